This is an optimization exercise on Yosys and OpenROAD, whose aim is small area, not a production implementation.
Only simulation tests tie the RTL to the original design; equivalence was not proved.
Runs are listed by start time; runs that overlapped did not see each other's results, and the first one shown may already differ from the original design.
Not every run is shown, and edits may drop behaviour that the tests do not exercise.
The flow treats the clock pin as an ideal source, which a real chip does not have.
Power and IR drop assume default switching activity.

File: flow/run.sh
#!/bin/bash
# synth_recipe.tcl (not shown) runs the flow's synth.tcl, then flattens the netlist and writes it again
# the make line also repeats each setting of config.mk as NAME=value (left out here)
make -C /OpenROAD-flow-scripts/flow DESIGN_CONFIG=/design/flow/config.mk WORK_HOME=/design/flow/orfs CLKGATE_MAP_FILE= SYNTH_SCRIPT=/design/flow/synth_recipe.tcl finish
File: flow/config.mk
export PLATFORM = sky130hd
export DESIGN_NAME = neuron_status_sequencer
export DESIGN_NICKNAME = neuron_status_sequencer
export VERILOG_FILES = /design/flow/design.v
export SDC_FILE = /design/flow/constraint.sdc
export NUM_CORES = 4
export LEC_CHECK = 0
export CAP_MARGIN = 20
export CORE_MARGIN = 2
export CORE_UTILIZATION = 40
export SLEW_MARGIN = 20
File: flow/constraint.sdc
create_clock -name core_clock -period 6.0 [get_ports {Clock}]
set_input_delay 1.2000 -clock core_clock [delete_from_list [all_inputs] [get_ports {Clock}]]
set_output_delay 1.2000 -clock core_clock [all_outputs]
set_load 0.01 [all_outputs]
File: flow/design.v
module neuron_status_sequencer #(
  parameter int DATA_WIDTH        = 64,
  parameter int TREF_WIDTH        = 5,
  parameter int NEURON_ADDR_WIDTH = 4
) (
  input  logic                         Clock,
  input  logic                         Reset,
  input  logic                         Start,
  input  logic                         InitWrEn,
  input  logic [NEURON_ADDR_WIDTH-1:0] InitAddr,
  input  logic signed [DATA_WIDTH-1:0] InitVmem,
  output logic                         UpdateEnable,
  output logic [NEURON_ADDR_WIDTH-1:0] NeuronAddr,
  output logic signed [DATA_WIDTH-1:0] Vmem,
  output logic signed [DATA_WIDTH-1:0] gex,
  output logic signed [DATA_WIDTH-1:0] gin,
  output logic [TREF_WIDTH+2:0]        RefVal,
  input  logic signed [DATA_WIDTH-1:0] VmemIn,
  input  logic signed [DATA_WIDTH-1:0] gexIn,
  input  logic signed [DATA_WIDTH-1:0] ginIn,
  input  logic [TREF_WIDTH+2:0]        RefValIn,
  input  logic                         SpikeIn,
  output logic                         SpikeValid,
  output logic [NEURON_ADDR_WIDTH-1:0] SpikeAddr,
  output logic                         Busy,
  output logic                         Done
);
  localparam int NUM_NEURONS = 1 << NEURON_ADDR_WIDTH;
  localparam int REF_WIDTH   = TREF_WIDTH + 3;
  typedef enum logic [1:0] {
    ST_IDLE,
    ST_ISSUE,
    ST_CAPTURE,
    ST_DONE
  } state_t;
  state_t state;
  logic signed [DATA_WIDTH-1:0] vmem_q   [NUM_NEURONS];
  logic signed [DATA_WIDTH-1:0] gex_q    [NUM_NEURONS];
  logic signed [DATA_WIDTH-1:0] gin_q    [NUM_NEURONS];
  logic        [REF_WIDTH-1:0]  refval_q [NUM_NEURONS];
  logic [NEURON_ADDR_WIDTH-1:0] spike_addr_q;
  logic init_write;
  logic capture_write;
  assign init_write    = (state == ST_IDLE) && InitWrEn;
  assign capture_write = (state == ST_CAPTURE);
  assign Vmem   = vmem_q[NeuronAddr];
  assign gex    = gex_q[NeuronAddr];
  assign gin    = gin_q[NeuronAddr];
  assign RefVal = refval_q[NeuronAddr];
  assign SpikeValid = capture_write && SpikeIn;
  assign SpikeAddr  = SpikeValid ? NeuronAddr : spike_addr_q;
  always_ff @(posedge Clock) begin
    if (Reset) begin
      state        <= ST_IDLE;
      NeuronAddr   <= '0;
      UpdateEnable <= 1'b0;
      Busy         <= 1'b0;
      Done         <= 1'b0;
    end else begin
      UpdateEnable <= 1'b0;
      Done         <= 1'b0;
      case (state)
        ST_IDLE: begin
          if (Start) begin
            state        <= ST_ISSUE;
            NeuronAddr   <= '0;
            UpdateEnable <= 1'b1;
            Busy         <= 1'b1;
          end
        end
        ST_ISSUE: begin
          state <= ST_CAPTURE;
        end
        ST_CAPTURE: begin
          if (NeuronAddr == NEURON_ADDR_WIDTH'(NUM_NEURONS - 1)) begin
            state      <= ST_DONE;
            NeuronAddr <= '0;
            Done       <= 1'b1;
          end else begin
            state        <= ST_ISSUE;
            NeuronAddr   <= NeuronAddr + 1'b1;
            UpdateEnable <= 1'b1;
          end
        end
        ST_DONE: begin
          state      <= ST_IDLE;
          NeuronAddr <= '0;
          Busy       <= 1'b0;
        end
        default: begin
          state      <= ST_IDLE;
          NeuronAddr <= '0;
          Busy       <= 1'b0;
        end
      endcase
    end
  end
  always_ff @(posedge Clock) begin
    if (Reset) begin
      for (int i = 0; i < NUM_NEURONS; i++) begin
        vmem_q[i]   <= '0;
        gex_q[i]    <= '0;
        gin_q[i]    <= '0;
        refval_q[i] <= '0;
      end
    end else if (init_write) begin
      vmem_q[InitAddr]   <= InitVmem;
      gex_q[InitAddr]    <= '0;
      gin_q[InitAddr]    <= '0;
      refval_q[InitAddr] <= '0;
    end else if (capture_write) begin
      vmem_q[NeuronAddr]   <= VmemIn;
      gex_q[NeuronAddr]    <= gexIn;
      gin_q[NeuronAddr]    <= ginIn;
      refval_q[NeuronAddr] <= RefValIn;
    end
  end
  always_ff @(posedge Clock) begin
    if (Reset) begin
      spike_addr_q <= '0;
    end else if (SpikeValid) begin
      spike_addr_q <= NeuronAddr;
    end
  end
endmodule
==> summary.md, run 1 <==
| Metric | Value |
|---|---|
| Fill cells | 29,050 |
| Synth unique cells | 33 |
| Vias in the first global route | 84,112 |
| Total Wirelength | 424,000 um |
| Critical Path AT | 4.46 ns |
| Final hold viol count | 0 |
| Port bufs | 484 |
| Pre-CTS WS | 0.763 ns |
| First-pass GRT wire length | 603,000 um |
| Row count | 213 |
| RePlAce Congestion | 0.771 |
| Die height | 586 um |
| Seq/Total Area, Yosys | 71.3% |
| Final setup viols | 0 |
| Routed len/inst | 30.2 um |
| Max VDD drop | 0.000253 V |
| Tmin final | 5.66 ns |
| Prevailing post-synth register cell | edfxtp_1 |
| Worst Hold Class | register to register |
| Worst-path clk slew | 0.06 ns |
| Clock latency (worst-skew pair) | 0.93 ns |
| Chip Width | 586 um |
| Final period util | 94.3% |
| P_leak | 50.8 nW |
| Initial Utilization | 40.2% |
| Slowest CP cell | nand2b_4 |
| Synthesis-stage register bit count | 3,217 |
| Final cell count without fillers | 14,061 |
| Clk sinks | 3,217 |
| Global route overflow | 0 |
| Critical Path End Type | primary output |
| Area occupied by multi-input gates | 0.0355 sq mm |
| Core box area | 0.337 sq mm |
| Ys Warns | 1 |
| RSZ-0062 raised after global routing | false |
| Worst path cell trace | nand2b_4, buf_4, o22ai_1, nor2_1, clkdlybuf4s50_1 |
| Reg area | 0.0964 sq mm |
| Root Buffer | clkbuf_16 |
| Final Skew | 0.0449 ns |
| Syn_area_per_cell | 15.1 sq um |
| Status | no timing/DRC/antenna violations |
| Placed cells | 13,439 |
| Num CTS Buffers | 340 |
| Synth Instances | 8,971 |
| Routed wl met2 | 211,000 um |
| Met3 WL | 38,300 um |
| Hold_buf cts | 0 |
| GRT Util Overall | 24.5% |
| Post-CTS setup buffer count | 0 |
| Share of layout cells above drive strength 1 | 16.9% |
| Post-layout util | 46.6% |
| Max Cap Violations | 0 |
| Post-Syn Area | 0.135 sq mm |
| Max H-tree Level | 5 |
| CTS Buffer Depth | 4 |
| EDFF count, synth | 3,200 |
| Initial antenna violation count | 13 |
| Fin nets | 9,540 |
| Post-cts resize count | 0 |
| Wl on met1 | 160,000 um |
| Setup slack after layout | 0.342 ns |
| Max layer used | met5 |
| Die Footprint | 0.343 sq mm |
| Fmax | 0.177 GHz |
| Max FO, Critical Path | 34 |
| Via count | 82,095 |
| Pwr Total | 48.8 mW |
| Max-slew violations | 0 |
| Post-route ant nets | 0 |
| Slew headroom | 14.3% |
| Initial DRC count | 9,956 |
| Boundary pin count | 485 |
| CTS tree | built |
| Dpl hpwl | 229,000 um |
| Largest net degree at the start of global routing | 135 |
| Fraction of registers with async set/reset | 0% |
| Data required, critical path | 4.80 ns |
| Initial DRT Pass Iterations | 5 |
| Crit Path Class | register to primary output |
| CP max stage delay | 0.88 ns |
| Worst slew pin tran | 1.29 ns |
| Pwr/cell area | 311 mW/mm^2 |
| Vias per Instance | 5.84 |
| # DRC | 0 |
| Area Overhead vs Synth | 15.9% |
| Worst setup SP type | register |
power breakdown:
part / internal, mW / switching (mW)
Sequential: 25.5 / 0.222
Combinational: 1.05 / 1.74
Clock: 11.3 / 9.04
Total: 37.8 / 11.0
state kept, by name, indices dropped and copies added, names as in the netlist, named ones only:
register,count
gin_q,1024
vmem_q,1024
refval_q,128
UpdateEnable,1
Busy,1
Done,1
spike_addr_q,4
state,2
gex_q,1024
NeuronAddr,4
area by class of cell:
| class | instances | area share, % |
|---|---|---|
| flip-flops and latches | 3217 | 61.5 |
| multi-input cells | 4905 | 22.7 |
| clock buffers | 414 | 5.60 |
| repair buffers | 800 | 5.48 |
| well taps | 4515 | 3.60 |
| clock inverters | 203 | 1.16 |
| diodes | 5 | 0.00798 |
| inverters | 2 | 0.00479 |
cell usage after synthesis (3+ instances only):
cell	number	area share [%]
mux2_2	7	0.058
mux2i_1	67	0.50
nand2b_1	25	0.12
or2_2	3	0.014
a21oi_1	4	0.015
nor2_1	3318	9.2
nand4_1	17	0.079
nor2b_1	11	0.051
edfxtp_1	3200	71
o22ai_1	218	1.0
buf_1	68	0.19
dfxtp_1	17	0.25
buf_2	258	0.95
mux4_2	800	13
and2_1	4	0.018
clkbuf_1	520	1.4
nand2_1	233	0.65
a22oi_1	182	1.0
critical path: cells and delay by family (launching register included):
family | cells | cell delay (ns)
simple gates | 2 | 1.43
compound gates | 1 | 0.15
flops | 1 | 0.71
buf+inv | 2 | 1.11
layer usage:
layer,up-vias,track usage (%)
met5,-,0
met4,4,8.05
met3,736,3.46
met2,4423,41.5
met1,43241,32.5
li1,33691,-
logic make-up (layout without fill, tap and decap cells):
group	Yosys count	after routing	synth area share, %
compound gates	412	412	2.08
xor+xnor	1	1	0.00647
fa+ha+maj	1	1	0.00925
buf+inv	849	1419	2.60
flops	3217	3217	71.3
mux	874	874	13.9
other cells	0	5	0
simple gates	3617	3617	10.2
worst paths after layout:
kind / startpoint / end / slack, ns / depth (start not counted)
max: register / gin[51] / 0.34 / 5
min: Busy$_SDFFE_PP0P_ / Busy$_SDFFE_PP0P_ / 0.52 / 2
max reg2reg: state[1]$_SDFFE_PP0P_ / gin_q[15][47]$_SDFFCE_PN0P_ / 1.76 / 6
min reg2reg: Busy$_SDFFE_PP0P_ / Busy$_SDFFE_PP0P_ / 0.52 / 2
stage by stage:
step / cell area [sq um] / hold slack [ns] / TNS, ns
after floorplan: 135000 / 0.524 / -1219.74
after global placement: 146000 / 0.497 / 0
after detailed placement: 146000 / 0.512 / 0
after CTS: 157000 / 0.530 / 0
after global routing: 157000 / 0.587 / 0
final: 157000 / 0.522 / 0
cell usage in the layout, fill, tap and decap left out, types with 5 or more instances in the layout:
cell / n
a22oi_1: 182
buf_12: 109
buf_4: 206
bufinv_16: 17
clkbuf_1: 74
clkbuf_16: 340
clkdlybuf4s50_1: 484
clkinv_1: 90
clkinv_16: 9
clkinv_2: 56
clkinv_8: 9
clkinvlp_4: 6
dfxtp_1: 13
diode_2: 5
edfxtp_1: 3200
inv_16: 7
inv_6: 6
mux2_2: 7
mux2i_1: 66
mux4_2: 800
nand2_1: 231
nand2b_4: 18
nand4_1: 17
nor2_1: 3317
nor2b_1: 9
o22ai_1: 218
==> run 2, diff against run 1 <==
==> flow/design.v (replaced) <==
module neuron_status_sequencer #(
  parameter int DATA_WIDTH        = 64,
  parameter int TREF_WIDTH        = 5,
  parameter int NEURON_ADDR_WIDTH = 4
) (
  input  logic                         Clock,
  input  logic                         Reset,
  input  logic                         Start,
  input  logic                         InitWrEn,
  input  logic [NEURON_ADDR_WIDTH-1:0] InitAddr,
  input  logic signed [DATA_WIDTH-1:0] InitVmem,
  output logic                         UpdateEnable,
  output logic [NEURON_ADDR_WIDTH-1:0] NeuronAddr,
  output logic signed [DATA_WIDTH-1:0] Vmem,
  output logic signed [DATA_WIDTH-1:0] gex,
  output logic signed [DATA_WIDTH-1:0] gin,
  output logic [TREF_WIDTH+2:0]        RefVal,
  input  logic signed [DATA_WIDTH-1:0] VmemIn,
  input  logic signed [DATA_WIDTH-1:0] gexIn,
  input  logic signed [DATA_WIDTH-1:0] ginIn,
  input  logic [TREF_WIDTH+2:0]        RefValIn,
  input  logic                         SpikeIn,
  output logic                         SpikeValid,
  output logic [NEURON_ADDR_WIDTH-1:0] SpikeAddr,
  output logic                         Busy,
  output logic                         Done
);
  localparam int NUM_NEURONS = 1 << NEURON_ADDR_WIDTH;
  localparam int REF_WIDTH   = TREF_WIDTH + 3;
  localparam int G_WIDTH     = 2 * DATA_WIDTH + REF_WIDTH;
  logic capture;
  assign UpdateEnable = Busy & ~capture & ~Done;
  always_ff @(posedge Clock) begin
    if (Reset) begin
      Busy       <= 1'b0;
      capture    <= 1'b0;
      Done       <= 1'b0;
      NeuronAddr <= '0;
    end else if (!Busy) begin
      Busy <= Start;
    end else if (Done) begin
      Busy <= 1'b0;
      Done <= 1'b0;
    end else if (!capture) begin
      capture <= 1'b1;
    end else begin
      capture    <= 1'b0;
      NeuronAddr <= NeuronAddr + 1'b1;
      Done       <= &NeuronAddr;
    end
  end
  logic init_write;
  assign init_write = ~Busy & InitWrEn;
  logic [NUM_NEURONS-1:0] vmem_v;
  logic [NUM_NEURONS-1:0] g_v;
  always_ff @(posedge Clock) begin
    for (int i = 0; i < NUM_NEURONS; i++) begin
      if (Reset) begin
        vmem_v[i] <= 1'b0;
        g_v[i]    <= 1'b0;
      end else if (init_write && InitAddr == i) begin
        vmem_v[i] <= 1'b1;
        g_v[i]    <= 1'b0;
      end else if (capture && NeuronAddr == i) begin
        vmem_v[i] <= 1'b1;
        g_v[i]    <= 1'b1;
      end
    end
  end
  logic [DATA_WIDTH-1:0] vmem_q [NUM_NEURONS];
  logic [DATA_WIDTH-1:0] vmem_wd;
  assign vmem_wd = capture ? VmemIn : InitVmem;
  always_ff @(posedge Clock) begin
    for (int i = 0; i < NUM_NEURONS; i++) begin
      if ((init_write && InitAddr == i) || (capture && NeuronAddr == i))
        vmem_q[i] <= vmem_wd;
    end
  end
  always_comb begin
    Vmem = '0;
    for (int i = 0; i < NUM_NEURONS; i++)
      Vmem = Vmem | (vmem_q[i] & {DATA_WIDTH{vmem_v[i] && NeuronAddr == i}});
  end
  logic [G_WIDTH-1:0] g_q [NUM_NEURONS];
  always_ff @(posedge Clock) begin
    if (capture) begin
      for (int i = 0; i < NUM_NEURONS - 1; i++)
        g_q[i] <= g_q[i+1];
      g_q[NUM_NEURONS-1] <= {gexIn, ginIn, RefValIn};
    end
  end
  logic g_ok;
  assign g_ok = g_v[NeuronAddr];
  assign {gex, gin, RefVal} = g_q[0] & {G_WIDTH{g_ok}};
  logic [NEURON_ADDR_WIDTH-1:0] spike_addr_q;
  assign SpikeValid = capture & SpikeIn;
  assign SpikeAddr  = SpikeValid ? NeuronAddr : spike_addr_q;
  always_ff @(posedge Clock) begin
    if (Reset)
      spike_addr_q <= '0;
    else if (SpikeValid)
      spike_addr_q <= NeuronAddr;
  end
endmodule
==> summary.md, run 2 <==
| Metric | Value |
|---|---|
| Status | no timing/DRC/antenna violations |
| Fill cells | 21,067 |
| Setup TNS | 0 ns |
| Seq/Total Area, Yosys | 92.2% |
| Row count | 188 |
| Vias per Instance | 4.93 |
| Most frequent cells after synthesis | 3,200 x edfxtp_1, 258 x a22oi_1, 137 x and2_1, 131 x nand3_1, 109 x clkbuf_1 |
| P_leak | 40.5 nW |
| Final hold viol count | 0 |
| Initial antenna violation count | 6 |
| Area Overhead vs Synth | 19.7% |
| Max Cap Violations | 0 |
| Final setup viols | 0 |
| Hold_buf cts | 0 |
| Tmin final | 5.61 ns |
| Num CTS Buffers | 341 |
| Power share of the clock group | 40.6% |
| Boundary pin count | 485 |
| RSZ-0062 raised after global routing | false |
| Yosys top cell area share | 91.3% |
| Post-DP Area | 0.115 sq mm |
| Net Sw Frac | 19.9% |
| FF-to-FF setup slack | 2.57 ns |
| Max-slew violations | 0 |
| Port bufs | 484 |
| Vias in the first global route | 43,182 |
| Clk sinks | 3,243 |
| Initial Utilization | 40.1% |
| Area occupied by multi-input gates | 0.00786 sq mm |
| Sw Pwr | 9.71 mW |
| Fin nets | 5,476 |
| Slew headroom | 26.2% |
| Critical Path AT | 4.41 ns |
| Post-CTS setup buffer count | 0 |
| Max FO, Critical Path | 28 |
| Max H-tree Level | 5 |
| Part of the power in registers | 55.6% |
| Routed len/inst | 21.0 um |
| Top-count cell post-synth | edfxtp_1 |
| Critical Path End Type | primary output |
| Synth Instances | 4,420 |
| Final period util | 93.4% |
| Worst Hold Class | register to register |
| CTS Buffer Depth | 4 |
| Worst setup SP type | register |
| Fraction of registers with async set/reset | 0% |
| Largest net degree at the start of global routing | 206 |
| Prevailing post-synth register cell | edfxtp_1 |
| Max reg flops | 2,176 |
| Max VDD drop | 0.000269 V |
| Worst slew pin tran | 1.11 ns |
| Die Footprint | 0.267 sq mm |
| Via count | 44,217 |
| Root Buffer | clkbuf_16 |
| Die height | 517 um |
| Post-cts resize count | 0 |
| Share of layout cells above drive strength 1 | 12.6% |
| Fmax | 0.178 GHz |
| Reg area | 0.0970 sq mm |
| Post-route cell area | 0.126 sq mm |
| Largest Register | g_q |
| RePlAce Congestion | 0.764 |
| Chip Width | 517 um |
| P_int | 39.1 mW |
| Data required, critical path | 4.80 ns |
| Leading post-synthesis cells by cell area | edfxtp_1 91%, a22oi_1 1.8%, dfxtp_1 0.82% |
| Synthesis-stage register bit count | 3,243 |
| Largest registers | g_q (2176), vmem_q (1024) |
| Initial DRT Pass Iterations | 7 |
| Cell taking the most area after synthesis | edfxtp_1 |
| Worst-path clk slew | 0.06 ns |
| Commonest non-fill, non-tap cells in the layout | 3,200 x edfxtp_1, 482 x clkdlybuf4s50_1, 347 x clkbuf_16, 258 x a22oi_1, 137 x and2_1 |
| # DRC | 0 |
| Comb pwr share | 3.8% |
| First-pass GRT wire length | 274,000 um |
| Most common cell after layout, fill and taps aside | edfxtp_1 |
| Synth unique cells | 46 |
| Final Skew | 0.0882 ns |
| Core box area | 0.262 sq mm |
| Pwr/cell area | 388 mW/mm^2 |
| Post-Syn Area | 0.105 sq mm |
| Clock latency (worst-skew pair) | 0.92 ns |
| EDFF count, synth | 3,200 |
| CTS tree | built |
| Dpl hpwl | 100,000 um |
| Crit Path Class | register to primary output |
| GRT Util Overall | 13.7% |
| Initial DRC count | 4,693 |
| Post-route ant nets | 0 |
| Ys Warns | 3 |
| Total Wirelength | 188,000 um |
| Syn_area_per_cell | 23.8 sq um |
| Global route overflow | 0 |
run 2: final timing paths:
check / from / end / cells past startpoint
min: g_q[6][17]$_DFFE_PP_ / g_q[5][17]$_DFFE_PP_ / 0
max reg2reg: capture$_SDFFE_PP0P_ / g_q[13][104]$_DFFE_PP_ / 3
min reg2reg: g_q[6][17]$_DFFE_PP_ / g_q[5][17]$_DFFE_PP_ / 0
max: NeuronAddr[0]$_SDFFE_PP0P_ / Vmem[51] / 9
run 2: per-layer routing:
layer | global-route usage [%] | part of all wire [%]
met1 | 19.5 | 43
met5 | 0 | 0.0069
met4 | 4.88 | 2.8
met2 | 20.7 | 46
met3 | 3.15 | 8.0
run 2: power by group through the flow:
stage	sequential (mW)	combinational [mW]	clock [mW]
global route	27.2	2.02	21.3
finish	27.1	1.86	19.8
floorplan	28.8	0.518	0
detailed placement	27.6	1.89	0
global placement	27.6	1.85	0
CTS	27.1	1.89	20.4
run 2: through the flow:
stage	setup slack [ns]	hold WS [ns]	util, %	std cells	total power, mW
finish	0.394	0.353	48.1	8960	48.8
global route	0.220	0.376	48.1	8957	50.6
CTS	0.0472	0.350	48.1	8955	49.5
detailed placement	1.05	0.405	44.0	8371	29.5
global placement	1.13	0.400	44.0	8371	29.4
floorplan	-11.09	0.400	-	4420	29.3
run 2: logic make-up after synthesis:
| family | after synthesis | synth area share [%] |
|---|---|---|
| flip-flops | 3243 | 92.2 |
| AO/OA/AOI/OAI | 558 | 4.35 |
| AND/OR/NAND/NOR | 381 | 1.99 |
| buffers and inverters | 160 | 0.641 |
| multiplexers | 71 | 0.779 |
| adder cells (fa/ha/maj) | 4 | 0.0476 |
| XOR/XNOR | 3 | 0.0250 |
run 2: critical path: stages, from the launching register on:
cell	delay, ns
dfxtp_1	0.40
inv_1	0.21
ha_1	0.46
and4b_4	0.70
buf_4	0.46
a22o_1	0.21
a221oi_1	0.05
nand3_1	0.13
a211o_1	0.25
clkdlybuf4s50_1	0.59
run 2: cell type report:
type,count,area share (%)
sequential,3243,77.0
clock buffer,404,7.09
multi-input combinational,1017,6.24
timing repair buffer,590,4.88
tap,3515,3.49
clock inverter,180,1.30
inverter,6,0.0179
antenna,5,0.00993
==> run 3, diff against run 2 <==
--- a/flow/config.mk
+++ b/flow/config.mk
@@ -7,5 +7,8 @@
 export LEC_CHECK = 0
 export CAP_MARGIN = 20
 export CORE_MARGIN = 2
-export CORE_UTILIZATION = 40
+export CORE_UTILIZATION = 55
+export CTS_BUF_LIST = sky130_fd_sc_hd__clkbuf_4 sky130_fd_sc_hd__clkbuf_8
+export CTS_CLUSTER_SIZE = 25
+export PLACE_DENSITY = 0.65
 export SLEW_MARGIN = 20
==> summary.md, run 3 <==
| Metric | Value |
|---|---|
| Status | no timing/DRC/antenna violations |
| Max Cap Violations | 0 |
| Syn_area_per_cell | 23.8 sq um |
| Most common cell after layout, fill and taps aside | edfxtp_1 |
| Synth unique cells | 46 |
| Fraction of registers with async set/reset | 0% |
| Area occupied by multi-input gates | 0.00786 sq mm |
| Synthesis-stage register bit count | 3,243 |
| RePlAce Congestion | 0.801 |
| Top-count cell post-synth | edfxtp_1 |
| Die height | 441 um |
| Multiplexer area fraction after synthesis | 0.779% |
| Vias per Instance | 5.42 |
| Row count | 160 |
| Data required, critical path | 4.80 ns |
| Initial DRC count | 4,696 |
| Yosys top cell area share | 91.3% |
| Root Buffer | clkbuf_8 |
| Largest registers | g_q (2176), vmem_q (1024) |
| Leading post-synthesis cells by cell area | edfxtp_1 91%, a22oi_1 1.8%, dfxtp_1 0.82% |
| Worst hold slack | 0.356 ns |
| RSZ-0062 raised after global routing | false |
| Post-Syn Area | 0.105 sq mm |
| Fin nets | 5,600 |
| Fill cells | 12,542 |
| Reg area | 0.0970 sq mm |
| Compound-Gate Fraction of Synth Area | 4.35% |
| Seq/Total Area, Yosys | 92.2% |
| Initial DRT Pass Iterations | 6 |
| Critical Path AT | 4.48 ns |
| Fmax | 0.176 GHz |
| Max H-tree Level | 5 |
| Final hold viol count | 0 |
| First-pass GRT wire length | 263,000 um |
| Area Overhead vs Synth | 16.9% |
| Via count | 44,423 |
| Max-slew violations | 0 |
| Dpl hpwl | 94,000 um |
| Port bufs | 484 |
| Final period util | 94.7% |
| Adder-cell share of the synthesized area | 0.0476% |
| GRT Util Overall | 18.3% |
| Num CTS Buffers | 490 |
| Final setup viols | 0 |
| Hold_buf cts | 0 |
| CTS Buffer Depth | 4 |
| Post-route ant nets | 0 |
| Largest net degree at the start of global routing | 201 |
| Largest Register | g_q |
| Routed len/inst | 22.0 um |
| Worst setup SP type | register |
| Initial Utilization | 55.3% |
| Max VDD drop | 0.000277 V |
| # DRC | 0 |
| Cell taking the most area after synthesis | edfxtp_1 |
| Xor/xnor cell area share of the yosys netlist | 0.0250% |
| Total Wirelength | 180,000 um |
| Critical Path End Type | primary output |
| CTS tree | built |
| Placed cells | 7,342 |
| Ys Warns | 3 |
| Setup TNS | 0 ns |
| P_leak | 39.9 nW |
| Worst Hold Class | register to register |
| Max reg flops | 2,176 |
| Global route overflow | 0 |
| Final Skew | 0.0827 ns |
| Main combinational cell family by area after synthesis | compound AO/OA/AOI/OAI gates |
| Core box area | 0.190 sq mm |
| Worst-path clk slew | 0.06 ns |
| Synth Instances | 4,420 |
| Chip Width | 441 um |
| Prevailing post-synth register cell | edfxtp_1 |
| Max FO, Critical Path | 24 |
| Slew headroom | 26.6% |
| Final cell count without fillers | 8,197 |
| Clock latency (worst-skew pair) | 1.08 ns |
| Crit Path Class | register to primary output |
| Clk sinks | 3,243 |
| EDFF count, synth | 3,200 |
| Die Footprint | 0.195 sq mm |
| Boundary pin count | 485 |
| Worst slew pin tran | 1.10 ns |
| Share of layout cells above drive strength 1 | 15.9% |
| Most frequent cells after synthesis | 3,200 x edfxtp_1, 258 x a22oi_1, 137 x and2_1, 131 x nand3_1, 109 x clkbuf_1 |
| Vias in the first global route | 43,892 |
| Initial antenna violation count | 7 |
| Tmin final | 5.68 ns |
| Simple-gate share of the synthesized area | 1.99% |
| Pwr/cell area | 369 mW/mm^2 |
| Commonest non-fill, non-tap cells in the layout | 3,200 x edfxtp_1, 495 x clkbuf_8, 483 x clkdlybuf4s50_1, 258 x a22oi_1, 150 x clkbuf_4 |
## run 3: cell counts after synthesis
Identical to the previous run, type by type.
## run 3: final cells by class
class | count | area share [%]
Clock inverter | 205 | 0.849
Antenna cell | 5 | 0.0102
Inverter | 6 | 0.0183
Tap cell | 2511 | 2.56
Timing Repair Buffer | 565 | 4.86
Clock buffer | 645 | 6.46
Multi-Input combinational cell | 1017 | 6.39
Sequential cell | 3243 | 78.9
## run 3: worst max-delay path, stage by stage, from the launching register on
cell,delay (ns)
dfxtp_1,0.40
inv_1,0.19
ha_1,0.46
and3_2,0.75
buf_4,0.47
a22oi_1,0.15
nand3_1,0.25
a211o_1,0.16
clkdlybuf4s50_1,0.53
## run 3: timing repair
| item | CTS | global route |
|---|---|---|
| gates resized for setup | 1 | 2 |
| endpoints found under the setup margin | 32 | 36 |
| endpoints found under the hold margin | 0 | 0 |
| setup buffers | 0 | 0 |
| pin swaps | 0 | 0 |
## run 3: kinds of logic after synthesis
family / Yosys count
DFF: 3243
and+or+nand+nor: 381
adders and majority gates: 4
muxes: 71
buffers and inverters: 160
AOI/OAI and AO/OA: 558
xor gates and xnor gates: 3
## run 3: through the flow
stage | setup slack [ns] | util [%] | power (mW) | instance area (sq um)
after floorplan | -11.09 | - | 29.3 | 105000
after global placement | 1.25 | 59.9 | 29.4 | 114000
after detailed placement | 1.17 | 59.9 | 29.5 | 114000
after CTS | 0.0463 | 64.6 | 46.0 | 123000
after global routing | 0.0264 | 64.6 | 47.2 | 123000
final | 0.317 | 64.6 | 45.4 | 123000
## run 3: power by group
| part | total (mW) | switching, mW | internal [mW] |
|---|---|---|---|
| Clock | 16.4 | 7.64 | 8.79 |
| Combinational | 1.86 | 1.29 | 0.566 |
| Sequential | 27.1 | 0.311 | 26.8 |
## run 3: layer usage
| layer | track usage [%] | up-vias | routed length, um |
|---|---|---|---|
| met5 | 0 | - | 0 |
| met4 | 8.51 | 0 | 6480 |
| met3 | 4.66 | 406 | 14400 |
| met2 | 29.4 | 1720 | 89100 |
| met1 | 23.6 | 22154 | 70300 |
| li1 | - | 20143 | - |
## run 3: path summary, 6_finish.rpt
path,startpoint,endpoint,slack [ns],cells after the start
max,NeuronAddr[0]$_SDFFE_PP0P_,Vmem[59],0.32,8
min,g_q[3][85]$_DFFE_PP_,g_q[2][85]$_DFFE_PP_,0.36,0
max reg2reg,capture$_SDFFE_PP0P_,g_q[15][17]$_DFFE_PP_,2.64,3
min reg2reg,g_q[3][85]$_DFFE_PP_,g_q[2][85]$_DFFE_PP_,0.36,0
==> run 4, diff against run 3 <==
--- a/flow/config.mk
+++ b/flow/config.mk
@@ -8,7 +8,7 @@
 export CAP_MARGIN = 20
 export CORE_MARGIN = 2
 export CORE_UTILIZATION = 55
-export CTS_BUF_LIST = sky130_fd_sc_hd__clkbuf_4 sky130_fd_sc_hd__clkbuf_8
-export CTS_CLUSTER_SIZE = 25
+export CTS_CLUSTER_DIAMETER = 60
+export CTS_CLUSTER_SIZE = 30
 export PLACE_DENSITY = 0.65
 export SLEW_MARGIN = 20
==> summary.md, run 4 <==
| Metric | Value |
|---|---|
| Top-count cell post-synth | edfxtp_1 |
| Via count | 42,528 |
| Critical Path End Type | primary output |
| Routed len/inst | 22.9 um |
| Max FO, Critical Path | 27 |
| Largest registers | g_q (2176), vmem_q (1024) |
| Hold Crit Depth | 0 |
| Most common cell after layout, fill and taps aside | edfxtp_1 |
| Initial Utilization | 55.3% |
| Die Footprint | 0.195 sq mm |
| Min-Delay Endpoint | g_q[14][124]$_DFFE_PP_ |
| Ys Warns | 3 |
| Worst setup SP type | register |
| Final hold viol count | 0 |
| Fmax | 0.178 GHz |
| Placed cells | 7,342 |
| Commonest non-fill, non-tap cells in the layout | 3,200 x edfxtp_1, 483 x clkdlybuf4s50_1, 258 x a22oi_1, 175 x clkbuf_16, 137 x and2_1 |
| Max reg flops | 2,176 |
| Post-route ant nets | 0 |
| P_leak | 38.1 nW |
| Row count | 160 |
| Setup TNS | 0 ns |
| Max Cap Violations | 0 |
| Root Buffer | clkbuf_16 |
| Capture point of the worst reg-to-reg path | g_q[14][1]$_DFFE_PP_ |
| Worst R2R Start | capture$_SDFFE_PP0P_ |
| Slew headroom | 25.4% |
| Synth Instances | 4,420 |
| Worst slew pin tran | 1.12 ns |
| First-pass GRT wire length | 254,000 um |
| Synthesis-stage register bit count | 3,243 |
| Prevailing post-synth register cell | edfxtp_1 |
| Hold_buf cts | 0 |
| Max-slew violations | 0 |
| EDFF count, synth | 3,200 |
| Status | no timing/DRC/antenna violations |
| Global route overflow | 0 |
| Boundary pin count | 485 |
| Initial DRT Pass Iterations | 7 |
| RSZ-0062 raised after global routing | false |
| Initial antenna violation count | 8 |
| # DRC | 0 |
| CTS tree | built |
| Leading post-synthesis cells by cell area | edfxtp_1 91%, a22oi_1 1.8%, dfxtp_1 0.82% |
| RePlAce Congestion | 0.801 |
| Worst Hold Class | register to register |
| Worst-path clk slew | 0.11 ns |
| CTS Buffer Depth | 3 |
| Largest Register | g_q |
| Final setup viols | 0 |
| Max VDD drop | 0.000235 V |
| FF-to-FF setup slack | 2.71 ns |
| Data required, critical path | 4.80 ns |
| Fraction of registers with async set/reset | 0% |
| Final period util | 93.7% |
| Fin nets | 5,280 |
| Hold path start | g_q[15][124]$_DFFE_PP_ |
| Seq/Total Area, Yosys | 92.2% |
| Syn_area_per_cell | 23.8 sq um |
| Clk sinks | 3,243 |
| Chip Width | 441 um |
| Yosys top cell area share | 91.3% |
| Clock latency (worst-skew pair) | 0.83 ns |
| GRT Util Overall | 17.7% |
| Port bufs | 484 |
| Share of layout cells above drive strength 1 | 9.59% |
| Core box area | 0.190 sq mm |
| Final Skew | 0.0321 ns |
| Vias per Instance | 5.55 |
| Cell taking the most area after synthesis | edfxtp_1 |
| Vias in the first global route | 40,637 |
| Dpl hpwl | 94,000 um |
| Most frequent cells after synthesis | 3,200 x edfxtp_1, 258 x a22oi_1, 137 x and2_1, 131 x nand3_1, 109 x clkbuf_1 |
| Pwr/cell area | 353 mW/mm^2 |
| Tmin final | 5.62 ns |
| Area Overhead vs Synth | 14.2% |
| Num CTS Buffers | 170 |
| Crit Path Class | register to primary output |
| Max H-tree Level | 4 |
| Die height | 441 um |
| Synth unique cells | 46 |
| Total Wirelength | 175,000 um |
| Final cell count without fillers | 7,656 |
| R2r worst-path depth | 3 |
| Initial DRC count | 4,979 |
| Post-Syn Area | 0.105 sq mm |
| Largest net degree at the start of global routing | 201 |
| Critical Path AT | 4.42 ns |
| Worst setup path start | NeuronAddr[2]$_SDFFE_PP0P_ |
==> run 4: cell counts after synthesis <==
No cell type changed its count.
==> run 4: how the worst max path moves through the flow <==
stage | endpoint | slack (ns) | cells past startpoint
after CTS | Vmem[16] | 0.19 | 9
after global routing | Vmem[48] | 0.14 | 8
after floorplan | vmem_q[11][0]$_DFFE_PP_ | -11.09 | 4
after global placement | Vmem[29] | 1.25 | 9
after detailed placement | Vmem[16] | 1.17 | 9
final | Vmem[48] | 0.38 | 8
==> run 4: cell families after synthesis <==
kind of cell,share of synthesized area [%]
buffers and inverters,0.641
and+or+nand+nor,1.99
xor gates and xnor gates,0.0250
muxes,0.779
adders and majority gates,0.0476
AOI/OAI and AO/OA,4.35
DFF,92.2
==> run 4: final cells by class <==
class                      count  area (sq um)
timing repair buffer         565          5970
tap                         2511          3140
sequential                  3243         97000
inverter                       6          22.5
antenna                        5          12.5
fill                       12720         70100
clock buffer                 183          4410
multi-input combinational   1017          7860
clock inverter               126          1720
==> run 4: per-stage QoR <==
| step | util [%] | hold slack [ns] | setup slack [ns] | total power, mW | instance area, sq um |
|---|---|---|---|---|---|
| floorplan | - | 0.400 | -11.09 | 29.3 | 105000 |
| global placement | 59.9 | 0.400 | 1.25 | 29.4 | 114000 |
| detailed placement | 59.9 | 0.405 | 1.17 | 29.5 | 114000 |
| CTS | 63.1 | 0.401 | 0.188 | 42.9 | 120000 |
| global route | 63.1 | 0.410 | 0.139 | 43.9 | 120000 |
| finish | 63.1 | 0.401 | 0.376 | 42.4 | 120000 |
==> run 4: power by group <==
part           switching [mW]  internal (mW)  total (mW)
logic                    1.29          0.566        1.86
clock network            7.49           6.06        13.5
registers               0.311           26.7        27.0
==> run 4: critical path: stages (launching register included) <==
cell and delay (ns):
dfxtp_1 0.79, buf_4 0.30, nor2b_1 0.35, and3_2 0.61
buf_4 0.50, a22oi_1 0.17, nand3_1 0.12, a211o_1 0.15
clkdlybuf4s50_1 0.57
==> run 4: layer usage <==
metal  routed length [um]  track usage [%]
met4                 6060             6.94
met1                69900             23.8
met3                12000             3.33
met5                    0                0
met2                87300             29.0
==> run 4: what timing repair did <==
action                     CTS  global route
setup endpoints to repair    0             1
setup buffers                0             0
gates resized for setup      0             1
hold endpoints to repair     0             0
==> run 5, diff against run 4 <==
==> flow/flow/run.sh (new file) <==
#!/bin/bash
# Standard ORFS layout (standard.sh, standard synthesis included) with two changes:
# ports are buffered with the smallest buffer, sky130_fd_sc_hd__buf_1, and CTS inserts
# no dummy loads. Each tool's output is logged under orfs/logs; make's output goes to
# flow_make.log in the work folder.
set -euo pipefail
export BUFFER_PORTS_ARGS="-buffer_cell sky130_fd_sc_hd__buf_1"
export CTS_ARGS="-sink_clustering_enable -repair_clock_nets -dont_use_dummy_load -sink_clustering_size 30 -sink_clustering_max_diameter 60"
bash standard.sh finish > flow_make.log 2>&1
==> flow/standard.sh (new file) <==
#!/bin/bash
# synth_recipe.tcl (not shown) runs the flow's synth.tcl, then flattens the netlist and writes it again
# the make line also repeats each setting of config.mk as NAME=value (left out here)
make -C /OpenROAD-flow-scripts/flow DESIGN_CONFIG=/design/flow/config.mk WORK_HOME=/design/flow/orfs CLKGATE_MAP_FILE= SYNTH_SCRIPT=/design/flow/synth_recipe.tcl "${@:-finish}"
removed: flow/run.sh
==> summary.md, run 5 <==
| Metric | Value |
|---|---|
| Vias in the first global route | 40,451 |
| Chip Width | 441 um |
| Syn_area_per_cell | 23.8 sq um |
| GRT Util Overall | 17.3% |
| Dpl hpwl | 93,300 um |
| Die height | 441 um |
| Max H-tree Level | 4 |
| Final period util | 91.0% |
| Post-Syn Area | 0.105 sq mm |
| Commonest non-fill, non-tap cells in the layout | 3,200 x edfxtp_1, 482 x buf_1, 258 x a22oi_1, 169 x clkbuf_16, 137 x and2_1 |
| CTS Buffer Depth | 3 |
| Synth unique cells | 46 |
| Area Overhead vs Synth | 9.25% |
| Fmax | 0.183 GHz |
| Critical Path AT | 4.26 ns |
| Top-count cell post-synth | edfxtp_1 |
| Tmin final | 5.46 ns |
| Data required, critical path | 4.80 ns |
| Global route overflow | 0 |
| Yosys top cell area share | 91.3% |
| Share of layout cells above drive strength 1 | 7.36% |
| Pwr/cell area | 346 mW/mm^2 |
| Clk sinks | 3,243 |
| Seq/Total Area, Yosys | 92.2% |
| Final Skew | 0.0874 ns |
| Die Footprint | 0.195 sq mm |
| Max FO, Critical Path | 28 |
| Fin nets | 5,282 |
| Total Wirelength | 170,000 um |
| Boundary pin count | 485 |
| Via count | 42,274 |
| Post-CTS setup buffer count | 0 |
| Final setup viols | 0 |
| Initial DRT Pass Iterations | 9 |
| Leading post-synthesis cells by cell area | edfxtp_1 91%, a22oi_1 1.8%, dfxtp_1 0.82% |
| Final cell count without fillers | 7,516 |
| CTS tree | built |
| Most common cell after layout, fill and taps aside | edfxtp_1 |
| Post-route ant nets | 0 |
| Prevailing post-synth register cell | edfxtp_1 |
| Clock latency (worst-skew pair) | 0.82 ns |
| Ys Warns | 3 |
| Final hold viol count | 0 |
| RSZ-0062 raised after global routing | false |
| Synthesis-stage register bit count | 3,243 |
| Vias per Instance | 5.62 |
| Worst-path clk slew | 0.10 ns |
| Worst hold slack | 0.368 ns |
| RePlAce Congestion | 0.801 |
| # DRC | 0 |
| Max reg flops | 2,176 |
| Setup TNS | 0 ns |
| Max VDD drop | 0.000262 V |
| Root Buffer | clkbuf_16 |
| P_leak | 36.0 nW |
| Hold_buf cts | 0 |
| Max Cap Violations | 0 |
| Port bufs | 484 |
| Num CTS Buffers | 169 |
| Routed len/inst | 22.7 um |
| Cell taking the most area after synthesis | edfxtp_1 |
| Largest registers | g_q (2176), vmem_q (1024) |
| Initial DRC count | 4,530 |
| Initial antenna violation count | 6 |
| Largest net degree at the start of global routing | 207 |
| Placed cells | 7,345 |
| Synth Instances | 4,420 |
| First-pass GRT wire length | 251,000 um |
| Wl on met1 | 69,500 um |
| Worst Hold Class | register to register |
| Largest Register | g_q |
| Post-cts resize count | 0 |
| EDFF count, synth | 3,200 |
| Max-slew violations | 0 |
| Row count | 160 |
| Core box area | 0.190 sq mm |
| Worst setup SP type | register |
| Met3 WL | 10,700 um |
| Initial Utilization | 55.3% |
| Max layer used | met4 |
| Critical Path End Type | primary output |
| Crit Path Class | register to primary output |
| Fraction of registers with async set/reset | 0% |
| Worst slew pin tran | 1.13 ns |
| Status | no timing/DRC/antenna violations |
| Most frequent cells after synthesis | 3,200 x edfxtp_1, 258 x a22oi_1, 137 x and2_1, 131 x nand3_1, 109 x clkbuf_1 |
| Routed wl met2 | 85,400 um |
| Slew headroom | 24.8% |
run 5: cell count changes in the layout (fill, tap and decap cells not counted), sizes merged:
| cell | change |
|---|---|
| buf | +485 |
| bufinv | -5 |
| clkbuf | -13 |
| clkdlybuf4s50 | -483 |
| clkinv | -54 |
| clkinvlp | -7 |
| diode | -3 |
| inv | -60 |
run 5: cell type report:
class / instances / area [sq um]
Sequential cell: 3243 / 97000
Fill cell: 13193 / 75300
Multi-Input combinational cell: 1017 / 7860
Clock buffer: 169 / 4230
Inverter: 6 / 22.5
Timing Repair Buffer: 568 / 2720
Antenna cell: 2 / 5.00
Tap cell: 2511 / 3140
run 5: path summary, 6_finish.rpt:
check	from	end	slack, ns	depth (start not counted)
max	NeuronAddr[3]$_SDFFE_PP0P_	Vmem[1]	0.54	7
min	g_q[11][119]$_DFFE_PP_	g_q[10][119]$_DFFE_PP_	0.37	0
max reg2reg	NeuronAddr[2]$_SDFFE_PP0P_	vmem_q[12][52]$_DFFE_PP_	2.76	3
min reg2reg	g_q[11][119]$_DFFE_PP_	g_q[10][119]$_DFFE_PP_	0.37	0
run 5: per-layer routing:
metal | vias to the layer above | GRT usage, %
li1 | 19160 | -
met1 | 21488 | 23.4
met2 | 1371 | 28.8
met3 | 255 | 2.99
met4 | 0 | 5.75
met5 | - | 0
run 5: worst max-delay path, stage by stage, from the launching register on:
cell and delay [ns]:
dfxtp_1 0.96, nor2b_1 0.44, and3_2 0.88, buf_4 0.48
a222oi_1 0.15, nand3_1 0.12, a211o_1 0.17, buf_1 0.17
run 5: metrics by stage:
step | power [mW] | setup slack, ns | utilization [%] | area (sq um)
after floorplan | 29.3 | -11.09 | - | 105000
after global placement | 29.1 | 1.58 | 58.2 | 111000
after detailed placement | 29.2 | 1.45 | 58.2 | 111000
after CTS | 40.3 | 0.515 | 60.4 | 115000
after global routing | 41.2 | 0.323 | 60.4 | 115000
final | 39.8 | 0.539 | 60.4 | 115000
run 5: power by group:
group	switching, mW	internal (mW)
sequential	0.313	26.7
combinational	1.29	0.304
clock	6.15	5.00
total	7.76	32.0
run 5: logic make-up after synthesis:
| logic type | share of synthesized area, % |
|---|---|
| AO/OA/AOI/OAI | 4.35 |
| XOR/XNOR | 0.0250 |
| adder cells (fa/ha/maj) | 0.0476 |
| buffers and inverters | 0.641 |
| flip-flops | 92.2 |
| multiplexers | 0.779 |
| AND/OR/NAND/NOR | 1.99 |
==> run 6, diff against run 5 <==
--- a/flow/design.v
+++ b/flow/design.v
@@ -69,7 +69,7 @@
   end
   logic [DATA_WIDTH-1:0] vmem_q [NUM_NEURONS];
   logic [DATA_WIDTH-1:0] vmem_wd;
-  assign vmem_wd = capture ? VmemIn : InitVmem;
+  assign vmem_wd = (VmemIn & {DATA_WIDTH{capture}}) | (InitVmem & {DATA_WIDTH{~Busy}});
   always_ff @(posedge Clock) begin
     for (int i = 0; i < NUM_NEURONS; i++) begin
       if ((init_write && InitAddr == i) || (capture && NeuronAddr == i))
--- a/flow/flow/run.sh
+++ b/flow/flow/run.sh
@@ -5,5 +5,5 @@
 # flow_make.log in the work folder.
 set -euo pipefail
 export BUFFER_PORTS_ARGS="-buffer_cell sky130_fd_sc_hd__buf_1"
-export CTS_ARGS="-sink_clustering_enable -repair_clock_nets -dont_use_dummy_load -sink_clustering_size 30 -sink_clustering_max_diameter 60"
+export CTS_ARGS="-sink_clustering_enable -repair_clock_nets -dont_use_dummy_load -sink_clustering_size 36 -sink_clustering_max_diameter 70"
 bash standard.sh finish > flow_make.log 2>&1
--- a/flow/config.mk
+++ b/flow/config.mk
@@ -8,7 +8,7 @@
 export CAP_MARGIN = 20
 export CORE_MARGIN = 2
 export CORE_UTILIZATION = 55
-export CTS_CLUSTER_DIAMETER = 60
-export CTS_CLUSTER_SIZE = 30
+export CTS_CLUSTER_DIAMETER = 70
+export CTS_CLUSTER_SIZE = 36
 export PLACE_DENSITY = 0.65
 export SLEW_MARGIN = 20
==> summary.md, run 6 <==
| Metric | Value |
|---|---|
| Status | no timing/DRC/antenna violations |
| Most common cell after layout, fill and taps aside | edfxtp_1 |
| Num CTS Buffers | 137 |
| Post-CTS setup buffer count | 0 |
| Synthesis-stage register bit count | 3,243 |
| Cell taking the most area after synthesis | edfxtp_1 |
| FF-to-FF setup slack | 2.63 ns |
| Fmax | 0.174 GHz |
| Clk sinks | 3,243 |
| Die Footprint | 0.195 sq mm |
| Vias per Instance | 5.67 |
| Top-count cell post-synth | edfxtp_1 |
| Final Skew | 0.0877 ns |
| Worst R2R Start | NeuronAddr[1]$_SDFFE_PP0P_ |
| Dpl hpwl | 96,100 um |
| Total Wirelength | 175,000 um |
| Yosys top cell area share | 91.4% |
| Leading post-synthesis cells by cell area | edfxtp_1 91%, a22oi_1 1.8%, a22o_1 1.1% |
| Die height | 441 um |
| Worst Hold Class | register to register |
| Fin nets | 5,250 |
| Synth Instances | 4,427 |
| Via count | 42,471 |
| Clock latency (worst-skew pair) | 0.80 ns |
| Final setup viols | 0 |
| Syn_area_per_cell | 23.7 sq um |
| GRT Util Overall | 17.6% |
| Port bufs | 484 |
| Max-slew violations | 0 |
| Post-route cell area | 0.114 sq mm |
| Capture point of the worst reg-to-reg path | vmem_q[15][23]$_DFFE_PP_ |
| Boundary pin count | 485 |
| Prevailing post-synth register cell | edfxtp_1 |
| Synth unique cells | 44 |
| Max reg flops | 2,176 |
| Largest net degree at the start of global routing | 209 |
| Area Overhead vs Synth | 8.51% |
| Crit Path Class | register to primary output |
| Pwr Total | 38.8 mW |
| Root Buffer | clkbuf_16 |
| Vias in the first global route | 40,005 |
| Post-route ant nets | 0 |
| Initial DRC count | 4,961 |
| Worst-path clk slew | 0.10 ns |
| Tmin final | 5.73 ns |
| Initial DRT Pass Iterations | 8 |
| Share of layout cells above drive strength 1 | 5.51% |
| CTS tree | built |
| Post-layout util | 60.0% |
| Seq/Total Area, Yosys | 92.2% |
| Max H-tree Level | 4 |
| Ys Warns | 3 |
| Max Cap Violations | 0 |
| CTS Buffer Depth | 3 |
| Post-Syn Area | 0.105 sq mm |
| Post-cts resize count | 0 |
| Post-DP Area | 0.111 sq mm |
| Max FO, Critical Path | 37 |
| Min-Delay Endpoint | g_q[2][74]$_DFFE_PP_ |
| RePlAce Congestion | 0.799 |
| Reg area | 0.0970 sq mm |
| Initial Utilization | 55.3% |
| Most frequent cells after synthesis | 3,200 x edfxtp_1, 258 x a22oi_1, 138 x nand3_1, 137 x and2_1, 127 x a22o_1 |
| Data required, critical path | 4.80 ns |
| P_leak | 35.7 nW |
| Largest Register | g_q |
| Final period util | 95.6% |
| R2r worst-path depth | 4 |
| First-pass GRT wire length | 252,000 um |
| RSZ-0062 raised after global routing | false |
| Final hold viol count | 0 |
| Slew headroom | 24.5% |
| Row count | 160 |
| Critical Path AT | 4.53 ns |
| Critical Path End Type | primary output |
| Area occupied by multi-input gates | 0.00774 sq mm |
| Pwr/cell area | 340 mW/mm^2 |
| Worst setup SP type | register |
| # DRC | 0 |
| Commonest non-fill, non-tap cells in the layout | 3,200 x edfxtp_1, 484 x buf_1, 258 x a22oi_1, 137 x and2_1, 137 x clkbuf_16 |
| Routed len/inst | 23.4 um |
| Worst slew pin tran | 1.13 ns |
| Fill cells | 13,159 |
| Core box area | 0.190 sq mm |
| Largest registers | g_q (2176), vmem_q (1024) |
| Setup TNS | 0 ns |
| Chip Width | 441 um |
| EDFF count, synth | 3,200 |
| Hold_buf cts | 0 |
| Initial antenna violation count | 2 |
| Fraction of registers with async set/reset | 0% |
| Global route overflow | 0 |
| Max VDD drop | 0.000278 V |
| Hold Crit Depth | 0 |
| Hold path start | g_q[3][74]$_DFFE_PP_ |
==> run 6: changes by cell type in the layout (fill, tap and decap cells not counted), sizes merged, moves of 4 or more <==
cell / delta
o21ai: +6
nand3: +7
o21bai: -4
clkbuf: -33
mux2: -64
o22ai: -10
a31o: +7
a22o: +64
==> run 6: layout make-up <==
cell class	instances	share of cell area [%]
well taps	2511	2.75
clock buffers	137	3.01
diodes	3	0.00658
repair buffers	567	2.42
multi-input cells	1020	6.79
inverters	4	0.0132
flip-flops and latches	3243	85.0
==> run 6: per-stage QoR <==
stage / std cells / hold WS (ns) / setup WS (ns)
6_report: 7485 / 0.323 / 0.266
2_1_floorplan: 4427 / 0.400 / -13.37
3_5_place_dp: 7344 / 0.405 / 1.13
5_1_grt: 7483 / 0.324 / 0.130
3_3_place_gp: 7344 / 0.400 / 1.25
4_1_cts: 7481 / 0.319 / 0.223
==> run 6: kinds of logic (layout without fill, tap and decap cells) <==
family                   Yosys count  in the layout  synth area share (%)
AO/OA/AOI/OAI                    620            620                  4.88
XOR/XNOR                           3              3                0.0250
adder cells (fa/ha/maj)            4              4                0.0476
buffers and inverters            164            708                 0.688
flip-flops                      3243           3243                  92.2
multiplexers                       7              7                0.0940
other                              0              3                     0
AND/OR/NAND/NOR                  386            386                  2.02
==> run 6: routing by layer <==
layer | vias up | part of all wire [%] | GRT usage [%]
met3 | 269 | 6.3 | 2.71
met5 | - | 0.0074 | 0
met2 | 1349 | 51 | 29.6
met1 | 21699 | 40 | 23.8
met4 | 2 | 3.1 | 5.93
li1 | 19152 | - | -
==> run 6: worst max path at each step <==
stage                                           from           end  slack, ns  cells past startpoint
after global routing      NeuronAddr[1]$_SDFFE_PP0P_      Vmem[29]       0.13                      7
after floorplan                 capture$_SDFFE_PP0P_  SpikeAddr[2]     -13.37                      2
after CTS                 NeuronAddr[1]$_SDFFE_PP0P_      Vmem[15]       0.22                      7
after detailed placement  NeuronAddr[1]$_SDFFE_PP0P_      Vmem[15]       1.13                      7
after global placement    NeuronAddr[1]$_SDFFE_PP0P_      Vmem[29]       1.25                      7
final                     NeuronAddr[1]$_SDFFE_PP0P_      Vmem[29]       0.27                      7
==> run 6: report_power, final <==
group	switching, mW	total [mW]	internal [mW]
logic	1.33	1.62	0.288
clock network	5.99	10.1	4.11
registers	0.299	27.0	26.7
==> run 6: critical path, cell delays in order, from the launching register on <==
cell      delay [ns]
dfxtp_1         0.67
ha_1            0.72
and3_2          0.87
buf_4           0.68
a221oi_1        0.19
nand3_1         0.11
a211o_1         0.27
buf_1           0.19
==> run 7, diff against run 6 <==
--- a/flow/flow/run.sh
+++ b/flow/flow/run.sh
@@ -5,5 +5,5 @@
 # flow_make.log in the work folder.
 set -euo pipefail
 export BUFFER_PORTS_ARGS="-buffer_cell sky130_fd_sc_hd__buf_1"
-export CTS_ARGS="-sink_clustering_enable -repair_clock_nets -dont_use_dummy_load -sink_clustering_size 36 -sink_clustering_max_diameter 70"
+export CTS_ARGS="-sink_clustering_enable -repair_clock_nets -dont_use_dummy_load -sink_clustering_size 40 -sink_clustering_max_diameter 60"
 bash standard.sh finish > flow_make.log 2>&1
--- a/flow/config.mk
+++ b/flow/config.mk
@@ -7,8 +7,8 @@
 export LEC_CHECK = 0
 export CAP_MARGIN = 20
 export CORE_MARGIN = 2
-export CORE_UTILIZATION = 55
-export CTS_CLUSTER_DIAMETER = 70
-export CTS_CLUSTER_SIZE = 36
-export PLACE_DENSITY = 0.65
+export CORE_UTILIZATION = 70
+export CTS_CLUSTER_DIAMETER = 60
+export CTS_CLUSTER_SIZE = 40
+export PLACE_DENSITY = 0.75
 export SLEW_MARGIN = 20
==> summary.md, run 7 <==
| Metric | Value |
|---|---|
| Total Wirelength | 177,000 um |
| EDFF count, synth | 3,200 |
| Root Buffer | clkbuf_16 |
| Vias in the first global route | 41,637 |
| Seq/Total Area, Yosys | 92.2% |
| Synth unique cells | 44 |
| Share of layout cells above drive strength 1 | 5.55% |
| Max FO, Critical Path | 41 |
| Worst Hold Class | register to register |
| Critical Path End Type | primary output |
| P_leak | 35.8 nW |
| Data required, critical path | 4.80 ns |
| First-pass GRT wire length | 256,000 um |
| Post-cts resize count | 0 |
| Boundary pin count | 485 |
| Largest net degree at the start of global routing | 206 |
| Top-count cell post-synth | edfxtp_1 |
| Most common cell after layout, fill and taps aside | edfxtp_1 |
| Via count | 43,020 |
| Final period util | 94.5% |
| Yosys top cell area share | 91.4% |
| Row count | 142 |
| Ys Warns | 3 |
| Die Footprint | 0.153 sq mm |
| Synthesis-stage register bit count | 3,243 |
| Synth Instances | 4,427 |
| Leading post-synthesis cells by cell area | edfxtp_1 91%, a22oi_1 1.8%, a22o_1 1.1% |
| Dpl hpwl | 93,500 um |
| Num CTS Buffers | 149 |
| Chip Width | 391 um |
| Initial DRT Pass Iterations | 8 |
| GRT Util Overall | 23.1% |
| Worst setup SP type | register |
| Slew headroom | 28.6% |
| Tmin final | 5.67 ns |
| Syn_area_per_cell | 23.7 sq um |
| Post-route cell area | 0.114 sq mm |
| Routed len/inst | 25.3 um |
| Area Overhead vs Synth | 8.14% |
| Largest registers | g_q (2176), vmem_q (1024) |
| Prevailing post-synth register cell | edfxtp_1 |
| Global route overflow | 0 |
| Max VDD drop | 0.000392 V |
| Fmax | 0.176 GHz |
| Max reg flops | 2,176 |
| Core box area | 0.149 sq mm |
| Clk sinks | 3,243 |
| Final hold viol count | 0 |
| Post-CTS setup buffer count | 0 |
| Final setup viols | 0 |
| Hold_buf cts | 0 |
| Clock latency (worst-skew pair) | 0.79 ns |
| # DRC | 0 |
| RePlAce Congestion | 0.825 |
| Initial Utilization | 70.3% |
| Final Skew | 0.0785 ns |
| Initial antenna violation count | 7 |
| Most frequent cells after synthesis | 3,200 x edfxtp_1, 258 x a22oi_1, 138 x nand3_1, 137 x and2_1, 127 x a22o_1 |
| CTS tree | built |
| Port bufs | 484 |
| Commonest non-fill, non-tap cells in the layout | 3,200 x edfxtp_1, 484 x buf_1, 258 x a22oi_1, 149 x clkbuf_16, 137 x and2_1 |
| Cell taking the most area after synthesis | edfxtp_1 |
| Max H-tree Level | 4 |
| Status | no timing/DRC/antenna violations |
| R2r worst-path depth | 3 |
| Pwr/cell area | 344 mW/mm^2 |
| Post-DP Area | 0.110 sq mm |
| Critical Path AT | 4.47 ns |
| Fraction of registers with async set/reset | 0% |
| Pwr Total | 39.2 mW |
| Vias per Instance | 6.15 |
| Hold Crit Depth | 0 |
| Post-layout util | 76.1% |
| Setup slack after layout | 0.330 ns |
| Die height | 391 um |
| Initial DRC count | 5,108 |
| Fin nets | 5,252 |
| Largest Register | g_q |
| Worst slew pin tran | 1.07 ns |
| Post-route ant nets | 0 |
| CTS Buffer Depth | 3 |
| Max-slew violations | 0 |
| Worst-path clk slew | 0.09 ns |
| Max Cap Violations | 0 |
| Setup TNS | 0 ns |
| Pre-CTS WS | 1.11 ns |
| Crit Path Class | register to primary output |
| Post-Syn Area | 0.105 sq mm |
| RSZ-0062 raised after global routing | false |
[run 7: cell counts after synthesis]
Identical to the previous run, type by type.
[run 7: logic make-up (layout without fill, tap and decap cells)]
group                      after synthesis  after routing  synth area share [%]
AOI/OAI and AO/OA                      620            620                  4.88
and+or+nand+nor                        386            386                  2.02
adders and majority gates                4              4                0.0476
other                                    0              2                     0
DFF                                   3243           3243                  92.2
buffers and inverters                  164            710                 0.688
muxes                                    7              7                0.0940
xor gates and xnor gates                 3              3                0.0250
[run 7: worst paths after layout]
check                             startpoint                    end  slack, ns
setup / recovery  NeuronAddr[1]$_SDFFE_PP0P_               Vmem[19]       0.33
hold / removal          g_q[1][21]$_DFFE_PP_   g_q[0][21]$_DFFE_PP_       0.38
setup reg to reg        capture$_SDFFE_PP0P_  g_q[12][77]$_DFFE_PP_       2.57
hold reg to reg         g_q[1][21]$_DFFE_PP_   g_q[0][21]$_DFFE_PP_       0.38
[run 7: cell type report]
class / instances / area (sq um)
well taps: 2016 / 2520
clock buffers: 149 / 3730
repair buffers: 557 / 2700
flip-flops and latches: 3243 / 97000
multi-input cells: 1020 / 7730
fillers: 7668 / 35800
inverters: 4 / 15.0
diodes: 2 / 5.00
[run 7: per-layer routing]
metal	up-vias	GRT usage, %	share of wire (%)
met5	-	0	0.012
met4	4	7.95	3.0
met3	296	4.28	8.9
met2	1962	37.3	50
met1	21605	32.6	39
li1	19153	-	-
[run 7: power by group]
group / total [mW] / switching [mW] / leakage [nW] / internal, mW
logic: 1.59 / 1.31 / 4.17 / 0.283
clock network: 10.4 / 5.99 / 1.84 / 4.44
registers: 27.1 / 0.373 / 29.8 / 26.8
total: 39.2 / 7.67 / 35.8 / 31.5
[run 7: per-stage QoR]
| step | cells | hold WS (ns) |
|---|---|---|
| after global routing | 6989 | 0.393 |
| after detailed placement | 6839 | 0.405 |
| final | 6991 | 0.384 |
| after CTS | 6988 | 0.387 |
| after global placement | 6836 | 0.400 |
| after floorplan | 4427 | 0.400 |
[run 7: worst max-delay path, stage by stage (launching register included)]
cell and delay (ns):
dfxtp_1 0.47, inv_1 0.19, ha_1 0.61, and4b_2 0.80
buf_4 0.67, a22o_1 0.23, a221oi_1 0.06, nand3_1 0.13
a211o_1 0.18, buf_1 0.37
==> run 8, diff against run 7 <==
--- a/flow/flow/run.sh
+++ b/flow/flow/run.sh
@@ -5,5 +5,5 @@
 # flow_make.log in the work folder.
 set -euo pipefail
 export BUFFER_PORTS_ARGS="-buffer_cell sky130_fd_sc_hd__buf_1"
-export CTS_ARGS="-sink_clustering_enable -repair_clock_nets -dont_use_dummy_load -sink_clustering_size 40 -sink_clustering_max_diameter 60"
+export CTS_ARGS="-sink_clustering_enable -repair_clock_nets -dont_use_dummy_load -sink_clustering_size 30 -sink_clustering_max_diameter 60"
 bash standard.sh finish > flow_make.log 2>&1
--- a/flow/config.mk
+++ b/flow/config.mk
@@ -7,8 +7,8 @@
 export LEC_CHECK = 0
 export CAP_MARGIN = 20
 export CORE_MARGIN = 2
-export CORE_UTILIZATION = 70
+export CORE_UTILIZATION = 55
 export CTS_CLUSTER_DIAMETER = 60
-export CTS_CLUSTER_SIZE = 40
-export PLACE_DENSITY = 0.75
+export CTS_CLUSTER_SIZE = 30
+export PLACE_DENSITY = 0.65
 export SLEW_MARGIN = 20
==> summary.md, run 8 <==
| Metric | Value |
|---|---|
| Largest registers | g_q (2176), vmem_q (1024) |
| Critical Path End Type | primary output |
| P_leak | 36.1 nW |
| Total Wirelength | 176,000 um |
| Share of layout cells above drive strength 1 | 6.06% |
| Yosys top cell area share | 91.4% |
| Worst path cell trace | ha_1, and3_2, buf_4, a221oi_1, nand3_1, a211o_1, buf_1 |
| Simple-gate share of the synthesized area | 2.02% |
| Max reg flops | 2,176 |
| Seq/Total Area, Yosys | 92.2% |
| Row count | 160 |
| Xor/xnor cell area share of the yosys netlist | 0.0250% |
| Fmax | 0.174 GHz |
| Crit Path Class | register to primary output |
| Post-route cell area | 0.115 sq mm |
| CTS Buffer Depth | 3 |
| Routed len/inst | 23.4 um |
| Pwr/cell area | 346 mW/mm^2 |
| Ys Warns | 3 |
| Setup TNS | 0 ns |
| Clk sinks | 3,243 |
| Max-slew violations | 0 |
| Commonest non-fill, non-tap cells in the layout | 3,200 x edfxtp_1, 484 x buf_1, 258 x a22oi_1, 166 x clkbuf_16, 137 x and2_1 |
| Reg area | 0.0970 sq mm |
| Net Sw Frac | 19.6% |
| Area Overhead vs Synth | 9.20% |
| Post-Syn Area | 0.105 sq mm |
| Multiplexer area fraction after synthesis | 0.0940% |
| Compound-Gate Fraction of Synth Area | 4.88% |
| Initial DRC count | 5,125 |
| Sw Pwr | 7.79 mW |
| RePlAce Congestion | 0.799 |
| Worst Hold Class | register to register |
| Boundary pin count | 485 |
| Main combinational cell family by area after synthesis | compound AO/OA/AOI/OAI gates |
| Max H-tree Level | 4 |
| Post-route ant nets | 0 |
| Slew headroom | 18.3% |
| Via count | 42,771 |
| Synth Instances | 4,427 |
| CP max stage delay | 0.87 ns |
| Capture point of the worst reg-to-reg path | vmem_q[15][49]$_DFFE_PP_ |
| Largest Register | g_q |
| Worst setup SP type | register |
| Chip Width | 441 um |
| RSZ-0062 raised after global routing | false |
| Prevailing post-synth register cell | edfxtp_1 |
| P_int | 32.0 mW |
| First-pass GRT wire length | 254,000 um |
| Post-cts resize count | 0 |
| Most common cell after layout, fill and taps aside | edfxtp_1 |
| Part of the power in registers | 68.0% |
| Most frequent cells after synthesis | 3,200 x edfxtp_1, 258 x a22oi_1, 138 x nand3_1, 137 x and2_1, 127 x a22o_1 |
| Final hold viol count | 0 |
| Comb pwr share | 4.1% |
| Hold path start | g_q[3][74]$_DFFE_PP_ |
| Synth unique cells | 44 |
| Bufs and invs on worst path | 2 |
| Global route overflow | 0 |
| Max Cap Violations | 0 |
| R2r worst-path depth | 4 |
| Max VDD drop | 0.000359 V |
| CTS tree | built |
| Initial DRT Pass Iterations | 6 |
| EDFF count, synth | 3,200 |
| Clock latency (worst-skew pair) | 0.80 ns |
| Top-count cell post-synth | edfxtp_1 |
| Fin nets | 5,279 |
| Die Footprint | 0.195 sq mm |
| Area occupied by multi-input gates | 0.00774 sq mm |
| Initial Utilization | 55.3% |
| Adder-cell share of the synthesized area | 0.0476% |
| Worst R2R Start | NeuronAddr[1]$_SDFFE_PP0P_ |
| Final period util | 95.8% |
| Hold Crit Depth | 0 |
| Post-CTS setup buffer count | 0 |
| Fraction of registers with async set/reset | 0% |
| GRT Util Overall | 17.7% |
| Worst slew pin tran | 1.22 ns |
| Largest net degree at the start of global routing | 209 |
| Max FO, Critical Path | 37 |
| Initial antenna violation count | 2 |
| Root Buffer | clkbuf_16 |
| Post-DP Area | 0.111 sq mm |
| Min-Delay Endpoint | g_q[2][74]$_DFFE_PP_ |
| Status | no timing/DRC/antenna violations |
| # DRC | 0 |
| Slowest CP cell | and3_2 |
| Dpl hpwl | 96,100 um |
| Core box area | 0.190 sq mm |
| Die height | 441 um |
| Syn_area_per_cell | 23.7 sq um |
| Power share of the clock group | 27.9% |
| Final setup viols | 0 |
| Fill cells | 13,086 |
| Worst-path clk slew | 0.10 ns |
| Critical Path AT | 4.55 ns |
| Data required, critical path | 4.80 ns |
| Hold_buf cts | 0 |
| Leading post-synthesis cells by cell area | edfxtp_1 91%, a22oi_1 1.8%, a22o_1 1.1% |
| Port bufs | 484 |
| Synthesis-stage register bit count | 3,243 |
| Tmin final | 5.75 ns |
| Kind of cell adding the most delay to the critical path | simple AND/OR/NAND/NOR gates |
| Vias per Instance | 5.69 |
| Final Skew | 0.0653 ns |
| FF-to-FF setup slack | 2.62 ns |
| Num CTS Buffers | 166 |
| Cell taking the most area after synthesis | edfxtp_1 |
| Vias in the first global route | 40,418 |
run 8: changes by cell type in the layout (fill, tap and decap cells not counted), sizes merged:
cell / previous run / this run
buf: 557 / 567
clkbuf: 149 / 166
run 8: layer usage:
layer,up-vias,part of all wire [%],track usage [%]
met3,275,6.5,2.83
met5,-,0.0074,0
met1,21765,40,23.9
met2,1512,50,29.5
met4,2,3.3,6.34
li1,19217,-,-
run 8: cell type report:
type	instances	area share, %
inverter	4	0.0131
tap	2511	2.74
antenna	2	0.00436
sequential	3243	84.5
multi-input combinational	1020	6.74
clock buffer	166	3.62
timing repair buffer	567	2.40
run 8: how the worst max path moves through the flow:
stage | startpoint | to | slack, ns | cells after the start
detailed placement | NeuronAddr[1]$_SDFFE_PP0P_ | Vmem[15] | 1.13 | 7
floorplan | capture$_SDFFE_PP0P_ | SpikeAddr[2] | -13.37 | 2
CTS | NeuronAddr[1]$_SDFFE_PP0P_ | Vmem[15] | 0.24 | 7
finish | NeuronAddr[1]$_SDFFE_PP0P_ | Vmem[15] | 0.25 | 7
global route | NeuronAddr[1]$_SDFFE_PP0P_ | Vmem[52] | 0.15 | 9
global placement | NeuronAddr[1]$_SDFFE_PP0P_ | Vmem[29] | 1.25 | 7
run 8: power groups by stage:
stage,clock network [mW],registers [mW],logic [mW]
final,11.1,27.0,1.63
after global routing,12.2,27.2,1.78
after CTS,11.4,27.1,1.66
after detailed placement,0,27.6,1.66
after global placement,0,27.5,1.62
after floorplan,0,28.8,0.516
run 8: through the flow:
stage,total power [mW],setup WS [ns],instances,util (%),hold WS [ns]
global placement,29.1,1.25,7344,58.2,0.400
global route,41.1,0.151,7512,60.4,0.359
finish,39.7,0.250,7513,60.4,0.359
CTS,40.2,0.238,7510,60.4,0.357
detailed placement,29.2,1.13,7344,58.2,0.405
floorplan,29.3,-13.37,4427,-,0.400
run 8: cell families after synthesis:
logic type,count (synthesis)
DFF,3243
AOI/OAI and AO/OA,620
and+or+nand+nor,386
buffers and inverters,164
muxes,7
adders and majority gates,4
xor gates and xnor gates,3
==> run 9, diff against run 8 <==
==> flow/flow/run.sh (replaced) <==
#!/bin/bash
# Standard ORFS layout (standard.sh, standard synthesis included) with these changes:
# - ports are buffered with the smallest buffer, sky130_fd_sc_hd__buf_1;
# - CTS inserts no dummy loads and uses its own clustering settings;
# - after CTS, post_cts.tcl gives each leaf clock buffer the smallest clkbuf size that keeps
#   the estimated slew at its flip-flop clock pins under 105 ps, then legalizes placement.
# Each tool's output is logged under orfs/logs; make's output goes to flow_make.log.
set -euo pipefail
here=$(cd "$(dirname "$0")" && pwd)
export BUFFER_PORTS_ARGS="-buffer_cell sky130_fd_sc_hd__buf_1"
export CTS_ARGS="-sink_clustering_enable -repair_clock_nets -dont_use_dummy_load -sink_clustering_size 10 -sink_clustering_max_diameter 60 -buf_list sky130_fd_sc_hd__clkbuf_4"
export LEAFSIZE_TCL="$here/leafsize.tcl"
export POST_CTS_TCL="$here/post_cts.tcl"
bash standard.sh finish > flow_make.log 2>&1
==> flow/flow/leafsize.tcl (new file) <==
# Downsize clock-tree leaf buffers while every flip-flop clock pin they drive keeps its
# estimated slew under LEAF_SLEW_LIMIT (ns).
proc leaf_max_slew {inst} {
  set worst 0
  foreach it [[[$inst findITerm X] getNet] getITerms] {
    if {[$it isInputSignal] || [$it getIoType] eq "INPUT"} {
      set pin [get_pins [[$it getInst] getName]/[[$it getMTerm] getName]]
      set s [get_property $pin slew_max]
      if {$s > $worst} {set worst $s}
    }
  }
  return $worst
}
proc leaf_downsize {limit} {
  estimate_parasitics -placement
  set sizes {sky130_fd_sc_hd__clkbuf_16 sky130_fd_sc_hd__clkbuf_8 sky130_fd_sc_hd__clkbuf_4 sky130_fd_sc_hd__clkbuf_2}
  set db [ord::get_db]
  set changed 0
  foreach inst [[ord::get_db_block] getInsts] {
    set m [[$inst getMaster] getName]
    set idx [lsearch $sizes $m]
    if {$idx < 0} continue
    set out [$inst findITerm X]
    if {$out eq "NULL"} continue
    set net [$out getNet]
    if {$net eq "NULL"} continue
    # leaf: drives at least one register clock pin
    set leaf 0
    foreach it [$net getITerms] {
      if {[[$it getMTerm] getName] eq "CLK"} {set leaf 1; break}
    }
    if {!$leaf} continue
    # smallest size whose sinks meet the limit; the largest if none does
    set best [lindex $sizes 0]
    foreach sz [lreverse $sizes] {
      replace_cell [$inst getName] $sz
      if {[leaf_max_slew $inst] <= $limit} { set best $sz; break }
    }
    if {[[$inst getMaster] getName] ne $best} { replace_cell [$inst getName] $best }
    if {$best ne $m} { incr changed }
  }
  puts "leaf_downsize: $changed downsizing steps"
}
==> flow/flow/post_cts.tcl (new file) <==
# Sourced by ORFS's cts.tcl after CTS (POST_CTS_TCL).
source $::env(LEAFSIZE_TCL)
leaf_downsize 0.105
detailed_placement
check_placement -verbose
estimate_parasitics -placement
--- a/flow/config.mk
+++ b/flow/config.mk
@@ -8,7 +8,5 @@
 export CAP_MARGIN = 20
 export CORE_MARGIN = 2
 export CORE_UTILIZATION = 55
-export CTS_CLUSTER_DIAMETER = 60
-export CTS_CLUSTER_SIZE = 30
 export PLACE_DENSITY = 0.65
 export SLEW_MARGIN = 20
==> summary.md, run 9 <==
| Metric | Value |
|---|---|
| Tmin final | 5.74 ns |
| Worst setup SP type | register |
| Final setup viols | 0 |
| Yosys top cell area share | 91.4% |
| RSZ-0062 raised after global routing | false |
| Commonest non-fill, non-tap cells in the layout | 3,200 x edfxtp_1, 484 x buf_1, 344 x clkbuf_4, 258 x a22oi_1, 137 x and2_1 |
| Comb pwr share | 4.5% |
| Worst-path clk slew | 0.10 ns |
| Final period util | 95.6% |
| Most common cell after layout, fill and taps aside | edfxtp_1 |
| Critical Path End Type | primary output |
| CTS tree | built |
| Most frequent cells after synthesis | 3,200 x edfxtp_1, 258 x a22oi_1, 138 x nand3_1, 137 x and2_1, 127 x a22o_1 |
| FF-to-FF setup slack | 2.72 ns |
| Fraction of registers with async set/reset | 0% |
| Vias in the first global route | 43,237 |
| Synth Instances | 4,427 |
| Fin nets | 5,625 |
| Clk sinks | 3,243 |
| Pwr Total | 38.1 mW |
| Worst path cell trace | inv_1, ha_2, and3_4, buf_4, a221oi_1, nand3_1, a211o_1, buf_1 |
| Post-Syn Area | 0.105 sq mm |
| Largest registers | g_q (2176), vmem_q (1024) |
| Boundary pin count | 485 |
| Bufs and invs on worst path | 3 |
| Final hold viol count | 0 |
| Post-layout util | 60.6% |
| Final Skew | 0.104 ns |
| Placed cells | 7,344 |
| Core box area | 0.190 sq mm |
| Pwr/cell area | 331 mW/mm^2 |
| Post-route ant nets | 0 |
| RePlAce Congestion | 0.799 |
| Port bufs | 484 |
| Fill cells | 13,215 |
| Clock latency (worst-skew pair) | 1.37 ns |
| Routed len/inst | 23.0 um |
| Dpl hpwl | 96,100 um |
| GRT Util Overall | 18.3% |
| Post-route cell area | 0.115 sq mm |
| Fmax | 0.174 GHz |
| Power share of the clock group | 24.5% |
| Area Overhead vs Synth | 9.46% |
| Worst Hold Class | input pin to register |
| Data required, critical path | 4.80 ns |
| Max reg flops | 2,176 |
| Syn_area_per_cell | 23.7 sq um |
| CP max stage delay | 0.66 ns |
| Global route overflow | 0 |
| Net Sw Frac | 20.7% |
| Part of the power in registers | 71.1% |
| Row count | 160 |
| P_leak | 36.4 nW |
| Max FO, Critical Path | 37 |
| Worst slew pin tran | 1.14 ns |
| Sw Pwr | 7.87 mW |
| Initial antenna violation count | 4 |
| Max-slew violations | 0 |
| Die height | 441 um |
| Max VDD drop | 0.000258 V |
| Synthesis-stage register bit count | 3,243 |
| Crit Path Class | register to primary output |
| EDFF count, synth | 3,200 |
| Cell taking the most area after synthesis | edfxtp_1 |
| Slowest CP cell | buf_4 |
| Initial DRT Pass Iterations | 8 |
| Via count | 44,316 |
| Ys Warns | 3 |
| Max Cap Violations | 0 |
| P_int | 30.2 mW |
| Setup slack after layout | 0.264 ns |
| Final cell count without fillers | 7,863 |
| Slew headroom | 24.3% |
| Largest Register | g_q |
| Seq/Total Area, Yosys | 92.2% |
| Pre-CTS WS | 1.13 ns |
| Worst hold slack | 0.249 ns |
| Initial Utilization | 55.3% |
| Prevailing post-synth register cell | edfxtp_1 |
| Total Wirelength | 181,000 um |
| Status | no timing/DRC/antenna violations |
| Leading post-synthesis cells by cell area | edfxtp_1 91%, a22oi_1 1.8%, a22o_1 1.1% |
| Synth unique cells | 44 |
| Kind of cell adding the most delay to the critical path | buffers and inverters |
| Setup TNS | 0 ns |
| Critical Path AT | 4.54 ns |
| First-pass GRT wire length | 263,000 um |
| Die Footprint | 0.195 sq mm |
| Chip Width | 441 um |
| Vias per Instance | 5.64 |
| # DRC | 0 |
| Post-DP Area | 0.111 sq mm |
| Largest net degree at the start of global routing | 209 |
| Share of layout cells above drive strength 1 | 9.73% |
| Initial DRC count | 4,780 |
| Top-count cell post-synth | edfxtp_1 |
==> run 9: worst register-to-register path, stage by stage (launching register included) <==
cell,delay (ns)
dfxtp_4,0.75
buf_12,0.38
buf_4,0.63
buf_12,0.86
==> run 9: power by group through the flow <==
stage | registers (mW) | clock network, mW | logic (mW)
floorplan | 28.8 | 0 | 0.516
global placement | 27.5 | 0 | 1.62
detailed placement | 27.6 | 0 | 1.66
global route | 27.2 | 10.6 | 1.85
finish | 27.0 | 9.31 | 1.70
==> run 9: metal layers <==
| metal | global-route usage, % | part of all wire (%) |
|---|---|---|
| met5 | 0 | 0.015 |
| met1 | 24.2 | 39 |
| met4 | 8.30 | 4.0 |
| met3 | 3.70 | 7.1 |
| met2 | 29.8 | 50 |
==> run 9: cells by family (layout without fill, tap and decap cells) <==
kind of cell	after synthesis	after routing	synth area share, %
and+or+nand+nor	386	386	2.02
muxes	7	7	0.0940
buffers and inverters	164	1083	0.688
xor gates and xnor gates	3	3	0.0250
DFF	3243	3243	92.2
AOI/OAI and AO/OA	620	620	4.88
adders and majority gates	4	4	0.0476
other	0	6	0
==> run 9: path summary, 6_finish.rpt <==
path                               from                     end  cells past startpoint
min                           gexIn[54]  g_q[15][126]$_DFFE_PP_                      1
max          NeuronAddr[0]$_SDFFE_PP0P_                Vmem[29]                      8
max reg2reg        capture$_SDFFE_PP0P_   g_q[10][49]$_DFFE_PP_                      3
min reg2reg        g_q[3][54]$_DFFE_PP_    g_q[2][54]$_DFFE_PP_                      0
==> run 9: layout make-up <==
cell class	instances	area [sq um]	area share (%)
Multi-Input combinational cell	1020	7780	6.76
Timing Repair Buffer	702	4120	3.58
Clock buffer	377	3010	2.62
Sequential cell	3243	97000	84.3
Tap cell	2511	3140	2.73
Inverter	4	15.0	0.0131
Antenna cell	6	15.0	0.0131
==> run 10, diff against run 9 <==
--- a/flow/flow/run.sh
+++ b/flow/flow/run.sh
@@ -8,7 +8,7 @@
 set -euo pipefail
 here=$(cd "$(dirname "$0")" && pwd)
 export BUFFER_PORTS_ARGS="-buffer_cell sky130_fd_sc_hd__buf_1"
-export CTS_ARGS="-sink_clustering_enable -repair_clock_nets -dont_use_dummy_load -sink_clustering_size 10 -sink_clustering_max_diameter 60 -buf_list sky130_fd_sc_hd__clkbuf_4"
+export CTS_ARGS="-sink_clustering_enable -repair_clock_nets -dont_use_dummy_load -sink_clustering_size 16 -sink_clustering_max_diameter 80 -buf_list sky130_fd_sc_hd__clkbuf_8"
 export LEAFSIZE_TCL="$here/leafsize.tcl"
 export POST_CTS_TCL="$here/post_cts.tcl"
 bash standard.sh finish > flow_make.log 2>&1
==> summary.md, run 10 <==
| Metric | Value |
|---|---|
| Final period util | 95.4% |
| Largest registers | g_q (2176), vmem_q (1024) |
| Top-count cell post-synth | edfxtp_1 |
| Fraction of registers with async set/reset | 0% |
| Capture point of the worst reg-to-reg path | vmem_q[15][27]$_DFFE_PP_ |
| Initial antenna violation count | 2 |
| Final hold viol count | 0 |
| Met2 Use GR | 29.7% |
| Prevailing post-synth register cell | edfxtp_1 |
| RSZ-0062 raised after global routing | false |
| Post-Syn Area | 0.105 sq mm |
| Initial Utilization | 55.3% |
| Worst Hold Class | register to register |
| Global route overflow | 0 |
| Data required, critical path | 4.80 ns |
| Dpl hpwl | 96,100 um |
| Seq/Total Area, Yosys | 92.2% |
| Leading post-synthesis cells by cell area | edfxtp_1 91%, a22oi_1 1.8%, a22o_1 1.1% |
| Routed len/inst | 23.4 um |
| Pwr/cell area | 334 mW/mm^2 |
| Synth unique cells | 44 |
| Most frequent cells after synthesis | 3,200 x edfxtp_1, 258 x a22oi_1, 138 x nand3_1, 137 x and2_1, 127 x a22o_1 |
| GRT Util Overall | 17.8% |
| Hold path start | g_q[8][128]$_DFFE_PP_ |
| Synth Instances | 4,427 |
| Placed cells | 7,344 |
| Largest net degree at the start of global routing | 209 |
| Worst slew pin tran | 1.26 ns |
| Max VDD drop | 0.000216 V |
| Max-slew violations | 0 |
| Tmin final | 5.72 ns |
| Final setup viols | 0 |
| Initial DRC count | 4,913 |
| Critical Path AT | 4.52 ns |
| Cell taking the most area after synthesis | edfxtp_1 |
| Initial DRT Pass Iterations | 9 |
| # DRC | 0 |
| Worst setup SP type | register |
| Area Overhead vs Synth | 8.17% |
| Vias per Instance | 5.67 |
| Clock latency (worst-skew pair) | 1.00 ns |
| FF-to-FF setup slack | 2.52 ns |
| Synthesis-stage register bit count | 3,243 |
| CTS tree | built |
| Most common cell after layout, fill and taps aside | edfxtp_1 |
| Status | no timing/DRC/antenna violations |
| Setup TNS | 0 ns |
| Vias in the first global route | 40,952 |
| Row count | 160 |
| P_leak | 35.6 nW |
| Fmax | 0.175 GHz |
| EDFF count, synth | 3,200 |
| Chip Width | 441 um |
| Yosys top cell area share | 91.4% |
| Final cell count without fillers | 7,570 |
| Max Cap Violations | 0 |
| Boundary pin count | 485 |
| Ys Warns | 3 |
| Critical Path End Type | primary output |
| RePlAce Congestion | 0.799 |
| Worst-path clk slew | 0.10 ns |
| Fin nets | 5,335 |
| R2r worst-path depth | 4 |
| Core box area | 0.190 sq mm |
| Share of layout cells above drive strength 1 | 7.10% |
| Max reg flops | 2,176 |
| First-pass GRT wire length | 255,000 um |
| Post-route ant nets | 0 |
| Min-Delay Endpoint | g_q[7][128]$_DFFE_PP_ |
| Clk sinks | 3,243 |
| Commonest non-fill, non-tap cells in the layout | 3,200 x edfxtp_1, 484 x buf_1, 258 x a22oi_1, 217 x clkbuf_8, 137 x and2_1 |
| Die height | 441 um |
| Die Footprint | 0.195 sq mm |
| Global Route met1 Usage | 23.9% |
| Port bufs | 484 |
| Worst R2R Start | NeuronAddr[1]$_SDFFE_PP0P_ |
| Final Skew | 0.113 ns |
| Slew headroom | 16.1% |
| Worst hold slack | 0.344 ns |
| Syn_area_per_cell | 23.7 sq um |
| Crit Path Class | register to primary output |
| Hold Crit Depth | 0 |
| Largest Register | g_q |
| Met3 Use GR | 3.02% |
| Grt peak-use layer | met2 |
| Total Wirelength | 177,000 um |
| Via count | 42,891 |
| Max FO, Critical Path | 37 |
run 10: worst max-delay path, stage by stage (launching register included):
cell and delay, ns:
dfxtp_1 0.68, ha_1 0.71, and3_4 0.65, buf_4 0.66, a221oi_1 0.20, nand3_1 0.12, a211o_1 0.27, buf_1 0.19
run 10: cell families (layout without fill, tap and decap cells):
logic type	count (synthesis)	in the layout	synth area share [%]
muxes	7	7	0.0940
and+or+nand+nor	386	386	2.02
xor gates and xnor gates	3	3	0.0250
AOI/OAI and AO/OA	620	620	4.88
adders and majority gates	4	4	0.0476
buffers and inverters	164	793	0.688
DFF	3243	3243	92.2
other	0	3	0
run 10: worst max-delay path by stage:
stage / start / endpoint / slack [ns] / cells after the start
after floorplan: capture$_SDFFE_PP0P_ / SpikeAddr[2] / -13.37 / 2
after global placement: NeuronAddr[1]$_SDFFE_PP0P_ / Vmem[29] / 1.25 / 7
after detailed placement: NeuronAddr[1]$_SDFFE_PP0P_ / Vmem[15] / 1.13 / 7
after global routing: NeuronAddr[1]$_SDFFE_PP0P_ / Vmem[13] / 0.009 / 8
final: NeuronAddr[1]$_SDFFE_PP0P_ / Vmem[15] / 0.28 / 7
run 10: cell type report:
cell class                 instances  area [sq um]
antenna                            3          7.51
clock buffer                     222          3060
fill                           13241         76300
inverter                           4          15.0
multi-input combinational       1020          7750
sequential                      3243         97000
tap                             2511          3140
timing repair buffer             567          2760
run 10: routing by layer:
metal | routed length [um] | share of wire [%] | vias up
met3 | 11900 | 6.7 | 292
met2 | 89000 | 50 | 1566
met4 | 5890 | 3.3 | 2
met5 | 13 | 0.0073 | -
met1 | 70400 | 40 | 21755
li1 | - | - | 19276
run 10: report_power, final:
group          switching [mW]  internal [mW]  leakage, nW
clock                    6.04           3.30         1.60
sequential              0.298           26.7         29.8
combinational            1.34          0.288         4.21
total                    7.67           30.3         35.6
run 10: metrics by stage:
stage                     util (%)  power [mW]  worst slack [ns]  area, sq um
after floorplan                  -        29.3            -13.37       105000
after global placement        58.2        29.1              1.25       111000
after detailed placement      58.2        29.2              1.13       111000
after global routing          59.8        39.4           0.00902       114000
final                         59.8        38.0             0.276       114000
==> run 11, diff against run 10 <==
--- a/flow/design.v
+++ b/flow/design.v
@@ -49,37 +49,40 @@
       Done       <= &NeuronAddr;
     end
   end
+  logic [NUM_NEURONS-1:0] addr_oh;
+  always_ff @(posedge Clock) begin
+    if (Reset)
+      addr_oh <= NUM_NEURONS'(1);
+    else if (Busy && capture)
+      addr_oh <= {addr_oh[NUM_NEURONS-2:0], addr_oh[NUM_NEURONS-1]};
+  end
   logic init_write;
   assign init_write = ~Busy & InitWrEn;
-  logic [NUM_NEURONS-1:0] vmem_v;
   logic [NUM_NEURONS-1:0] g_v;
   always_ff @(posedge Clock) begin
     for (int i = 0; i < NUM_NEURONS; i++) begin
-      if (Reset) begin
-        vmem_v[i] <= 1'b0;
-        g_v[i]    <= 1'b0;
-      end else if (init_write && InitAddr == i) begin
-        vmem_v[i] <= 1'b1;
-        g_v[i]    <= 1'b0;
-      end else if (capture && NeuronAddr == i) begin
-        vmem_v[i] <= 1'b1;
-        g_v[i]    <= 1'b1;
-      end
+      if (Reset)
+        g_v[i] <= 1'b0;
+      else if (init_write && InitAddr == i)
+        g_v[i] <= 1'b0;
+      else if (capture && addr_oh[i])
+        g_v[i] <= 1'b1;
     end
   end
   logic [DATA_WIDTH-1:0] vmem_q [NUM_NEURONS];
   logic [DATA_WIDTH-1:0] vmem_wd;
-  assign vmem_wd = (VmemIn & {DATA_WIDTH{capture}}) | (InitVmem & {DATA_WIDTH{~Busy}});
+  assign vmem_wd = (VmemIn & {DATA_WIDTH{capture & ~Reset}}) |
+                   (InitVmem & {DATA_WIDTH{~Busy & ~Reset}});
   always_ff @(posedge Clock) begin
     for (int i = 0; i < NUM_NEURONS; i++) begin
-      if ((init_write && InitAddr == i) || (capture && NeuronAddr == i))
+      if (Reset || (init_write && InitAddr == i) || (capture && addr_oh[i]))
         vmem_q[i] <= vmem_wd;
     end
   end
   always_comb begin
     Vmem = '0;
     for (int i = 0; i < NUM_NEURONS; i++)
-      Vmem = Vmem | (vmem_q[i] & {DATA_WIDTH{vmem_v[i] && NeuronAddr == i}});
+      Vmem = Vmem | (vmem_q[i] & {DATA_WIDTH{addr_oh[i]}});
   end
   logic [G_WIDTH-1:0] g_q [NUM_NEURONS];
   always_ff @(posedge Clock) begin
@@ -90,7 +93,7 @@
     end
   end
   logic g_ok;
-  assign g_ok = g_v[NeuronAddr];
+  assign g_ok = |(g_v & addr_oh);
   assign {gex, gin, RefVal} = g_q[0] & {G_WIDTH{g_ok}};
   logic [NEURON_ADDR_WIDTH-1:0] spike_addr_q;
   assign SpikeValid = capture & SpikeIn;
==> summary.md, run 11 <==
| Metric | Value |
|---|---|
| Final hold viol count | 0 |
| P_int | 30.9 mW |
| Worst path cell trace | a22o_1, a221oi_1, and4_4, buf_4, nor2b_1, buf_1 |
| Worst-path clk slew | 0.10 ns |
| Kind of cell adding the most delay to the critical path | simple AND/OR/NAND/NOR gates |
| Fin nets | 5,236 |
| Slew headroom | 22.5% |
| Sw Pwr | 8.01 mW |
| Port bufs | 484 |
| Most common cell after layout, fill and taps aside | edfxtp_1 |
| RSZ-0062 raised after global routing | false |
| Most frequent cells after synthesis | 3,200 x edfxtp_1, 324 x a22o_1, 260 x a221oi_1, 157 x nor2b_1, 131 x clkbuf_1 |
| Largest Register | g_q |
| P_leak | 36.0 nW |
| Ys Warns | 3 |
| Initial antenna violation count | 4 |
| Vias per Instance | 5.70 |
| Tmin final | 4.79 ns |
| Post-Syn Area | 0.105 sq mm |
| Synth unique cells | 29 |
| Max-slew violations | 0 |
| Worst Hold Class | register to register |
| Clock latency (worst-skew pair) | 0.97 ns |
| Die Footprint | 0.194 sq mm |
| Setup slack after layout | 1.21 ns |
| First-pass GRT wire length | 258,000 um |
| Largest registers | g_q (2176), vmem_q (1024) |
| RePlAce Congestion | 0.801 |
| Cell taking the most area after synthesis | edfxtp_1 |
| # DRC | 0 |
| Data required, critical path | 4.80 ns |
| Synth Instances | 4,368 |
| Top-count cell post-synth | edfxtp_1 |
| Yosys top cell area share | 91.6% |
| Max FO, Critical Path | 52 |
| CTS tree | built |
| Vias in the first global route | 41,166 |
| Final Skew | 0.117 ns |
| Area occupied by multi-input gates | 0.00809 sq mm |
| Dpl hpwl | 91,600 um |
| Critical Path AT | 3.59 ns |
| Reg area | 0.0970 sq mm |
| Post-route ant nets | 0 |
| Total Wirelength | 178,000 um |
| Comb pwr share | 4.7% |
| Initial DRC count | 4,759 |
| Leading post-synthesis cells by cell area | edfxtp_1 92%, a22o_1 2.7%, a221oi_1 2.2% |
| CP max stage delay | 0.74 ns |
| Initial DRT Pass Iterations | 6 |
| Row count | 160 |
| Via count | 42,602 |
| Final period util | 79.8% |
| Global route overflow | 0 |
| EDFF count, synth | 3,200 |
| Core box area | 0.190 sq mm |
| Max VDD drop | 0.000234 V |
| Prevailing post-synth register cell | edfxtp_1 |
| Clk sinks | 3,243 |
| Fmax | 0.209 GHz |
| Seq/Total Area, Yosys | 92.4% |
| Final setup viols | 0 |
| Power share of the clock group | 24.1% |
| GRT Util Overall | 18.0% |
| Boundary pin count | 485 |
| Area Overhead vs Synth | 8.39% |
| Max Cap Violations | 0 |
| Worst slew pin tran | 1.16 ns |
| Fraction of registers with async set/reset | 0% |
| Pre-CTS WS | 2.09 ns |
| Routed len/inst | 23.8 um |
| Part of the power in registers | 71.2% |
| Setup TNS | 0 ns |
| Synthesis-stage register bit count | 3,243 |
| Largest net degree at the start of global routing | 208 |
| Slowest CP cell | and4_4 |
| Chip Width | 441 um |
| Max reg flops | 2,176 |
| Status | no timing/DRC/antenna violations |
| Worst setup SP type | register |
| Syn_area_per_cell | 24.0 sq um |
| Commonest non-fill, non-tap cells in the layout | 3,200 x edfxtp_1, 483 x buf_1, 264 x a22o_1, 260 x a221oi_1, 220 x clkbuf_8 |
| Net Sw Frac | 20.6% |
| Crit Path Class | register to primary output |
| Bufs and invs on worst path | 2 |
| Pwr/cell area | 342 mW/mm^2 |
| FF-to-FF setup slack | 2.75 ns |
| Initial Utilization | 55.3% |
| Fill cells | 13,176 |
| Share of layout cells above drive strength 1 | 7.78% |
| Die height | 441 um |
| Critical Path End Type | primary output |
## run 11: changes by cell type in the layout (fill, tap and decap cells not counted), sizes merged, moves of 56 or more
cell	change
nand2	+56
nand3	-138
and2	-136
a22oi	-258
a221oi	+197
a211o	-64
a22o	+197
a222oi	-64
nor2b	+148
nand4	+65
## run 11: power groups by stage
stage	clock network [mW]	registers (mW)	logic [mW]
after floorplan	0	29.4	0.674
after global placement	0	28.1	1.83
after detailed placement	0	28.2	1.87
after global routing	10.5	27.9	1.99
final	9.37	27.7	1.83
## run 11: final cells by class
type                            count  area share (%)
Multi-Input combinational cell    953            7.11
Sequential cell                  3243            85.3
Clock buffer                      224            2.69
Tap cell                         2511            2.76
Timing Repair Buffer              536            2.07
Antenna cell                        1         0.00220
Inverter                            4          0.0132
## run 11: stage by stage
| stage | cells | total power [mW] | hold WS, ns | util (%) | instance area (sq um) |
|---|---|---|---|---|---|
| 2_1_floorplan | 4368 | 30.0 | 0.400 | - | 106000 |
| 3_3_place_gp | 7247 | 30.0 | 0.400 | 58.3 | 111000 |
| 3_5_place_dp | 7247 | 30.1 | 0.405 | 58.3 | 111000 |
| 5_1_grt | 7472 | 40.3 | 0.255 | 59.9 | 114000 |
| 6_report | 7472 | 38.9 | 0.325 | 59.9 | 114000 |
## run 11: final timing paths
| check | from | end | cells past startpoint |
|---|---|---|---|
| setup reg to reg | capture$_SDFFE_PP0P_ | g_q[14][12]$_DFFE_PP_ | 3 |
| hold / removal | g_q[4][13]$_DFFE_PP_ | g_q[3][13]$_DFFE_PP_ | 0 |
| setup / recovery | addr_oh[13]$_SDFFE_PP0P_ | gex[36] | 6 |
| hold reg to reg | g_q[4][13]$_DFFE_PP_ | g_q[3][13]$_DFFE_PP_ | 0 |
## run 11: kinds of logic after synthesis
kind of cell / share of synthesized area [%]
AND/OR/NAND/NOR: 1.66
flip-flops: 92.4
buffers and inverters: 0.660
XOR/XNOR: 0.0334
AO/OA/AOI/OAI: 5.15
multiplexers: 0.0429
adder cells (fa/ha/maj): 0.0119
## run 11: layer usage
layer / share of wire [%] / GRT usage, % / vias to the layer above
li1: - / - / 19024
met1: 40 / 24.8 / 21664
met2: 50 / 29.9 / 1596
met3: 7.1 / 3.23 / 314
met4: 2.5 / 5.44 / 4
met5: 0.017 / 0 / -
==> run 12, diff against run 11 <==
--- a/flow/config.mk
+++ b/flow/config.mk
@@ -7,6 +7,6 @@
 export LEC_CHECK = 0
 export CAP_MARGIN = 20
 export CORE_MARGIN = 2
-export CORE_UTILIZATION = 55
-export PLACE_DENSITY = 0.65
+export CORE_UTILIZATION = 65
+export PLACE_DENSITY = 0.72
 export SLEW_MARGIN = 20
==> summary.md, run 12 <==
| Metric | Value |
|---|---|
| Fraction of registers with async set/reset | 0% |
| Ys Warns | 3 |
| Most common cell after layout, fill and taps aside | edfxtp_1 |
| Chip Width | 406 um |
| Final hold viol count | 0 |
| Max VDD drop | 0.000279 V |
| Global route overflow | 0 |
| Max reg flops | 2,176 |
| Worst Hold Class | register to register |
| Yosys top cell area share | 91.6% |
| Pre-CTS WS | 2.12 ns |
| Worst setup SP type | register |
| Clock latency (worst-skew pair) | 0.96 ns |
| Fmax | 0.206 GHz |
| # DRC | 0 |
| Commonest non-fill, non-tap cells in the layout | 3,200 x edfxtp_1, 483 x buf_1, 264 x a22o_1, 260 x a221oi_1, 219 x clkbuf_8 |
| Post-route ant nets | 0 |
| Final setup viols | 0 |
| Worst slew pin tran | 1.21 ns |
| Final Skew | 0.0683 ns |
| Crit Path Class | register to primary output |
| Wl on met1 | 69,700 um |
| Cell taking the most area after synthesis | edfxtp_1 |
| Share of layout cells above drive strength 1 | 7.63% |
| Initial DRT Pass Iterations | 6 |
| Area occupied by multi-input gates | 0.00809 sq mm |
| Die height | 406 um |
| Initial Utilization | 65.4% |
| Top-count cell post-synth | edfxtp_1 |
| Routed len/inst | 24.3 um |
| Max-slew violations | 0 |
| Boundary pin count | 485 |
| Die Footprint | 0.165 sq mm |
| Core box area | 0.160 sq mm |
| Leading post-synthesis cells by cell area | edfxtp_1 92%, a22o_1 2.7%, a221oi_1 2.2% |
| Max Cap Violations | 0 |
| Initial DRC count | 4,799 |
| Synth unique cells | 29 |
| Met3 WL | 16,100 um |
| Final period util | 81.0% |
| Data required, critical path | 4.80 ns |
| Clk sinks | 3,243 |
| Fill cells | 9,267 |
| Total Wirelength | 173,000 um |
| Setup TNS | 0 ns |
| Largest net degree at the start of global routing | 225 |
| Status | no timing/DRC/antenna violations |
| Pwr/cell area | 342 mW/mm^2 |
| Tmin final | 4.86 ns |
| RSZ-0062 raised after global routing | false |
| EDFF count, synth | 3,200 |
| Most frequent cells after synthesis | 3,200 x edfxtp_1, 324 x a22o_1, 260 x a221oi_1, 157 x nor2b_1, 131 x clkbuf_1 |
| Prevailing post-synth register cell | edfxtp_1 |
| Largest Register | g_q |
| Initial antenna violation count | 9 |
| Syn_area_per_cell | 24.0 sq um |
| Slew headroom | 19.5% |
| Synthesis-stage register bit count | 3,243 |
| Area Overhead vs Synth | 7.95% |
| Critical Path AT | 3.66 ns |
| First-pass GRT wire length | 250,000 um |
| Vias per Instance | 6.00 |
| P_leak | 35.9 nW |
| RePlAce Congestion | 0.810 |
| Dpl hpwl | 89,300 um |
| Largest registers | g_q (2176), vmem_q (1024) |
| Vias in the first global route | 40,297 |
| Routed wl met2 | 82,900 um |
| Worst hold slack | 0.392 ns |
| Reg area | 0.0970 sq mm |
| CTS tree | built |
| Row count | 147 |
| Seq/Total Area, Yosys | 92.4% |
| Fin nets | 5,228 |
| Max FO, Critical Path | 74 |
| GRT Util Overall | 20.8% |
| Max layer used | met5 |
| Critical Path End Type | primary output |
| Via count | 42,691 |
| Post-Syn Area | 0.105 sq mm |
| Setup slack after layout | 1.14 ns |
| Port bufs | 484 |
| Worst-path clk slew | 0.10 ns |
| Synth Instances | 4,368 |
| Pwr Total | 38.7 mW |
==> run 12: cell count changes in the layout (fill, tap and decap cells not counted) <==
cell | before | now
buf_12 | 12 | 11
buf_16 | 0 | 1
clkbuf_2 | 3 | 2
clkbuf_16 | 0 | 1
buf_4 | 40 | 33
clkbuf_8 | 220 | 219
clkbuf_4 | 2 | 0
diode_2 | 1 | 6
buf_6 | 0 | 2
==> run 12: worst paths after layout <==
path	end	slack [ns]	cells after the start	startpoint
setup / recovery	gin[11]	1.14	6	addr_oh[8]$_SDFFE_PP0P_
hold / removal	g_q[8][122]$_DFFE_PP_	0.39	0	g_q[9][122]$_DFFE_PP_
setup reg to reg	g_q[14][94]$_DFFE_PP_	2.80	3	capture$_SDFFE_PP0P_
hold reg to reg	g_q[8][122]$_DFFE_PP_	0.39	0	g_q[9][122]$_DFFE_PP_
==> run 12: power by group <==
| part | internal [mW] | total [mW] | switching, mW |
|---|---|---|---|
| clock network | 3.29 | 9.23 | 5.94 |
| registers | 27.2 | 27.7 | 0.487 |
| logic | 0.369 | 1.81 | 1.45 |
==> run 12: cells by family (layout without fill, tap and decap cells) <==
family / Yosys count / in the layout / synth area share [%]
adders and majority gates: 1 / 1 / 0.0119
AOI/OAI and AO/OA: 637 / 637 / 5.15
muxes: 4 / 4 / 0.0429
other: 0 / 6 / 0
and+or+nand+nor: 307 / 307 / 1.66
xor gates and xnor gates: 4 / 4 / 0.0334
buffers and inverters: 172 / 756 / 0.660
DFF: 3243 / 3243 / 92.4
==> run 12: final cells by class <==
cell class / count / area share [%]
inverters: 4 / 0.0133
diodes: 6 / 0.0133
repair buffers: 531 / 2.06
well taps: 2160 / 2.39
clock buffers: 221 / 2.69
flip-flops and latches: 3243 / 85.7
multi-input cells: 953 / 7.14
==> run 12: metrics by stage <==
| stage | util [%] | std cells | instance area [sq um] |
|---|---|---|---|
| 2_1_floorplan | - | 4368 | 106000 |
| 3_3_place_gp | 68.7 | 6890 | 110000 |
| 3_5_place_dp | 68.7 | 6890 | 110000 |
| 5_1_grt | 70.6 | 7114 | 113000 |
| 6_report | 70.6 | 7118 | 113000 |
==> run 12: per-layer routing <==
metal | global-route usage [%] | vias to the layer above
met5 | 0 | -
met4 | 5.80 | 2
met3 | 4.10 | 303
met2 | 32.7 | 1913
met1 | 30.7 | 21453
li1 | - | 19020
==> run 12: worst max-delay path, cell delays in order, from the launching register on <==
cell,delay (ns)
dfxtp_4,0.56
a22o_1,0.27
a221oi_1,0.24
and4_4,0.88
buf_12,0.33
nor2b_1,0.11
buf_1,0.15
==> run 13, diff against run 12 <==
==> flow/config.mk (replaced) <==
export PLATFORM = sky130hd
export DESIGN_NAME = neuron_status_sequencer
export DESIGN_NICKNAME = neuron_status_sequencer
export VERILOG_FILES = /design/flow/design.v
export SDC_FILE = /design/flow/constraint.sdc
export NUM_CORES = 4
export LEC_CHECK = 0
export CAP_MARGIN = 5
export CORE_MARGIN = 2
export CORE_UTILIZATION = 55
export PLACE_DENSITY = 0.65
export SLEW_MARGIN = 5
==> summary.md, run 13 <==
| Metric | Value |
|---|---|
| Status | no timing/DRC/antenna violations |
| Largest net degree at the start of global routing | 208 |
| Routed len/inst | 23.8 um |
| Max Cap Violations | 0 |
| Setup TNS | 0 ns |
| Max FO, Critical Path | 52 |
| Hold path start | g_q[4][13]$_DFFE_PP_ |
| Initial DRC count | 4,759 |
| Syn_area_per_cell | 24.0 sq um |
| Worst Hold Class | register to register |
| Synth unique cells | 29 |
| Initial antenna violation count | 4 |
| Commonest non-fill, non-tap cells in the layout | 3,200 x edfxtp_1, 483 x buf_1, 264 x a22o_1, 260 x a221oi_1, 220 x clkbuf_8 |
| Slew headroom | 22.5% |
| Largest registers | g_q (2176), vmem_q (1024) |
| Pwr Total | 38.9 mW |
| Cell taking the most area after synthesis | edfxtp_1 |
| Synthesis-stage register bit count | 3,243 |
| Worst setup SP type | register |
| Fin nets | 5,236 |
| Chip Width | 441 um |
| Fmax | 0.209 GHz |
| RSZ-0062 raised after global routing | false |
| # DRC | 0 |
| Fill cells | 13,176 |
| P_int | 30.9 mW |
| Top-count cell post-synth | edfxtp_1 |
| Post-DP Area | 0.111 sq mm |
| Part of the power in registers | 71.2% |
| Reg area | 0.0970 sq mm |
| Critical Path AT | 3.59 ns |
| RePlAce Congestion | 0.801 |
| Max VDD drop | 0.000234 V |
| Synth Instances | 4,368 |
| EDFF count, synth | 3,200 |
| Core box area | 0.190 sq mm |
| Pwr/cell area | 342 mW/mm^2 |
| Crit Path Class | register to primary output |
| Post-layout util | 59.9% |
| Total Wirelength | 178,000 um |
| Final period util | 79.8% |
| Worst hold slack | 0.325 ns |
| CTS tree | built |
| Clock latency (worst-skew pair) | 0.97 ns |
| Max reg flops | 2,176 |
| Leading post-synthesis cells by cell area | edfxtp_1 92%, a22o_1 2.7%, a221oi_1 2.2% |
| Boundary pin count | 485 |
| Placed cells | 7,247 |
| Final hold viol count | 0 |
| Dpl hpwl | 91,600 um |
| Initial DRT Pass Iterations | 6 |
| Setup slack after layout | 1.21 ns |
| Sw Pwr | 8.01 mW |
| Prevailing post-synth register cell | edfxtp_1 |
| Max-slew violations | 0 |
| Post-Syn Area | 0.105 sq mm |
| Data required, critical path | 4.80 ns |
| Vias per Instance | 5.70 |
| Most frequent cells after synthesis | 3,200 x edfxtp_1, 324 x a22o_1, 260 x a221oi_1, 157 x nor2b_1, 131 x clkbuf_1 |
| Critical Path End Type | primary output |
| Worst-path clk slew | 0.10 ns |
| Net Sw Frac | 20.6% |
| Port bufs | 484 |
| Seq/Total Area, Yosys | 92.4% |
| Worst R2R Start | capture$_SDFFE_PP0P_ |
| Yosys top cell area share | 91.6% |
| Final Skew | 0.117 ns |
| Via count | 42,602 |
| Final setup viols | 0 |
| Global route overflow | 0 |
| Area Overhead vs Synth | 8.39% |
| Initial Utilization | 55.3% |
| Clk sinks | 3,243 |
| Pre-CTS WS | 2.09 ns |
| Largest Register | g_q |
| Worst slew pin tran | 1.16 ns |
| Row count | 160 |
| Post-route ant nets | 0 |
| Power share of the clock group | 24.1% |
| Die Footprint | 0.194 sq mm |
| Vias in the first global route | 41,166 |
| Tmin final | 4.79 ns |
| Die height | 441 um |
| Final cell count without fillers | 7,472 |
| Area occupied by multi-input gates | 0.00809 sq mm |
| First-pass GRT wire length | 258,000 um |
| Ys Warns | 3 |
| GRT Util Overall | 18.0% |
| Worst setup path start | addr_oh[13]$_SDFFE_PP0P_ |
| Most common cell after layout, fill and taps aside | edfxtp_1 |
| Fraction of registers with async set/reset | 0% |
| Comb pwr share | 4.7% |
| Post-route cell area | 0.114 sq mm |
| P_leak | 36.0 nW |
| Share of layout cells above drive strength 1 | 7.78% |
run 13: cell counts after synthesis:
Identical to the previous run, type by type.
run 13: cell type report:
type                       count  share of cell area (%)
sequential                  3243                    85.3
multi-input combinational    953                    7.11
tap                         2511                    2.76
clock buffer                 224                    2.69
timing repair buffer         536                    2.07
inverter                       4                  0.0132
antenna                        1                 0.00220
run 13: cell families after synthesis:
family          Yosys count  synth area share [%]
compound gates          637                  5.15
mux                       4                0.0429
flops                  3243                  92.4
fa+ha+maj                 1                0.0119
buf+inv                 172                 0.660
simple gates            307                  1.66
xor+xnor                  4                0.0334
run 13: critical path, stage by stage (launching register included):
cell and delay (ns):
dfxtp_4 0.57, a22o_1 0.28, a221oi_1 0.27, and4_4 0.74
buf_4 0.44, nor2b_1 0.10, buf_1 0.15
run 13: power groups by stage:
| stage | clock (mW) | sequential, mW | combinational (mW) |
|---|---|---|---|
| floorplan | 0 | 29.4 | 0.674 |
| global placement | 0 | 28.1 | 1.83 |
| detailed placement | 0 | 28.2 | 1.87 |
| global route | 10.5 | 27.9 | 1.99 |
| finish | 9.37 | 27.7 | 1.83 |
run 13: final timing paths:
check	slack, ns	endpoint	depth (start not counted)
max reg2reg	2.75	g_q[14][12]$_DFFE_PP_	3
min reg2reg	0.32	g_q[3][13]$_DFFE_PP_	0
min	0.32	g_q[3][13]$_DFFE_PP_	0
max	1.21	gex[36]	6
run 13: per-layer routing:
layer | vias to the layer above | global-route usage (%) | wire length, um
met5 | - | 0 | 31
met4 | 4 | 5.44 | 4430
met3 | 314 | 3.23 | 12600
met2 | 1596 | 29.9 | 89300
met1 | 21664 | 24.8 | 71800
li1 | 19024 | - | -
==> run 14, diff against run 13 <==
--- a/flow/flow/run.sh
+++ b/flow/flow/run.sh
@@ -2,6 +2,7 @@
 # Standard ORFS layout (standard.sh, standard synthesis included) with these changes:
 # - ports are buffered with the smallest buffer, sky130_fd_sc_hd__buf_1;
 # - CTS inserts no dummy loads and uses its own clustering settings;
+# - floorplan only removes synthesis buffers (no gate upsizing before placement);
 # - after CTS, post_cts.tcl gives each leaf clock buffer the smallest clkbuf size that keeps
 #   the estimated slew at its flip-flop clock pins under 105 ps, then legalizes placement.
 # Each tool's output is logged under orfs/logs; make's output goes to flow_make.log.
@@ -11,4 +12,7 @@
 export CTS_ARGS="-sink_clustering_enable -repair_clock_nets -dont_use_dummy_load -sink_clustering_size 16 -sink_clustering_max_diameter 80 -buf_list sky130_fd_sc_hd__clkbuf_8"
 export LEAFSIZE_TCL="$here/leafsize.tcl"
 export POST_CTS_TCL="$here/post_cts.tcl"
+# Skip the floorplan-stage repair_timing, which sizes gates up against wire-load-model
+# delays of still unbuffered high-fanout nets; just remove synthesis buffers there.
+export REMOVE_ABC_BUFFERS=1
 bash standard.sh finish > flow_make.log 2>&1
--- a/flow/config.mk
+++ b/flow/config.mk
@@ -5,8 +5,8 @@
 export SDC_FILE = /design/flow/constraint.sdc
 export NUM_CORES = 4
 export LEC_CHECK = 0
-export CAP_MARGIN = 5
+export CAP_MARGIN = 20
 export CORE_MARGIN = 2
 export CORE_UTILIZATION = 55
 export PLACE_DENSITY = 0.65
-export SLEW_MARGIN = 5
+export SLEW_MARGIN = 20
==> summary.md, run 14 <==
| Metric | Value |
|---|---|
| Status | no timing/DRC/antenna violations |
| P_leak | 35.7 nW |
| Critical Path AT | 3.69 ns |
| Initial DRC count | 4,643 |
| Initial DRT Pass Iterations | 5 |
| Fin nets | 5,252 |
| Clk sinks | 3,243 |
| Via count | 42,798 |
| Worst hold slack | 0.324 ns |
| Worst Hold Class | input pin to register |
| Net Sw Frac | 20.5% |
| Setup TNS | 0 ns |
| Power share of the clock group | 24.2% |
| Data required, critical path | 4.80 ns |
| Leading post-synthesis cells by cell area | edfxtp_1 92%, a22o_1 2.7%, a221oi_1 2.2% |
| Vias in the first global route | 41,274 |
| Dpl hpwl | 93,400 um |
| Worst slew pin tran | 1.18 ns |
| Part of the power in registers | 71.2% |
| Initial Utilization | 55.3% |
| Reg area | 0.0970 sq mm |
| Final period util | 81.5% |
| Post-layout util | 59.6% |
| Worst setup SP type | register |
| Slew headroom | 21.5% |
| Met2 Use GR | 29.1% |
| Grt peak-use layer | met2 |
| Worst R2R Start | Busy$_SDFF_PP0_ |
| Global route overflow | 0 |
| Met3 Use GR | 3.94% |
| Port bufs | 484 |
| Synthesis-stage register bit count | 3,243 |
| Initial antenna violation count | 2 |
| Chip Width | 441 um |
| Placed cells | 7,264 |
| Boundary pin count | 485 |
| Capture point of the worst reg-to-reg path | vmem_q[8][55]$_DFFE_PP_ |
| RePlAce Congestion | 0.792 |
| CTS tree | built |
| Clock latency (worst-skew pair) | 1.04 ns |
| FF-to-FF setup slack | 2.84 ns |
| Cell taking the most area after synthesis | edfxtp_1 |
| Yosys top cell area share | 91.6% |
| Area Overhead vs Synth | 7.87% |
| Max FO, Critical Path | 49 |
| Pwr/cell area | 344 mW/mm^2 |
| Routed len/inst | 24.0 um |
| Max-slew violations | 0 |
| Largest Register | g_q |
| Hold Crit Depth | 1 |
| Commonest non-fill, non-tap cells in the layout | 3,200 x edfxtp_1, 483 x buf_1, 324 x a22o_1, 260 x a221oi_1, 217 x clkbuf_8 |
| Core box area | 0.190 sq mm |
| Hold path start | gexIn[52] |
| Min-Delay Endpoint | g_q[15][124]$_DFFE_PP_ |
| Largest registers | g_q (2176), vmem_q (1024) |
| Critical Path End Type | primary output |
| Final hold viol count | 0 |
| Post-DP Area | 0.110 sq mm |
| GRT Util Overall | 18.2% |
| Post-Syn Area | 0.105 sq mm |
| Global Route met1 Usage | 24.7% |
| Crit Path Class | register to primary output |
| Share of layout cells above drive strength 1 | 6.71% |
| Top-count cell post-synth | edfxtp_1 |
| Fill cells | 13,315 |
| Post-route ant nets | 0 |
| Fmax | 0.204 GHz |
| Ys Warns | 3 |
| Final cell count without fillers | 7,490 |
| Total Wirelength | 179,000 um |
| Syn_area_per_cell | 24.0 sq um |
| Final Skew | 0.0803 ns |
| Most frequent cells after synthesis | 3,200 x edfxtp_1, 324 x a22o_1, 260 x a221oi_1, 157 x nor2b_1, 131 x clkbuf_1 |
| Die Footprint | 0.194 sq mm |
| Row count | 160 |
| P_int | 30.9 mW |
| Synth unique cells | 29 |
| Max reg flops | 2,176 |
| Fraction of registers with async set/reset | 0% |
| # DRC | 0 |
| RSZ-0062 raised after global routing | false |
| Most common cell after layout, fill and taps aside | edfxtp_1 |
| EDFF count, synth | 3,200 |
| First-pass GRT wire length | 259,000 um |
| Post-route cell area | 0.113 sq mm |
| R2r worst-path depth | 5 |
| Prevailing post-synth register cell | edfxtp_1 |
| Seq/Total Area, Yosys | 92.4% |
| Worst-path clk slew | 0.10 ns |
| Die height | 441 um |
| Area occupied by multi-input gates | 0.00730 sq mm |
| Max VDD drop | 0.000223 V |
| Synth Instances | 4,368 |
| Final setup viols | 0 |
| Max Cap Violations | 0 |
| Largest net degree at the start of global routing | 221 |
| Vias per Instance | 5.71 |
| Tmin final | 4.89 ns |
| Comb pwr share | 4.6% |
| Sw Pwr | 7.98 mW |
## run 14: cell types whose count changed in the layout (fill, tap and decap cells not counted), moves of 9 or more
cell / delta
a22o_1: +60
a22o_4: -60
buf_4: +9
dfxtp_2: +16
dfxtp_4: -16
nand2_1: +9
nand2_2: +13
nand2_4: -9
nand2_8: -13
## run 14: through the flow
stage | total power, mW | setup WS [ns]
floorplan | 29.5 | -60.00
global placement | 29.9 | 1.92
detailed placement | 30.0 | 1.98
global route | 40.3 | 0.809
finish | 38.9 | 1.11
## run 14: kinds of logic (layout without fill, tap and decap cells)
logic type | count (synthesis) | count (layout) | share of synthesized area (%)
fa+ha+maj | 1 | 1 | 0.0119
mux | 4 | 4 | 0.0429
simple gates | 307 | 307 | 1.66
compound gates | 637 | 637 | 5.15
xor+xnor | 4 | 4 | 0.0334
flops | 3243 | 3243 | 92.4
other cells | 0 | 3 | 0
buf+inv | 172 | 780 | 0.660
## run 14: layout make-up
type / count / share of cell area (%)
flip-flops and latches: 3243 / 85.7
multi-input cells: 953 / 6.45
well taps: 2511 / 2.78
clock buffers: 222 / 2.72
repair buffers: 554 / 2.31
inverters: 4 / 0.0133
diodes: 3 / 0.00664
## run 14: metal layers
| layer | up-vias | routed length [um] |
|---|---|---|
| met5 | - | 0 |
| met3 | 315 | 12900 |
| met4 | 0 | 6710 |
| met2 | 1514 | 87200 |
| li1 | 19055 | - |
| met1 | 21914 | 72600 |
## run 14: how the worst max path moves through the flow
stage / from / to / slack [ns] / cells after the start
floorplan: capture$_SDFFE_PP0P_ / NeuronAddr[1]$_SDFFE_PP0P_ / -60.00 / 3
global placement: addr_oh[14]$_SDFFE_PP0P_ / gin[2] / 1.92 / 5
detailed placement: addr_oh[14]$_SDFFE_PP0P_ / gin[41] / 1.98 / 6
global route: addr_oh[14]$_SDFFE_PP0P_ / gin[33] / 0.81 / 6
finish: addr_oh[14]$_SDFFE_PP0P_ / gin[41] / 1.11 / 6
## run 14: worst max-delay path, stage by stage, from the launching register on
cell and delay [ns]:
dfxtp_2 0.55, a22o_1 0.32, a221oi_1 0.23, and4_4 0.82, buf_4 0.47, nor2b_1 0.10
buf_1 0.14
## run 14: power by group through the flow
stage | clock network (mW) | registers (mW) | logic, mW
finish | 9.39 | 27.7 | 1.78
floorplan | 0 | 29.0 | 0.463
global route | 10.5 | 27.9 | 1.94
detailed placement | 0 | 28.2 | 1.81
global placement | 0 | 28.1 | 1.78
==> run 15, diff against run 14 <==
--- a/flow/config.mk
+++ b/flow/config.mk
@@ -7,6 +7,6 @@
 export LEC_CHECK = 0
 export CAP_MARGIN = 20
 export CORE_MARGIN = 2
-export CORE_UTILIZATION = 55
-export PLACE_DENSITY = 0.65
+export CORE_UTILIZATION = 65
+export PLACE_DENSITY = 0.72
 export SLEW_MARGIN = 20
==> summary.md, run 15 <==
| Metric | Value |
|---|---|
| CTS tree | built |
| Final setup viols | 0 |
| Critical Path AT | 3.76 ns |
| Synth unique cells | 29 |
| Area Overhead vs Synth | 7.43% |
| Port bufs | 484 |
| Die height | 406 um |
| Pwr Total | 38.7 mW |
| CP max stage delay | 0.92 ns |
| Ys Warns | 3 |
| Bufs and invs on worst path | 3 |
| Most frequent cells after synthesis | 3,200 x edfxtp_1, 324 x a22o_1, 260 x a221oi_1, 157 x nor2b_1, 131 x clkbuf_1 |
| Hold path start | g_q[5][58]$_DFFE_PP_ |
| P_leak | 35.7 nW |
| Vias in the first global route | 40,519 |
| Clock latency (worst-skew pair) | 0.95 ns |
| Most common cell after layout, fill and taps aside | edfxtp_1 |
| Max reg flops | 2,176 |
| Die Footprint | 0.165 sq mm |
| Prevailing post-synth register cell | edfxtp_1 |
| Worst slew pin tran | 1.13 ns |
| Worst R2R Start | addr_oh[13]$_SDFFE_PP0P_ |
| Pwr/cell area | 344 mW/mm^2 |
| Share of layout cells above drive strength 1 | 6.75% |
| Setup TNS | 0 ns |
| # DRC | 0 |
| Initial Utilization | 65.4% |
| Synthesis-stage register bit count | 3,243 |
| Dpl hpwl | 91,500 um |
| Max-slew violations | 0 |
| Tmin final | 4.96 ns |
| First-pass GRT wire length | 251,000 um |
| Max FO, Critical Path | 84 |
| Post-Syn Area | 0.105 sq mm |
| Final Skew | 0.0767 ns |
| Largest net degree at the start of global routing | 211 |
| Commonest non-fill, non-tap cells in the layout | 3,200 x edfxtp_1, 483 x buf_1, 324 x a22o_1, 260 x a221oi_1, 219 x clkbuf_8 |
| Total Wirelength | 174,000 um |
| Worst setup SP type | register |
| Area occupied by multi-input gates | 0.00731 sq mm |
| Routed len/inst | 24.4 um |
| Final period util | 82.6% |
| Clk sinks | 3,243 |
| Largest registers | g_q (2176), vmem_q (1024) |
| Crit Path Class | register to primary output |
| Via count | 43,031 |
| Slowest CP cell | and4_4 |
| Worst path cell trace | buf_4, a22o_1, a221oi_1, and4_4, buf_12, nor2b_1, buf_1 |
| Initial DRT Pass Iterations | 6 |
| Fmax | 0.202 GHz |
| Critical Path End Type | primary output |
| EDFF count, synth | 3,200 |
| Core box area | 0.160 sq mm |
| Chip Width | 406 um |
| Fraction of registers with async set/reset | 0% |
| Data required, critical path | 4.80 ns |
| Top-count cell post-synth | edfxtp_1 |
| Post-layout util | 70.3% |
| Status | no timing/DRC/antenna violations |
| Initial antenna violation count | 7 |
| Leading post-synthesis cells by cell area | edfxtp_1 92%, a22o_1 2.7%, a221oi_1 2.2% |
| Fill cells | 9,400 |
| Reg area | 0.0970 sq mm |
| Max VDD drop | 0.000250 V |
| Largest Register | g_q |
| Cell taking the most area after synthesis | edfxtp_1 |
| Max Cap Violations | 0 |
| Worst setup path start | addr_oh[9]$_SDFFE_PP0P_ |
| Boundary pin count | 485 |
| RePlAce Congestion | 0.820 |
| Worst Hold Class | register to register |
| Final hold viol count | 0 |
| Slew headroom | 24.5% |
| Fin nets | 5,255 |
| Kind of cell adding the most delay to the critical path | simple AND/OR/NAND/NOR gates |
| Vias per Instance | 6.03 |
| GRT Util Overall | 20.8% |
| Worst-path clk slew | 0.11 ns |
| Global route overflow | 0 |
| Yosys top cell area share | 91.6% |
| RSZ-0062 raised after global routing | false |
| Post-route ant nets | 0 |
| Synth Instances | 4,368 |
| Row count | 147 |
| Initial DRC count | 5,159 |
| Syn_area_per_cell | 24.0 sq um |
| Seq/Total Area, Yosys | 92.4% |
## run 15: kinds of logic (layout without fill, tap and decap cells)
group,count (synthesis),count (layout),share of synthesized area (%)
XOR/XNOR,4,4,0.0334
AND/OR/NAND/NOR,307,307,1.66
AO/OA/AOI/OAI,637,637,5.15
other,0,2,0
multiplexers,4,4,0.0429
flip-flops,3243,3243,92.4
adder cells (fa/ha/maj),1,1,0.0119
buffers and inverters,172,783,0.660
## run 15: worst paths after layout
| check | end | slack [ns] | cells past startpoint |
|---|---|---|---|
| worst max-delay path | gex[39] | 1.04 | 7 |
| worst min-delay path | g_q[4][58]$_DFFE_PP_ | 0.36 | 0 |
| worst max register to register | vmem_q[13][57]$_DFFE_PP_ | 2.66 | 5 |
| worst min register to register | g_q[4][58]$_DFFE_PP_ | 0.36 | 0 |
## run 15: area by class of cell
| type | instances | share of cell area [%] |
|---|---|---|
| well taps | 2160 | 2.40 |
| repair buffers | 559 | 2.34 |
| multi-input cells | 953 | 6.48 |
| flip-flops and latches | 3243 | 86.1 |
| inverters | 4 | 0.0133 |
| diodes | 2 | 0.00444 |
| clock buffers | 220 | 2.70 |
## run 15: per-layer routing
| metal | vias to the layer above | GRT usage (%) | wire [um] |
|---|---|---|---|
| met5 | - | 0 | 16 |
| met4 | 4 | 6.45 | 4750 |
| met3 | 292 | 4.21 | 16100 |
| met2 | 1994 | 32.1 | 81900 |
| met1 | 21693 | 30.8 | 71300 |
| li1 | 19048 | - | - |
## run 15: per-stage QoR
step	setup WS (ns)	cells	instance area, sq um	hold WS (ns)
floorplan	-60.00	4200	104000	0.400
global placement	2.12	6919	110000	0.400
detailed placement	2.02	6919	110000	0.405
global route	0.848	7140	113000	0.289
finish	1.04	7141	113000	0.358
## run 15: report_power, final
group	internal, mW	switching [mW]	leakage [nW]
sequential	27.2	0.479	31.0
clock	3.28	5.96	1.59
combinational	0.340	1.43	3.10
==> run 16, diff against run 15 <==
--- a/flow/flow/run.sh
+++ b/flow/flow/run.sh
@@ -9,7 +9,7 @@
 set -euo pipefail
 here=$(cd "$(dirname "$0")" && pwd)
 export BUFFER_PORTS_ARGS="-buffer_cell sky130_fd_sc_hd__buf_1"
-export CTS_ARGS="-sink_clustering_enable -repair_clock_nets -dont_use_dummy_load -sink_clustering_size 16 -sink_clustering_max_diameter 80 -buf_list sky130_fd_sc_hd__clkbuf_8"
+export CTS_ARGS="-sink_clustering_enable -repair_clock_nets -dont_use_dummy_load -sink_clustering_size 10 -sink_clustering_max_diameter 60 -buf_list sky130_fd_sc_hd__clkbuf_4"
 export LEAFSIZE_TCL="$here/leafsize.tcl"
 export POST_CTS_TCL="$here/post_cts.tcl"
 # Skip the floorplan-stage repair_timing, which sizes gates up against wire-load-model
==> summary.md, run 16 <==
| Metric | Value |
|---|---|
| Status | no timing/DRC/antenna violations |
| Fmax | 0.186 GHz |
| Dpl hpwl | 91,500 um |
| Port bufs | 484 |
| CP max stage delay | 0.92 ns |
| Kind of cell adding the most delay to the critical path | simple AND/OR/NAND/NOR gates |
| Critical Path End Type | primary output |
| Most frequent cells after synthesis | 3,200 x edfxtp_1, 324 x a22o_1, 260 x a221oi_1, 157 x nor2b_1, 131 x clkbuf_1 |
| Routed len/inst | 24.1 um |
| Pwr Total | 38.9 mW |
| Comb pwr share | 4.7% |
| Vias in the first global route | 42,664 |
| Via count | 44,407 |
| Largest net degree at the start of global routing | 211 |
| Post-route ant nets | 0 |
| Vias per Instance | 5.98 |
| Setup slack after layout | 0.610 ns |
| Fin nets | 5,531 |
| Slew headroom | 25.4% |
| Chip Width | 406 um |
| Worst hold slack | 0.172 ns |
| P_int | 30.8 mW |
| First-pass GRT wire length | 259,000 um |
| Total Wirelength | 179,000 um |
| Fraction of registers with async set/reset | 0% |
| Post-layout util | 71.0% |
| Worst path cell trace | buf_4, a22o_1, a221oi_1, and4_4, buf_12, nor2b_1, buf_1 |
| Max Cap Violations | 0 |
| Die height | 406 um |
| CTS tree | built |
| Initial antenna violation count | 6 |
| Commonest non-fill, non-tap cells in the layout | 3,200 x edfxtp_1, 483 x buf_1, 333 x clkbuf_4, 324 x a22o_1, 260 x a221oi_1 |
| Clock latency (worst-skew pair) | 1.36 ns |
| Tmin final | 5.39 ns |
| Largest registers | g_q (2176), vmem_q (1024) |
| Worst-path clk slew | 0.09 ns |
| Pwr/cell area | 342 mW/mm^2 |
| Max-slew violations | 0 |
| Synthesis-stage register bit count | 3,243 |
| Final period util | 89.8% |
| Ys Warns | 3 |
| Crit Path Class | register to primary output |
| Seq/Total Area, Yosys | 92.4% |
| EDFF count, synth | 3,200 |
| Top-count cell post-synth | edfxtp_1 |
| Share of layout cells above drive strength 1 | 9.32% |
| # DRC | 0 |
| RePlAce Congestion | 0.820 |
| Synth Instances | 4,368 |
| GRT Util Overall | 21.5% |
| Syn_area_per_cell | 24.0 sq um |
| Final setup viols | 0 |
| Final Skew | 0.0916 ns |
| Max reg flops | 2,176 |
| Initial DRC count | 5,409 |
| Data required, critical path | 4.80 ns |
| RSZ-0062 raised after global routing | false |
| Pre-CTS WS | 2.02 ns |
| Worst setup SP type | register |
| Prevailing post-synth register cell | edfxtp_1 |
| Area Overhead vs Synth | 8.64% |
| Max FO, Critical Path | 84 |
| Boundary pin count | 485 |
| Part of the power in registers | 71.2% |
| Synth unique cells | 29 |
| Post-Syn Area | 0.105 sq mm |
| Largest Register | g_q |
| Core box area | 0.160 sq mm |
| Global route overflow | 0 |
| Worst slew pin tran | 1.12 ns |
| Max VDD drop | 0.000267 V |
| Worst Hold Class | input pin to register |
| Leading post-synthesis cells by cell area | edfxtp_1 92%, a22o_1 2.7%, a221oi_1 2.2% |
| Row count | 147 |
| Fill cells | 9,385 |
| Net Sw Frac | 20.9% |
| Bufs and invs on worst path | 3 |
| Critical Path AT | 4.19 ns |
| P_leak | 36.4 nW |
| Sw Pwr | 8.14 mW |
| Cell taking the most area after synthesis | edfxtp_1 |
| Clk sinks | 3,243 |
| Power share of the clock group | 24.1% |
| Slowest CP cell | and4_4 |
| Yosys top cell area share | 91.6% |
| Setup TNS | 0 ns |
| Final hold viol count | 0 |
| Initial Utilization | 65.4% |
| Initial DRT Pass Iterations | 8 |
| Most common cell after layout, fill and taps aside | edfxtp_1 |
| Die Footprint | 0.165 sq mm |
[run 16: changes by cell type in the layout (fill, tap and decap cells not counted), sizes merged]
| cell | change |
|---|---|
| dlygate4sd3 | +122 |
| clkbuf | +154 |
| diode | +8 |
[run 16: final cells by class]
class / instances / area, sq um / share of cell area (%)
well taps: 2160 / 2700 / 2.37
repair buffers: 681 / 3850 / 3.38
clock buffers: 374 / 3060 / 2.69
inverters: 4 / 15.0 / 0.0132
diodes: 10 / 25.0 / 0.0220
flip-flops and latches: 3243 / 97000 / 85.1
multi-input cells: 953 / 7310 / 6.41
[run 16: metrics by stage]
step	instance area [sq um]	cells
6_report	114000	7425
3_5_place_dp	110000	6919
2_1_floorplan	104000	4200
3_3_place_gp	110000	6919
5_1_grt	114000	7424
[run 16: worst paths after layout]
kind	from	end	slack, ns	depth (start not counted)
worst max-delay path	addr_oh[9]$_SDFFE_PP0P_	gex[5]	0.61	7
worst min-delay path	ginIn[26]	g_q[15][34]$_DFFE_PP_	0.17	1
worst max register to register	addr_oh[13]$_SDFFE_PP0P_	vmem_q[13][24]$_DFFE_PP_	2.64	5
worst min register to register	g_q[10][101]$_DFFE_PP_	g_q[9][101]$_DFFE_PP_	0.35	0
[run 16: logic make-up after synthesis]
family                   count (synthesis)  synth area share [%]
adder cells (fa/ha/maj)                  1                0.0119
AO/OA/AOI/OAI                          637                  5.15
XOR/XNOR                                 4                0.0334
buffers and inverters                  172                 0.660
flip-flops                            3243                  92.4
multiplexers                             4                0.0429
AND/OR/NAND/NOR                        307                  1.66
[run 16: per-layer routing]
layer | track usage (%) | vias up | routed length (um) | part of all wire, %
met2 | 33.0 | 2153 | 84200 | 47
li1 | - | 19749 | - | -
met1 | 31.3 | 22095 | 73000 | 41
met4 | 7.88 | 2 | 5490 | 3.1
met3 | 4.59 | 408 | 16100 | 9.0
met5 | 0 | - | 11 | 0.0061
[run 16: power by group through the flow]
stage	Combinational [mW]	Sequential (mW)	Clock [mW]
2_1_floorplan	0.463	29.0	0
3_3_place_gp	1.75	28.1	0
3_5_place_dp	1.78	28.2	0
5_1_grt	1.98	27.9	10.6
6_report	1.83	27.7	9.37
==> run 17, diff against run 16 <==
--- a/flow/flow/run.sh
+++ b/flow/flow/run.sh
@@ -9,7 +9,7 @@
 set -euo pipefail
 here=$(cd "$(dirname "$0")" && pwd)
 export BUFFER_PORTS_ARGS="-buffer_cell sky130_fd_sc_hd__buf_1"
-export CTS_ARGS="-sink_clustering_enable -repair_clock_nets -dont_use_dummy_load -sink_clustering_size 10 -sink_clustering_max_diameter 60 -buf_list sky130_fd_sc_hd__clkbuf_4"
+export CTS_ARGS="-sink_clustering_enable -repair_clock_nets -dont_use_dummy_load -sink_clustering_size 16 -sink_clustering_max_diameter 80 -buf_list sky130_fd_sc_hd__clkbuf_8"
 export LEAFSIZE_TCL="$here/leafsize.tcl"
 export POST_CTS_TCL="$here/post_cts.tcl"
 # Skip the floorplan-stage repair_timing, which sizes gates up against wire-load-model
--- a/flow/config.mk
+++ b/flow/config.mk
@@ -8,5 +8,7 @@
 export CAP_MARGIN = 20
 export CORE_MARGIN = 2
 export CORE_UTILIZATION = 65
+export GPL_ROUTABILITY_DRIVEN = 0
+export GPL_TIMING_DRIVEN = 0
 export PLACE_DENSITY = 0.72
 export SLEW_MARGIN = 20
==> summary.md, run 17 <==
| Metric | Value |
|---|---|
| Post-Syn Area | 0.105 sq mm |
| GRT Util Overall | 20.9% |
| Ys Warns | 3 |
| Crit Path Class | register to primary output |
| Dpl hpwl | 95,300 um |
| Max-slew violations | 0 |
| Placed cells | 6,934 |
| Fraction of registers with async set/reset | 0% |
| Syn_area_per_cell | 24.0 sq um |
| Worst path cell trace | buf_16, a22o_1, a221oi_1, and4_4, buf_16, buf_16, nor2b_1, buf_1 |
| Worst slew pin tran | 0.782 ns |
| Reg area | 0.0970 sq mm |
| Comb pwr share | 5.1% |
| Die Footprint | 0.165 sq mm |
| Clk sinks | 3,243 |
| Chip Width | 406 um |
| Largest Register | g_q |
| CP max stage delay | 0.74 ns |
| Most used cell, CP | buf_16 |
| Fill cells | 9,200 |
| Most common cell after layout, fill and taps aside | edfxtp_1 |
| Most frequent cells after synthesis | 3,200 x edfxtp_1, 324 x a22o_1, 260 x a221oi_1, 157 x nor2b_1, 131 x clkbuf_1 |
| CTS tree | built |
| Final period util | 88.8% |
| Die height | 406 um |
| Data required, critical path | 4.80 ns |
| Clock latency (worst-skew pair) | 0.95 ns |
| Synth Instances | 4,368 |
| Critical Path End Type | primary output |
| RSZ-0062 raised after global routing | false |
| Net Sw Frac | 20.3% |
| Core box area | 0.160 sq mm |
| Total Wirelength | 174,000 um |
| Row count | 147 |
| Fmax | 0.188 GHz |
| Tmin final | 5.33 ns |
| P_int | 31.0 mW |
| Commonest non-fill, non-tap cells in the layout | 3,200 x edfxtp_1, 483 x buf_1, 324 x a22o_1, 260 x a221oi_1, 219 x clkbuf_8 |
| Vias per Instance | 6.00 |
| Seq/Total Area, Yosys | 92.4% |
| Global Route met1 Usage | 29.6% |
| Fin nets | 5,271 |
| Worst-path clk slew | 0.10 ns |
| Boundary pin count | 485 |
| Post-route ant nets | 0 |
| Cell taking the most area after synthesis | edfxtp_1 |
| Pwr/cell area | 340 mW/mm^2 |
| EDFF count, synth | 3,200 |
| First-pass GRT wire length | 252,000 um |
| Area Overhead vs Synth | 8.92% |
| Initial DRC count | 5,112 |
| Largest net degree at the start of global routing | 69 |
| Slowest CP cell | and4_4 |
| Met3 Use GR | 3.88% |
| Power share of the clock group | 23.9% |
| Final cell count without fillers | 7,157 |
| Share of layout cells above drive strength 1 | 7.05% |
| Yosys top cell area share | 91.6% |
| Via count | 42,942 |
| Worst setup SP type | register |
| Initial antenna violation count | 9 |
| Slew headroom | 47.8% |
| Synth unique cells | 29 |
| Pwr Total | 38.9 mW |
| Max VDD drop | 0.000291 V |
| Final setup viols | 0 |
| Leading post-synthesis cells by cell area | edfxtp_1 92%, a22o_1 2.7%, a221oi_1 2.2% |
| Top-count cell post-synth | edfxtp_1 |
| Global route overflow | 0 |
| Setup TNS | 0 ns |
| Final Skew | 0.0709 ns |
| Final hold viol count | 0 |
| Prevailing post-synth register cell | edfxtp_1 |
| Worst Hold Class | register to register |
| Grt peak-use layer | met2 |
| Port bufs | 484 |
| Synthesis-stage register bit count | 3,243 |
| P_leak | 36.2 nW |
| Part of the power in registers | 71.1% |
| Initial Utilization | 65.4% |
| Max Cap Violations | 0 |
| # DRC | 0 |
| Status | no timing/DRC/antenna violations |
| Initial DRT Pass Iterations | 5 |
| Area occupied by multi-input gates | 0.00738 sq mm |
| Routed len/inst | 24.3 um |
| Max FO, Critical Path | 53 |
| Critical Path AT | 4.13 ns |
| Sw Pwr | 7.90 mW |
| Met2 Use GR | 33.5% |
| Vias in the first global route | 41,002 |
| Max reg flops | 2,176 |
| Largest registers | g_q (2176), vmem_q (1024) |
[run 17: power by group through the flow]
stage               clock (mW)  sequential [mW]  combinational (mW)
global route              10.3             27.8                2.13
finish                    9.28             27.6                1.98
global placement             0             28.9               0.869
detailed placement           0             28.2                2.00
floorplan                    0             29.0               0.463
[run 17: final cells by class]
type                       instances  share of cell area [%]
antenna                            2                 0.00438
clock buffer                     221                    2.68
inverter                           4                  0.0131
multi-input combinational        953                    6.46
sequential                      3243                    84.9
tap                             2160                    2.37
timing repair buffer             574                    3.54
[run 17: critical path, delay by kind of cell, from the launching register on]
kind	cells	cell delay, ns
buf+inv	4	1.03
simple gates	2	0.92
flops	1	0.55
compound gates	2	0.56
[run 17: cells by family (layout without fill, tap and decap cells)]
logic type | Yosys count | after routing | share of synthesized area, %
buffers and inverters | 172 | 799 | 0.660
and+or+nand+nor | 307 | 307 | 1.66
AOI/OAI and AO/OA | 637 | 637 | 5.15
muxes | 4 | 4 | 0.0429
DFF | 3243 | 3243 | 92.4
xor gates and xnor gates | 4 | 4 | 0.0334
adders and majority gates | 1 | 1 | 0.0119
other | 0 | 2 | 0
[run 17: worst paths after layout]
| kind | cells after the start | slack [ns] | start | endpoint |
|---|---|---|---|---|
| hold / removal | 0 | 0.36 | g_q[9][11]$_DFFE_PP_ | g_q[8][11]$_DFFE_PP_ |
| setup / recovery | 8 | 0.67 | addr_oh[13]$_SDFFE_PP0P_ | gin[47] |
| hold reg to reg | 0 | 0.36 | g_q[9][11]$_DFFE_PP_ | g_q[8][11]$_DFFE_PP_ |
| setup reg to reg | 8 | 2.57 | capture$_SDFFE_PP0P_ | g_q[2][59]$_DFFE_PP_ |
[run 17: layer usage]
| layer | vias to the layer above | part of all wire [%] |
|---|---|---|
| met2 | 1897 | 48 |
| met4 | 6 | 3.0 |
| met5 | - | 0.020 |
| met1 | 21610 | 40 |
| met3 | 329 | 9.0 |
| li1 | 19100 | - |
[run 17: per-stage QoR]
stage          hold slack (ns)  area [sq um]  setup WS, ns  util [%]
2_1_floorplan            0.400        104000        -60.00         -
3_3_place_gp             0.400        109000        -88.70      67.8
3_5_place_dp             0.405        111000          1.60      69.3
5_1_grt                  0.289        114000         0.463      71.2
6_report                 0.356        114000         0.674      71.2
==> run 18, diff against run 17 <==
--- a/flow/flow/run.sh
+++ b/flow/flow/run.sh
@@ -4,7 +4,7 @@
 # - CTS inserts no dummy loads and uses its own clustering settings;
 # - floorplan only removes synthesis buffers (no gate upsizing before placement);
 # - after CTS, post_cts.tcl gives each leaf clock buffer the smallest clkbuf size that keeps
-#   the estimated slew at its flip-flop clock pins under 105 ps, then legalizes placement.
+#   the estimated slew at its flip-flop clock pins under 112 ps, then legalizes placement.
 # Each tool's output is logged under orfs/logs; make's output goes to flow_make.log.
 set -euo pipefail
 here=$(cd "$(dirname "$0")" && pwd)
==> flow/flow/post_cts.tcl (replaced) <==
# Sourced by ORFS's cts.tcl after CTS (POST_CTS_TCL).
source $::env(LEAFSIZE_TCL)
leaf_downsize 0.112
detailed_placement
check_placement -verbose
estimate_parasitics -placement
--- a/flow/config.mk
+++ b/flow/config.mk
@@ -8,7 +8,5 @@
 export CAP_MARGIN = 20
 export CORE_MARGIN = 2
 export CORE_UTILIZATION = 65
-export GPL_ROUTABILITY_DRIVEN = 0
-export GPL_TIMING_DRIVEN = 0
 export PLACE_DENSITY = 0.72
 export SLEW_MARGIN = 20
==> summary.md, run 18 <==
| Metric | Value |
|---|---|
| Status | no timing/DRC/antenna violations |
| RSZ-0062 raised after global routing | false |
| Boundary pin count | 485 |
| Area Overhead vs Synth | 7.42% |
| Fill cells | 9,400 |
| Final period util | 82.6% |
| Slew headroom | 25.5% |
| Chip Width | 406 um |
| Final setup viols | 0 |
| Initial antenna violation count | 7 |
| Largest registers | g_q (2176), vmem_q (1024) |
| Setup TNS | 0 ns |
| Global route overflow | 0 |
| Syn_area_per_cell | 24.0 sq um |
| Crit Path Class | register to primary output |
| Leading post-synthesis cells by cell area | edfxtp_1 92%, a22o_1 2.7%, a221oi_1 2.2% |
| Top-count cell post-synth | edfxtp_1 |
| Port bufs | 484 |
| Clock latency (worst-skew pair) | 0.95 ns |
| Prevailing post-synth register cell | edfxtp_1 |
| Synth Instances | 4,368 |
| Tmin final | 4.96 ns |
| Core box area | 0.160 sq mm |
| Critical Path AT | 3.76 ns |
| Post-route ant nets | 0 |
| # DRC | 0 |
| Critical Path End Type | primary output |
| Largest net degree at the start of global routing | 211 |
| Worst Hold Class | register to register |
| Area occupied by multi-input gates | 0.00731 sq mm |
| Worst setup SP type | register |
| Total Wirelength | 174,000 um |
| Seq/Total Area, Yosys | 92.4% |
| Max FO, Critical Path | 84 |
| RePlAce Congestion | 0.820 |
| EDFF count, synth | 3,200 |
| Most common cell after layout, fill and taps aside | edfxtp_1 |
| Synthesis-stage register bit count | 3,243 |
| Fin nets | 5,255 |
| Vias per Instance | 6.02 |
| Via count | 43,016 |
| Final hold viol count | 0 |
| Vias in the first global route | 40,519 |
| First-pass GRT wire length | 251,000 um |
| Most frequent cells after synthesis | 3,200 x edfxtp_1, 324 x a22o_1, 260 x a221oi_1, 157 x nor2b_1, 131 x clkbuf_1 |
| Max VDD drop | 0.000250 V |
| Routed len/inst | 24.4 um |
| Initial Utilization | 65.4% |
| Post-DP Area | 0.110 sq mm |
| Worst-path clk slew | 0.10 ns |
| Die height | 406 um |
| Fmax | 0.202 GHz |
| Worst hold slack | 0.351 ns |
| Post-layout util | 70.2% |
| Largest Register | g_q |
| GRT Util Overall | 20.8% |
| Share of layout cells above drive strength 1 | 6.75% |
| CTS tree | built |
| Reg area | 0.0970 sq mm |
| Initial DRT Pass Iterations | 6 |
| Post-route cell area | 0.113 sq mm |
| Clk sinks | 3,243 |
| Max Cap Violations | 0 |
| Cell taking the most area after synthesis | edfxtp_1 |
| Post-Syn Area | 0.105 sq mm |
| Dpl hpwl | 91,500 um |
| Max reg flops | 2,176 |
| Fraction of registers with async set/reset | 0% |
| Die Footprint | 0.165 sq mm |
| Data required, critical path | 4.80 ns |
| Commonest non-fill, non-tap cells in the layout | 3,200 x edfxtp_1, 483 x buf_1, 324 x a22o_1, 260 x a221oi_1, 220 x clkbuf_8 |
| Row count | 147 |
| Max-slew violations | 0 |
| Ys Warns | 3 |
| Yosys top cell area share | 91.6% |
| Pwr/cell area | 343 mW/mm^2 |
| Worst slew pin tran | 1.11 ns |
| Initial DRC count | 5,157 |
| P_leak | 35.7 nW |
| Pwr Total | 38.7 mW |
| Synth unique cells | 29 |
| Final Skew | 0.0835 ns |
run 18: cell counts after synthesis:
Identical to the previous run, type by type.
run 18: layout make-up:
class | instances | area share [%]
sequential | 3243 | 86.1
multi-input combinational | 953 | 6.48
tap | 2160 | 2.40
clock buffer | 220 | 2.69
inverter | 4 | 0.0133
antenna | 2 | 0.00444
timing repair buffer | 559 | 2.34
run 18: power breakdown:
part	leakage (nW)	internal, mW	total (mW)	switching, mW
Combinational	3.10	0.340	1.77	1.43
Clock	1.58	3.27	9.23	5.96
Sequential	31.0	27.2	27.7	0.479
run 18: per-stage QoR:
| step | worst slack [ns] | instances |
|---|---|---|
| 2_1_floorplan | -60.00 | 4200 |
| 3_3_place_gp | 2.12 | 6919 |
| 3_5_place_dp | 2.02 | 6919 |
| 5_1_grt | 0.848 | 7140 |
| 6_report | 1.04 | 7141 |
run 18: worst max-delay path, cell delays in order (launching register included):
cell and delay, ns:
dfxtp_2 0.32, buf_4 0.33, a22o_1 0.27, a221oi_1 0.24
and4_4 0.90, buf_12 0.35, nor2b_1 0.11, buf_1 0.14
run 18: path summary, 6_finish.rpt:
path                                 start                       end  slack [ns]  cells after the start
setup reg to reg  addr_oh[13]$_SDFFE_PP0P_  vmem_q[13][57]$_DFFE_PP_        2.68                      5
setup / recovery   addr_oh[9]$_SDFFE_PP0P_                   gex[39]        1.04                      7
hold reg to reg       g_q[5][58]$_DFFE_PP_      g_q[4][58]$_DFFE_PP_        0.35                      0
hold / removal        g_q[5][58]$_DFFE_PP_      g_q[4][58]$_DFFE_PP_        0.35                      0
run 18: cells by family after synthesis:
kind of cell | synth area share (%)
buffers and inverters | 0.660
multiplexers | 0.0429
adder cells (fa/ha/maj) | 0.0119
AND/OR/NAND/NOR | 1.66
AO/OA/AOI/OAI | 5.15
flip-flops | 92.4
XOR/XNOR | 0.0334
run 18: layer usage:
| layer | vias up | GRT usage (%) | wire (um) |
|---|---|---|---|
| met4 | 4 | 6.45 | 4620 |
| li1 | 19044 | - | - |
| met5 | - | 0 | 16 |
| met3 | 291 | 4.21 | 16200 |
| met2 | 2001 | 32.1 | 81900 |
| met1 | 21676 | 30.8 | 71300 |

re-timing with driven ports:
The flow's constraints put no driver on any port. The routed layouts listed below were extracted and timed again, unchanged, in two steps. Step 1: set_driving_cell puts a clkbuf_16 on Clock and a buf_2 on each other input, an assumption about the parent block. Step 2 moves the port delays by t, midway between the first and last clock arrival at a register: inputs arrive t later, outputs are due t later. That takes back most of the time a late clock gives input paths. Three values: ideal, step 1, step 2; two values: the first two.
run | t, ns | setup WS [ns] | latest minus earliest clock arrival (ns)
run 1 | 1.024 | 0.342 / 0.238 / 0.685 | 0.067 / 0.067
run 2 | 0.983 | 0.394 / 0.306 / 1.289 | 0.120 / 0.120
run 3 | 1.116 | 0.317 / 0.243 / 1.359 | 0.092 / 0.092
run 4 | 0.895 | 0.376 / 0.298 / 1.193 | 0.048 / 0.048
run 5 | 0.863 | 0.539 / 0.461 / 1.323 | 0.111 / 0.111
run 6 | 0.850 | 0.266 / 0.188 / 1.038 | 0.112 / 0.111
run 7 | 0.851 | 0.330 / 0.250 / 1.101 | 0.115 / 0.115
run 8 | 0.861 | 0.250 / 0.173 / 1.034 | 0.090 / 0.089
run 9 | 1.401 | 0.264 / 0.188 / 1.588 | 0.118 / 0.119
run 10 | 1.020 | 0.276 / 0.203 / 1.223 | 0.115 / 0.116
run 11 | 1.004 | 1.214 / 1.137 / 1.995 | 0.139 / 0.139
run 12 | 1.004 | 1.141 / 1.060 / 2.064 | 0.069 / 0.068
run 13 | 1.004 | 1.214 / 1.137 / 1.995 | 0.139 / 0.139
run 14 | 1.060 | 1.108 / 1.034 / 1.998 | 0.102 / 0.103
run 15 | 0.988 | 1.041 / 0.963 / 1.951 | 0.089 / 0.089
run 16 | 1.401 | 0.610 / 0.528 / 1.930 | 0.145 / 0.145
run 17 | 0.990 | 0.674 / 0.596 / 1.585 | 0.115 / 0.115
run 18 | 0.988 | 1.045 / 0.967 / 1.954 | 0.089 / 0.089
After both steps setup and hold are still met in every run listed.
